Source: an optimization exercise on an open RTL-to-GDS flow (aim: small area and a short achievable clock period). Production flows keep margins and buffers that such runs may drop.
RTL that was checked went through simulation tests only; none was proved equivalent to the original.
Order is by start time. A run may have started before the one above it ended, and the first run may already hold edits.
The series may have gaps, and a smaller design here may also do less where the tests do not look.
Only the layout flow was run in runs 1 to 4 and 6 to 8; the RTL was not checked for function there.
The clock port is modelled as an ideal driver; clocking choices that lean on that would not hold on a real chip.
No activity file was given, so power comes from the tool's default toggle rates.

**design.v**
```verilog
`default_nettype none
module instr_mem_loader #(
  parameter logic [7:0] LOAD_BASE      = 8'h00,
  parameter logic       ERR_ON_HI_BITS = 1'b1
) (
  input  logic       Clk,
  input  logic       Rst,
  input  logic [7:0] i_Addres_Instr_Bus,
  output logic [8:0] o_Instruction,
  input  logic       i_Load_Start,
  input  logic [7:0] i_Load_Byte,
  input  logic       i_Load_Valid,
  output logic       o_Load_Ready,
  output logic       o_Core_Hold,
  output logic       o_Load_Done,
  output logic       o_Load_Err,
  output logic [8:0] o_Load_Count
);
  typedef enum logic [2:0] {
    S_IDLE = 3'd0, S_LEN = 3'd1, S_LO = 3'd2, S_HI = 3'd3, S_DONE = 3'd5
  } state_t;
  state_t     r_state;
  state_t     w_state_nxt;
  logic [8:0] r_mem [256];
  logic [7:0] r_ptr;
  logic [7:0] r_lo;
  logic [8:0] r_remaining;
  logic       r_err_pend;
  logic       r_hold;
  logic       r_err;
  logic [8:0] r_count;
  logic w_ready;
  logic w_accept;
  logic w_last;
  logic w_hi_bad;
  logic w_we;
  assign o_Instruction = r_mem[i_Addres_Instr_Bus];
  assign o_Load_Ready  = w_ready;
  assign o_Core_Hold   = r_hold;
  assign o_Load_Err    = r_err;
  assign o_Load_Count  = r_count;
  assign w_last   = (r_remaining == 9'd1);
  assign w_hi_bad = ERR_ON_HI_BITS && (i_Load_Byte[7:1] != 7'd0);
  assign w_we     = w_accept && (r_state == S_HI) && !Rst;
  always_ff @(posedge Clk) begin
    if (Rst) begin
      r_state <= S_IDLE;
    end else begin
      r_state <= w_state_nxt;
    end
  end
  always_comb begin
    w_state_nxt = r_state;
    w_ready     = 1'b0;
    o_Load_Done = 1'b0;
    case (r_state)
      S_LEN, S_LO, S_HI: w_ready = 1'b1;
      S_DONE: begin
        o_Load_Done = ~r_err_pend;
        w_state_nxt = S_IDLE;
      end
      default: ;
    endcase
    w_accept = w_ready & i_Load_Valid & ~i_Load_Start;
    if (w_accept) begin
      case (r_state)
        S_LEN: w_state_nxt = S_LO;
        S_LO:  w_state_nxt = S_HI;
        S_HI:  w_state_nxt = w_last ? S_DONE : S_LO;
        default: ;
      endcase
    end
    if (i_Load_Start) begin
      w_state_nxt = S_LEN;
    end
  end
  always_ff @(posedge Clk) begin
    if (Rst) begin
      r_ptr       <= LOAD_BASE;
      r_lo        <= 8'd0;
      r_remaining <= 9'd0;
      r_err_pend  <= 1'b0;
      r_hold      <= 1'b0;
      r_err       <= 1'b0;
      r_count     <= 9'd0;
    end else if (i_Load_Start) begin
      r_ptr       <= LOAD_BASE;
      r_remaining <= 9'd0;
      r_err_pend  <= 1'b0;
      r_hold      <= 1'b1;
      r_err       <= 1'b0;
      r_count     <= 9'd0;
    end else begin
      if (w_accept) begin
        case (r_state)
          S_LEN: r_remaining <= (i_Load_Byte == 8'd0) ? 9'd256 : {1'b0, i_Load_Byte};
          S_LO:  r_lo <= i_Load_Byte;
          S_HI: begin
            r_ptr       <= r_ptr + 8'd1;
            r_remaining <= r_remaining - 9'd1;
            if (r_count != 9'h100) begin
              r_count <= r_count + 9'd1;
            end
            if (w_hi_bad) begin
              r_err_pend <= 1'b1;
            end
          end
          default: ;
        endcase
      end
      if (r_state == S_DONE) begin
        if (r_err_pend) begin
          r_err <= 1'b1;
        end else begin
          r_hold <= 1'b0;
        end
        r_err_pend <= 1'b0;
      end
    end
  end
  always_ff @(posedge Clk) begin
    if (w_we) begin
      r_mem[r_ptr] <= {i_Load_Byte[0], r_lo};
    end
  end
endmodule
`default_nettype wire
```
**config.mk**
```make
export PLATFORM = sky130hd
export DESIGN_NAME = instr_mem_loader
export DESIGN_NICKNAME = instr_mem_loader
export VERILOG_FILES = /design/flow/design.v
export SDC_FILE = /design/flow/constraint.sdc
export NUM_CORES = 4
export LEC_CHECK = 0
export CAP_MARGIN = 20
export CORE_MARGIN = 2
export CORE_UTILIZATION = 40
export SLEW_MARGIN = 20
```
**constraint.sdc**
```tcl
create_clock -name core_clock -period 8.0 [get_ports {Clk}]
set_input_delay 1.6000 -clock core_clock [delete_from_list [all_inputs] [get_ports {Clk}]]
set_output_delay 1.6000 -clock core_clock [all_outputs]
set_load 0.01 [all_outputs]
```
**run.sh**
```bash
#!/bin/bash
# synth_recipe.tcl (not shown) runs the flow's synth.tcl, then flattens the netlist and writes it again
# the make line also repeats each setting of config.mk as NAME=value (left out here)
make -C /OpenROAD-flow-scripts/flow DESIGN_CONFIG=/design/flow/config.mk WORK_HOME=/design/flow/orfs CLKGATE_MAP_FILE= SYNTH_SCRIPT=/design/flow/synth_recipe.tcl finish
```
==> report_table.html, run 1 <==
<table>
<tr><th>Metric</th><th>Value</th></tr>
<tr><th colspan="2">Clock tree</th></tr>
<tr><td>TritonCTS clock tree</td><td>built</td></tr>
<tr><td>H-tree depth</td><td>4</td></tr>
<tr><td>Clk Latency, worst-skew pair</td><td>between 0.8 and 0.9 ns</td></tr>
<tr><td>Total of hold buffers inserted after clock tree synthesis</td><td>0</td></tr>
<tr><td>Post-CTS setup-driven buffer insertion count</td><td>0</td></tr>
<tr><td>Clk root buf</td><td>sky130_fd_sc_hd__clkbuf_16</td></tr>
<tr><td>Clock transition at path regs</td><td>~0.07 ns</td></tr>
<tr><td>Count of cells resized by post-cts repair</td><td>0</td></tr>
<tr><td>Number of buffers added by the clock tree synthesis step</td><td>225</td></tr>
<tr><td>Count of clock tree sinks</td><td>between 2k and 2.5k</td></tr>
<tr><td>Maximum root-to-sink buffer count</td><td>3</td></tr>
<tr><th colspan="2">STA</th></tr>
<tr><td>Post-layout minimum cycle time</td><td>around 7.3 ns</td></tr>
<tr><td>Headroom to the max-slew limit</td><td>under 10%</td></tr>
<tr><td>Total count of max-transition violations in the final report</td><td>0</td></tr>
<tr><td>Max frequency</td><td>137 MHz</td></tr>
<tr><td>Sum of negative setup slack</td><td>0 ns</td></tr>
<tr><td>Count of endpoints failing hold in the final timing report</td><td>0</td></tr>
<tr><td>Period Utilization, post-route</td><td>91.2%</td></tr>
<tr><td>Final setup fails</td><td>0</td></tr>
<tr><td>Transition time at the pin with the least slew margin</td><td>between 1 and 1.5 ns</td></tr>
<tr><td>Clock skew after layout</td><td>0.0363 ns</td></tr>
<tr><td>Unrepaired setup endpoints after global routing</td><td>false</td></tr>
<tr><th colspan="2">Cells and area</th></tr>
<tr><td>Net total in the final layout</td><td>around 4.6k</td></tr>
<tr><td>Design area</td><td>~0.10 sq mm</td></tr>
<tr><td>Core Util, Final</td><td>45.3%</td></tr>
<tr><td>Area growth, synth to finish</td><td>13.0%</td></tr>
<tr><td>Proportion of layout cells with a drive suffix above 1</td><td>between 20% and 30%</td></tr>
<tr><td>Fill cell instance count of the final layout</td><td>around 19k</td></tr>
<tr><td>Non-filler cells, final</td><td>7,773</td></tr>
<tr><th colspan="2">Power</th></tr>
<tr><td>Leakage power summed over all cells</td><td>between 20 and 30 nW</td></tr>
<tr><td>Power after layout</td><td>~25 mW</td></tr>
<tr><td>Pwr/cell area</td><td>approximately 240 mW/mm^2</td></tr>
<tr><td>Worst vdd ir</td><td>approximately 0.21 mV</td></tr>
<tr><th colspan="2">Global route</th></tr>
<tr><td>All-Layer GR Usage</td><td>between 10% and 20%</td></tr>
<tr><td>Antenna violations before repair</td><td>12</td></tr>
<tr><td>Highest-utilization routing layer at the global route stage</td><td>met2</td></tr>
<tr><td>Routing usage on met3</td><td>~3.4%</td></tr>
<tr><td>Global-route wire length before repair</td><td>320,000 um</td></tr>
<tr><td>Met2 demand-to-capacity share in global routing</td><td>a little under a third</td></tr>
<tr><td>Met1 capacity usage during global routing</td><td>between 20% and 30%</td></tr>
<tr><td>Overall overflow remaining after global route</td><td>0</td></tr>
<tr><td>Vias in the first global route</td><td>approximately 44k</td></tr>
<tr><td>Maximum number of pins on one net before global-route repair</td><td>193</td></tr>
<tr><th colspan="2">Flow run</th></tr>
<tr><td>Max-cap violations</td><td>0</td></tr>
<tr><th colspan="2">Place</th></tr>
<tr><td>Final weighted congestion of routability-driven global placement</td><td>between 0.8 and 0.9</td></tr>
<tr><td>Placed instance area</td><td>0.0954 sq mm</td></tr>
<tr><td>Half-perimeter wire length after detailed placement</td><td>around 140,000 um</td></tr>
<tr><td>Cell count after placement</td><td>7,354</td></tr>
<tr><td>IO buf count</td><td>~40</td></tr>
<tr><th colspan="2">Floorplanning</th></tr>
<tr><td>Die Area</td><td>~0.23 sq mm</td></tr>
<tr><td>Chip width</td><td>~480 um</td></tr>
<tr><td>Starting Density</td><td>about 40%</td></tr>
<tr><td>Row cnt</td><td>~180</td></tr>
<tr><td>Die Y-Extent</td><td>481 um</td></tr>
<tr><td>Number of ports placed on the die boundary</td><td>42</td></tr>
<tr><td>Core area</td><td>roughly 0.23 sq mm</td></tr>
<tr><th colspan="2">Logic synthesis</th></tr>
<tr><td>Ranking of synthesized cells by instance count</td><td>sky130_fd_sc_hd__edfxtp_1, sky130_fd_sc_hd__mux4_2, sky130_fd_sc_hd__nor2_1, sky130_fd_sc_hd__a22oi_1, sky130_fd_sc_hd__a21oi_1</td></tr>
<tr><td>Number of unique standard cell types used by synthesis</td><td>62</td></tr>
<tr><td>Count of state elements after synthesis</td><td>2,344</td></tr>
<tr><td>Most area-hungry cell type in the Yosys netlist</td><td>sky130_fd_sc_hd__edfxtp_1</td></tr>
<tr><td>Share of the yosys chip area belonging to registers</td><td>just under 80%</td></tr>
<tr><td>Ranking of synthesized cells by area</td><td>sky130_fd_sc_hd__edfxtp_1, sky130_fd_sc_hd__mux4_2, sky130_fd_sc_hd__a22oi_1</td></tr>
<tr><td>Top flip-flop cell by instance count after synthesis</td><td>sky130_fd_sc_hd__edfxtp_1</td></tr>
<tr><td>Syn avg cell area</td><td>20.8 sq um</td></tr>
<tr><td>Async set-or-reset flop fraction in the synthesized netlist</td><td>0%</td></tr>
<tr><td>Net Count, Synth</td><td>about 4.4k</td></tr>
<tr><td>Gate count of the mapped netlist</td><td>between 4k and 5k</td></tr>
<tr><td>Yosys top cell area share</td><td>between 70 and 80%</td></tr>
<tr><td>Area of the mapped netlist</td><td>0.0910 sq mm</td></tr>
<tr><td>Cell with the most instances after synthesis</td><td>sky130_fd_sc_hd__edfxtp_1</td></tr>
<tr><td>Count of warnings emitted by yosys</td><td>1</td></tr>
<tr><td>Number of flops mapped to enable cells by yosys</td><td>between 2k and 2.5k</td></tr>
<tr><th colspan="2">Hold path</th></tr>
<tr><td>Number of cells traversed by the worst hold path</td><td>0</td></tr>
<tr><td>Worst Hold End</td><td>r_mem[138][6]$_DFFE_PP_</td></tr>
<tr><td>Startpoint of the lowest-slack hold path</td><td>r_lo[6]$_SDFFE_PP0P_</td></tr>
<tr><td>HP Class</td><td>flop to flop</td></tr>
<tr><th colspan="2">Status</th></tr>
<tr><td>Outcome</td><td>finished clean</td></tr>
<tr><th colspan="2">Setup path</th></tr>
<tr><td>Depth of the worst register-to-register path</td><td>6</td></tr>
<tr><td>Worst Path Required</td><td>between 6 and 7 ns</td></tr>
<tr><td>Critical register-to-register path startpoint</td><td>r_state[1]$_SDFF_PP0_</td></tr>
<tr><td>Kind of end point of the critical path</td><td>output pin</td></tr>
<tr><td>Worst endpoint data arrival time</td><td>roughly 5.7 ns</td></tr>
<tr><td>CP startpoint kind</td><td>input port</td></tr>
<tr><td>Critical path peak fanout</td><td>34</td></tr>
<tr><td>Reg2reg end</td><td>r_mem[98][4]$_DFFE_PP_</td></tr>
<tr><td>Path type of the worst setup path</td><td>input port to output pin</td></tr>
<tr><td>Internal reg-to-reg setup slack</td><td>about 3.6 ns</td></tr>
<tr><th colspan="2">Route</th></tr>
<tr><td>Average routed wire per standard cell</td><td>about 29 um</td></tr>
<tr><td>First-iteration detailed-routing DRC count</td><td>approximately 5k</td></tr>
<tr><td>Average via count per standard cell</td><td>5.74</td></tr>
<tr><td>Via count</td><td>between 40k and 50k</td></tr>
<tr><td>Final wirelength</td><td>approximately 220,000 um</td></tr>
<tr><td>Number of optimization iterations in the first detailed-route pass</td><td>5</td></tr>
<tr><td>Antenna-violating nets left</td><td>0</td></tr>
<tr><td>Post-detailed-route DRC marker count</td><td>0</td></tr>
</table>
-- logic make-up after synthesis --
kind of cell             synth area share [%]
flip-flops                               76.9
AND/OR/NAND/NOR                          2.70
AO/OA/AOI/OAI                            4.08
adder cells (fa/ha/maj)                 0.110
XOR/XNOR                                0.144
buffers and inverters                    1.96
multiplexers                             14.1
-- final cells by class --
| class | instances | area, sq um | area share, % |
|---|---|---|---|
| repair buffers | 233 | 2290 | 2.22 |
| diodes | 3 | 7.51 | 0.00731 |
| clock buffers | 271 | 5930 | 5.77 |
| multi-input cells | 1759 | 19400 | 18.8 |
| clock inverters | 144 | 1340 | 1.31 |
| well taps | 3009 | 3760 | 3.66 |
| flip-flops and latches | 2344 | 70000 | 68.1 |
| inverters | 10 | 37.5 | 0.0365 |
-- worst max path at each step --
stage                                startpoint                to  depth (start not counted)
after floorplan           i_Addres_Instr_Bus[0]  o_Instruction[0]                         10
final                     i_Addres_Instr_Bus[0]  o_Instruction[0]                         11
after global placement    i_Addres_Instr_Bus[4]  o_Instruction[0]                          9
after detailed placement  i_Addres_Instr_Bus[4]  o_Instruction[0]                          9
after global routing      i_Addres_Instr_Bus[0]  o_Instruction[0]                         11
after CTS                 i_Addres_Instr_Bus[4]  o_Instruction[0]                          9
-- power by group --
part	internal [mW]	switching [mW]
logic	0.321	0.533
registers	13.3	0.00599
clock network	5.94	4.55
-- metrics by stage --
stage	worst slack, ns	hold WS, ns
6_report	0.704	0.457
5_1_grt	0.624	0.481
4_1_cts	0.386	0.452
3_5_place_dp	0.429	0.462
3_3_place_gp	0.124	0.458
2_1_floorplan	2.99	0.440
-- layer usage --
metal  part of all wire [%]  wire [um]
met5                  0.011         25
met2                     48     108000
met1                     42      94000
met3                    6.9      15400
met4                    2.6       5840
-- worst max-delay path, cell delays in order --
cell                              delay (ns)
sky130_fd_sc_hd__buf_8                  0.39
sky130_fd_sc_hd__buf_4                  0.30
sky130_fd_sc_hd__buf_12                 0.24
sky130_fd_sc_hd__buf_4                  0.30
sky130_fd_sc_hd__mux2i_1                0.13
sky130_fd_sc_hd__o221ai_1               0.30
sky130_fd_sc_hd__o21ai_0                0.14
sky130_fd_sc_hd__a211oi_1               0.53
sky130_fd_sc_hd__nor4_2                 0.24
sky130_fd_sc_hd__nor4_2                 0.74
sky130_fd_sc_hd__clkdlybuf4s50_1        0.68
-- flip-flops by register name, summed over array words and instances, names as in the netlist --
| name | flops |
|---|---|
| r_mem | 2304 |
| r_count | 9 |
| r_remaining | 9 |
| r_lo | 8 |
| r_ptr | 8 |
| r_state | 3 |
| r_err | 1 |
| r_err_pend | 1 |
| r_hold | 1 |
-- cell usage in the layout, fill, tap and decap left out, types with 35 or more instances in the layout --
| master | n |
|---|---|
| sky130_fd_sc_hd__a211oi_1 | 38 |
| sky130_fd_sc_hd__a21oi_1 | 139 |
| sky130_fd_sc_hd__a22oi_1 | 201 |
| sky130_fd_sc_hd__buf_4 | 156 |
| sky130_fd_sc_hd__clkbuf_1 | 37 |
| sky130_fd_sc_hd__clkbuf_16 | 228 |
| sky130_fd_sc_hd__clkdlybuf4s50_1 | 35 |
| sky130_fd_sc_hd__clkinv_1 | 57 |
| sky130_fd_sc_hd__clkinv_2 | 38 |
| sky130_fd_sc_hd__edfxtp_1 | 2304 |
| sky130_fd_sc_hd__mux2i_1 | 131 |
| sky130_fd_sc_hd__mux4_2 | 506 |
| sky130_fd_sc_hd__nand2_1 | 76 |
| sky130_fd_sc_hd__nor2_1 | 336 |
==> run 2, diff against run 1 <==
--- a/config.mk
+++ b/config.mk
@@ -8,4 +8,5 @@
 export CAP_MARGIN = 20
 export CORE_MARGIN = 2
 export CORE_UTILIZATION = 40
+export SETUP_SLACK_MARGIN = 3
 export SLEW_MARGIN = 20
==> run 2 against run 1 <==
Effect of this change: final cell count increased by 1.5%; final area increased by 3.2%; routed wire length increased by 5.6%; non-clock buffer count increased by 116; worst setup slack improved by 1.6 ns; sequential share of layout area decreased by 2.1 points; sequential power about the same; core utilization increased by 1.4 points; highest routed layer unchanged.
==> report_table.html, run 2 <==
<table>
<tr><th>Metric</th><th>Value</th></tr>
<tr><th colspan="2">Floorplanning</th></tr>
<tr><td>Chip width</td><td>around 480 um</td></tr>
<tr><td>Number of ports placed on the die boundary</td><td>42</td></tr>
<tr><td>Starting Density</td><td>between 40% and 50%</td></tr>
<tr><td>Die Y-Extent</td><td>481 um</td></tr>
<tr><td>Core area</td><td>roughly 0.23 sq mm</td></tr>
<tr><td>Row cnt</td><td>roughly 180</td></tr>
<tr><td>Die Area</td><td>roughly 0.23 sq mm</td></tr>
<tr><th colspan="2">Place</th></tr>
<tr><td>Final weighted congestion of routability-driven global placement</td><td>approximately 0.84</td></tr>
<tr><td>Half-perimeter wire length after detailed placement</td><td>around 140,000 um</td></tr>
<tr><td>Placed instance area</td><td>roughly 0.095 sq mm</td></tr>
<tr><td>Cell count after placement</td><td>between 7k and 8k</td></tr>
<tr><td>IO buf count</td><td>41</td></tr>
<tr><th colspan="2">Logic synthesis</th></tr>
<tr><td>Number of unique standard cell types used by synthesis</td><td>62</td></tr>
<tr><td>Top flip-flop cell by instance count after synthesis</td><td>sky130_fd_sc_hd__edfxtp_1</td></tr>
<tr><td>Count of warnings emitted by yosys</td><td>1</td></tr>
<tr><td>Async set-or-reset flop fraction in the synthesized netlist</td><td>0%</td></tr>
<tr><td>Cell with the most instances after synthesis</td><td>sky130_fd_sc_hd__edfxtp_1</td></tr>
<tr><td>Yosys top cell area share</td><td>76.1%</td></tr>
<tr><td>Number of flops mapped to enable cells by yosys</td><td>2,304</td></tr>
<tr><td>Ranking of synthesized cells by instance count</td><td>sky130_fd_sc_hd__edfxtp_1, sky130_fd_sc_hd__mux4_2, sky130_fd_sc_hd__nor2_1, sky130_fd_sc_hd__a22oi_1, sky130_fd_sc_hd__a21oi_1</td></tr>
<tr><td>Syn avg cell area</td><td>around 21 sq um</td></tr>
<tr><td>Area of the mapped netlist</td><td>0.0910 sq mm</td></tr>
<tr><td>Share of the yosys chip area belonging to registers</td><td>roughly three quarters</td></tr>
<tr><td>Count of state elements after synthesis</td><td>~2.3k</td></tr>
<tr><td>Net Count, Synth</td><td>between 4k and 5k</td></tr>
<tr><td>Gate count of the mapped netlist</td><td>4,380</td></tr>
<tr><td>Most area-hungry cell type in the Yosys netlist</td><td>sky130_fd_sc_hd__edfxtp_1</td></tr>
<tr><td>Ranking of synthesized cells by area</td><td>sky130_fd_sc_hd__edfxtp_1, sky130_fd_sc_hd__mux4_2, sky130_fd_sc_hd__a22oi_1</td></tr>
<tr><th colspan="2">Setup path</th></tr>
<tr><td>Startpoint of the most critical setup path</td><td>i_Addres_Instr_Bus[0]</td></tr>
<tr><td>Critical path peak fanout</td><td>19</td></tr>
<tr><td>Reg2reg end</td><td>r_mem[209][2]$_DFFE_PP_</td></tr>
<tr><td>Internal reg-to-reg setup slack</td><td>between 3 and 4 ns</td></tr>
<tr><td>Worst endpoint data arrival time</td><td>4.11 ns</td></tr>
<tr><td>Worst Path Required</td><td>about 6.4 ns</td></tr>
<tr><td>Critical register-to-register path startpoint</td><td>r_state[1]$_SDFF_PP0_</td></tr>
<tr><td>Kind of end point of the critical path</td><td>output pin</td></tr>
<tr><td>CP startpoint kind</td><td>input port</td></tr>
<tr><td>Path type of the worst setup path</td><td>input port to output pin</td></tr>
<tr><td>Depth of the worst register-to-register path</td><td>6</td></tr>
<tr><th colspan="2">Cells and area</th></tr>
<tr><td>Proportion of layout cells with a drive suffix above 1</td><td>29.3%</td></tr>
<tr><td>Area growth, synth to finish</td><td>16.5%</td></tr>
<tr><td>Design area</td><td>~0.11 sq mm</td></tr>
<tr><td>Register bank with the most flops</td><td>r_mem</td></tr>
<tr><td>Non-filler cells, final</td><td>slightly below 8k</td></tr>
<tr><td>Net total in the final layout</td><td>4,717</td></tr>
<tr><td>Most frequent standard cell in the layout excluding fill and tap cells</td><td>sky130_fd_sc_hd__edfxtp_1</td></tr>
<tr><td>Registers with the most flip-flops</td><td>r_mem (2304), r_count (9), r_remaining (9)</td></tr>
<tr><td>Most frequent cells in the layout</td><td>sky130_fd_sc_hd__edfxtp_1, sky130_fd_sc_hd__mux4_2, sky130_fd_sc_hd__nor2_1, sky130_fd_sc_hd__clkbuf_16, sky130_fd_sc_hd__buf_4</td></tr>
<tr><td>Flip-flop count of the largest register, all copies and words added</td><td>about 2.3k</td></tr>
<tr><th colspan="2">Power</th></tr>
<tr><td>Worst vdd ir</td><td>0.218 mV</td></tr>
<tr><td>Pwr/cell area</td><td>~230 mW/mm^2</td></tr>
<tr><td>Leakage power summed over all cells</td><td>around 28 nW</td></tr>
<tr><th colspan="2">Route</th></tr>
<tr><td>First-iteration detailed-routing DRC count</td><td>~5.6k</td></tr>
<tr><td>Number of optimization iterations in the first detailed-route pass</td><td>6</td></tr>
<tr><td>Average routed wire per standard cell</td><td>slightly below 30 um</td></tr>
<tr><td>Final wirelength</td><td>between 200,000 and 250,000 um</td></tr>
<tr><td>Post-detailed-route DRC marker count</td><td>0</td></tr>
<tr><td>Antenna-violating nets left</td><td>0</td></tr>
<tr><td>Via count</td><td>45.6k</td></tr>
<tr><td>Average via count per standard cell</td><td>5.78</td></tr>
<tr><th colspan="2">STA</th></tr>
<tr><td>Transition time at the pin with the least slew margin</td><td>1.15 ns</td></tr>
<tr><td>Headroom to the max-slew limit</td><td>between 20 and 25%</td></tr>
<tr><td>Count of endpoints failing hold in the final timing report</td><td>0</td></tr>
<tr><td>Hold_ws</td><td>between 0.4 and 0.5 ns</td></tr>
<tr><td>Max frequency</td><td>about 180 MHz</td></tr>
<tr><td>Total count of max-transition violations in the final report</td><td>0</td></tr>
<tr><td>Final setup fails</td><td>0</td></tr>
<tr><td>Sum of negative setup slack</td><td>0 ns</td></tr>
<tr><td>Post-layout minimum cycle time</td><td>about 5.7 ns</td></tr>
<tr><td>Period Utilization, post-route</td><td>between 70% and 80%</td></tr>
<tr><td>Unrepaired setup endpoints after global routing</td><td>true</td></tr>
<tr><td>Clock skew after layout</td><td>~0.065 ns</td></tr>
<tr><th colspan="2">Clock tree</th></tr>
<tr><td>Clock transition at path regs</td><td>0.06 ns</td></tr>
<tr><td>Clk root buf</td><td>sky130_fd_sc_hd__clkbuf_16</td></tr>
<tr><td>H-tree depth</td><td>4</td></tr>
<tr><td>TritonCTS clock tree</td><td>built</td></tr>
<tr><td>Maximum root-to-sink buffer count</td><td>3</td></tr>
<tr><td>Number of buffers added by the clock tree synthesis step</td><td>approximately 220</td></tr>
<tr><td>Count of clock tree sinks</td><td>2,344</td></tr>
<tr><td>Clk Latency, worst-skew pair</td><td>~0.89 ns</td></tr>
<tr><th colspan="2">Global route</th></tr>
<tr><td>Global-route wire length before repair</td><td>335,000 um</td></tr>
<tr><td>Antenna violations before repair</td><td>6</td></tr>
<tr><td>Vias in the first global route</td><td>between 40k and 50k</td></tr>
<tr><td>Overall overflow remaining after global route</td><td>0</td></tr>
<tr><td>All-Layer GR Usage</td><td>between 20% and 30%</td></tr>
<tr><td>Maximum number of pins on one net before global-route repair</td><td>205</td></tr>
<tr><th colspan="2">Status</th></tr>
<tr><td>Outcome</td><td>finished clean</td></tr>
<tr><th colspan="2">Flow run</th></tr>
<tr><td>Max-cap violations</td><td>0</td></tr>
<tr><th colspan="2">Hold path</th></tr>
<tr><td>Worst Hold End</td><td>r_remaining[1]$_SDFFE_PP0P_</td></tr>
<tr><td>Startpoint of the lowest-slack hold path</td><td>r_remaining[1]$_SDFFE_PP0P_</td></tr>
<tr><td>HP Class</td><td>flop to flop</td></tr>
<tr><td>Number of cells traversed by the worst hold path</td><td>2</td></tr>
</table>
## run 2: cell count changes in the layout (fill, tap and decap cells not counted), moves of 14 or more
| cell | previous run | this run |
|---|---|---|
| sky130_fd_sc_hd__a22oi_2 | 0 | 65 |
| sky130_fd_sc_hd__buf_4 | 156 | 193 |
| sky130_fd_sc_hd__a211oi_1 | 38 | 17 |
| sky130_fd_sc_hd__nor4_1 | 17 | 3 |
| sky130_fd_sc_hd__a211oi_2 | 3 | 18 |
| sky130_fd_sc_hd__buf_16 | 1 | 35 |
| sky130_fd_sc_hd__a22oi_1 | 201 | 136 |
| sky130_fd_sc_hd__a21oi_1 | 139 | 98 |
| sky130_fd_sc_hd__buf_6 | 1 | 25 |
| sky130_fd_sc_hd__a21oi_2 | 0 | 33 |
| sky130_fd_sc_hd__nor4_4 | 0 | 15 |
## run 2: what timing repair did
item,4_1_cts,5_1_grt
setup buffers,93,19
endpoints found under the setup margin,144,270
hold buffers,0,0
pin swaps,66,26
gates resized for setup,379,53
cloned,28,0
## run 2: worst max-delay path: stages
cell	delay [ns]
sky130_fd_sc_hd__buf_16	0.16
sky130_fd_sc_hd__buf_12	0.14
sky130_fd_sc_hd__buf_16	0.18
sky130_fd_sc_hd__mux4_2	0.56
sky130_fd_sc_hd__a22oi_1	0.28
sky130_fd_sc_hd__a21oi_1	0.27
sky130_fd_sc_hd__nor4_4	0.55
sky130_fd_sc_hd__nor4_4	0.13
sky130_fd_sc_hd__buf_2	0.18
## run 2: report_power, final
part	internal (mW)	switching, mW	leakage [nW]	total, mW
Clock	5.63	4.58	3.43	10.2
Sequential	13.3	0.00566	17.0	13.3
Combinational	0.464	0.633	7.75	1.10
## run 2: metrics by stage
stage / power (mW) / util, % / worst slack [ns]
after global placement: 14.4 / 42.0 / 0.362
after floorplan: 14.1 / - / 3.00
after CTS: 24.8 / 46.6 / 2.25
after global routing: 25.3 / 46.8 / 2.25
final: 24.6 / 46.8 / 2.29
after detailed placement: 14.4 / 42.0 / 0.312
## run 2: per-layer routing
metal	global-route usage [%]	vias to the layer above	share of wire, %
li1	-	18900	-
met1	27.8	24500	41
met4	6.04	4	2.9
met3	3.72	345	7.5
met5	0	-	0.011
met2	32.8	1877	49
## run 2: area by class of cell
type / count / area [sq um]
flip-flops and latches: 2344 / 70000
inverters: 10 / 37.5
diodes: 4 / 10.0
clock inverters: 138 / 1190
fillers: 18500 / 121000
multi-input cells: 1761 / 20800
repair buffers: 349 / 4350
clock buffers: 273 / 5820
well taps: 3009 / 3760
## run 2: worst max path at each step
stage / to / slack (ns) / depth (start not counted)
CTS: o_Instruction[5] / 2.25 / 10
floorplan: o_Instruction[7] / 3.00 / 11
finish: o_Instruction[1] / 2.29 / 9
detailed placement: o_Instruction[1] / 0.31 / 10
global placement: o_Instruction[1] / 0.36 / 10
global route: o_Instruction[2] / 2.25 / 11
## run 2: cell families (layout without fill, tap and decap cells)
| kind of cell | Yosys count | count (layout) | share of synthesized area [%] |
|---|---|---|---|
| adders and majority gates | 8 | 8 | 0.110 |
| buffers and inverters | 277 | 770 | 1.96 |
| DFF | 2344 | 2344 | 76.9 |
| xor gates and xnor gates | 15 | 15 | 0.144 |
| and+or+nand+nor | 560 | 562 | 2.70 |
| AOI/OAI and AO/OA | 535 | 535 | 4.08 |
| muxes | 641 | 641 | 14.1 |
| other | 0 | 4 | 0 |
==> run 3, diff against run 2 <==
--- a/design.v
+++ b/design.v
@@ -34,7 +34,18 @@
   logic w_last;
   logic w_hi_bad;
   logic w_we;
-  assign o_Instruction = r_mem[i_Addres_Instr_Bus];
+  logic [255:0] w_sel;
+  logic [8:0]   w_rd;
+  always_comb begin
+    for (int i = 0; i < 256; i++) begin
+      w_sel[i] = (i_Addres_Instr_Bus == i[7:0]);
+    end
+    w_rd = 9'd0;
+    for (int i = 0; i < 256; i++) begin
+      w_rd = w_rd | (r_mem[i] & {9{w_sel[i]}});
+    end
+  end
+  assign o_Instruction = w_rd;
   assign o_Load_Ready  = w_ready;
   assign o_Core_Hold   = r_hold;
   assign o_Load_Err    = r_err;
==> run 3 against run 2 <==
Effect of this change: the layout now fails its checks (capacitance limit, slew limit); synthesized cell count up 17%; first-iteration DRC count rose to 2.8 times the previous value; via count up 46%; worst setup slack worse by 1.7 ns; core utilization up 3.2 points; sequential share of layout area down 1.6 points; global-route usage up 20 points; critical path depth up 3; clock power up 9%; largest power group unchanged.
==> report_table.html, run 3 <==
<table>
<tr><th>Metric</th><th>Value</th></tr>
<tr><th colspan="2">STA</th></tr>
<tr><td>Transition time at the pin with the least slew margin</td><td>around 1.6 ns</td></tr>
<tr><td>Clock skew after layout</td><td>roughly 0.06 ns</td></tr>
<tr><td>Total count of max-transition violations in the final report</td><td>9</td></tr>
<tr><td>Final setup fails</td><td>0</td></tr>
<tr><td>Post-layout minimum cycle time</td><td>about 7.4 ns</td></tr>
<tr><td>Unrepaired setup endpoints after global routing</td><td>true</td></tr>
<tr><td>Max frequency</td><td>approximately 140 MHz</td></tr>
<tr><td>Period Utilization, post-route</td><td>between 90% and 100%</td></tr>
<tr><td>Hold_ws</td><td>just under 0.5 ns</td></tr>
<tr><td>Headroom to the max-slew limit</td><td>-8.82%</td></tr>
<tr><td>Count of endpoints failing hold in the final timing report</td><td>0</td></tr>
<tr><th colspan="2">Floorplanning</th></tr>
<tr><td>Starting Density</td><td>40.3%</td></tr>
<tr><td>Core area</td><td>0.217 sq mm</td></tr>
<tr><td>Number of ports placed on the die boundary</td><td>42</td></tr>
<tr><td>Die Area</td><td>~0.22 sq mm</td></tr>
<tr><td>Die Y-Extent</td><td>472 um</td></tr>
<tr><td>Chip width</td><td>472 um</td></tr>
<tr><td>Row cnt</td><td>171</td></tr>
<tr><th colspan="2">Global route</th></tr>
<tr><td>All-Layer GR Usage</td><td>between 40% and 50%</td></tr>
<tr><td>Overall overflow remaining after global route</td><td>0</td></tr>
<tr><td>Vias in the first global route</td><td>approximately 58k</td></tr>
<tr><td>Maximum number of pins on one net before global-route repair</td><td>roughly 180</td></tr>
<tr><td>Antenna violations before repair</td><td>51</td></tr>
<tr><td>Global-route wire length before repair</td><td>approximately 580,000 um</td></tr>
<tr><th colspan="2">Logic synthesis</th></tr>
<tr><td>Most area-hungry cell type in the Yosys netlist</td><td>sky130_fd_sc_hd__edfxtp_1</td></tr>
<tr><td>Area of the mapped netlist</td><td>a little under 0.09 sq mm</td></tr>
<tr><td>Cell with the most instances after synthesis</td><td>sky130_fd_sc_hd__edfxtp_1</td></tr>
<tr><td>Gate count of the mapped netlist</td><td>~5k</td></tr>
<tr><td>Count of warnings emitted by yosys</td><td>1</td></tr>
<tr><td>Count of state elements after synthesis</td><td>2,344</td></tr>
<tr><td>Net Count, Synth</td><td>about 5.2k</td></tr>
<tr><td>Top flip-flop cell by instance count after synthesis</td><td>sky130_fd_sc_hd__edfxtp_1</td></tr>
<tr><td>Yosys top cell area share</td><td>between 70% and 80%</td></tr>
<tr><td>Syn avg cell area</td><td>between 15 and 20 sq um</td></tr>
<tr><td>Number of flops mapped to enable cells by yosys</td><td>between 2k and 2.5k</td></tr>
<tr><td>Share of the yosys chip area belonging to registers</td><td>79.9%</td></tr>
<tr><td>Ranking of synthesized cells by area</td><td>sky130_fd_sc_hd__edfxtp_1, sky130_fd_sc_hd__a22oi_1, sky130_fd_sc_hd__a32oi_1</td></tr>
<tr><td>Async set-or-reset flop fraction in the synthesized netlist</td><td>0%</td></tr>
<tr><td>Ranking of synthesized cells by instance count</td><td>sky130_fd_sc_hd__edfxtp_1, sky130_fd_sc_hd__a22oi_1, sky130_fd_sc_hd__nor2_1, sky130_fd_sc_hd__clkbuf_1, sky130_fd_sc_hd__a32oi_1</td></tr>
<tr><td>Number of unique standard cell types used by synthesis</td><td>65</td></tr>
<tr><th colspan="2">Cells and area</th></tr>
<tr><td>Register bank with the most flops</td><td>r_mem</td></tr>
<tr><td>Proportion of layout cells with a drive suffix above 1</td><td>between 20% and 30%</td></tr>
<tr><td>Most frequent standard cell in the layout excluding fill and tap cells</td><td>sky130_fd_sc_hd__edfxtp_1</td></tr>
<tr><td>Net total in the final layout</td><td>between 5k and 6k</td></tr>
<tr><td>Area growth, synth to finish</td><td>24.0%</td></tr>
<tr><td>Most frequent cells in the layout</td><td>sky130_fd_sc_hd__edfxtp_1, sky130_fd_sc_hd__a22oi_1, sky130_fd_sc_hd__buf_4, sky130_fd_sc_hd__nor2_1, sky130_fd_sc_hd__clkbuf_16</td></tr>
<tr><td>Registers with the most flip-flops</td><td>r_mem (2304), r_count (9), r_remaining (9)</td></tr>
<tr><td>Flip-flop count of the largest register, all copies and words added</td><td>approximately 2.3k</td></tr>
<tr><th colspan="2">Clock tree</th></tr>
<tr><td>Clk Latency, worst-skew pair</td><td>around 0.95 ns</td></tr>
<tr><td>Clk root buf</td><td>sky130_fd_sc_hd__clkbuf_16</td></tr>
<tr><td>H-tree depth</td><td>4</td></tr>
<tr><td>Number of buffers added by the clock tree synthesis step</td><td>roughly 230</td></tr>
<tr><td>Count of clock tree sinks</td><td>between 2k and 2.5k</td></tr>
<tr><td>Maximum root-to-sink buffer count</td><td>3</td></tr>
<tr><td>TritonCTS clock tree</td><td>built</td></tr>
<tr><td>Total of hold buffers inserted after clock tree synthesis</td><td>0</td></tr>
<tr><td>Clock transition at path regs</td><td>approximately 0.070 ns</td></tr>
<tr><th colspan="2">Setup path</th></tr>
<tr><td>Slowest Stage Delay on Critical Path</td><td>approximately 0.95 ns</td></tr>
<tr><td>CP startpoint kind</td><td>input port</td></tr>
<tr><td>Worst endpoint data arrival time</td><td>5.80 ns</td></tr>
<tr><td>Internal reg-to-reg setup slack</td><td>3.10 ns</td></tr>
<tr><td>Critical path peak fanout</td><td>11</td></tr>
<tr><td>Cells along the critical path</td><td>buf_16 -&gt; buf_4 -&gt; nand4b_1 -&gt; nor2_1 -&gt; buf_4 -&gt; a32oi_1 -&gt; nand4_1 -&gt; nor4_1 -&gt; and4_1 -&gt; nand4_1 -&gt; buf_4 -&gt; buf_6</td></tr>
<tr><td>Kind of end point of the critical path</td><td>output pin</td></tr>
<tr><td>Most frequent CP cell</td><td>sky130_fd_sc_hd__buf_4</td></tr>
<tr><td>Path type of the worst setup path</td><td>input port to output pin</td></tr>
<tr><td>Worst Path Required</td><td>roughly 6.4 ns</td></tr>
<tr><td>Critical-path cell with the highest stage delay</td><td>sky130_fd_sc_hd__a32oi_1</td></tr>
<tr><td>Reg2reg end</td><td>r_mem[235][7]$_DFFE_PP_</td></tr>
<tr><td>Startpoint of the most critical setup path</td><td>i_Addres_Instr_Bus[7]</td></tr>
<tr><td>Critical register-to-register path startpoint</td><td>r_state[0]$_SDFF_PP0_</td></tr>
<tr><td>Critical path endpoint</td><td>o_Instruction[3]</td></tr>
<tr><td>Depth of the worst register-to-register path</td><td>6</td></tr>
<tr><th colspan="2">Status</th></tr>
<tr><td>Causes of the layout check failure</td><td>capacitance limit, slew limit</td></tr>
<tr><td>Outcome</td><td>failed layout checks</td></tr>
<tr><th colspan="2">Route</th></tr>
<tr><td>Via count</td><td>66.4k</td></tr>
<tr><td>Number of optimization iterations in the first detailed-route pass</td><td>13</td></tr>
<tr><td>Final wirelength</td><td>461,000 um</td></tr>
<tr><td>First-iteration detailed-routing DRC count</td><td>15.5k</td></tr>
<tr><td>Average via count per standard cell</td><td>around 7.4</td></tr>
<tr><td>Post-detailed-route DRC marker count</td><td>0</td></tr>
<tr><td>Average routed wire per standard cell</td><td>51.6 um</td></tr>
<tr><td>Antenna-violating nets left</td><td>0</td></tr>
<tr><th colspan="2">Place</th></tr>
<tr><td>Final weighted congestion of routability-driven global placement</td><td>1.13</td></tr>
<tr><td>Half-perimeter wire length after detailed placement</td><td>just under 300,000 um</td></tr>
<tr><td>IO buf count</td><td>41</td></tr>
<tr><th colspan="2">Power</th></tr>
<tr><td>Pwr/cell area</td><td>approximately 230 mW/mm^2</td></tr>
<tr><td>Leakage power summed over all cells</td><td>38.6 nW</td></tr>
<tr><td>Worst vdd ir</td><td>0.199 mV</td></tr>
<tr><td>Power after layout</td><td>about 25 mW</td></tr>
<tr><th colspan="2">Flow run</th></tr>
<tr><td>Max-cap violations</td><td>2</td></tr>
<tr><th colspan="2">Hold path</th></tr>
<tr><td>HP Class</td><td>flop to flop</td></tr>
<tr><td>Number of cells traversed by the worst hold path</td><td>2</td></tr>
</table>
[run 3: timing repair]
item / CTS / global route
pin swaps: 102 / 111
setup endpoints to repair: 9 / 9
setup buffers: 152 / 75
resized for setup: 404 / 125
gates cloned: 33 / 4
[run 3: metal layers]
metal  GRT usage [%]  wire length (um)
met5            3.53              2020
met4            30.9             47900
met3            23.3             86800
met2            52.7            177000
met1            47.5            147000
[run 3: cells by family (layout without fill, tap and decap cells)]
kind of cell / count (synthesis) / in the layout / share of synthesized area, %
other cells: 0 / 41 / 0
mux: 10 / 10 / 0.116
flops: 2344 / 2344 / 79.9
simple gates: 1042 / 1051 / 6.02
compound gates: 1376 / 1376 / 12.0
buf+inv: 349 / 1244 / 1.69
fa+ha+maj: 8 / 8 / 0.114
xor+xnor: 15 / 15 / 0.150
[run 3: worst min-delay path by stage]
stage                                     start                          end
global route        r_remaining[8]$_SDFFE_PP0P_  r_remaining[8]$_SDFFE_PP0P_
CTS                 r_remaining[8]$_SDFFE_PP0P_  r_remaining[8]$_SDFFE_PP0P_
finish              r_remaining[0]$_SDFFE_PP0P_  r_remaining[0]$_SDFFE_PP0P_
floorplan           r_remaining[8]$_SDFFE_PP0P_  r_remaining[8]$_SDFFE_PP0P_
detailed placement  r_remaining[8]$_SDFFE_PP0P_  r_remaining[8]$_SDFFE_PP0P_
global placement    r_remaining[8]$_SDFFE_PP0P_  r_remaining[8]$_SDFFE_PP0P_
[run 3: stage by stage]
stage          setup slack, ns  cells  area (sq um)  setup TNS (ns)  utilization [%]
6_report                 0.604   8943        109000               0             50.0
5_1_grt                   1.08   8911        109000               0             49.9
4_1_cts                   1.22   8823        107000               0             49.3
3_5_place_dp             -1.04   8194         95500           -1.49             43.9
3_3_place_gp             -1.55   8185         95200           -2.86             43.8
2_1_floorplan             2.74   5144         88200               0                -
[run 3: critical path: cells and delay by family]
| kind | cells | cell delay, ns |
|---|---|---|
| AND/OR/NAND/NOR | 6 | 2.22 |
| AO/OA/AOI/OAI | 1 | 0.95 |
| buffers and inverters | 5 | 0.98 |
[run 3: where the power goes]
group | switching (mW) | internal [mW] | leakage (nW)
logic | 0.470 | 0.226 | 8.87
registers | 0.00412 | 13.3 | 26.0
clock network | 4.95 | 6.12 | 3.71
[run 3: area by class of cell]
| cell class | instances | area (sq um) |
|---|---|---|
| diodes | 41 | 103 |
| clock buffers | 302 | 6240 |
| clock inverters | 142 | 1360 |
| fillers | 17800 | 109000 |
| inverters | 11 | 41.3 |
| multi-input cells | 2460 | 18900 |
| flip-flops and latches | 2344 | 70000 |
| well taps | 2854 | 3570 |
| repair buffers | 789 | 8360 |
==> run 4, diff against run 3 <==
--- a/design.v
+++ b/design.v
@@ -34,16 +34,30 @@
   logic w_last;
   logic w_hi_bad;
   logic w_we;
+  logic [15:0]  w_dec_lo;
+  logic [15:0]  w_dec_hi;
   logic [255:0] w_sel;
+  logic [8:0]   w_grp [32];
   logic [8:0]   w_rd;
-  always_comb begin
-    for (int i = 0; i < 256; i++) begin
-      w_sel[i] = (i_Addres_Instr_Bus == i[7:0]);
+  iml_dec4 u_dec_lo (.i_a(i_Addres_Instr_Bus[3:0]), .o_y(w_dec_lo));
+  iml_dec4 u_dec_hi (.i_a(i_Addres_Instr_Bus[7:4]), .o_y(w_dec_hi));
+  for (genvar r = 0; r < 256; r++) begin : g_sel
+    assign w_sel[r] = w_dec_lo[r % 16] & w_dec_hi[r / 16];
+  end
+  for (genvar g = 0; g < 32; g++) begin : g_grp
+    iml_rd8 u_rd8 (
+      .i_sel(w_sel[8*g +: 8]),
+      .i_q0(r_mem[8*g+0]), .i_q1(r_mem[8*g+1]), .i_q2(r_mem[8*g+2]), .i_q3(r_mem[8*g+3]),
+      .i_q4(r_mem[8*g+4]), .i_q5(r_mem[8*g+5]), .i_q6(r_mem[8*g+6]), .i_q7(r_mem[8*g+7]),
+      .o_d(w_grp[g])
+    );
+  end
+  for (genvar b = 0; b < 9; b++) begin : g_bit
+    logic [31:0] w_col;
+    for (genvar g = 0; g < 32; g++) begin : g_col
+      assign w_col[g] = w_grp[g][b];
     end
-    w_rd = 9'd0;
-    for (int i = 0; i < 256; i++) begin
-      w_rd = w_rd | (r_mem[i] & {9{w_sel[i]}});
-    end
+    iml_or32 u_or32 (.i_a(w_col), .o_y(w_rd[b]));
   end
   assign o_Instruction = w_rd;
   assign o_Load_Ready  = w_ready;
@@ -135,4 +149,28 @@
     end
   end
 endmodule
+module iml_dec4 (
+  input  logic [3:0]  i_a,
+  output logic [15:0] o_y
+);
+  for (genvar i = 0; i < 16; i++) begin : g_y
+    assign o_y[i] = (i_a == i);
+  end
+endmodule
+module iml_rd8 (
+  input  logic [7:0] i_sel,
+  input  logic [8:0] i_q0, i_q1, i_q2, i_q3, i_q4, i_q5, i_q6, i_q7,
+  output logic [8:0] o_d
+);
+  assign o_d = ({9{i_sel[0]}} & i_q0) | ({9{i_sel[1]}} & i_q1)
+             | ({9{i_sel[2]}} & i_q2) | ({9{i_sel[3]}} & i_q3)
+             | ({9{i_sel[4]}} & i_q4) | ({9{i_sel[5]}} & i_q5)
+             | ({9{i_sel[6]}} & i_q6) | ({9{i_sel[7]}} & i_q7);
+endmodule
+module iml_or32 (
+  input  logic [31:0] i_a,
+  output logic        o_y
+);
+  assign o_y = |i_a;
+endmodule
 `default_nettype wire
--- a/config.mk
+++ b/config.mk
@@ -8,5 +8,6 @@
 export CAP_MARGIN = 20
 export CORE_MARGIN = 2
 export CORE_UTILIZATION = 40
-export SETUP_SLACK_MARGIN = 3
+export SETUP_SLACK_MARGIN = 4
 export SLEW_MARGIN = 20
+export SYNTH_HIERARCHICAL = 1
==> run 4 against run 3 <==
Effect of this change: the run now finishes clean; synthesized area rose by 1.8%; critical path depth is 1 lower; worst setup slack improved by 1.2 ns; global-route usage decreased by 19 points; synthesized cell count down 2.9%; power down 3.0%; die area rose by 1.8%; flip-flop and latch count did not move; clock skew grew 0.016 ns.
==> report_table.html, run 4 <==
<table>
<tr><th>Metric</th><th>Value</th></tr>
<tr><th colspan="2">Clock tree</th></tr>
<tr><td>Number of buffers added by the clock tree synthesis step</td><td>roughly 220</td></tr>
<tr><td>Maximum root-to-sink buffer count</td><td>3</td></tr>
<tr><td>Clock transition at path regs</td><td>about 0.060 ns</td></tr>
<tr><td>Clk Latency, worst-skew pair</td><td>0.90 ns</td></tr>
<tr><td>Clk root buf</td><td>sky130_fd_sc_hd__clkbuf_16</td></tr>
<tr><td>H-tree depth</td><td>4</td></tr>
<tr><td>TritonCTS clock tree</td><td>built</td></tr>
<tr><td>Count of clock tree sinks</td><td>2,344</td></tr>
<tr><th colspan="2">Logic synthesis</th></tr>
<tr><td>Syn avg cell area</td><td>around 18 sq um</td></tr>
<tr><td>Ranking of synthesized cells by area</td><td>sky130_fd_sc_hd__edfxtp_1, sky130_fd_sc_hd__a22oi_1, sky130_fd_sc_hd__buf_6</td></tr>
<tr><td>Net Count, Synth</td><td>5,023</td></tr>
<tr><td>Async set-or-reset flop fraction in the synthesized netlist</td><td>0%</td></tr>
<tr><td>Number of flops mapped to enable cells by yosys</td><td>around 2.3k</td></tr>
<tr><td>Area of the mapped netlist</td><td>between 0.08 and 0.09 sq mm</td></tr>
<tr><td>Number of unique standard cell types used by synthesis</td><td>57</td></tr>
<tr><td>Top flip-flop cell by instance count after synthesis</td><td>sky130_fd_sc_hd__edfxtp_1</td></tr>
<tr><td>Cell with the most instances after synthesis</td><td>sky130_fd_sc_hd__edfxtp_1</td></tr>
<tr><td>Gate count of the mapped netlist</td><td>~5.0k</td></tr>
<tr><td>Most area-hungry cell type in the Yosys netlist</td><td>sky130_fd_sc_hd__edfxtp_1</td></tr>
<tr><td>Yosys top cell area share</td><td>~78%</td></tr>
<tr><td>Count of warnings emitted by yosys</td><td>8</td></tr>
<tr><td>Count of state elements after synthesis</td><td>between 2k and 2.5k</td></tr>
<tr><td>Ranking of synthesized cells by instance count</td><td>sky130_fd_sc_hd__edfxtp_1, sky130_fd_sc_hd__a22oi_1, sky130_fd_sc_hd__nand4_1, sky130_fd_sc_hd__nor2_1, sky130_fd_sc_hd__and2_1</td></tr>
<tr><td>Share of the yosys chip area belonging to registers</td><td>just under 80%</td></tr>
<tr><th colspan="2">STA</th></tr>
<tr><td>Total count of max-transition violations in the final report</td><td>0</td></tr>
<tr><td>Headroom to the max-slew limit</td><td>under 10%</td></tr>
<tr><td>Post-layout minimum cycle time</td><td>~6 ns</td></tr>
<tr><td>Max frequency</td><td>between 150 and 200 MHz</td></tr>
<tr><td>Clock skew after layout</td><td>about 0.077 ns</td></tr>
<tr><td>Period Utilization, post-route</td><td>between 70% and 80%</td></tr>
<tr><td>Count of endpoints failing hold in the final timing report</td><td>0</td></tr>
<tr><td>Unrepaired setup endpoints after global routing</td><td>true</td></tr>
<tr><td>Sum of negative setup slack</td><td>0 ns</td></tr>
<tr><td>Final setup fails</td><td>0</td></tr>
<tr><td>Transition time at the pin with the least slew margin</td><td>~1.4 ns</td></tr>
<tr><th colspan="2">Hold path</th></tr>
<tr><td>Startpoint of the lowest-slack hold path</td><td>r_err$_SDFFE_PP0P_</td></tr>
<tr><td>HP Class</td><td>flop to flop</td></tr>
<tr><td>Worst Hold End</td><td>r_err$_SDFFE_PP0P_</td></tr>
<tr><td>Number of cells traversed by the worst hold path</td><td>2</td></tr>
<tr><th colspan="2">Place</th></tr>
<tr><td>Half-perimeter wire length after detailed placement</td><td>approximately 150,000 um</td></tr>
<tr><td>Final weighted congestion of routability-driven global placement</td><td>0.930</td></tr>
<tr><td>Placed instance area</td><td>0.0913 sq mm</td></tr>
<tr><td>IO buf count</td><td>41</td></tr>
<tr><th colspan="2">Cells and area</th></tr>
<tr><td>Area taken by flip-flops and latches</td><td>0.0700 sq mm</td></tr>
<tr><td>Most frequent cells in the layout</td><td>sky130_fd_sc_hd__edfxtp_1, sky130_fd_sc_hd__a22oi_1, sky130_fd_sc_hd__nand4_1, sky130_fd_sc_hd__a22oi_2, sky130_fd_sc_hd__clkbuf_16</td></tr>
<tr><td>Proportion of layout cells with a drive suffix above 1</td><td>between 20 and 25%</td></tr>
<tr><td>Design area</td><td>just over 0.1 sq mm</td></tr>
<tr><td>Registers with the most flip-flops</td><td>r_mem (2304), r_count (9), r_remaining (9)</td></tr>
<tr><td>Most frequent standard cell in the layout excluding fill and tap cells</td><td>sky130_fd_sc_hd__edfxtp_1</td></tr>
<tr><td>Register bank with the most flops</td><td>r_mem</td></tr>
<tr><td>Net total in the final layout</td><td>5,144</td></tr>
<tr><td>Flip-flop count of the largest register, all copies and words added</td><td>between 2k and 2.5k</td></tr>
<tr><td>Area growth, synth to finish</td><td>15.0%</td></tr>
<tr><td>Fill cell instance count of the final layout</td><td>~19k</td></tr>
<tr><td>Area taken by multi-input logic gates</td><td>~0.019 sq mm</td></tr>
<tr><th colspan="2">Setup path</th></tr>
<tr><td>Slowest Stage Delay on Critical Path</td><td>between 0.4 and 0.5 ns</td></tr>
<tr><td>Kind of cell with the highest combined delay on the critical path</td><td>simple AND/OR/NAND/NOR gates</td></tr>
<tr><td>Depth of the worst register-to-register path</td><td>3</td></tr>
<tr><td>Path type of the worst setup path</td><td>input port to output pin</td></tr>
<tr><td>CP startpoint kind</td><td>input port</td></tr>
<tr><td>Critical path peak fanout</td><td>9</td></tr>
<tr><td>Worst endpoint data arrival time</td><td>4.58 ns</td></tr>
<tr><td>Critical-path cell with the highest stage delay</td><td>sky130_fd_sc_hd__nor4_4</td></tr>
<tr><td>Internal reg-to-reg setup slack</td><td>4.44 ns</td></tr>
<tr><td>Cells along the critical path</td><td>buf_12 -&gt; buf_12 -&gt; and4bb_4 -&gt; buf_4 -&gt; and2_4 -&gt; a22oi_2 -&gt; nand4_1 -&gt; nor4_4 -&gt; nand4_1 -&gt; or2_4 -&gt; buf_6</td></tr>
<tr><td>Critical register-to-register path startpoint</td><td>r_ptr[6]$_SDFFE_PP0P_</td></tr>
<tr><td>Kind of end point of the critical path</td><td>output pin</td></tr>
<tr><td>Reg2reg end</td><td>r_mem[214][4]$_DFFE_PP_</td></tr>
<tr><td>Worst Path Required</td><td>~6.4 ns</td></tr>
<tr><td>Sum of buffers and inverters on the critical path</td><td>4</td></tr>
<tr><th colspan="2">Route</th></tr>
<tr><td>Average via count per standard cell</td><td>approximately 6.0</td></tr>
<tr><td>First-iteration detailed-routing DRC count</td><td>6,896</td></tr>
<tr><td>Antenna-violating nets left</td><td>0</td></tr>
<tr><td>Number of optimization iterations in the first detailed-route pass</td><td>6</td></tr>
<tr><td>Post-detailed-route DRC marker count</td><td>0</td></tr>
<tr><td>Via count</td><td>roughly 50k</td></tr>
<tr><td>Final wirelength</td><td>between 200,000 and 300,000 um</td></tr>
<tr><td>Average routed wire per standard cell</td><td>~30 um</td></tr>
<tr><th colspan="2">Power</th></tr>
<tr><td>Pwr/cell area</td><td>237 mW/mm^2</td></tr>
<tr><td>Leakage power summed over all cells</td><td>around 36 nW</td></tr>
<tr><td>Worst vdd ir</td><td>0.205 mV</td></tr>
<tr><th colspan="2">Floorplanning</th></tr>
<tr><td>Die Y-Extent</td><td>approximately 480 um</td></tr>
<tr><td>Chip width</td><td>476 um</td></tr>
<tr><td>Core area</td><td>0.222 sq mm</td></tr>
<tr><td>Row cnt</td><td>~170</td></tr>
<tr><td>Number of ports placed on the die boundary</td><td>42</td></tr>
<tr><td>Die Area</td><td>between 0.2 and 0.25 sq mm</td></tr>
<tr><td>Starting Density</td><td>about two fifths</td></tr>
<tr><th colspan="2">Global route</th></tr>
<tr><td>Vias in the first global route</td><td>~48k</td></tr>
<tr><td>All-Layer GR Usage</td><td>a little over a fifth</td></tr>
<tr><td>Maximum number of pins on one net before global-route repair</td><td>190</td></tr>
<tr><td>Global-route wire length before repair</td><td>around 360,000 um</td></tr>
<tr><td>Antenna violations before repair</td><td>21</td></tr>
<tr><td>Overall overflow remaining after global route</td><td>0</td></tr>
<tr><th colspan="2">Flow run</th></tr>
<tr><td>Max-cap violations</td><td>0</td></tr>
<tr><th colspan="2">Status</th></tr>
<tr><td>Outcome</td><td>finished clean</td></tr>
</table>
## run 4: cell count changes after synthesis, sizes merged, moves of 70 or more
cell    before   now
clkbuf     215    61
nand3      155    28
buf        123   283
a222oi      70     0
a22o        86     0
a22oi      631  1153
nor2       427   293
nand2      100    25
a21oi       87    12
o22ai      159     0
nand4      103   314
a32oi      183     0
and2         1   259
## run 4: stage by stage
stage	hold WS, ns	setup WS (ns)	utilization (%)	power, mW	cells
global route	0.502	1.83	46.2	24.9	8293
floorplan	0.457	3.13	-	13.6	4995
global placement	0.472	-0.257	41.1	13.7	7762
CTS	0.481	1.88	45.6	24.4	8259
finish	0.480	1.82	46.2	24.3	8296
detailed placement	0.462	-0.0360	41.1	13.8	7765
## run 4: worst min-delay path, cell delays in order (launching register included)
cell	delay, ns
sky130_fd_sc_hd__dfxtp_1	0.33
sky130_fd_sc_hd__a31oi_1	0.04
sky130_fd_sc_hd__nor2_1	0.07
## run 4: cell families (layout without fill, tap and decap cells)
group	after synthesis	after routing	synth area share [%]
AO/OA/AOI/OAI	1189	1189	10.5
XOR/XNOR	13	13	0.128
adder cells (fa/ha/maj)	8	8	0.112
buffers and inverters	355	669	3.46
flip-flops	2344	2344	78.5
multiplexers	13	13	0.146
other	0	7	0
AND/OR/NAND/NOR	1073	1078	7.15
## run 4: per-module statistics from Yosys (local to each module, per instance)
module / cells inside / flops+latches
iml_dec4: 20 / 0
iml_or32: 11 / 0
iml_rd8: 53 / 0
instr_mem_loader: 3160 / 2344
## run 4: metal layers
metal	vias to the layer above	track usage (%)	routed length (um)
met5	-	0	26
li1	20900	-	-
met2	2552	33.9	118000
met4	4	8.80	11000
met1	26000	29.5	101000
met3	463	4.23	22900
## run 4: area by class of cell
class                      instances  area share, %
antenna                            7         0.0171
clock buffer                     255           5.58
clock inverter                   168           1.77
inverter                          11         0.0403
multi-input combinational       2301           18.1
sequential                      2344           68.3
tap                             2975           3.63
timing repair buffer             235           2.56
## run 4: worst max-delay path by stage
| stage | start | slack [ns] | to | depth (start not counted) |
|---|---|---|---|---|
| floorplan | i_Addres_Instr_Bus[7] | 3.13 | o_Instruction[1] | 10 |
| global placement | i_Addres_Instr_Bus[2] | -0.26 | o_Instruction[8] | 10 |
| detailed placement | i_Addres_Instr_Bus[0] | -0.04 | o_Instruction[3] | 10 |
| CTS | i_Addres_Instr_Bus[0] | 1.88 | o_Instruction[0] | 11 |
| global route | i_Addres_Instr_Bus[0] | 1.83 | o_Instruction[0] | 11 |
| finish | i_Addres_Instr_Bus[0] | 1.82 | o_Instruction[0] | 11 |
## run 4: power breakdown
group | total, mW | internal (mW) | switching [mW]
Clock | 10.8 | 6.11 | 4.67
Sequential | 13.3 | 13.3 | 0.00409
Combinational | 0.239 | 0.0782 | 0.161
## run 4: repair_timing
action                      CTS  global route
setup buffers                64            26
gates resized for setup     538           268
hold buffers                  0             0
setup endpoints to repair  2314          1847
cloned                        7             2
pin swaps                   141            80
==> run 5, diff against run 4 <==
--- a/design.v
+++ b/design.v
@@ -34,30 +34,48 @@
   logic w_last;
   logic w_hi_bad;
   logic w_we;
-  logic [15:0]  w_dec_lo;
-  logic [15:0]  w_dec_hi;
+  logic [15:0]  w_dec_lo_n;
+  logic [15:0]  w_dec_hi_n;
   logic [255:0] w_sel;
-  logic [8:0]   w_grp [32];
   logic [8:0]   w_rd;
-  iml_dec4 u_dec_lo (.i_a(i_Addres_Instr_Bus[3:0]), .o_y(w_dec_lo));
-  iml_dec4 u_dec_hi (.i_a(i_Addres_Instr_Bus[7:4]), .o_y(w_dec_hi));
+  iml_dec4n u_dec_lo (.i_a(i_Addres_Instr_Bus[3:0]), .o_yn(w_dec_lo_n));
+  iml_dec4n u_dec_hi (.i_a(i_Addres_Instr_Bus[7:4]), .o_yn(w_dec_hi_n));
   for (genvar r = 0; r < 256; r++) begin : g_sel
-    assign w_sel[r] = w_dec_lo[r % 16] & w_dec_hi[r / 16];
-  end
-  for (genvar g = 0; g < 32; g++) begin : g_grp
-    iml_rd8 u_rd8 (
-      .i_sel(w_sel[8*g +: 8]),
-      .i_q0(r_mem[8*g+0]), .i_q1(r_mem[8*g+1]), .i_q2(r_mem[8*g+2]), .i_q3(r_mem[8*g+3]),
-      .i_q4(r_mem[8*g+4]), .i_q5(r_mem[8*g+5]), .i_q6(r_mem[8*g+6]), .i_q7(r_mem[8*g+7]),
-      .o_d(w_grp[g])
-    );
+    iml_nor2 u_sel (.i_a(w_dec_lo_n[r % 16]), .i_b(w_dec_hi_n[r / 16]), .o_y(w_sel[r]));
+  end
+  logic [8:0] w_q [256];
+  for (genvar r = 0; r < 256; r++) begin : g_q
+    assign w_q[r] = r_mem[r];
   end
   for (genvar b = 0; b < 9; b++) begin : g_bit
-    logic [31:0] w_col;
-    for (genvar g = 0; g < 32; g++) begin : g_col
-      assign w_col[g] = w_grp[g][b];
-    end
-    iml_or32 u_or32 (.i_a(w_col), .o_y(w_rd[b]));
+    logic [85:0] w_l1_n;
+    logic [21:0] w_l2;
+    logic [5:0]  w_l3_n;
+    logic [1:0]  w_l4;
+    for (genvar k = 0; k < 85; k++) begin : g_l1
+      iml_aoi222 u_aoi (
+        .i_a1(w_sel[3*k]),   .i_a2(w_q[3*k][b]),
+        .i_b1(w_sel[3*k+1]), .i_b2(w_q[3*k+1][b]),
+        .i_c1(w_sel[3*k+2]), .i_c2(w_q[3*k+2][b]),
+        .o_yn(w_l1_n[k])
+      );
+    end
+    iml_nand2 u_nand_row255 (.i_a(w_sel[255]), .i_b(w_q[255][b]), .o_y(w_l1_n[85]));
+    for (genvar k = 0; k < 21; k++) begin : g_l2
+      iml_nand4 u_nand (.i_a(w_l1_n[4*k]), .i_b(w_l1_n[4*k+1]), .i_c(w_l1_n[4*k+2]),
+                        .i_d(w_l1_n[4*k+3]), .o_y(w_l2[k]));
+    end
+    iml_nand2 u_nand_last (.i_a(w_l1_n[84]), .i_b(w_l1_n[85]), .o_y(w_l2[21]));
+    for (genvar k = 0; k < 5; k++) begin : g_l3
+      iml_nor4 u_nor (.i_a(w_l2[4*k]), .i_b(w_l2[4*k+1]), .i_c(w_l2[4*k+2]),
+                      .i_d(w_l2[4*k+3]), .o_yn(w_l3_n[k]));
+    end
+    iml_nor2 u_nor_last (.i_a(w_l2[20]), .i_b(w_l2[21]), .o_y(w_l3_n[5]));
+    for (genvar k = 0; k < 2; k++) begin : g_l4
+      iml_nand3 u_nand3 (.i_a(w_l3_n[3*k]), .i_b(w_l3_n[3*k+1]), .i_c(w_l3_n[3*k+2]),
+                         .o_y(w_l4[k]));
+    end
+    iml_or2 u_or (.i_a(w_l4[0]), .i_b(w_l4[1]), .o_y(w_rd[b]));
   end
   assign o_Instruction = w_rd;
   assign o_Load_Ready  = w_ready;
@@ -149,28 +167,36 @@
     end
   end
 endmodule
-module iml_dec4 (
+module iml_dec4n (
   input  logic [3:0]  i_a,
-  output logic [15:0] o_y
+  output logic [15:0] o_yn
 );
   for (genvar i = 0; i < 16; i++) begin : g_y
-    assign o_y[i] = (i_a == i);
-  end
-endmodule
-module iml_rd8 (
-  input  logic [7:0] i_sel,
-  input  logic [8:0] i_q0, i_q1, i_q2, i_q3, i_q4, i_q5, i_q6, i_q7,
-  output logic [8:0] o_d
+    assign o_yn[i] = (i_a != i);
+  end
+endmodule
+module iml_nor2 (input logic i_a, i_b, output logic o_y);
+  assign o_y = ~(i_a | i_b);
+endmodule
+module iml_nand2 (input logic i_a, i_b, output logic o_y);
+  assign o_y = ~(i_a & i_b);
+endmodule
+module iml_nand3 (input logic i_a, i_b, i_c, output logic o_y);
+  assign o_y = ~(i_a & i_b & i_c);
+endmodule
+module iml_nand4 (input logic i_a, i_b, i_c, i_d, output logic o_y);
+  assign o_y = ~(i_a & i_b & i_c & i_d);
+endmodule
+module iml_nor4 (input logic i_a, i_b, i_c, i_d, output logic o_yn);
+  assign o_yn = ~(i_a | i_b | i_c | i_d);
+endmodule
+module iml_or2 (input logic i_a, i_b, output logic o_y);
+  assign o_y = i_a | i_b;
+endmodule
+module iml_aoi222 (
+  input  logic i_a1, i_a2, i_b1, i_b2, i_c1, i_c2,
+  output logic o_yn
 );
-  assign o_d = ({9{i_sel[0]}} & i_q0) | ({9{i_sel[1]}} & i_q1)
-             | ({9{i_sel[2]}} & i_q2) | ({9{i_sel[3]}} & i_q3)
-             | ({9{i_sel[4]}} & i_q4) | ({9{i_sel[5]}} & i_q5)
-             | ({9{i_sel[6]}} & i_q6) | ({9{i_sel[7]}} & i_q7);
-endmodule
-module iml_or32 (
-  input  logic [31:0] i_a,
-  output logic        o_y
-);
-  assign o_y = |i_a;
+  assign o_yn = ~((i_a1 & i_a2) | (i_b1 & i_b2) | (i_c1 & i_c2));
 endmodule
 `default_nettype wire
--- a/config.mk
+++ b/config.mk
@@ -7,7 +7,9 @@
 export LEC_CHECK = 0
 export CAP_MARGIN = 20
 export CORE_MARGIN = 2
-export CORE_UTILIZATION = 40
-export SETUP_SLACK_MARGIN = 4
+export CORE_UTILIZATION = 60
+export CTS_CLUSTER_DIAMETER = 60
+export CTS_CLUSTER_SIZE = 25
+export SETUP_SLACK_MARGIN = 3
 export SLEW_MARGIN = 20
 export SYNTH_HIERARCHICAL = 1
==> run 5 against run 4 <==
Effect of this change: critical path depth stayed put; critical path type unchanged; global-route usage is 12 points higher; final cell count is 20% lower; synthesized area is 6.2% lower; clock power is 24% lower; die area is 37% lower; still clean; non-clock buffer count is 82 higher.
==> report_table.html, run 5 <==
<table>
<tr><th>Metric</th><th>Value</th></tr>
<tr><th colspan="2">Logic synthesis</th></tr>
<tr><td>Area fraction in and, or, nand and nor cells after synthesis</td><td>6.06%</td></tr>
<tr><td>Largest family of logic cells by synthesized area</td><td>compound AO/OA/AOI/OAI gates</td></tr>
<tr><td>Share of the synthesized netlist area taken by xor and xnor gates</td><td>less than 1%</td></tr>
<tr><td>Syn avg cell area</td><td>19.7 sq um</td></tr>
<tr><td>Net Count, Synth</td><td>~4.3k</td></tr>
<tr><td>Number of unique standard cell types used by synthesis</td><td>55</td></tr>
<tr><td>Share of the yosys chip area belonging to registers</td><td>83.7%</td></tr>
<tr><td>Gate count of the mapped netlist</td><td>between 4k and 5k</td></tr>
<tr><td>Ranking of synthesized cells by area</td><td>sky130_fd_sc_hd__edfxtp_1, sky130_fd_sc_hd__a222oi_1, sky130_fd_sc_hd__nor2_1</td></tr>
<tr><td>Ranking of synthesized cells by instance count</td><td>sky130_fd_sc_hd__edfxtp_1, sky130_fd_sc_hd__a222oi_1, sky130_fd_sc_hd__nor2_1, sky130_fd_sc_hd__nand4_1, sky130_fd_sc_hd__clkbuf_1</td></tr>
<tr><td>Area of the mapped netlist</td><td>about 0.084 sq mm</td></tr>
<tr><td>Compound-gate portion of the synthesized area</td><td>9.51%</td></tr>
<tr><td>Adder-cell share of the synthesized area</td><td>0.120%</td></tr>
<tr><td>Count of warnings emitted by yosys</td><td>9</td></tr>
<tr><td>Count of state elements after synthesis</td><td>2,344</td></tr>
<tr><td>Number of flops mapped to enable cells by yosys</td><td>roughly 2.3k</td></tr>
<tr><td>Top flip-flop cell by instance count after synthesis</td><td>sky130_fd_sc_hd__edfxtp_1</td></tr>
<tr><td>Cell with the most instances after synthesis</td><td>sky130_fd_sc_hd__edfxtp_1</td></tr>
<tr><td>Yosys top cell area share</td><td>a little over 80%</td></tr>
<tr><td>Async set-or-reset flop fraction in the synthesized netlist</td><td>0%</td></tr>
<tr><td>Most area-hungry cell type in the Yosys netlist</td><td>sky130_fd_sc_hd__edfxtp_1</td></tr>
<tr><td>Multiplexer share of the synthesized area</td><td>less than 1%</td></tr>
<tr><th colspan="2">Route</th></tr>
<tr><td>Post-detailed-route DRC marker count</td><td>0</td></tr>
<tr><td>Antenna-violating nets left</td><td>0</td></tr>
<tr><td>Via count</td><td>between 40k and 50k</td></tr>
<tr><td>Final wirelength</td><td>roughly 240,000 um</td></tr>
<tr><td>Average routed wire per standard cell</td><td>36.0 um</td></tr>
<tr><td>First-iteration detailed-routing DRC count</td><td>9,847</td></tr>
<tr><td>Average via count per standard cell</td><td>7.28</td></tr>
<tr><td>Number of optimization iterations in the first detailed-route pass</td><td>10</td></tr>
<tr><th colspan="2">Setup path</th></tr>
<tr><td>Worst Path Required</td><td>roughly 6.4 ns</td></tr>
<tr><td>Startpoint of the most critical setup path</td><td>i_Addres_Instr_Bus[4]</td></tr>
<tr><td>Kind of end point of the critical path</td><td>output pin</td></tr>
<tr><td>Cells along the critical path</td><td>buf_12 -&gt; bufbuf_16 -&gt; or4b_4 -&gt; nor2_2 -&gt; buf_4 -&gt; a222oi_1 -&gt; nand4_1 -&gt; nor4_4 -&gt; nand3_1 -&gt; or2_4 -&gt; buf_6</td></tr>
<tr><td>Slowest Stage Delay on Critical Path</td><td>0.55 ns</td></tr>
<tr><td>Critical register-to-register path startpoint</td><td>r_ptr[4]$_SDFFE_PP0P_</td></tr>
<tr><td>Critical path peak fanout</td><td>6</td></tr>
<tr><td>Path type of the worst setup path</td><td>input port to output pin</td></tr>
<tr><td>Worst endpoint data arrival time</td><td>roughly 4.7 ns</td></tr>
<tr><td>CP startpoint kind</td><td>input port</td></tr>
<tr><td>Critical-path cell with the highest stage delay</td><td>sky130_fd_sc_hd__nor4_4</td></tr>
<tr><th colspan="2">Floorplanning</th></tr>
<tr><td>Number of ports placed on the die boundary</td><td>42</td></tr>
<tr><td>Die Area</td><td>0.142 sq mm</td></tr>
<tr><td>Starting Density</td><td>~60%</td></tr>
<tr><td>Die Y-Extent</td><td>between 300 and 400 um</td></tr>
<tr><td>Core area</td><td>roughly 0.14 sq mm</td></tr>
<tr><td>Chip width</td><td>about 380 um</td></tr>
<tr><td>Row cnt</td><td>about 140</td></tr>
<tr><th colspan="2">Clock tree</th></tr>
<tr><td>Clock transition at path regs</td><td>roughly 0.07 ns</td></tr>
<tr><td>Clk root buf</td><td>sky130_fd_sc_hd__clkbuf_16</td></tr>
<tr><td>Number of buffers added by the clock tree synthesis step</td><td>roughly 150</td></tr>
<tr><td>Maximum root-to-sink buffer count</td><td>3</td></tr>
<tr><td>H-tree depth</td><td>4</td></tr>
<tr><td>Clk Latency, worst-skew pair</td><td>just over 0.8 ns</td></tr>
<tr><td>Count of clock tree sinks</td><td>~2.3k</td></tr>
<tr><td>TritonCTS clock tree</td><td>built</td></tr>
<tr><td>Total of hold buffers inserted after clock tree synthesis</td><td>0</td></tr>
<tr><th colspan="2">Cells and area</th></tr>
<tr><td>Flip-flop count of the largest register, all copies and words added</td><td>between 2k and 2.5k</td></tr>
<tr><td>Proportion of layout cells with a drive suffix above 1</td><td>~16%</td></tr>
<tr><td>Most frequent cells in the layout</td><td>sky130_fd_sc_hd__edfxtp_1, sky130_fd_sc_hd__a222oi_1, sky130_fd_sc_hd__nor2_1, sky130_fd_sc_hd__nand4_1, sky130_fd_sc_hd__buf_4</td></tr>
<tr><td>Register bank with the most flops</td><td>r_mem</td></tr>
<tr><td>Area taken by multi-input logic gates</td><td>0.0143 sq mm</td></tr>
<tr><td>Area growth, synth to finish</td><td>13.8%</td></tr>
<tr><td>Fill cell instance count of the final layout</td><td>around 9k</td></tr>
<tr><td>Area taken by flip-flops and latches</td><td>0.0700 sq mm</td></tr>
<tr><td>Most frequent standard cell in the layout excluding fill and tap cells</td><td>sky130_fd_sc_hd__edfxtp_1</td></tr>
<tr><td>Registers with the most flip-flops</td><td>r_mem (2304), r_count (9), r_remaining (9)</td></tr>
<tr><td>Net total in the final layout</td><td>around 4.7k</td></tr>
<tr><th colspan="2">Place</th></tr>
<tr><td>Final weighted congestion of routability-driven global placement</td><td>around 0.9</td></tr>
<tr><td>IO buf count</td><td>41</td></tr>
<tr><td>Half-perimeter wire length after detailed placement</td><td>about 140,000 um</td></tr>
<tr><th colspan="2">Hold path</th></tr>
<tr><td>Startpoint of the lowest-slack hold path</td><td>r_err$_SDFFE_PP0P_</td></tr>
<tr><td>HP Class</td><td>flop to flop</td></tr>
<tr><th colspan="2">STA</th></tr>
<tr><td>Unrepaired setup endpoints after global routing</td><td>true</td></tr>
<tr><td>Headroom to the max-slew limit</td><td>roughly 17%</td></tr>
<tr><td>Hold_ws</td><td>~0.48 ns</td></tr>
<tr><td>Max frequency</td><td>approximately 160 MHz</td></tr>
<tr><td>Period Utilization, post-route</td><td>roughly four fifths</td></tr>
<tr><td>Total count of max-transition violations in the final report</td><td>0</td></tr>
<tr><td>Clock skew after layout</td><td>0.0314 ns</td></tr>
<tr><td>Transition time at the pin with the least slew margin</td><td>1.24 ns</td></tr>
<tr><td>Sum of negative setup slack</td><td>0 ns</td></tr>
<tr><td>Post-layout minimum cycle time</td><td>6.25 ns</td></tr>
<tr><td>Final setup fails</td><td>0</td></tr>
<tr><td>Count of endpoints failing hold in the final timing report</td><td>0</td></tr>
<tr><th colspan="2">Power</th></tr>
<tr><td>Pwr/cell area</td><td>between 200 and 250 mW/mm^2</td></tr>
<tr><td>Sw frac</td><td>a little over a fifth</td></tr>
<tr><td>Leakage power summed over all cells</td><td>about 25 nW</td></tr>
<tr><td>Internal power</td><td>17.5 mW</td></tr>
<tr><td>Portion of total power attributed to sequential cells</td><td>approximately 60%</td></tr>
<tr><td>Worst vdd ir</td><td>0.212 mV</td></tr>
<tr><td>Switching power of the nets</td><td>~4.6 mW</td></tr>
<tr><td>Power after layout</td><td>22.1 mW</td></tr>
<tr><td>Clock network fraction of design power</td><td>a little under two fifths</td></tr>
<tr><td>Combinational fraction of design power</td><td>between 2 and 3%</td></tr>
<tr><th colspan="2">Global route</th></tr>
<tr><td>Antenna violations before repair</td><td>2</td></tr>
<tr><td>Overall overflow remaining after global route</td><td>0</td></tr>
<tr><td>Maximum number of pins on one net before global-route repair</td><td>just under 200</td></tr>
<tr><td>All-Layer GR Usage</td><td>33.5%</td></tr>
<tr><td>Global-route wire length before repair</td><td>~330,000 um</td></tr>
<tr><td>Vias in the first global route</td><td>approximately 45k</td></tr>
<tr><th colspan="2">Status</th></tr>
<tr><td>Outcome</td><td>finished clean</td></tr>
<tr><th colspan="2">Flow run</th></tr>
<tr><td>Max-cap violations</td><td>0</td></tr>
</table>
==> run 5: changes by cell type after synthesis, moves of 17 or more <==
cell | previous run | this run
sky130_fd_sc_hd__a22oi_1 | 1057 | 1
sky130_fd_sc_hd__buf_4 | 32 | 0
sky130_fd_sc_hd__nor4_1 | 68 | 5
sky130_fd_sc_hd__nand2_1 | 25 | 42
sky130_fd_sc_hd__nor2_1 | 293 | 554
sky130_fd_sc_hd__buf_2 | 39 | 4
sky130_fd_sc_hd__nand4_1 | 314 | 197
sky130_fd_sc_hd__and2_1 | 259 | 3
sky130_fd_sc_hd__a222oi_1 | 0 | 765
sky130_fd_sc_hd__a22oi_2 | 96 | 0
sky130_fd_sc_hd__nor4_2 | 11 | 45
sky130_fd_sc_hd__nand3_1 | 18 | 36
sky130_fd_sc_hd__buf_6 | 210 | 3
==> run 5: worst max-delay path: cells and delay by family <==
kind	cells	cell delay [ns]
simple gates	6	1.85
buf+inv	4	0.67
compound gates	1	0.51
==> run 5: kinds of logic after synthesis <==
kind of cell / Yosys count
AOI/OAI and AO/OA: 812
xor gates and xnor gates: 13
adders and majority gates: 8
buffers and inverters: 81
DFF: 2344
muxes: 9
and+or+nand+nor: 983
==> run 5: power groups by stage <==
stage / Clock, mW / Sequential [mW] / Combinational (mW)
finish: 8.26 / 13.3 / 0.561
global route: 8.74 / 13.3 / 0.564
CTS: 8.31 / 13.3 / 0.543
detailed placement: 0 / 13.6 / 0.424
global placement: 0 / 13.6 / 0.423
floorplan: 0 / 13.6 / 0.151
==> run 5: final timing paths <==
check                            end  slack [ns]  depth (start not counted)
max                 o_Instruction[5]        1.75                         11
min               r_err$_SDFFE_PP0P_        0.48                          2
max reg2reg  r_mem[125][2]$_DFFE_PP_        4.55                          4
min reg2reg       r_err$_SDFFE_PP0P_        0.48                          2
==> run 5: modules after synthesis (local to each module, per instance) <==
module	flops+latches	times used	cells	cell area, sq um
iml_dec4n	0	2	20	186
instr_mem_loader	2344	1	2901	72700
iml_nand4	0	189	1	6.26
iml_nor4	0	45	1	12.5
iml_nor2	0	265	1	3.75
iml_nand3	0	18	1	5.00
iml_or2	0	9	1	6.26
iml_nand2	0	18	1	3.75
iml_aoi222	0	765	1	10.0
==> run 5: metrics by stage <==
| step | std cells | util, % | cell area (sq um) | setup slack [ns] |
|---|---|---|---|---|
| 2_1_floorplan | 4250 | - | 83700 | 2.90 |
| 3_3_place_gp | 6256 | 63.0 | 87500 | 0.0415 |
| 3_5_place_dp | 6257 | 63.0 | 87600 | 0.0550 |
| 4_1_cts | 6634 | 68.3 | 95000 | 1.89 |
| 5_1_grt | 6646 | 68.4 | 95100 | 1.79 |
| 6_report | 6650 | 68.4 | 95200 | 1.75 |
==> run 5: area by class of cell <==
class / count / area share [%]
clock inverter: 99 / 1.16
antenna: 6 / 0.0158
timing repair buffer: 317 / 3.57
clock buffer: 167 / 4.17
tap: 1876 / 2.47
sequential: 2344 / 73.6
inverter: 14 / 0.0552
multi-input combinational: 1827 / 15.0
==> run 5: repair_timing <==
action / 4_1_cts / 5_1_grt
pin swaps: 220 / 36
setup endpoints to repair: 9 / 9
cloned: 15 / 0
gates resized for setup: 367 / 12
endpoints found under the hold margin: 0 / 0
setup buffers: 96 / 10
==> run 5: routing by layer <==
layer / global-route usage (%) / routed length (um) / vias up
met4: 10.1 / 7560 / 0
met1: 48.7 / 91100 / 25000
met2: 51.7 / 112000 / 3150
li1: - / - / 19900
met3: 7.22 / 28400 / 414
met5: 0 / 0 / -
==> run 6, diff against run 5 <==
--- a/design.v
+++ b/design.v
@@ -48,32 +48,28 @@
     assign w_q[r] = r_mem[r];
   end
   for (genvar b = 0; b < 9; b++) begin : g_bit
-    logic [85:0] w_l1_n;
-    logic [21:0] w_l2;
-    logic [5:0]  w_l3_n;
-    logic [1:0]  w_l4;
-    for (genvar k = 0; k < 85; k++) begin : g_l1
-      iml_aoi222 u_aoi (
-        .i_a1(w_sel[3*k]),   .i_a2(w_q[3*k][b]),
-        .i_b1(w_sel[3*k+1]), .i_b2(w_q[3*k+1][b]),
-        .i_c1(w_sel[3*k+2]), .i_c2(w_q[3*k+2][b]),
+    logic [127:0] w_l1_n;
+    logic [31:0]  w_l2;
+    logic [7:0]   w_l3_n;
+    logic [1:0]   w_l4;
+    for (genvar k = 0; k < 128; k++) begin : g_l1
+      iml_aoi22 u_aoi (
+        .i_a1(w_sel[2*k]),   .i_a2(w_q[2*k][b]),
+        .i_b1(w_sel[2*k+1]), .i_b2(w_q[2*k+1][b]),
         .o_yn(w_l1_n[k])
       );
     end
-    iml_nand2 u_nand_row255 (.i_a(w_sel[255]), .i_b(w_q[255][b]), .o_y(w_l1_n[85]));
-    for (genvar k = 0; k < 21; k++) begin : g_l2
+    for (genvar k = 0; k < 32; k++) begin : g_l2
       iml_nand4 u_nand (.i_a(w_l1_n[4*k]), .i_b(w_l1_n[4*k+1]), .i_c(w_l1_n[4*k+2]),
                         .i_d(w_l1_n[4*k+3]), .o_y(w_l2[k]));
     end
-    iml_nand2 u_nand_last (.i_a(w_l1_n[84]), .i_b(w_l1_n[85]), .o_y(w_l2[21]));
-    for (genvar k = 0; k < 5; k++) begin : g_l3
+    for (genvar k = 0; k < 8; k++) begin : g_l3
       iml_nor4 u_nor (.i_a(w_l2[4*k]), .i_b(w_l2[4*k+1]), .i_c(w_l2[4*k+2]),
                       .i_d(w_l2[4*k+3]), .o_yn(w_l3_n[k]));
     end
-    iml_nor2 u_nor_last (.i_a(w_l2[20]), .i_b(w_l2[21]), .o_y(w_l3_n[5]));
     for (genvar k = 0; k < 2; k++) begin : g_l4
-      iml_nand3 u_nand3 (.i_a(w_l3_n[3*k]), .i_b(w_l3_n[3*k+1]), .i_c(w_l3_n[3*k+2]),
-                         .o_y(w_l4[k]));
+      iml_nand4 u_nand4 (.i_a(w_l3_n[4*k]), .i_b(w_l3_n[4*k+1]), .i_c(w_l3_n[4*k+2]),
+                         .i_d(w_l3_n[4*k+3]), .o_y(w_l4[k]));
     end
     iml_or2 u_or (.i_a(w_l4[0]), .i_b(w_l4[1]), .o_y(w_rd[b]));
   end
@@ -178,12 +174,6 @@
 module iml_nor2 (input logic i_a, i_b, output logic o_y);
   assign o_y = ~(i_a | i_b);
 endmodule
-module iml_nand2 (input logic i_a, i_b, output logic o_y);
-  assign o_y = ~(i_a & i_b);
-endmodule
-module iml_nand3 (input logic i_a, i_b, i_c, output logic o_y);
-  assign o_y = ~(i_a & i_b & i_c);
-endmodule
 module iml_nand4 (input logic i_a, i_b, i_c, i_d, output logic o_y);
   assign o_y = ~(i_a & i_b & i_c & i_d);
 endmodule
@@ -193,10 +183,10 @@
 module iml_or2 (input logic i_a, i_b, output logic o_y);
   assign o_y = i_a | i_b;
 endmodule
-module iml_aoi222 (
-  input  logic i_a1, i_a2, i_b1, i_b2, i_c1, i_c2,
+module iml_aoi22 (
+  input  logic i_a1, i_a2, i_b1, i_b2,
   output logic o_yn
 );
-  assign o_yn = ~((i_a1 & i_a2) | (i_b1 & i_b2) | (i_c1 & i_c2));
+  assign o_yn = ~((i_a1 & i_a2) | (i_b1 & i_b2));
 endmodule
 `default_nettype wire
==> run 6 against run 5 <==
Effect of this change: fmax down 1.6%; sequential share of layout area decreased by 6.1 points; synthesized area increased by 9.1%; highest routed layer is now met5; combinational power grew 5.3%; sequential power barely moved; still clean on timing, DRC and antenna.
==> report_table.html, run 6 <==
<table>
<tr><th>Metric</th><th>Value</th></tr>
<tr><th colspan="2">Status</th></tr>
<tr><td>Outcome</td><td>finished clean</td></tr>
<tr><th colspan="2">Logic synthesis</th></tr>
<tr><td>Ranking of synthesized cells by area</td><td>sky130_fd_sc_hd__edfxtp_1, sky130_fd_sc_hd__a22oi_2, sky130_fd_sc_hd__nor2_1</td></tr>
<tr><td>Net Count, Synth</td><td>between 4k and 5k</td></tr>
<tr><td>Cell with the most instances after synthesis</td><td>sky130_fd_sc_hd__edfxtp_1</td></tr>
<tr><td>Async set-or-reset flop fraction in the synthesized netlist</td><td>0%</td></tr>
<tr><td>Ranking of synthesized cells by instance count</td><td>sky130_fd_sc_hd__edfxtp_1, sky130_fd_sc_hd__a22oi_2, sky130_fd_sc_hd__nor2_1, sky130_fd_sc_hd__nand4_1, sky130_fd_sc_hd__nor4_2</td></tr>
<tr><td>Number of flops mapped to enable cells by yosys</td><td>~2.3k</td></tr>
<tr><td>Gate count of the mapped netlist</td><td>~4.7k</td></tr>
<tr><td>Count of warnings emitted by yosys</td><td>9</td></tr>
<tr><td>Most area-hungry cell type in the Yosys netlist</td><td>sky130_fd_sc_hd__edfxtp_1</td></tr>
<tr><td>Count of state elements after synthesis</td><td>2,344</td></tr>
<tr><td>Yosys top cell area share</td><td>75.8%</td></tr>
<tr><td>Top flip-flop cell by instance count after synthesis</td><td>sky130_fd_sc_hd__edfxtp_1</td></tr>
<tr><td>Area of the mapped netlist</td><td>approximately 0.091 sq mm</td></tr>
<tr><td>Syn avg cell area</td><td>a little under 20 sq um</td></tr>
<tr><td>Share of the yosys chip area belonging to registers</td><td>about three quarters</td></tr>
<tr><td>Number of unique standard cell types used by synthesis</td><td>55</td></tr>
<tr><th colspan="2">STA</th></tr>
<tr><td>Sum of negative setup slack</td><td>0 ns</td></tr>
<tr><td>Clock skew after layout</td><td>around 0.027 ns</td></tr>
<tr><td>Total count of max-transition violations in the final report</td><td>0</td></tr>
<tr><td>Final setup fails</td><td>0</td></tr>
<tr><td>Count of endpoints failing hold in the final timing report</td><td>0</td></tr>
<tr><td>Transition time at the pin with the least slew margin</td><td>around 1.3 ns</td></tr>
<tr><td>Headroom to the max-slew limit</td><td>between 15 and 20%</td></tr>
<tr><td>Post-layout minimum cycle time</td><td>6.35 ns</td></tr>
<tr><td>Period Utilization, post-route</td><td>79.4%</td></tr>
<tr><td>Max frequency</td><td>approximately 160 MHz</td></tr>
<tr><td>Unrepaired setup endpoints after global routing</td><td>true</td></tr>
<tr><th colspan="2">Cells and area</th></tr>
<tr><td>Most frequent cells in the layout</td><td>sky130_fd_sc_hd__edfxtp_1, sky130_fd_sc_hd__a22oi_2, sky130_fd_sc_hd__nor2_1, sky130_fd_sc_hd__nand4_1, sky130_fd_sc_hd__buf_4</td></tr>
<tr><td>Flip-flop count of the largest register, all copies and words added</td><td>about 2.3k</td></tr>
<tr><td>Most frequent standard cell in the layout excluding fill and tap cells</td><td>sky130_fd_sc_hd__edfxtp_1</td></tr>
<tr><td>Fill cell instance count of the final layout</td><td>between 9k and 10k</td></tr>
<tr><td>Area taken by multi-input logic gates</td><td>around 0.022 sq mm</td></tr>
<tr><td>Proportion of layout cells with a drive suffix above 1</td><td>39.1%</td></tr>
<tr><td>Area growth, synth to finish</td><td>13.7%</td></tr>
<tr><td>Registers with the most flip-flops</td><td>r_mem (2304), r_count (9), r_remaining (9)</td></tr>
<tr><td>Design area</td><td>0.104 sq mm</td></tr>
<tr><td>Net total in the final layout</td><td>roughly 5.3k</td></tr>
<tr><td>Register bank with the most flops</td><td>r_mem</td></tr>
<tr><td>Area taken by flip-flops and latches</td><td>roughly 0.07 sq mm</td></tr>
<tr><th colspan="2">Hold path</th></tr>
<tr><td>Number of cells traversed by the worst hold path</td><td>2</td></tr>
<tr><td>HP Class</td><td>flop to flop</td></tr>
<tr><th colspan="2">Clock tree</th></tr>
<tr><td>Number of buffers added by the clock tree synthesis step</td><td>between 100 and 150</td></tr>
<tr><td>Count of clock tree sinks</td><td>between 2k and 2.5k</td></tr>
<tr><td>Clk Latency, worst-skew pair</td><td>0.80 ns</td></tr>
<tr><td>TritonCTS clock tree</td><td>built</td></tr>
<tr><td>H-tree depth</td><td>4</td></tr>
<tr><td>Maximum root-to-sink buffer count</td><td>3</td></tr>
<tr><td>Total of hold buffers inserted after clock tree synthesis</td><td>0</td></tr>
<tr><td>Clock transition at path regs</td><td>about 0.08 ns</td></tr>
<tr><td>Clk root buf</td><td>sky130_fd_sc_hd__clkbuf_16</td></tr>
<tr><th colspan="2">Floorplanning</th></tr>
<tr><td>Die Area</td><td>approximately 0.16 sq mm</td></tr>
<tr><td>Core area</td><td>0.152 sq mm</td></tr>
<tr><td>Row cnt</td><td>approximately 140</td></tr>
<tr><td>Number of ports placed on the die boundary</td><td>between 40 and 50</td></tr>
<tr><td>Starting Density</td><td>60.2%</td></tr>
<tr><td>Chip width</td><td>around 400 um</td></tr>
<tr><td>Die Y-Extent</td><td>just under 400 um</td></tr>
<tr><th colspan="2">Global route</th></tr>
<tr><td>All-Layer GR Usage</td><td>between 30 and 40%</td></tr>
<tr><td>Antenna violations before repair</td><td>8</td></tr>
<tr><td>Global-route wire length before repair</td><td>roughly 350,000 um</td></tr>
<tr><td>Maximum number of pins on one net before global-route repair</td><td>about 200</td></tr>
<tr><td>Vias in the first global route</td><td>47.9k</td></tr>
<tr><td>Overall overflow remaining after global route</td><td>0</td></tr>
<tr><th colspan="2">Flow run</th></tr>
<tr><td>Max-cap violations</td><td>0</td></tr>
<tr><th colspan="2">Route</th></tr>
<tr><td>Final wirelength</td><td>~250,000 um</td></tr>
<tr><td>Average routed wire per standard cell</td><td>roughly 34 um</td></tr>
<tr><td>Post-detailed-route DRC marker count</td><td>0</td></tr>
<tr><td>First-iteration detailed-routing DRC count</td><td>5,803</td></tr>
<tr><td>Average via count per standard cell</td><td>about 6.7</td></tr>
<tr><td>Via count</td><td>between 40k and 50k</td></tr>
<tr><td>Antenna-violating nets left</td><td>0</td></tr>
<tr><td>Number of optimization iterations in the first detailed-route pass</td><td>6</td></tr>
<tr><th colspan="2">Place</th></tr>
<tr><td>IO buf count</td><td>41</td></tr>
<tr><td>Final weighted congestion of routability-driven global placement</td><td>around 0.89</td></tr>
<tr><td>Half-perimeter wire length after detailed placement</td><td>approximately 160,000 um</td></tr>
<tr><td>Placed instance area</td><td>around 0.096 sq mm</td></tr>
<tr><th colspan="2">Setup path</th></tr>
<tr><td>Path type of the worst setup path</td><td>input port to output pin</td></tr>
<tr><td>Worst endpoint data arrival time</td><td>~4.8 ns</td></tr>
<tr><td>Kind of end point of the critical path</td><td>output pin</td></tr>
<tr><td>Critical path peak fanout</td><td>8</td></tr>
<tr><td>Worst Path Required</td><td>roughly 6.4 ns</td></tr>
<tr><td>CP startpoint kind</td><td>input port</td></tr>
<tr><td>Depth of the worst register-to-register path</td><td>5</td></tr>
<tr><th colspan="2">Power</th></tr>
<tr><td>Worst vdd ir</td><td>0.223 mV</td></tr>
<tr><td>Pwr/cell area</td><td>213 mW/mm^2</td></tr>
<tr><td>Leakage power summed over all cells</td><td>around 26 nW</td></tr>
</table>
-- run 6: changes by cell type in the layout (fill, tap and decap cells not counted), moves of 7 or more --
cell / previous run / this run
sky130_fd_sc_hd__a222oi_1: 765 / 0
sky130_fd_sc_hd__a22oi_2: 0 / 1152
sky130_fd_sc_hd__buf_12: 49 / 42
sky130_fd_sc_hd__buf_4: 187 / 298
sky130_fd_sc_hd__nand2_1: 36 / 18
sky130_fd_sc_hd__nand3_2: 10 / 2
sky130_fd_sc_hd__nand4_1: 197 / 314
sky130_fd_sc_hd__nor2_1: 465 / 390
sky130_fd_sc_hd__nor2_2: 69 / 97
sky130_fd_sc_hd__nor2_4: 21 / 58
sky130_fd_sc_hd__nor4_2: 19 / 39
sky130_fd_sc_hd__nor4_4: 26 / 33
-- run 6: Yosys stat by module, one instance, submodules excluded --
module,flops+latches,cells
iml_or2,0,1
iml_nand4,0,1
iml_nor2,0,1
iml_aoi22,0,1
iml_dec4n,0,20
instr_mem_loader,2344,2901
iml_nor4,0,1
-- run 6: cell type report --
class / instances / area share, %
repair buffers: 419 / 3.92
inverters: 14 / 0.0506
well taps: 2030 / 2.45
flip-flops and latches: 2344 / 67.5
clock inverters: 102 / 1.03
clock buffers: 162 / 3.78
diodes: 6 / 0.0145
multi-input cells: 2313 / 21.3
-- run 6: per-stage QoR --
step                hold slack, ns  std cells  worst slack (ns)  total power [mW]  util [%]
global placement             0.455       6941           -0.0971              14.0      63.1
floorplan                    0.458       4736              2.87              13.7         -
detailed placement           0.480       6941            -0.115              14.0      63.1
finish                       0.485       7390              1.65              22.1      68.5
CTS                          0.496       7311              1.74              22.1      68.0
global route                 0.524       7384              1.66              22.6      68.5
-- run 6: path summary, 6_finish.rpt --
check | start | endpoint | slack [ns]
worst max-delay path | i_Addres_Instr_Bus[5] | o_Instruction[0] | 1.65
worst min-delay path | r_err$_SDFFE_PP0P_ | r_err$_SDFFE_PP0P_ | 0.48
worst max register to register | r_state[1]$_SDFF_PP0_ | r_mem[74][6]$_DFFE_PP_ | 3.94
worst min register to register | r_err$_SDFFE_PP0P_ | r_err$_SDFFE_PP0P_ | 0.48
-- run 6: worst max-delay path, cell delays in order --
cell and delay (ns):
sky130_fd_sc_hd__buf_12 0.12, sky130_fd_sc_hd__buf_12 0.14, sky130_fd_sc_hd__buf_12 0.13, sky130_fd_sc_hd__buf_4 0.13, sky130_fd_sc_hd__nand4b_1 0.18, sky130_fd_sc_hd__buf_6 0.16, sky130_fd_sc_hd__buf_16 0.17, sky130_fd_sc_hd__buf_12 0.11
sky130_fd_sc_hd__nor2_4 0.05, sky130_fd_sc_hd__a22oi_2 0.26, sky130_fd_sc_hd__nand4_1 0.29, sky130_fd_sc_hd__nor4_4 0.56, sky130_fd_sc_hd__nand4_1 0.31, sky130_fd_sc_hd__or2_4 0.36, sky130_fd_sc_hd__buf_6 0.14
-- run 6: repair_timing --
action | 4_1_cts | 5_1_grt
setup buffers | 97 | 73
gates resized for setup | 403 | 51
gates cloned | 9 | 0
pin swaps | 123 | 70
endpoints found under the setup margin | 99 | 189
hold endpoints to repair | 0 | 0
-- run 6: cell families (layout without fill, tap and decap cells) --
| group | Yosys count | in the layout | synth area share, % |
|---|---|---|---|
| flip-flops | 2344 | 2344 | 76.7 |
| AO/OA/AOI/OAI | 1199 | 1199 | 16.1 |
| AND/OR/NAND/NOR | 1082 | 1084 | 6.51 |
| buffers and inverters | 81 | 697 | 0.365 |
| XOR/XNOR | 13 | 13 | 0.125 |
| multiplexers | 9 | 9 | 0.0987 |
| adder cells (fa/ha/maj) | 8 | 8 | 0.110 |
| other | 0 | 6 | 0 |
-- run 6: where the power goes --
group          switching (mW)  total, mW  internal [mW]
clock                    4.26       8.20           3.94
sequential            0.00494       13.3           13.3
combinational           0.372      0.591          0.219
-- run 6: routing by layer --
metal | wire length, um | vias up | GRT usage [%]
met1 | 102000 | 26000 | 46.4
met5 | 11 | - | 0
met2 | 121000 | 2258 | 51.7
li1 | - | 21100 | -
met3 | 19300 | 393 | 4.44
met4 | 8130 | 2 | 9.63
==> run 7, diff against run 6 <==
--- a/design.v
+++ b/design.v
@@ -43,35 +43,45 @@
   for (genvar r = 0; r < 256; r++) begin : g_sel
     iml_nor2 u_sel (.i_a(w_dec_lo_n[r % 16]), .i_b(w_dec_hi_n[r / 16]), .o_y(w_sel[r]));
   end
-  logic [8:0] w_q [256];
-  for (genvar r = 0; r < 256; r++) begin : g_q
-    assign w_q[r] = r_mem[r];
-  end
   for (genvar b = 0; b < 9; b++) begin : g_bit
-    logic [127:0] w_l1_n;
-    logic [31:0]  w_l2;
-    logic [7:0]   w_l3_n;
-    logic [1:0]   w_l4;
-    for (genvar k = 0; k < 128; k++) begin : g_l1
-      iml_aoi22 u_aoi (
-        .i_a1(w_sel[2*k]),   .i_a2(w_q[2*k][b]),
-        .i_b1(w_sel[2*k+1]), .i_b2(w_q[2*k+1][b]),
-        .o_yn(w_l1_n[k])
-      );
-    end
-    for (genvar k = 0; k < 32; k++) begin : g_l2
-      iml_nand4 u_nand (.i_a(w_l1_n[4*k]), .i_b(w_l1_n[4*k+1]), .i_c(w_l1_n[4*k+2]),
-                        .i_d(w_l1_n[4*k+3]), .o_y(w_l2[k]));
-    end
-    for (genvar k = 0; k < 8; k++) begin : g_l3
-      iml_nor4 u_nor (.i_a(w_l2[4*k]), .i_b(w_l2[4*k+1]), .i_c(w_l2[4*k+2]),
-                      .i_d(w_l2[4*k+3]), .o_yn(w_l3_n[k]));
-    end
-    for (genvar k = 0; k < 2; k++) begin : g_l4
-      iml_nand4 u_nand4 (.i_a(w_l3_n[4*k]), .i_b(w_l3_n[4*k+1]), .i_c(w_l3_n[4*k+2]),
-                         .i_d(w_l3_n[4*k+3]), .o_y(w_l4[k]));
-    end
-    iml_or2 u_or (.i_a(w_l4[0]), .i_b(w_l4[1]), .o_y(w_rd[b]));
+    logic [255:0] w_q;
+    logic [31:0]  w_grp;
+    for (genvar r = 0; r < 256; r++) begin : g_q
+      assign w_q[r] = r_mem[r][b];
+    end
+    iml_lf8 u_lf0 (.i_sel(w_sel[7:0]), .i_q(w_q[7:0]), .o_y(w_grp[0]));
+    iml_lf8 u_lf1 (.i_sel(w_sel[15:8]), .i_q(w_q[15:8]), .o_y(w_grp[1]));
+    iml_lf8 u_lf2 (.i_sel(w_sel[23:16]), .i_q(w_q[23:16]), .o_y(w_grp[2]));
+    iml_lf8 u_lf3 (.i_sel(w_sel[31:24]), .i_q(w_q[31:24]), .o_y(w_grp[3]));
+    iml_lf8 u_lf4 (.i_sel(w_sel[39:32]), .i_q(w_q[39:32]), .o_y(w_grp[4]));
+    iml_lf8 u_lf5 (.i_sel(w_sel[47:40]), .i_q(w_q[47:40]), .o_y(w_grp[5]));
+    iml_lf8 u_lf6 (.i_sel(w_sel[55:48]), .i_q(w_q[55:48]), .o_y(w_grp[6]));
+    iml_lf8 u_lf7 (.i_sel(w_sel[63:56]), .i_q(w_q[63:56]), .o_y(w_grp[7]));
+    iml_lf8 u_lf8 (.i_sel(w_sel[71:64]), .i_q(w_q[71:64]), .o_y(w_grp[8]));
+    iml_lf8 u_lf9 (.i_sel(w_sel[79:72]), .i_q(w_q[79:72]), .o_y(w_grp[9]));
+    iml_lf8 u_lf10 (.i_sel(w_sel[87:80]), .i_q(w_q[87:80]), .o_y(w_grp[10]));
+    iml_lf8 u_lf11 (.i_sel(w_sel[95:88]), .i_q(w_q[95:88]), .o_y(w_grp[11]));
+    iml_lf8 u_lf12 (.i_sel(w_sel[103:96]), .i_q(w_q[103:96]), .o_y(w_grp[12]));
+    iml_lf8 u_lf13 (.i_sel(w_sel[111:104]), .i_q(w_q[111:104]), .o_y(w_grp[13]));
+    iml_lf8 u_lf14 (.i_sel(w_sel[119:112]), .i_q(w_q[119:112]), .o_y(w_grp[14]));
+    iml_lf8 u_lf15 (.i_sel(w_sel[127:120]), .i_q(w_q[127:120]), .o_y(w_grp[15]));
+    iml_lf8 u_lf16 (.i_sel(w_sel[135:128]), .i_q(w_q[135:128]), .o_y(w_grp[16]));
+    iml_lf8 u_lf17 (.i_sel(w_sel[143:136]), .i_q(w_q[143:136]), .o_y(w_grp[17]));
+    iml_lf8 u_lf18 (.i_sel(w_sel[151:144]), .i_q(w_q[151:144]), .o_y(w_grp[18]));
+    iml_lf8 u_lf19 (.i_sel(w_sel[159:152]), .i_q(w_q[159:152]), .o_y(w_grp[19]));
+    iml_lf8 u_lf20 (.i_sel(w_sel[167:160]), .i_q(w_q[167:160]), .o_y(w_grp[20]));
+    iml_lf8 u_lf21 (.i_sel(w_sel[175:168]), .i_q(w_q[175:168]), .o_y(w_grp[21]));
+    iml_lf8 u_lf22 (.i_sel(w_sel[183:176]), .i_q(w_q[183:176]), .o_y(w_grp[22]));
+    iml_lf8 u_lf23 (.i_sel(w_sel[191:184]), .i_q(w_q[191:184]), .o_y(w_grp[23]));
+    iml_lf8 u_lf24 (.i_sel(w_sel[199:192]), .i_q(w_q[199:192]), .o_y(w_grp[24]));
+    iml_lf8 u_lf25 (.i_sel(w_sel[207:200]), .i_q(w_q[207:200]), .o_y(w_grp[25]));
+    iml_lf8 u_lf26 (.i_sel(w_sel[215:208]), .i_q(w_q[215:208]), .o_y(w_grp[26]));
+    iml_lf8 u_lf27 (.i_sel(w_sel[223:216]), .i_q(w_q[223:216]), .o_y(w_grp[27]));
+    iml_lf8 u_lf28 (.i_sel(w_sel[231:224]), .i_q(w_q[231:224]), .o_y(w_grp[28]));
+    iml_lf8 u_lf29 (.i_sel(w_sel[239:232]), .i_q(w_q[239:232]), .o_y(w_grp[29]));
+    iml_lf8 u_lf30 (.i_sel(w_sel[247:240]), .i_q(w_q[247:240]), .o_y(w_grp[30]));
+    iml_lf8 u_lf31 (.i_sel(w_sel[255:248]), .i_q(w_q[255:248]), .o_y(w_grp[31]));
+    iml_or32 u_or (.i_a(w_grp), .o_y(w_rd[b]));
   end
   assign o_Instruction = w_rd;
   assign o_Load_Ready  = w_ready;
@@ -174,19 +184,22 @@
 module iml_nor2 (input logic i_a, i_b, output logic o_y);
   assign o_y = ~(i_a | i_b);
 endmodule
-module iml_nand4 (input logic i_a, i_b, i_c, i_d, output logic o_y);
-  assign o_y = ~(i_a & i_b & i_c & i_d);
-endmodule
-module iml_nor4 (input logic i_a, i_b, i_c, i_d, output logic o_yn);
-  assign o_yn = ~(i_a | i_b | i_c | i_d);
-endmodule
-module iml_or2 (input logic i_a, i_b, output logic o_y);
-  assign o_y = i_a | i_b;
-endmodule
-module iml_aoi22 (
-  input  logic i_a1, i_a2, i_b1, i_b2,
-  output logic o_yn
-);
-  assign o_yn = ~((i_a1 & i_a2) | (i_b1 & i_b2));
+module iml_lf8 (
+  input  logic [7:0] i_sel,
+  input  logic [7:0] i_q,
+  output logic       o_y
+);
+  logic [3:0] w_n;
+  assign w_n[0] = ~((i_sel[0] & i_q[0]) | (i_sel[1] & i_q[1]));
+  assign w_n[1] = ~((i_sel[2] & i_q[2]) | (i_sel[3] & i_q[3]));
+  assign w_n[2] = ~((i_sel[4] & i_q[4]) | (i_sel[5] & i_q[5]));
+  assign w_n[3] = ~((i_sel[6] & i_q[6]) | (i_sel[7] & i_q[7]));
+  assign o_y = ~&w_n;
+endmodule
+module iml_or32 (
+  input  logic [31:0] i_a,
+  output logic        o_y
+);
+  assign o_y = |i_a;
 endmodule
 `default_nettype wire
==> run 7 against run 6 <==
Effect of this change: largest cell class unchanged; fmax is 1.8% higher; still clean; worst setup slack improved by 0.11 ns; clock skew fell by 0.0040 ns.
==> report_table.html, run 7 <==
<table>
<tr><th>Metric</th><th>Value</th></tr>
<tr><th colspan="2">Status</th></tr>
<tr><td>Outcome</td><td>finished clean</td></tr>
<tr><th colspan="2">STA</th></tr>
<tr><td>Transition time at the pin with the least slew margin</td><td>~1.3 ns</td></tr>
<tr><td>Total count of max-transition violations in the final report</td><td>0</td></tr>
<tr><td>Unrepaired setup endpoints after global routing</td><td>true</td></tr>
<tr><td>Hold_ws</td><td>0.486 ns</td></tr>
<tr><td>Slack of the critical path</td><td>between 1.5 and 2 ns</td></tr>
<tr><td>Clock skew after layout</td><td>0.0227 ns</td></tr>
<tr><td>Count of endpoints failing hold in the final timing report</td><td>0</td></tr>
<tr><td>Sum of negative setup slack</td><td>0 ns</td></tr>
<tr><td>Period Utilization, post-route</td><td>between 70 and 80%</td></tr>
<tr><td>Max frequency</td><td>roughly 160 MHz</td></tr>
<tr><td>Post-layout minimum cycle time</td><td>just over 6 ns</td></tr>
<tr><td>Final setup fails</td><td>0</td></tr>
<tr><td>Headroom to the max-slew limit</td><td>about 11%</td></tr>
<tr><th colspan="2">Power</th></tr>
<tr><td>Sw frac</td><td>about a fifth</td></tr>
<tr><td>Portion of total power attributed to sequential cells</td><td>around three fifths</td></tr>
<tr><td>Internal power</td><td>about 17 mW</td></tr>
<tr><td>Combinational fraction of design power</td><td>around 2.6%</td></tr>
<tr><td>Clock network fraction of design power</td><td>between 30% and 40%</td></tr>
<tr><td>Worst vdd ir</td><td>approximately 0.23 mV</td></tr>
<tr><td>Switching power of the nets</td><td>around 4.6 mW</td></tr>
<tr><td>Pwr/cell area</td><td>between 200 and 250 mW/mm^2</td></tr>
<tr><td>Leakage power summed over all cells</td><td>~25 nW</td></tr>
<tr><td>Power after layout</td><td>22.0 mW</td></tr>
<tr><th colspan="2">Logic synthesis</th></tr>
<tr><td>Largest family of logic cells by synthesized area</td><td>compound AO/OA/AOI/OAI gates</td></tr>
<tr><td>Gate count of the mapped netlist</td><td>between 4k and 5k</td></tr>
<tr><td>Ranking of synthesized cells by area</td><td>sky130_fd_sc_hd__edfxtp_1, sky130_fd_sc_hd__a22oi_1, sky130_fd_sc_hd__nor2_1</td></tr>
<tr><td>Syn avg cell area</td><td>roughly 18 sq um</td></tr>
<tr><td>Ranking of synthesized cells by instance count</td><td>sky130_fd_sc_hd__edfxtp_1, sky130_fd_sc_hd__a22oi_1, sky130_fd_sc_hd__nor2_1, sky130_fd_sc_hd__nand4_1, sky130_fd_sc_hd__nor4_1</td></tr>
<tr><td>Area of the mapped netlist</td><td>around 0.085 sq mm</td></tr>
<tr><td>Most area-hungry cell type in the Yosys netlist</td><td>sky130_fd_sc_hd__edfxtp_1</td></tr>
<tr><td>Multiplexer share of the synthesized area</td><td>less than 1%</td></tr>
<tr><td>Number of flops mapped to enable cells by yosys</td><td>about 2.3k</td></tr>
<tr><td>Share of the yosys chip area belonging to registers</td><td>82.2%</td></tr>
<tr><td>Async set-or-reset flop fraction in the synthesized netlist</td><td>0%</td></tr>
<tr><td>Adder-cell share of the synthesized area</td><td>less than 1%</td></tr>
<tr><td>Count of state elements after synthesis</td><td>about 2.3k</td></tr>
<tr><td>Compound-gate portion of the synthesized area</td><td>a little over a tenth</td></tr>
<tr><td>Area fraction in and, or, nand and nor cells after synthesis</td><td>6.52%</td></tr>
<tr><td>Count of warnings emitted by yosys</td><td>7</td></tr>
<tr><td>Yosys top cell area share</td><td>between 80% and 90%</td></tr>
<tr><td>Top flip-flop cell by instance count after synthesis</td><td>sky130_fd_sc_hd__edfxtp_1</td></tr>
<tr><td>Cell with the most instances after synthesis</td><td>sky130_fd_sc_hd__edfxtp_1</td></tr>
<tr><td>Share of the synthesized netlist area taken by xor and xnor gates</td><td>0.134%</td></tr>
<tr><td>Net Count, Synth</td><td>4,764</td></tr>
<tr><td>Number of unique standard cell types used by synthesis</td><td>54</td></tr>
<tr><th colspan="2">Route</th></tr>
<tr><td>First-iteration detailed-routing DRC count</td><td>between 7k and 8k</td></tr>
<tr><td>Via count</td><td>between 40k and 50k</td></tr>
<tr><td>Final wirelength</td><td>247,000 um</td></tr>
<tr><td>Average routed wire per standard cell</td><td>34.5 um</td></tr>
<tr><td>Antenna-violating nets left</td><td>0</td></tr>
<tr><td>Post-detailed-route DRC marker count</td><td>0</td></tr>
<tr><td>Number of optimization iterations in the first detailed-route pass</td><td>6</td></tr>
<tr><td>Average via count per standard cell</td><td>6.95</td></tr>
<tr><th colspan="2">Cells and area</th></tr>
<tr><td>Most frequent standard cell in the layout excluding fill and tap cells</td><td>sky130_fd_sc_hd__edfxtp_1</td></tr>
<tr><td>Flip-flop count of the largest register, all copies and words added</td><td>approximately 2.3k</td></tr>
<tr><td>Core Util, Final</td><td>between 60% and 70%</td></tr>
<tr><td>Area taken by multi-input logic gates</td><td>roughly 0.017 sq mm</td></tr>
<tr><td>Non-filler cells, final</td><td>between 7k and 8k</td></tr>
<tr><td>Most frequent cells in the layout</td><td>sky130_fd_sc_hd__edfxtp_1, sky130_fd_sc_hd__a22oi_1, sky130_fd_sc_hd__nor2_1, sky130_fd_sc_hd__nand4_1, sky130_fd_sc_hd__buf_4</td></tr>
<tr><td>Fill cell instance count of the final layout</td><td>9,210</td></tr>
<tr><td>Registers with the most flip-flops</td><td>r_mem (2304), r_count (9), r_remaining (9)</td></tr>
<tr><td>Proportion of layout cells with a drive suffix above 1</td><td>between 10% and 20%</td></tr>
<tr><td>Area taken by flip-flops and latches</td><td>around 0.070 sq mm</td></tr>
<tr><td>Design area</td><td>0.0981 sq mm</td></tr>
<tr><td>Register bank with the most flops</td><td>r_mem</td></tr>
<tr><td>Area growth, synth to finish</td><td>15.2%</td></tr>
<tr><td>Net total in the final layout</td><td>5,177</td></tr>
<tr><th colspan="2">Floorplanning</th></tr>
<tr><td>Die Y-Extent</td><td>roughly 380 um</td></tr>
<tr><td>Die Area</td><td>about 0.14 sq mm</td></tr>
<tr><td>Core area</td><td>between 0.1 and 0.15 sq mm</td></tr>
<tr><td>Row cnt</td><td>138</td></tr>
<tr><td>Number of ports placed on the die boundary</td><td>42</td></tr>
<tr><td>Chip width</td><td>381 um</td></tr>
<tr><td>Starting Density</td><td>roughly three fifths</td></tr>
<tr><th colspan="2">Setup path</th></tr>
<tr><td>Critical-path cell with the highest stage delay</td><td>sky130_fd_sc_hd__nor4_4</td></tr>
<tr><td>Startpoint of the most critical setup path</td><td>i_Addres_Instr_Bus[7]</td></tr>
<tr><td>Critical path peak fanout</td><td>13</td></tr>
<tr><td>Internal reg-to-reg setup slack</td><td>roughly 4.1 ns</td></tr>
<tr><td>Slowest Stage Delay on Critical Path</td><td>around 0.75 ns</td></tr>
<tr><td>Critical path endpoint</td><td>o_Instruction[0]</td></tr>
<tr><td>CP startpoint kind</td><td>input port</td></tr>
<tr><td>Cells along the critical path</td><td>buf_16 -&gt; buf_8 -&gt; nand4b_1 -&gt; buf_6 -&gt; buf_12 -&gt; buf_16 -&gt; nor2_4 -&gt; a22oi_1 -&gt; nand4_1 -&gt; nor4_4 -&gt; nand4_1 -&gt; or2_1 -&gt; buf_2</td></tr>
<tr><td>Path length in cells of the critical path</td><td>13</td></tr>
<tr><td>Worst endpoint data arrival time</td><td>~4.6 ns</td></tr>
<tr><td>Kind of cell with the highest combined delay on the critical path</td><td>simple AND/OR/NAND/NOR gates</td></tr>
<tr><td>Kind of end point of the critical path</td><td>output pin</td></tr>
<tr><td>Critical register-to-register path startpoint</td><td>r_state[2]$_SDFF_PP0_</td></tr>
<tr><td>Sum of buffers and inverters on the critical path</td><td>6</td></tr>
<tr><td>Depth of the worst register-to-register path</td><td>4</td></tr>
<tr><td>Path type of the worst setup path</td><td>input port to output pin</td></tr>
<tr><td>Worst Path Required</td><td>about 6.4 ns</td></tr>
<tr><td>Reg2reg end</td><td>r_mem[248][2]$_DFFE_PP_</td></tr>
<tr><th colspan="2">Clock tree</th></tr>
<tr><td>Count of clock tree sinks</td><td>about 2.3k</td></tr>
<tr><td>Clock transition at path regs</td><td>roughly 0.080 ns</td></tr>
<tr><td>Total of hold buffers inserted after clock tree synthesis</td><td>0</td></tr>
<tr><td>TritonCTS clock tree</td><td>built</td></tr>
<tr><td>H-tree depth</td><td>4</td></tr>
<tr><td>Clk root buf</td><td>sky130_fd_sc_hd__clkbuf_16</td></tr>
<tr><td>Clk Latency, worst-skew pair</td><td>0.83 ns</td></tr>
<tr><td>Number of buffers added by the clock tree synthesis step</td><td>between 100 and 150</td></tr>
<tr><td>Maximum root-to-sink buffer count</td><td>3</td></tr>
<tr><th colspan="2">Global route</th></tr>
<tr><td>Maximum number of pins on one net before global-route repair</td><td>211</td></tr>
<tr><td>Antenna violations before repair</td><td>11</td></tr>
<tr><td>All-Layer GR Usage</td><td>between 30% and 40%</td></tr>
<tr><td>Overall overflow remaining after global route</td><td>0</td></tr>
<tr><td>Vias in the first global route</td><td>approximately 47k</td></tr>
<tr><td>Global-route wire length before repair</td><td>345,000 um</td></tr>
<tr><th colspan="2">Place</th></tr>
<tr><td>Half-perimeter wire length after detailed placement</td><td>about 150,000 um</td></tr>
<tr><td>Worst Setup Slack post-DPL</td><td>-0.193 ns</td></tr>
<tr><td>Cell count after placement</td><td>a little under 7k</td></tr>
<tr><td>Placed instance area</td><td>roughly 0.09 sq mm</td></tr>
<tr><td>Final weighted congestion of routability-driven global placement</td><td>around 0.9</td></tr>
<tr><td>IO buf count</td><td>41</td></tr>
<tr><th colspan="2">Hold path</th></tr>
<tr><td>HP Class</td><td>flop to flop</td></tr>
<tr><td>Number of cells traversed by the worst hold path</td><td>2</td></tr>
<tr><th colspan="2">Flow run</th></tr>
<tr><td>Max-cap violations</td><td>0</td></tr>
</table>
-- run 7: cell type report --
class / count / share of cell area [%]
sequential: 2344 / 71.4
multi-input combinational: 2313 / 17.3
clock buffer: 154 / 3.76
timing repair buffer: 331 / 3.74
tap: 1890 / 2.41
clock inverter: 113 / 1.31
inverter: 14 / 0.0536
antenna: 3 / 0.00766
-- run 7: worst min path at each step --
stage / startpoint / endpoint / slack (ns)
3_3_place_gp: r_err$_SDFFE_PP0P_ / r_err$_SDFFE_PP0P_ / 0.46
3_5_place_dp: r_hold$_SDFFE_PP0P_ / r_hold$_SDFFE_PP0P_ / 0.48
4_1_cts: r_hold$_SDFFE_PP0P_ / r_hold$_SDFFE_PP0P_ / 0.49
6_report: r_hold$_SDFFE_PP0P_ / r_hold$_SDFFE_PP0P_ / 0.49
2_1_floorplan: r_err_pend$_SDFFE_PP0P_ / r_err_pend$_SDFFE_PP0P_ / 0.46
5_1_grt: r_err_pend$_SDFFE_PP0P_ / r_err_pend$_SDFFE_PP0P_ / 0.52
-- run 7: worst min-delay path, delay by kind of cell, from the launching register on --
family	cells	cell delay, ns
compound gates	2	0.13
flops	1	0.31
-- run 7: Yosys stat by module (local to each module, per instance) --
| module | cells inside | area (sq um) | flip-flops and latches |
|---|---|---|---|
| iml_dec4n | 20 | 186 | 0 |
| iml_lf8 | 5 | 36.3 | 0 |
| instr_mem_loader | 2901 | 72700 | 2344 |
| iml_or32 | 11 | 75.1 | 0 |
| iml_nor2 | 1 | 3.75 | 0 |
-- run 7: power groups by stage --
stage / Clock, mW / Combinational [mW] / Sequential (mW)
5_1_grt: 8.67 / 0.571 / 13.3
4_1_cts: 8.26 / 0.523 / 13.3
2_1_floorplan: 0 / 0.135 / 13.6
3_5_place_dp: 0 / 0.423 / 13.6
3_3_place_gp: 0 / 0.423 / 13.6
6_report: 8.19 / 0.566 / 13.3
-- run 7: kinds of logic after synthesis --
kind of cell / count (synthesis)
fa+ha+maj: 8
buf+inv: 81
mux: 9
xor+xnor: 13
flops: 2344
simple gates: 1082
compound gates: 1199
-- run 7: what timing repair did --
item	CTS	global route
hold endpoints to repair	0	0
gates resized for setup	574	87
cloned	10	5
setup buffers	87	42
pin swaps	173	70
endpoints found under the setup margin	9	9
-- run 7: per-layer routing --
layer	track usage, %	share of wire [%]	vias up
met2	51.7	47	2782
met5	0	0.020	-
met3	6.92	11	424
li1	-	-	20900
met4	10.8	3.4	8
met1	49.3	39	25700
==> run 8, diff against run 7 <==
==> design.v (replaced) <==
`default_nettype none
module instr_mem_loader #(
  parameter logic [7:0] LOAD_BASE      = 8'h00,
  parameter logic       ERR_ON_HI_BITS = 1'b1
) (
  input  logic       Clk,
  input  logic       Rst,
  input  logic [7:0] i_Addres_Instr_Bus,
  output logic [8:0] o_Instruction,
  input  logic       i_Load_Start,
  input  logic [7:0] i_Load_Byte,
  input  logic       i_Load_Valid,
  output logic       o_Load_Ready,
  output logic       o_Core_Hold,
  output logic       o_Load_Done,
  output logic       o_Load_Err,
  output logic [8:0] o_Load_Count
);
  typedef enum logic [2:0] {
    S_IDLE = 3'd0, S_LEN = 3'd1, S_LO = 3'd2, S_HI = 3'd3, S_DONE = 3'd5
  } state_t;
  state_t     r_state;
  state_t     w_state_nxt;
  logic [8:0] r_mem [256];
  logic [7:0] r_ptr;
  logic [7:0] r_lo;
  logic [8:0] r_remaining;
  logic       r_err_pend;
  logic       r_hold;
  logic       r_err;
  logic [8:0] r_count;
  logic w_ready;
  logic w_accept;
  logic w_last;
  logic w_hi_bad;
  logic w_we;
  logic [15:0] w_dec_lo;
  logic [15:0] w_dec_hi;
  logic [8:0]  w_rd;
  iml_dec4 u_dec_lo (.i_a(i_Addres_Instr_Bus[3:0]), .o_y(w_dec_lo));
  iml_dec4 u_dec_hi (.i_a(i_Addres_Instr_Bus[7:4]), .o_y(w_dec_hi));
  for (genvar b = 0; b < 9; b++) begin : g_bit
    logic [15:0] w_grp_n;
    for (genvar g = 0; g < 16; g++) begin : g_grp
      logic [15:0] w_q;
      logic [1:0]  w_half;
      for (genvar r = 0; r < 16; r++) begin : g_q
        assign w_q[r] = r_mem[16*g+r][b];
      end
      iml_lf8 u_lf0 (.i_sel(w_dec_lo[7:0]),  .i_q(w_q[7:0]),  .o_y(w_half[0]));
      iml_lf8 u_lf1 (.i_sel(w_dec_lo[15:8]), .i_q(w_q[15:8]), .o_y(w_half[1]));
      iml_oai21 u_gate (.i_a1(w_half[0]), .i_a2(w_half[1]), .i_b1(w_dec_hi[g]), .o_yn(w_grp_n[g]));
    end
    iml_nand16 u_or (.i_a(w_grp_n), .o_y(w_rd[b]));
  end
  assign o_Instruction = w_rd;
  assign o_Load_Ready  = w_ready;
  assign o_Core_Hold   = r_hold;
  assign o_Load_Err    = r_err;
  assign o_Load_Count  = r_count;
  assign w_last   = (r_remaining == 9'd1);
  assign w_hi_bad = ERR_ON_HI_BITS && (i_Load_Byte[7:1] != 7'd0);
  assign w_we     = w_accept && (r_state == S_HI) && !Rst;
  always_ff @(posedge Clk) begin
    if (Rst) begin
      r_state <= S_IDLE;
    end else begin
      r_state <= w_state_nxt;
    end
  end
  always_comb begin
    w_state_nxt = r_state;
    w_ready     = 1'b0;
    o_Load_Done = 1'b0;
    case (r_state)
      S_LEN, S_LO, S_HI: w_ready = 1'b1;
      S_DONE: begin
        o_Load_Done = ~r_err_pend;
        w_state_nxt = S_IDLE;
      end
      default: ;
    endcase
    w_accept = w_ready & i_Load_Valid & ~i_Load_Start;
    if (w_accept) begin
      case (r_state)
        S_LEN: w_state_nxt = S_LO;
        S_LO:  w_state_nxt = S_HI;
        S_HI:  w_state_nxt = w_last ? S_DONE : S_LO;
        default: ;
      endcase
    end
    if (i_Load_Start) begin
      w_state_nxt = S_LEN;
    end
  end
  always_ff @(posedge Clk) begin
    if (Rst) begin
      r_ptr       <= LOAD_BASE;
      r_lo        <= 8'd0;
      r_remaining <= 9'd0;
      r_err_pend  <= 1'b0;
      r_hold      <= 1'b0;
      r_err       <= 1'b0;
      r_count     <= 9'd0;
    end else if (i_Load_Start) begin
      r_ptr       <= LOAD_BASE;
      r_remaining <= 9'd0;
      r_err_pend  <= 1'b0;
      r_hold      <= 1'b1;
      r_err       <= 1'b0;
      r_count     <= 9'd0;
    end else begin
      if (w_accept) begin
        case (r_state)
          S_LEN: r_remaining <= (i_Load_Byte == 8'd0) ? 9'd256 : {1'b0, i_Load_Byte};
          S_LO:  r_lo <= i_Load_Byte;
          S_HI: begin
            r_ptr       <= r_ptr + 8'd1;
            r_remaining <= r_remaining - 9'd1;
            if (r_count != 9'h100) begin
              r_count <= r_count + 9'd1;
            end
            if (w_hi_bad) begin
              r_err_pend <= 1'b1;
            end
          end
          default: ;
        endcase
      end
      if (r_state == S_DONE) begin
        if (r_err_pend) begin
          r_err <= 1'b1;
        end else begin
          r_hold <= 1'b0;
        end
        r_err_pend <= 1'b0;
      end
    end
  end
  always_ff @(posedge Clk) begin
    if (w_we) begin
      r_mem[r_ptr] <= {i_Load_Byte[0], r_lo};
    end
  end
endmodule
module iml_dec4 (
  input  logic [3:0]  i_a,
  output logic [15:0] o_y
);
  for (genvar i = 0; i < 16; i++) begin : g_y
    assign o_y[i] = (i_a == i);
  end
endmodule
module iml_lf8 (
  input  logic [7:0] i_sel,
  input  logic [7:0] i_q,
  output logic       o_y
);
  logic [3:0] w_n;
  for (genvar c = 0; c < 4; c++) begin : g_c
    assign w_n[c] = ~((i_sel[2*c] & i_q[2*c]) | (i_sel[2*c+1] & i_q[2*c+1]));
  end
  assign o_y = ~&w_n;
endmodule
module iml_oai21 (input logic i_a1, i_a2, i_b1, output logic o_yn);
  assign o_yn = ~((i_a1 | i_a2) & i_b1);
endmodule
module iml_nand16 (
  input  logic [15:0] i_a,
  output logic        o_y
);
  assign o_y = ~&i_a;
endmodule
`default_nettype wire
==> run 8 against run 7 <==
Effect of this change: count of clock-buffer cells in the layout up 8; worst hold slack worse by 0.0057 ns; critical path depth down 2; synthesized area down 0.52%; register-to-register slack worse by 0.11 ns; final area down 1.9%; first-iteration DRC count down 5.1%; power up 2.4%; flip-flop and latch count unchanged; sequential share of layout area up 1.4 points; critical endpoint is now o_Instruction[7]; largest cell class unchanged; largest power group unchanged.
==> report_table.html, run 8 <==
<table>
<tr><th>Metric</th><th>Value</th></tr>
<tr><th colspan="2">Route</th></tr>
<tr><td>Antenna-violating nets left</td><td>0</td></tr>
<tr><td>Met2 wire length</td><td>around 120,000 um</td></tr>
<tr><td>Metal1 wirelength</td><td>slightly below 100,000 um</td></tr>
<tr><td>Post-detailed-route DRC marker count</td><td>0</td></tr>
<tr><td>Average via count per standard cell</td><td>around 7.1</td></tr>
<tr><td>Top metal layer carrying routed signals</td><td>met5</td></tr>
<tr><td>Average routed wire per standard cell</td><td>between 30 and 40 um</td></tr>
<tr><td>First-iteration detailed-routing DRC count</td><td>roughly 7k</td></tr>
<tr><td>Number of optimization iterations in the first detailed-route pass</td><td>6</td></tr>
<tr><td>Final wirelength</td><td>255,000 um</td></tr>
<tr><td>Via count</td><td>between 40k and 50k</td></tr>
<tr><td>Total met3 wirelength after detailed routing</td><td>around 27,000 um</td></tr>
<tr><th colspan="2">Global route</th></tr>
<tr><td>Vias in the first global route</td><td>approximately 46k</td></tr>
<tr><td>Overall overflow remaining after global route</td><td>0</td></tr>
<tr><td>Antenna violations before repair</td><td>11</td></tr>
<tr><td>Maximum number of pins on one net before global-route repair</td><td>187</td></tr>
<tr><td>All-Layer GR Usage</td><td>between 30 and 40%</td></tr>
<tr><td>Global-route wire length before repair</td><td>approximately 350,000 um</td></tr>
<tr><th colspan="2">Cells and area</th></tr>
<tr><td>Net total in the final layout</td><td>4,970</td></tr>
<tr><td>Flip-flop count of the largest register, all copies and words added</td><td>approximately 2.3k</td></tr>
<tr><td>Most frequent standard cell in the layout excluding fill and tap cells</td><td>sky130_fd_sc_hd__edfxtp_1</td></tr>
<tr><td>Registers with the most flip-flops</td><td>r_mem (2304), r_count (9), r_remaining (9)</td></tr>
<tr><td>Register bank with the most flops</td><td>r_mem</td></tr>
<tr><td>Area growth, synth to finish</td><td>13.6%</td></tr>
<tr><td>Most frequent cells in the layout</td><td>sky130_fd_sc_hd__edfxtp_1, sky130_fd_sc_hd__a22oi_1, sky130_fd_sc_hd__nand4_1, sky130_fd_sc_hd__nor2_1, sky130_fd_sc_hd__clkbuf_16</td></tr>
<tr><td>Proportion of layout cells with a drive suffix above 1</td><td>13.7%</td></tr>
<tr><td>Design area</td><td>between 0.09 and 0.1 sq mm</td></tr>
<tr><th colspan="2">Setup path</th></tr>
<tr><td>Depth of the worst register-to-register path</td><td>4</td></tr>
<tr><td>CP startpoint kind</td><td>input port</td></tr>
<tr><td>Critical path peak fanout</td><td>6</td></tr>
<tr><td>Critical-path cell with the highest stage delay</td><td>sky130_fd_sc_hd__or4_4</td></tr>
<tr><td>Worst endpoint data arrival time</td><td>between 4 and 5 ns</td></tr>
<tr><td>Sum of buffers and inverters on the critical path</td><td>5</td></tr>
<tr><td>Path length in cells of the critical path</td><td>11</td></tr>
<tr><td>Slowest Stage Delay on Critical Path</td><td>0.69 ns</td></tr>
<tr><td>Kind of end point of the critical path</td><td>output pin</td></tr>
<tr><td>Kind of cell with the highest combined delay on the critical path</td><td>simple AND/OR/NAND/NOR gates</td></tr>
<tr><td>Path type of the worst setup path</td><td>input port to output pin</td></tr>
<tr><td>Worst Path Required</td><td>around 6.4 ns</td></tr>
<tr><td>Cells along the critical path</td><td>buf_12 -&gt; buf_12 -&gt; and4bb_4 -&gt; buf_6 -&gt; buf_4 -&gt; a22oi_1 -&gt; nand4_1 -&gt; o21ai_1 -&gt; nand4_1 -&gt; or4_4 -&gt; buf_6</td></tr>
<tr><th colspan="2">Floorplanning</th></tr>
<tr><td>Core area</td><td>0.140 sq mm</td></tr>
<tr><td>Die Y-Extent</td><td>380 um</td></tr>
<tr><td>Chip width</td><td>between 300 and 400 um</td></tr>
<tr><td>Die Area</td><td>about 0.14 sq mm</td></tr>
<tr><td>Row cnt</td><td>137</td></tr>
<tr><td>Number of ports placed on the die boundary</td><td>42</td></tr>
<tr><td>Starting Density</td><td>between 60% and 70%</td></tr>
<tr><th colspan="2">Logic synthesis</th></tr>
<tr><td>Share of the yosys chip area belonging to registers</td><td>about 83%</td></tr>
<tr><td>Syn avg cell area</td><td>roughly 19 sq um</td></tr>
<tr><td>Number of flops mapped to enable cells by yosys</td><td>roughly 2.3k</td></tr>
<tr><td>Count of warnings emitted by yosys</td><td>7</td></tr>
<tr><td>Most area-hungry cell type in the Yosys netlist</td><td>sky130_fd_sc_hd__edfxtp_1</td></tr>
<tr><td>Top flip-flop cell by instance count after synthesis</td><td>sky130_fd_sc_hd__edfxtp_1</td></tr>
<tr><td>Gate count of the mapped netlist</td><td>~4.6k</td></tr>
<tr><td>Area of the mapped netlist</td><td>0.0847 sq mm</td></tr>
<tr><td>Yosys top cell area share</td><td>roughly 82%</td></tr>
<tr><td>Count of state elements after synthesis</td><td>about 2.3k</td></tr>
<tr><td>Net Count, Synth</td><td>approximately 4.6k</td></tr>
<tr><td>Number of unique standard cell types used by synthesis</td><td>55</td></tr>
<tr><td>Ranking of synthesized cells by area</td><td>sky130_fd_sc_hd__edfxtp_1, sky130_fd_sc_hd__a22oi_1, sky130_fd_sc_hd__nand4_1</td></tr>
<tr><td>Async set-or-reset flop fraction in the synthesized netlist</td><td>0%</td></tr>
<tr><td>Cell with the most instances after synthesis</td><td>sky130_fd_sc_hd__edfxtp_1</td></tr>
<tr><td>Ranking of synthesized cells by instance count</td><td>sky130_fd_sc_hd__edfxtp_1, sky130_fd_sc_hd__a22oi_1, sky130_fd_sc_hd__nand4_1, sky130_fd_sc_hd__nor2_1, sky130_fd_sc_hd__o21ai_1</td></tr>
<tr><th colspan="2">STA</th></tr>
<tr><td>Total count of max-transition violations in the final report</td><td>0</td></tr>
<tr><td>Max frequency</td><td>160 MHz</td></tr>
<tr><td>Sum of negative setup slack</td><td>0 ns</td></tr>
<tr><td>Final setup fails</td><td>0</td></tr>
<tr><td>Hold_ws</td><td>roughly 0.48 ns</td></tr>
<tr><td>Transition time at the pin with the least slew margin</td><td>1.17 ns</td></tr>
<tr><td>Period Utilization, post-route</td><td>about 78%</td></tr>
<tr><td>Post-layout minimum cycle time</td><td>around 6.2 ns</td></tr>
<tr><td>Count of endpoints failing hold in the final timing report</td><td>0</td></tr>
<tr><td>Unrepaired setup endpoints after global routing</td><td>true</td></tr>
<tr><td>Headroom to the max-slew limit</td><td>around 22%</td></tr>
<tr><td>Clock skew after layout</td><td>0.0245 ns</td></tr>
<tr><th colspan="2">Clock tree</th></tr>
<tr><td>Clk root buf</td><td>sky130_fd_sc_hd__clkbuf_16</td></tr>
<tr><td>Total of hold buffers inserted after clock tree synthesis</td><td>0</td></tr>
<tr><td>Count of clock tree sinks</td><td>about 2.3k</td></tr>
<tr><td>Clock transition at path regs</td><td>0.08 ns</td></tr>
<tr><td>Clk Latency, worst-skew pair</td><td>0.81 ns</td></tr>
<tr><td>Maximum root-to-sink buffer count</td><td>3</td></tr>
<tr><td>Number of buffers added by the clock tree synthesis step</td><td>approximately 140</td></tr>
<tr><td>H-tree depth</td><td>4</td></tr>
<tr><td>TritonCTS clock tree</td><td>built</td></tr>
<tr><th colspan="2">Power</th></tr>
<tr><td>Power after layout</td><td>22.6 mW</td></tr>
<tr><td>Leakage power summed over all cells</td><td>~25 nW</td></tr>
<tr><td>Worst vdd ir</td><td>around 0.23 mV</td></tr>
<tr><td>Pwr/cell area</td><td>between 200 and 250 mW/mm^2</td></tr>
<tr><th colspan="2">Status</th></tr>
<tr><td>Outcome</td><td>finished clean</td></tr>
<tr><th colspan="2">Place</th></tr>
<tr><td>Final weighted congestion of routability-driven global placement</td><td>between 0.8 and 0.9</td></tr>
<tr><td>Placed instance area</td><td>0.0886 sq mm</td></tr>
<tr><td>IO buf count</td><td>41</td></tr>
<tr><td>Half-perimeter wire length after detailed placement</td><td>roughly 140,000 um</td></tr>
<tr><th colspan="2">Hold path</th></tr>
<tr><td>Number of cells traversed by the worst hold path</td><td>2</td></tr>
<tr><td>HP Class</td><td>flop to flop</td></tr>
<tr><th colspan="2">Flow run</th></tr>
<tr><td>Max-cap violations</td><td>0</td></tr>
</table>
run 8: cell types whose count changed after synthesis, sizes merged, moves of 6 or more:
cell / before / now
o21ai: 13 / 157
or2: 28 / 19
clkbuf: 60 / 54
nor4b: 0 / 8
nand4: 314 / 330
nand4b: 10 / 2
nand4bb: 13 / 1
nor2: 545 / 289
nor4: 77 / 7
or4b: 10 / 2
and4b: 0 / 8
or4: 4 / 11
buf: 7 / 13
and4bb: 1 / 13
run 8: modules after synthesis, one instance, submodules excluded:
module            flops+latches  cells  copies in the design  area [sq um]
iml_lf8                       0      5                   288          36.3
instr_mem_loader           2344   2901                     1         72700
iml_oai21                     0      1                   144          5.00
iml_dec4                      0     20                     2           277
iml_nand16                    0      5                     9          32.5
run 8: through the flow:
stage | utilization (%) | cells | setup WS, ns
2_1_floorplan | - | 4570 | 0.407
3_3_place_gp | 63.4 | 6558 | 0.422
3_5_place_dp | 63.4 | 6558 | 0.361
4_1_cts | 68.3 | 6903 | 1.87
5_1_grt | 68.8 | 6938 | 1.76
6_report | 68.8 | 6940 | 1.76
run 8: per-layer routing:
metal  GRT usage, %  vias to the layer above
li1               -                    20400
met1           50.3                    25600
met2           52.6                     2994
met3           6.42                      485
met4           12.9                       12
met5              0                        -
run 8: worst paths after layout:
path,startpoint,to,slack (ns)
worst min-delay path,r_err$_SDFFE_PP0P_,r_err$_SDFFE_PP0P_,0.48
worst max-delay path,i_Addres_Instr_Bus[2],o_Instruction[7],1.76
worst min register to register,r_err$_SDFFE_PP0P_,r_err$_SDFFE_PP0P_,0.48
worst max register to register,r_state[0]$_SDFF_PP0_,r_mem[168][8]$_DFFE_PP_,3.97
run 8: area by class of cell:
class	count	area, sq um
fill	9167	43700
clock buffer	162	3960
timing repair buffer	281	3620
clock inverter	104	1130
antenna	2	5.00
inverter	14	52.6
tap	1876	2350
multi-input combinational	2157	15100
sequential	2344	70000
run 8: where the power goes:
part / leakage [nW] / switching, mW / total, mW / internal [mW]
sequential: 16.9 / 0.00393 / 13.3 / 13.3
combinational: 5.47 / 0.646 / 0.982 / 0.336
clock: 2.46 / 4.29 / 8.30 / 4.01
run 8: timing repair:
item | 4_1_cts | 5_1_grt
gates cloned | 27 | 9
endpoints found under the setup margin | 9 | 9
resized for setup | 225 | 48
pin swaps | 110 | 62
setup buffers | 52 | 24
run 8: worst min-delay path, cell delays in order, from the launching register on:
cell and delay, ns:
sky130_fd_sc_hd__dfxtp_1 0.34, sky130_fd_sc_hd__a21oi_1 0.04, sky130_fd_sc_hd__nor2_1 0.07
run 8: cells by family (layout without fill, tap and decap cells):
| family | after synthesis | count (layout) | share of synthesized area (%) |
|---|---|---|---|
| and+or+nand+nor | 772 | 784 | 5.13 |
| muxes | 9 | 9 | 0.106 |
| other | 0 | 2 | 0 |
| buffers and inverters | 81 | 561 | 0.446 |
| DFF | 2344 | 2344 | 82.6 |
| xor gates and xnor gates | 13 | 13 | 0.134 |
| adders and majority gates | 8 | 8 | 0.118 |
| AOI/OAI and AO/OA | 1343 | 1343 | 11.4 |
==> run 9, diff against run 8 <==
==> design.v: back to that of run 5 <==
==> flow/run.sh (new file) <==
#!/bin/bash
# Own layout flow: the standard layout (standard.sh, unchanged synthesis
# and steps), with clock tree synthesis told not to add dummy loads. The tree
# keeps the same sink clustering as config.mk sets.
set -euo pipefail
export CTS_ARGS="-sink_clustering_enable -repair_clock_nets -sink_clustering_size 25 -sink_clustering_max_diameter 60 -dont_use_dummy_load"
bash standard.sh > standard_flow.log 2>&1
==> standard.sh (new file) <==
#!/bin/bash
# synth_recipe.tcl (not shown) runs the flow's synth.tcl, then flattens the netlist and writes it again
# the make line also repeats each setting of config.mk as NAME=value (left out here)
make -C /OpenROAD-flow-scripts/flow DESIGN_CONFIG=/design/flow/config.mk WORK_HOME=/design/flow/orfs CLKGATE_MAP_FILE= SYNTH_SCRIPT=/design/flow/synth_recipe.tcl "${@:-finish}"
removed: run.sh
==> run 9 against run 8 <==
Effect of this change: count of clock-buffer cells in the layout fell by 17; register-to-register slack improved by 0.51 ns; worst setup slack got worse by 0.036 ns; core utilization fell by 1.4 points; global-route usage fell by 1.3 points; first-iteration DRC count rose by 30%; combinational power fell by 44%; synthesized area fell by 1.2%; critical path depth rose by 2; clock skew rose by 0.025 ns; via count fell by 3.0%; critical endpoint is now o_Instruction[1]; largest cell class unchanged; largest power group unchanged; highest routed layer is now met4.
==> report_table.html, run 9 <==
<table>
<tr><th>Metric</th><th>Value</th></tr>
<tr><th colspan="2">Flow run</th></tr>
<tr><td>Max-cap violations</td><td>0</td></tr>
<tr><th colspan="2">Clock tree</th></tr>
<tr><td>H-tree depth</td><td>4</td></tr>
<tr><td>Clk root buf</td><td>sky130_fd_sc_hd__clkbuf_16</td></tr>
<tr><td>Number of buffers added by the clock tree synthesis step</td><td>between 100 and 150</td></tr>
<tr><td>Clock transition at path regs</td><td>approximately 0.04 ns</td></tr>
<tr><td>TritonCTS clock tree</td><td>built</td></tr>
<tr><td>Count of clock tree sinks</td><td>about 2.3k</td></tr>
<tr><td>Maximum root-to-sink buffer count</td><td>3</td></tr>
<tr><td>Clk Latency, worst-skew pair</td><td>0.81 ns</td></tr>
<tr><th colspan="2">Logic synthesis</th></tr>
<tr><td>Gate count of the mapped netlist</td><td>around 4.3k</td></tr>
<tr><td>Net Count, Synth</td><td>4,278</td></tr>
<tr><td>Async set-or-reset flop fraction in the synthesized netlist</td><td>0%</td></tr>
<tr><td>Most area-hungry cell type in the Yosys netlist</td><td>sky130_fd_sc_hd__edfxtp_1</td></tr>
<tr><td>Number of unique standard cell types used by synthesis</td><td>55</td></tr>
<tr><td>Top flip-flop cell by instance count after synthesis</td><td>sky130_fd_sc_hd__edfxtp_1</td></tr>
<tr><td>Number of flops mapped to enable cells by yosys</td><td>2,304</td></tr>
<tr><td>Share of the yosys chip area belonging to registers</td><td>roughly 84%</td></tr>
<tr><td>Count of state elements after synthesis</td><td>roughly 2.3k</td></tr>
<tr><td>Yosys top cell area share</td><td>slightly above 80%</td></tr>
<tr><td>Cell with the most instances after synthesis</td><td>sky130_fd_sc_hd__edfxtp_1</td></tr>
<tr><td>Ranking of synthesized cells by instance count</td><td>sky130_fd_sc_hd__edfxtp_1, sky130_fd_sc_hd__a222oi_1, sky130_fd_sc_hd__nor2_1, sky130_fd_sc_hd__nand4_1, sky130_fd_sc_hd__clkbuf_1</td></tr>
<tr><td>Ranking of synthesized cells by area</td><td>sky130_fd_sc_hd__edfxtp_1, sky130_fd_sc_hd__a222oi_1, sky130_fd_sc_hd__nor2_1</td></tr>
<tr><td>Syn avg cell area</td><td>slightly below 20 sq um</td></tr>
<tr><td>Count of warnings emitted by yosys</td><td>9</td></tr>
<tr><td>Area of the mapped netlist</td><td>0.0837 sq mm</td></tr>
<tr><th colspan="2">Global route</th></tr>
<tr><td>Global-route wire length before repair</td><td>around 330,000 um</td></tr>
<tr><td>Overall overflow remaining after global route</td><td>0</td></tr>
<tr><td>Maximum number of pins on one net before global-route repair</td><td>just under 200</td></tr>
<tr><td>Antenna violations before repair</td><td>1</td></tr>
<tr><td>All-Layer GR Usage</td><td>between 30 and 40%</td></tr>
<tr><td>Vias in the first global route</td><td>roughly 45k</td></tr>
<tr><th colspan="2">Cells and area</th></tr>
<tr><td>Area taken by flip-flops and latches</td><td>roughly 0.07 sq mm</td></tr>
<tr><td>Registers with the most flip-flops</td><td>r_mem (2304), r_count (9), r_remaining (9)</td></tr>
<tr><td>Design area</td><td>roughly 0.094 sq mm</td></tr>
<tr><td>Flip-flop count of the largest register, all copies and words added</td><td>about 2.3k</td></tr>
<tr><td>Most frequent standard cell in the layout excluding fill and tap cells</td><td>sky130_fd_sc_hd__edfxtp_1</td></tr>
<tr><td>Register bank with the most flops</td><td>r_mem</td></tr>
<tr><td>Most frequent cells in the layout</td><td>sky130_fd_sc_hd__edfxtp_1, sky130_fd_sc_hd__a222oi_1, sky130_fd_sc_hd__nor2_1, sky130_fd_sc_hd__nand4_1, sky130_fd_sc_hd__buf_4</td></tr>
<tr><td>Fill cell instance count of the final layout</td><td>between 9k and 10k</td></tr>
<tr><td>Core Util, Final</td><td>67.3%</td></tr>
<tr><td>Area growth, synth to finish</td><td>11.9%</td></tr>
<tr><td>Proportion of layout cells with a drive suffix above 1</td><td>14.2%</td></tr>
<tr><td>Net total in the final layout</td><td>4,678</td></tr>
<tr><td>Area taken by multi-input logic gates</td><td>around 0.014 sq mm</td></tr>
<tr><th colspan="2">Power</th></tr>
<tr><td>Leakage power summed over all cells</td><td>approximately 24 nW</td></tr>
<tr><td>Combinational fraction of design power</td><td>under 10%</td></tr>
<tr><td>Internal power</td><td>roughly 17 mW</td></tr>
<tr><td>Worst vdd ir</td><td>approximately 0.20 mV</td></tr>
<tr><td>Portion of total power attributed to sequential cells</td><td>64.1%</td></tr>
<tr><td>Sw frac</td><td>19.4%</td></tr>
<tr><td>Switching power of the nets</td><td>4.01 mW</td></tr>
<tr><td>Clock network fraction of design power</td><td>between 30 and 40%</td></tr>
<tr><td>Pwr/cell area</td><td>221 mW/mm^2</td></tr>
<tr><th colspan="2">Floorplanning</th></tr>
<tr><td>Die Area</td><td>between 0.1 and 0.15 sq mm</td></tr>
<tr><td>Chip width</td><td>around 380 um</td></tr>
<tr><td>Die Y-Extent</td><td>377 um</td></tr>
<tr><td>Number of ports placed on the die boundary</td><td>between 40 and 50</td></tr>
<tr><td>Starting Density</td><td>60.2%</td></tr>
<tr><td>Core area</td><td>about 0.14 sq mm</td></tr>
<tr><td>Row cnt</td><td>about 140</td></tr>
<tr><th colspan="2">Setup path</th></tr>
<tr><td>Path type of the worst setup path</td><td>input port to output pin</td></tr>
<tr><td>CP startpoint kind</td><td>input port</td></tr>
<tr><td>Worst endpoint data arrival time</td><td>about 4.7 ns</td></tr>
<tr><td>Critical path peak fanout</td><td>7</td></tr>
<tr><td>Kind of end point of the critical path</td><td>output pin</td></tr>
<tr><td>Worst Path Required</td><td>approximately 6.4 ns</td></tr>
<tr><th colspan="2">Place</th></tr>
<tr><td>Half-perimeter wire length after detailed placement</td><td>between 100,000 and 150,000 um</td></tr>
<tr><td>Final weighted congestion of routability-driven global placement</td><td>0.895</td></tr>
<tr><td>Placed instance area</td><td>0.0876 sq mm</td></tr>
<tr><td>IO buf count</td><td>41</td></tr>
<tr><th colspan="2">STA</th></tr>
<tr><td>Hold_ws</td><td>around 0.47 ns</td></tr>
<tr><td>Clock skew after layout</td><td>a little under 0.05 ns</td></tr>
<tr><td>Max frequency</td><td>roughly 160 MHz</td></tr>
<tr><td>Final setup fails</td><td>0</td></tr>
<tr><td>Period Utilization, post-route</td><td>78.4%</td></tr>
<tr><td>Sum of negative setup slack</td><td>0 ns</td></tr>
<tr><td>Transition time at the pin with the least slew margin</td><td>1.18 ns</td></tr>
<tr><td>Total count of max-transition violations in the final report</td><td>0</td></tr>
<tr><td>Headroom to the max-slew limit</td><td>20.9%</td></tr>
<tr><td>Post-layout minimum cycle time</td><td>approximately 6.3 ns</td></tr>
<tr><td>Unrepaired setup endpoints after global routing</td><td>true</td></tr>
<tr><td>Count of endpoints failing hold in the final timing report</td><td>0</td></tr>
<tr><th colspan="2">Route</th></tr>
<tr><td>Number of optimization iterations in the first detailed-route pass</td><td>10</td></tr>
<tr><td>Post-detailed-route DRC marker count</td><td>0</td></tr>
<tr><td>Antenna-violating nets left</td><td>0</td></tr>
<tr><td>Average routed wire per standard cell</td><td>roughly 36 um</td></tr>
<tr><td>First-iteration detailed-routing DRC count</td><td>around 9.4k</td></tr>
<tr><td>Via count</td><td>about 48k</td></tr>
<tr><td>Final wirelength</td><td>between 200,000 and 250,000 um</td></tr>
<tr><td>Average via count per standard cell</td><td>around 7.3</td></tr>
<tr><th colspan="2">Status</th></tr>
<tr><td>Outcome</td><td>finished clean</td></tr>
<tr><th colspan="2">Hold path</th></tr>
<tr><td>HP Class</td><td>flop to flop</td></tr>
</table>
[run 9: area by class of cell]
class,count,share of cell area (%)
Tap cell,1876,2.51
Sequential cell,2344,74.8
Inverter,14,0.0561
Timing Repair Buffer,319,3.58
Clock buffer,145,3.88
Antenna cell,5,0.0134
Multi-Input combinational cell,1826,15.2
[run 9: modules after synthesis (local to each module, per instance), a selection]
module	flops+latches	cells	area (sq um)
iml_nor4	0	1	12.5
iml_nor2	0	1	3.75
iml_nand4	0	1	6.26
instr_mem_loader	2344	2901	72700
iml_nand3	0	1	5.00
iml_dec4n	0	20	186
[run 9: routing by layer]
metal  global-route usage (%)  part of all wire (%)  up-vias
li1                         -                     -    19700
met1                     48.5                    38    24800
met2                     51.1                    47     3096
met3                     6.86                    11      391
met4                     10.2                   3.4        0
met5                        0                     0        -
[run 9: worst paths after layout]
check                                      startpoint                      to  slack, ns  depth (start not counted)
worst max-delay path            i_Addres_Instr_Bus[5]        o_Instruction[1]       1.73                         13
worst min-delay path               r_err$_SDFFE_PP0P_      r_err$_SDFFE_PP0P_       0.47                          2
worst max register to register  r_state[0]$_SDFF_PP0_  r_mem[20][5]$_DFFE_PP_       4.48                          4
worst min register to register     r_err$_SDFFE_PP0P_      r_err$_SDFFE_PP0P_       0.47                          2
[run 9: what timing repair did]
action	in CTS	in global routing
setup endpoints to repair	9	9
cloned	10	1
hold endpoints to repair	0	0
gates resized for setup	337	19
hold buffers	0	0
pin swaps	189	62
setup buffers	89	22
[run 9: through the flow]
step | instances | power, mW | setup WS (ns)
floorplan | 4250 | 13.7 | 2.90
global placement | 6256 | 14.0 | 0.0415
detailed placement | 6257 | 14.0 | 0.0550
CTS | 6501 | 20.7 | 1.86
global route | 6524 | 21.2 | 1.80
finish | 6529 | 20.7 | 1.73
[run 9: worst max-delay path: stages]
cell	delay [ns]
sky130_fd_sc_hd__buf_12	0.12
sky130_fd_sc_hd__buf_8	0.12
sky130_fd_sc_hd__nand4bb_4	0.18
sky130_fd_sc_hd__buf_8	0.16
sky130_fd_sc_hd__nor2_2	0.06
sky130_fd_sc_hd__buf_4	0.16
sky130_fd_sc_hd__buf_4	0.14
sky130_fd_sc_hd__a222oi_1	0.51
sky130_fd_sc_hd__nand4_1	0.41
sky130_fd_sc_hd__nor4_4	0.55
sky130_fd_sc_hd__nand3_1	0.19
sky130_fd_sc_hd__or2_4	0.33
sky130_fd_sc_hd__buf_6	0.13
[run 9: cells by family (layout without fill, tap and decap cells)]
group	Yosys count	count (layout)	share of synthesized area [%]
flip-flops	2344	2344	83.7
buffers and inverters	81	478	0.398
AO/OA/AOI/OAI	812	812	9.51
multiplexers	9	9	0.108
adder cells (fa/ha/maj)	8	8	0.120
XOR/XNOR	13	13	0.136
other	0	5	0
AND/OR/NAND/NOR	983	984	6.06
[run 9: power by group through the flow]
stage / clock, mW / sequential (mW) / combinational, mW
3_5_place_dp: 0 / 13.6 / 0.424
3_3_place_gp: 0 / 13.6 / 0.423
2_1_floorplan: 0 / 13.6 / 0.151
6_report: 6.88 / 13.3 / 0.552
4_1_cts: 6.93 / 13.3 / 0.531
5_1_grt: 7.33 / 13.3 / 0.557
==> run 10, diff against run 9 <==
--- a/design.v
+++ b/design.v
@@ -34,48 +34,32 @@
   logic w_last;
   logic w_hi_bad;
   logic w_we;
-  logic [15:0]  w_dec_lo_n;
-  logic [15:0]  w_dec_hi_n;
-  logic [255:0] w_sel;
-  logic [8:0]   w_rd;
-  iml_dec4n u_dec_lo (.i_a(i_Addres_Instr_Bus[3:0]), .o_yn(w_dec_lo_n));
-  iml_dec4n u_dec_hi (.i_a(i_Addres_Instr_Bus[7:4]), .o_yn(w_dec_hi_n));
-  for (genvar r = 0; r < 256; r++) begin : g_sel
-    iml_nor2 u_sel (.i_a(w_dec_lo_n[r % 16]), .i_b(w_dec_hi_n[r / 16]), .o_y(w_sel[r]));
-  end
-  logic [8:0] w_q [256];
-  for (genvar r = 0; r < 256; r++) begin : g_q
-    assign w_q[r] = r_mem[r];
-  end
+  logic [15:0] w_dec_lo;
+  logic [15:0] w_dec_hi;
+  logic [8:0]  w_rd;
+  iml_dec4 u_dec_lo (.i_a(i_Addres_Instr_Bus[3:0]), .o_y(w_dec_lo));
+  iml_dec4 u_dec_hi (.i_a(i_Addres_Instr_Bus[7:4]), .o_y(w_dec_hi));
   for (genvar b = 0; b < 9; b++) begin : g_bit
-    logic [85:0] w_l1_n;
-    logic [21:0] w_l2;
-    logic [5:0]  w_l3_n;
-    logic [1:0]  w_l4;
-    for (genvar k = 0; k < 85; k++) begin : g_l1
-      iml_aoi222 u_aoi (
-        .i_a1(w_sel[3*k]),   .i_a2(w_q[3*k][b]),
-        .i_b1(w_sel[3*k+1]), .i_b2(w_q[3*k+1][b]),
-        .i_c1(w_sel[3*k+2]), .i_c2(w_q[3*k+2][b]),
-        .o_yn(w_l1_n[k])
-      );
+    logic [15:0] w_grp_n;
+    for (genvar g = 0; g < 16; g++) begin : g_grp
+      logic [15:0] w_q;
+      logic [1:0]  w_half;
+      for (genvar r = 0; r < 16; r++) begin : g_q
+        assign w_q[r] = r_mem[16*g+r][b];
+      end
+      iml_lf8 u_lf0 (.i_sel(w_dec_lo[7:0]),  .i_q(w_q[7:0]),  .o_y(w_half[0]));
+      iml_lf8 u_lf1 (.i_sel(w_dec_lo[15:8]), .i_q(w_q[15:8]), .o_y(w_half[1]));
+      iml_oai21 u_gate (.i_a1(w_half[0]), .i_a2(w_half[1]), .i_b1(w_dec_hi[g]), .o_yn(w_grp_n[g]));
     end
-    iml_nand2 u_nand_row255 (.i_a(w_sel[255]), .i_b(w_q[255][b]), .o_y(w_l1_n[85]));
-    for (genvar k = 0; k < 21; k++) begin : g_l2
-      iml_nand4 u_nand (.i_a(w_l1_n[4*k]), .i_b(w_l1_n[4*k+1]), .i_c(w_l1_n[4*k+2]),
-                        .i_d(w_l1_n[4*k+3]), .o_y(w_l2[k]));
+    logic [3:0] w_q4;
+    logic [1:0] w_q2_n;
+    for (genvar k = 0; k < 4; k++) begin : g_n4
+      iml_nand4 u_n4 (.i_a(w_grp_n[4*k+3:4*k]), .o_y(w_q4[k]));
     end
-    iml_nand2 u_nand_last (.i_a(w_l1_n[84]), .i_b(w_l1_n[85]), .o_y(w_l2[21]));
-    for (genvar k = 0; k < 5; k++) begin : g_l3
-      iml_nor4 u_nor (.i_a(w_l2[4*k]), .i_b(w_l2[4*k+1]), .i_c(w_l2[4*k+2]),
-                      .i_d(w_l2[4*k+3]), .o_yn(w_l3_n[k]));
+    for (genvar k = 0; k < 2; k++) begin : g_n2
+      iml_nor2 u_o2 (.i_a(w_q4[2*k]), .i_b(w_q4[2*k+1]), .o_yn(w_q2_n[k]));
     end
-    iml_nor2 u_nor_last (.i_a(w_l2[20]), .i_b(w_l2[21]), .o_y(w_l3_n[5]));
-    for (genvar k = 0; k < 2; k++) begin : g_l4
-      iml_nand3 u_nand3 (.i_a(w_l3_n[3*k]), .i_b(w_l3_n[3*k+1]), .i_c(w_l3_n[3*k+2]),
-                         .o_y(w_l4[k]));
-    end
-    iml_or2 u_or (.i_a(w_l4[0]), .i_b(w_l4[1]), .o_y(w_rd[b]));
+    iml_nand2 u_out (.i_a(w_q2_n[0]), .i_b(w_q2_n[1]), .o_y(w_rd[b]));
   end
   assign o_Instruction = w_rd;
   assign o_Load_Ready  = w_ready;
@@ -167,36 +151,35 @@
     end
   end
 endmodule
-module iml_dec4n (
+module iml_dec4 (
   input  logic [3:0]  i_a,
-  output logic [15:0] o_yn
+  output logic [15:0] o_y
 );
   for (genvar i = 0; i < 16; i++) begin : g_y
-    assign o_yn[i] = (i_a != i);
+    assign o_y[i] = (i_a == i);
   end
 endmodule
-module iml_nor2 (input logic i_a, i_b, output logic o_y);
-  assign o_y = ~(i_a | i_b);
+module iml_lf8 (
+  input  logic [7:0] i_sel,
+  input  logic [7:0] i_q,
+  output logic       o_y
+);
+  logic [3:0] w_n;
+  for (genvar c = 0; c < 4; c++) begin : g_c
+    assign w_n[c] = ~((i_sel[2*c] & i_q[2*c]) | (i_sel[2*c+1] & i_q[2*c+1]));
+  end
+  assign o_y = ~&w_n;
+endmodule
+module iml_oai21 (input logic i_a1, i_a2, i_b1, output logic o_yn);
+  assign o_yn = ~((i_a1 | i_a2) & i_b1);
+endmodule
+module iml_nand4 (input logic [3:0] i_a, output logic o_y);
+  assign o_y = ~&i_a;
+endmodule
+module iml_nor2 (input logic i_a, i_b, output logic o_yn);
+  assign o_yn = ~(i_a | i_b);
 endmodule
 module iml_nand2 (input logic i_a, i_b, output logic o_y);
   assign o_y = ~(i_a & i_b);
 endmodule
-module iml_nand3 (input logic i_a, i_b, i_c, output logic o_y);
-  assign o_y = ~(i_a & i_b & i_c);
-endmodule
-module iml_nand4 (input logic i_a, i_b, i_c, i_d, output logic o_y);
-  assign o_y = ~(i_a & i_b & i_c & i_d);
-endmodule
-module iml_nor4 (input logic i_a, i_b, i_c, i_d, output logic o_yn);
-  assign o_yn = ~(i_a | i_b | i_c | i_d);
-endmodule
-module iml_or2 (input logic i_a, i_b, output logic o_y);
-  assign o_y = i_a | i_b;
-endmodule
-module iml_aoi222 (
-  input  logic i_a1, i_a2, i_b1, i_b2, i_c1, i_c2,
-  output logic o_yn
-);
-  assign o_yn = ~((i_a1 & i_a2) | (i_b1 & i_b2) | (i_c1 & i_c2));
-endmodule
 `default_nettype wire
==> run.sh (new file) <==
#!/bin/bash
# synth_recipe.tcl (not shown) runs the flow's synth.tcl, then flattens the netlist and writes it again
# the make line also repeats each setting of config.mk as NAME=value (left out here)
make -C /OpenROAD-flow-scripts/flow DESIGN_CONFIG=/design/flow/config.mk WORK_HOME=/design/flow/orfs CLKGATE_MAP_FILE= SYNTH_SCRIPT=/design/flow/synth_recipe.tcl finish
removed: flow/run.sh
removed: standard.sh
==> run 10 against run 9 <==
Effect of this change: power increased by 9.0%; largest power group unchanged; clock power increased by about 20%; fmax increased by 2.2%; routed wire length increased by 11%.
==> report_table.html, run 10 <==
<table>
<tr><th>Metric</th><th>Value</th></tr>
<tr><th colspan="2">Power</th></tr>
<tr><td>Worst vdd ir</td><td>around 0.22 mV</td></tr>
<tr><td>Leakage power summed over all cells</td><td>25.7 nW</td></tr>
<tr><td>Pwr/cell area</td><td>230 mW/mm^2</td></tr>
<tr><td>Power after layout</td><td>between 20 and 25 mW</td></tr>
<tr><th colspan="2">Logic synthesis</th></tr>
<tr><td>Count of warnings emitted by yosys</td><td>7</td></tr>
<tr><td>Async set-or-reset flop fraction in the synthesized netlist</td><td>0%</td></tr>
<tr><td>Cell with the most instances after synthesis</td><td>sky130_fd_sc_hd__edfxtp_1</td></tr>
<tr><td>Gate count of the mapped netlist</td><td>between 4k and 5k</td></tr>
<tr><td>Number of flops mapped to enable cells by yosys</td><td>between 2k and 2.5k</td></tr>
<tr><td>Top flip-flop cell by instance count after synthesis</td><td>sky130_fd_sc_hd__edfxtp_1</td></tr>
<tr><td>Syn avg cell area</td><td>about 18 sq um</td></tr>
<tr><td>Count of state elements after synthesis</td><td>approximately 2.3k</td></tr>
<tr><td>Yosys top cell area share</td><td>about 80%</td></tr>
<tr><td>Ranking of synthesized cells by area</td><td>sky130_fd_sc_hd__edfxtp_1, sky130_fd_sc_hd__a22oi_1, sky130_fd_sc_hd__nand4_1</td></tr>
<tr><td>Share of the yosys chip area belonging to registers</td><td>between 80% and 90%</td></tr>
<tr><td>Most area-hungry cell type in the Yosys netlist</td><td>sky130_fd_sc_hd__edfxtp_1</td></tr>
<tr><td>Net Count, Synth</td><td>between 4k and 5k</td></tr>
<tr><td>Ranking of synthesized cells by instance count</td><td>sky130_fd_sc_hd__edfxtp_1, sky130_fd_sc_hd__a22oi_1, sky130_fd_sc_hd__nand4_1, sky130_fd_sc_hd__nor2_1, sky130_fd_sc_hd__o21ai_1</td></tr>
<tr><td>Number of unique standard cell types used by synthesis</td><td>55</td></tr>
<tr><td>Area of the mapped netlist</td><td>between 0.08 and 0.09 sq mm</td></tr>
<tr><th colspan="2">Setup path</th></tr>
<tr><td>CP startpoint kind</td><td>input port</td></tr>
<tr><td>Critical path peak fanout</td><td>8</td></tr>
<tr><td>Worst Path Required</td><td>6.40 ns</td></tr>
<tr><td>Worst endpoint data arrival time</td><td>between 4 and 5 ns</td></tr>
<tr><td>Critical-path cell with the highest stage delay</td><td>sky130_fd_sc_hd__nand4_1</td></tr>
<tr><td>Cells along the critical path</td><td>buf_16 -&gt; buf_12 -&gt; buf_12 -&gt; and4bb_4 -&gt; buf_8 -&gt; buf_16 -&gt; a22oi_2 -&gt; nand4_1 -&gt; o21ai_2 -&gt; nand4_1 -&gt; nor2_2 -&gt; nand2_2 -&gt; buf_6</td></tr>
<tr><td>Internal reg-to-reg setup slack</td><td>about 4 ns</td></tr>
<tr><td>Slowest Stage Delay on Critical Path</td><td>between 0.5 and 0.6 ns</td></tr>
<tr><td>Depth of the worst register-to-register path</td><td>4</td></tr>
<tr><td>Path type of the worst setup path</td><td>input port to output pin</td></tr>
<tr><td>Kind of end point of the critical path</td><td>output pin</td></tr>
<tr><th colspan="2">Route</th></tr>
<tr><td>Via count</td><td>roughly 50k</td></tr>
<tr><td>Antenna-violating nets left</td><td>0</td></tr>
<tr><td>First-iteration detailed-routing DRC count</td><td>7,608</td></tr>
<tr><td>Average via count per standard cell</td><td>7.14</td></tr>
<tr><td>Final wirelength</td><td>between 200,000 and 300,000 um</td></tr>
<tr><td>Average routed wire per standard cell</td><td>37.2 um</td></tr>
<tr><td>Number of optimization iterations in the first detailed-route pass</td><td>6</td></tr>
<tr><td>Post-detailed-route DRC marker count</td><td>0</td></tr>
<tr><th colspan="2">Floorplanning</th></tr>
<tr><td>Die Area</td><td>between 0.1 and 0.15 sq mm</td></tr>
<tr><td>Chip width</td><td>380 um</td></tr>
<tr><td>Row cnt</td><td>roughly 140</td></tr>
<tr><td>Number of ports placed on the die boundary</td><td>between 40 and 50</td></tr>
<tr><td>Die Y-Extent</td><td>380 um</td></tr>
<tr><td>Starting Density</td><td>about 61%</td></tr>
<tr><td>Core area</td><td>0.140 sq mm</td></tr>
<tr><th colspan="2">Place</th></tr>
<tr><td>IO buf count</td><td>41</td></tr>
<tr><td>Worst Setup Slack post-DPL</td><td>about 0.54 ns</td></tr>
<tr><td>Final weighted congestion of routability-driven global placement</td><td>around 0.89</td></tr>
<tr><td>Half-perimeter wire length after detailed placement</td><td>about 140,000 um</td></tr>
<tr><th colspan="2">Clock tree</th></tr>
<tr><td>TritonCTS clock tree</td><td>built</td></tr>
<tr><td>Count of clock tree sinks</td><td>2,344</td></tr>
<tr><td>H-tree depth</td><td>4</td></tr>
<tr><td>Total of hold buffers inserted after clock tree synthesis</td><td>0</td></tr>
<tr><td>Clk Latency, worst-skew pair</td><td>0.81 ns</td></tr>
<tr><td>Clk root buf</td><td>sky130_fd_sc_hd__clkbuf_16</td></tr>
<tr><td>Number of buffers added by the clock tree synthesis step</td><td>about 140</td></tr>
<tr><td>Maximum root-to-sink buffer count</td><td>3</td></tr>
<tr><td>Clock transition at path regs</td><td>roughly 0.07 ns</td></tr>
<tr><th colspan="2">Cells and area</th></tr>
<tr><td>Net total in the final layout</td><td>a little over 5k</td></tr>
<tr><td>Most frequent cells in the layout</td><td>sky130_fd_sc_hd__edfxtp_1, sky130_fd_sc_hd__a22oi_1, sky130_fd_sc_hd__nand4_1, sky130_fd_sc_hd__nor2_1, sky130_fd_sc_hd__buf_4</td></tr>
<tr><td>Flip-flop count of the largest register, all copies and words added</td><td>around 2.3k</td></tr>
<tr><td>Register bank with the most flops</td><td>r_mem</td></tr>
<tr><td>Core Util, Final</td><td>around 70%</td></tr>
<tr><td>Most frequent standard cell in the layout excluding fill and tap cells</td><td>sky130_fd_sc_hd__edfxtp_1</td></tr>
<tr><td>Area growth, synth to finish</td><td>15.9%</td></tr>
<tr><td>Proportion of layout cells with a drive suffix above 1</td><td>16.9%</td></tr>
<tr><td>Registers with the most flip-flops</td><td>r_mem (2304), r_count (9), r_remaining (9)</td></tr>
<tr><th colspan="2">STA</th></tr>
<tr><td>Sum of negative setup slack</td><td>0 ns</td></tr>
<tr><td>Hold_ws</td><td>a little under 0.5 ns</td></tr>
<tr><td>Transition time at the pin with the least slew margin</td><td>roughly 1.2 ns</td></tr>
<tr><td>Max frequency</td><td>163 MHz</td></tr>
<tr><td>Post-layout minimum cycle time</td><td>6.14 ns</td></tr>
<tr><td>Slack of the critical path</td><td>about 1.9 ns</td></tr>
<tr><td>Clock skew after layout</td><td>~0.029 ns</td></tr>
<tr><td>Count of endpoints failing hold in the final timing report</td><td>0</td></tr>
<tr><td>Final setup fails</td><td>0</td></tr>
<tr><td>Unrepaired setup endpoints after global routing</td><td>true</td></tr>
<tr><td>Total count of max-transition violations in the final report</td><td>0</td></tr>
<tr><td>Headroom to the max-slew limit</td><td>a little over a fifth</td></tr>
<tr><td>Period Utilization, post-route</td><td>around 77%</td></tr>
<tr><th colspan="2">Global route</th></tr>
<tr><td>Vias in the first global route</td><td>46.9k</td></tr>
<tr><td>Overall overflow remaining after global route</td><td>0</td></tr>
<tr><td>Maximum number of pins on one net before global-route repair</td><td>about 240</td></tr>
<tr><td>Global-route wire length before repair</td><td>between 300,000 and 400,000 um</td></tr>
<tr><td>All-Layer GR Usage</td><td>35.6%</td></tr>
<tr><td>Antenna violations before repair</td><td>10</td></tr>
<tr><th colspan="2">Status</th></tr>
<tr><td>Outcome</td><td>finished clean</td></tr>
<tr><th colspan="2">Flow run</th></tr>
<tr><td>Max-cap violations</td><td>0</td></tr>
<tr><th colspan="2">Hold path</th></tr>
<tr><td>Number of cells traversed by the worst hold path</td><td>2</td></tr>
<tr><td>HP Class</td><td>flop to flop</td></tr>
</table>
-- run 10: Yosys stat by module (local to each module, per instance) --
module | cells inside | copies in the design | flip-flops and latches
iml_oai21 | 1 | 144 | 0
iml_nand4 | 1 | 36 | 0
iml_dec4 | 20 | 2 | 0
iml_nor2 | 1 | 18 | 0
instr_mem_loader | 2901 | 1 | 2344
iml_nand2 | 1 | 9 | 0
iml_lf8 | 5 | 288 | 0
-- run 10: final cells by class --
| class | count | area, sq um |
|---|---|---|
| Inverter | 14 | 52.6 |
| Timing Repair Buffer | 396 | 5250 |
| Fill cell | 8987 | 41700 |
| Clock buffer | 164 | 3920 |
| Sequential cell | 2344 | 70000 |
| Antenna cell | 1 | 2.50 |
| Tap cell | 1876 | 2350 |
| Multi-Input combinational cell | 2173 | 15500 |
| Clock inverter | 101 | 1090 |
-- run 10: what timing repair did --
item | 4_1_cts | 5_1_grt
pin swaps | 162 | 124
setup endpoints to repair | 9 | 9
gates resized for setup | 340 | 78
gates cloned | 40 | 10
setup buffers | 104 | 29
-- run 10: kinds of logic (layout without fill, tap and decap cells) --
family | Yosys count | in the layout | synth area share (%)
AOI/OAI and AO/OA | 1343 | 1343 | 11.4
other | 0 | 1 | 0
muxes | 9 | 9 | 0.106
buffers and inverters | 81 | 675 | 0.446
adders and majority gates | 8 | 8 | 0.118
xor gates and xnor gates | 13 | 13 | 0.134
DFF | 2344 | 2344 | 82.6
and+or+nand+nor | 790 | 800 | 5.17
-- run 10: per-layer routing --
layer	share of wire [%]	GRT usage, %
met1	38	52.2
met2	45	53.6
met3	12	7.33
met4	4.4	13.0
met5	0.017	0
-- run 10: power by group --
group          internal, mW  switching, mW  leakage, nW
Combinational         0.386          0.666         6.44
Sequential             13.3        0.00396         16.9
Clock                  3.99           4.26         2.43
-- run 10: worst paths after layout --
check                                            from                       to
worst max-delay path            i_Addres_Instr_Bus[1]         o_Instruction[6]
worst max register to register  r_state[2]$_SDFF_PP0_  r_mem[170][3]$_DFFE_PP_
worst min register to register    r_hold$_SDFFE_PP0P_      r_hold$_SDFFE_PP0P_
worst min-delay path              r_hold$_SDFFE_PP0P_      r_hold$_SDFFE_PP0P_
-- run 10: metrics by stage --
step,cells,instance area (sq um)
finish,7069,98200
global route,7069,98200
CTS,7026,97200
detailed placement,6617,89000
global placement,6617,89000
floorplan,4588,84700
-- run 10: worst max-delay path, delay by kind of cell --
family	cells	cell delay, ns
buffers and inverters	6	0.85
AO/OA/AOI/OAI	2	0.48
AND/OR/NAND/NOR	5	1.57
==> run 11, diff against run 10 <==
==> design.v: back to that of run 5 <==
==> flow/run.sh (new file) <==
#!/bin/bash
# Own layout flow: the standard layout (standard.sh, unchanged synthesis
# and steps), with clock tree synthesis told not to add dummy loads. The tree
# keeps the same sink clustering as config.mk sets.
set -euo pipefail
export CTS_ARGS="-sink_clustering_enable -repair_clock_nets -sink_clustering_size 25 -sink_clustering_max_diameter 60 -dont_use_dummy_load"
bash standard.sh > standard_flow.log 2>&1
==> standard.sh (new file) <==
#!/bin/bash
# synth_recipe.tcl (not shown) runs the flow's synth.tcl, then flattens the netlist and writes it again
# the make line also repeats each setting of config.mk as NAME=value (left out here)
make -C /OpenROAD-flow-scripts/flow DESIGN_CONFIG=/design/flow/config.mk WORK_HOME=/design/flow/orfs CLKGATE_MAP_FILE= SYNTH_SCRIPT=/design/flow/synth_recipe.tcl "${@:-finish}"
--- a/config.mk
+++ b/config.mk
@@ -10,6 +10,7 @@
 export CORE_UTILIZATION = 60
 export CTS_CLUSTER_DIAMETER = 60
 export CTS_CLUSTER_SIZE = 25
+export PLACE_DENSITY = 0.75
 export SETUP_SLACK_MARGIN = 3
 export SLEW_MARGIN = 20
 export SYNTH_HIERARCHICAL = 1
removed: run.sh
==> run 11 against run 10 <==
Effect of this change: still clean; non-clock buffer count down 30; combinational power is 46% lower; power down 9.6%; fmax shrank 0.77%; via count shrank 1.1%; synthesized area is 1.3% lower; flip-flop and latch count unchanged; highest routed layer unchanged.
==> report_table.html, run 11 <==
<table>
<tr><th>Metric</th><th>Value</th></tr>
<tr><th colspan="2">Route</th></tr>
<tr><td>Via count</td><td>49.9k</td></tr>
<tr><td>Average via count per standard cell</td><td>around 7.6</td></tr>
<tr><td>Final wirelength</td><td>236,000 um</td></tr>
<tr><td>Antenna-violating nets left</td><td>0</td></tr>
<tr><td>First-iteration detailed-routing DRC count</td><td>12.1k</td></tr>
<tr><td>Average routed wire per standard cell</td><td>between 30 and 40 um</td></tr>
<tr><td>Number of optimization iterations in the first detailed-route pass</td><td>13</td></tr>
<tr><td>Post-detailed-route DRC marker count</td><td>0</td></tr>
<tr><th colspan="2">Global route</th></tr>
<tr><td>Vias in the first global route</td><td>roughly 47k</td></tr>
<tr><td>Maximum number of pins on one net before global-route repair</td><td>198</td></tr>
<tr><td>Antenna violations before repair</td><td>7</td></tr>
<tr><td>All-Layer GR Usage</td><td>around 33%</td></tr>
<tr><td>Overall overflow remaining after global route</td><td>0</td></tr>
<tr><td>Global-route wire length before repair</td><td>332,000 um</td></tr>
<tr><th colspan="2">Place</th></tr>
<tr><td>Final weighted congestion of routability-driven global placement</td><td>roughly 0.96</td></tr>
<tr><td>Half-perimeter wire length after detailed placement</td><td>around 140,000 um</td></tr>
<tr><td>IO buf count</td><td>41</td></tr>
<tr><td>Worst Setup Slack post-DPL</td><td>approximately 0.27 ns</td></tr>
<tr><th colspan="2">Logic synthesis</th></tr>
<tr><td>Ranking of synthesized cells by instance count</td><td>sky130_fd_sc_hd__edfxtp_1, sky130_fd_sc_hd__a222oi_1, sky130_fd_sc_hd__nor2_1, sky130_fd_sc_hd__nand4_1, sky130_fd_sc_hd__clkbuf_1</td></tr>
<tr><td>Area of the mapped netlist</td><td>0.0837 sq mm</td></tr>
<tr><td>Multiplexer share of the synthesized area</td><td>less than 1%</td></tr>
<tr><td>Largest family of logic cells by synthesized area</td><td>compound AO/OA/AOI/OAI gates</td></tr>
<tr><td>Number of flops mapped to enable cells by yosys</td><td>around 2.3k</td></tr>
<tr><td>Compound-gate portion of the synthesized area</td><td>9.51%</td></tr>
<tr><td>Share of the yosys chip area belonging to registers</td><td>83.7%</td></tr>
<tr><td>Share of the synthesized netlist area taken by xor and xnor gates</td><td>less than 1%</td></tr>
<tr><td>Number of unique standard cell types used by synthesis</td><td>55</td></tr>
<tr><td>Top flip-flop cell by instance count after synthesis</td><td>sky130_fd_sc_hd__edfxtp_1</td></tr>
<tr><td>Yosys top cell area share</td><td>just over 80%</td></tr>
<tr><td>Count of state elements after synthesis</td><td>about 2.3k</td></tr>
<tr><td>Count of warnings emitted by yosys</td><td>9</td></tr>
<tr><td>Most area-hungry cell type in the Yosys netlist</td><td>sky130_fd_sc_hd__edfxtp_1</td></tr>
<tr><td>Gate count of the mapped netlist</td><td>roughly 4.3k</td></tr>
<tr><td>Area fraction in and, or, nand and nor cells after synthesis</td><td>slightly above 6%</td></tr>
<tr><td>Net Count, Synth</td><td>roughly 4.3k</td></tr>
<tr><td>Async set-or-reset flop fraction in the synthesized netlist</td><td>0%</td></tr>
<tr><td>Ranking of synthesized cells by area</td><td>sky130_fd_sc_hd__edfxtp_1, sky130_fd_sc_hd__a222oi_1, sky130_fd_sc_hd__nor2_1</td></tr>
<tr><td>Cell with the most instances after synthesis</td><td>sky130_fd_sc_hd__edfxtp_1</td></tr>
<tr><td>Adder-cell share of the synthesized area</td><td>0.120%</td></tr>
<tr><td>Syn avg cell area</td><td>about 20 sq um</td></tr>
<tr><th colspan="2">Cells and area</th></tr>
<tr><td>Fill cell instance count of the final layout</td><td>approximately 8.4k</td></tr>
<tr><td>Flip-flop count of the largest register, all copies and words added</td><td>~2.3k</td></tr>
<tr><td>Proportion of layout cells with a drive suffix above 1</td><td>~16%</td></tr>
<tr><td>Net total in the final layout</td><td>around 4.7k</td></tr>
<tr><td>Most frequent cells in the layout</td><td>sky130_fd_sc_hd__edfxtp_1, sky130_fd_sc_hd__a222oi_1, sky130_fd_sc_hd__nor2_1, sky130_fd_sc_hd__buf_4, sky130_fd_sc_hd__nand4_1</td></tr>
<tr><td>Registers with the most flip-flops</td><td>r_mem (2304), r_count (9), r_remaining (9)</td></tr>
<tr><td>Most frequent standard cell in the layout excluding fill and tap cells</td><td>sky130_fd_sc_hd__edfxtp_1</td></tr>
<tr><td>Register bank with the most flops</td><td>r_mem</td></tr>
<tr><td>Area growth, synth to finish</td><td>12.7%</td></tr>
<tr><th colspan="2">STA</th></tr>
<tr><td>Transition time at the pin with the least slew margin</td><td>approximately 1.2 ns</td></tr>
<tr><td>Final setup fails</td><td>0</td></tr>
<tr><td>Max frequency</td><td>162 MHz</td></tr>
<tr><td>Period Utilization, post-route</td><td>77.3%</td></tr>
<tr><td>Slack of the critical path</td><td>approximately 1.8 ns</td></tr>
<tr><td>Sum of negative setup slack</td><td>0 ns</td></tr>
<tr><td>Clock skew after layout</td><td>0.0773 ns</td></tr>
<tr><td>Post-layout minimum cycle time</td><td>6.19 ns</td></tr>
<tr><td>Total count of max-transition violations in the final report</td><td>0</td></tr>
<tr><td>Unrepaired setup endpoints after global routing</td><td>true</td></tr>
<tr><td>Headroom to the max-slew limit</td><td>roughly 17%</td></tr>
<tr><td>Count of endpoints failing hold in the final timing report</td><td>0</td></tr>
<tr><th colspan="2">Power</th></tr>
<tr><td>Pwr/cell area</td><td>217 mW/mm^2</td></tr>
<tr><td>Worst vdd ir</td><td>approximately 0.25 mV</td></tr>
<tr><td>Leakage power summed over all cells</td><td>24.7 nW</td></tr>
<tr><th colspan="2">Setup path</th></tr>
<tr><td>Cells along the critical path</td><td>buf_6 -&gt; nand4b_1 -&gt; buf_12 -&gt; buf_4 -&gt; nor2_1 -&gt; buf_4 -&gt; a222oi_1 -&gt; nand4_1 -&gt; nor4_2 -&gt; nand3_2 -&gt; or2_4 -&gt; buf_6</td></tr>
<tr><td>Path type of the worst setup path</td><td>input port to output pin</td></tr>
<tr><td>Worst endpoint data arrival time</td><td>around 4.6 ns</td></tr>
<tr><td>Kind of end point of the critical path</td><td>output pin</td></tr>
<tr><td>Slowest Stage Delay on Critical Path</td><td>~0.65 ns</td></tr>
<tr><td>Worst Path Required</td><td>6.40 ns</td></tr>
<tr><td>Critical path peak fanout</td><td>16</td></tr>
<tr><td>CP startpoint kind</td><td>input port</td></tr>
<tr><td>Critical-path cell with the highest stage delay</td><td>sky130_fd_sc_hd__a222oi_1</td></tr>
<tr><td>Internal reg-to-reg setup slack</td><td>~3.8 ns</td></tr>
<tr><th colspan="2">Floorplanning</th></tr>
<tr><td>Chip width</td><td>approximately 380 um</td></tr>
<tr><td>Starting Density</td><td>around 60%</td></tr>
<tr><td>Row cnt</td><td>~140</td></tr>
<tr><td>Number of ports placed on the die boundary</td><td>42</td></tr>
<tr><td>Die Y-Extent</td><td>377 um</td></tr>
<tr><td>Die Area</td><td>0.142 sq mm</td></tr>
<tr><td>Core area</td><td>approximately 0.14 sq mm</td></tr>
<tr><th colspan="2">Clock tree</th></tr>
<tr><td>Clk Latency, worst-skew pair</td><td>about 0.83 ns</td></tr>
<tr><td>Count of clock tree sinks</td><td>2,344</td></tr>
<tr><td>Maximum root-to-sink buffer count</td><td>3</td></tr>
<tr><td>TritonCTS clock tree</td><td>built</td></tr>
<tr><td>Number of buffers added by the clock tree synthesis step</td><td>134</td></tr>
<tr><td>H-tree depth</td><td>4</td></tr>
<tr><td>Clock transition at path regs</td><td>approximately 0.090 ns</td></tr>
<tr><td>Clk root buf</td><td>sky130_fd_sc_hd__clkbuf_16</td></tr>
<tr><th colspan="2">Hold path</th></tr>
<tr><td>HP Class</td><td>flop to flop</td></tr>
<tr><th colspan="2">Flow run</th></tr>
<tr><td>Max-cap violations</td><td>0</td></tr>
<tr><th colspan="2">Status</th></tr>
<tr><td>Outcome</td><td>finished clean</td></tr>
</table>
==> run 11: cell types whose count changed after synthesis, moves of 10 or more <==
cell,change
sky130_fd_sc_hd__nor4_2,+43
sky130_fd_sc_hd__a222oi_1,+765
sky130_fd_sc_hd__nand3_1,+18
sky130_fd_sc_hd__nand4_1,-133
sky130_fd_sc_hd__o21ai_1,-144
sky130_fd_sc_hd__nor2_1,+247
sky130_fd_sc_hd__a22oi_1,-1152
sky130_fd_sc_hd__and4bb_1,-10
sky130_fd_sc_hd__nand4bb_1,+12
==> run 11: where the power goes <==
| part | switching [mW] | internal (mW) |
|---|---|---|
| registers | 0.00446 | 13.3 |
| logic | 0.350 | 0.217 |
| clock network | 3.58 | 2.98 |
==> run 11: Yosys stat by module (local to each module, per instance) <==
module            cells  flip-flops and latches
iml_aoi222            1                       0
iml_dec4n            20                       0
iml_nand2             1                       0
iml_nand3             1                       0
iml_nand4             1                       0
iml_nor2              1                       0
iml_nor4              1                       0
iml_or2               1                       0
instr_mem_loader   2901                    2344
==> run 11: per-stage QoR <==
step | instances | hold slack (ns) | utilization (%) | power [mW] | cell area (sq um)
CTS | 6538 | 0.501 | 67.4 | 20.3 | 93700
global route | 6566 | 0.531 | 67.8 | 20.8 | 94200
finish | 6574 | 0.504 | 67.8 | 20.4 | 94200
global placement | 6276 | 0.476 | 63.2 | 14.0 | 87800
floorplan | 4250 | 0.458 | - | 13.7 | 83700
detailed placement | 6276 | 0.492 | 63.2 | 14.0 | 87800
==> run 11: cell type report <==
class                           instances  area (sq um)  area share [%]
Sequential cell                      2344         70000            74.3
Clock buffer                          134          3350            3.56
Timing Repair Buffer                  366          3850            4.08
Inverter                               14          52.6          0.0558
Antenna cell                            9          22.5          0.0239
Multi-Input combinational cell       1831         14600            15.5
Tap cell                             1876          2350            2.49
==> run 11: layer usage <==
metal	track usage, %	share of wire, %	vias to the layer above
li1	-	-	19800
met1	45.6	33	24900
met2	49.4	45	4628
met3	10.1	17	643
met4	12.8	4.5	4
met5	0	0.011	-
==> run 11: worst paths after layout <==
kind                                start                      end  depth (start not counted)
setup / recovery    i_Addres_Instr_Bus[2]         o_Instruction[7]                         12
hold / removal    r_err_pend$_SDFFE_PP0P_  r_err_pend$_SDFFE_PP0P_                          2
setup reg to reg    r_state[2]$_SDFF_PP0_   r_mem[42][7]$_DFFE_PP_                          4
hold reg to reg   r_err_pend$_SDFFE_PP0P_  r_err_pend$_SDFFE_PP0P_                          2
==> run 11: timing repair <==
| item | in CTS | in global routing |
|---|---|---|
| setup buffers | 117 | 22 |
| cloned | 11 | 4 |
| pin swaps | 204 | 91 |
| hold endpoints to repair | 0 | 0 |
| endpoints found under the setup margin | 9 | 185 |
| hold buffers | 0 | 0 |
| resized for setup | 379 | 78 |
==> run 11: worst max-delay path: cells and delay by family <==
kind | cells | cell delay (ns)
AND/OR/NAND/NOR | 6 | 1.38
buffers and inverters | 5 | 0.93
AO/OA/AOI/OAI | 1 | 0.65
==> run 11: logic make-up (layout without fill, tap and decap cells) <==
family                   count (synthesis)  in the layout
AO/OA/AOI/OAI                          812            812
XOR/XNOR                                13             13
adder cells (fa/ha/maj)                  8              8
buffers and inverters                   81            514
flip-flops                            2344           2344
multiplexers                             9              9
other                                    0              9
AND/OR/NAND/NOR                        983            989
==> run 12, diff against run 11 <==
==> design.v: back to that of run 10 <==
==> run 12 against run 11 <==
Effect of this change: count of clock-buffer cells in the layout decreased by 13; worst setup slack improved by 0.44 ns; clock power decreased by 4.7%; synthesized area increased by 1.3%; combinational power increased by 94%; sequential power about the same; core utilization increased by 1.7 points; final cell count increased by 5.5%; worst hold slack got worse by 0.026 ns; largest power group unchanged.
==> report_table.html, run 12 <==
<table>
<tr><th>Metric</th><th>Value</th></tr>
<tr><th colspan="2">Setup path</th></tr>
<tr><td>CP startpoint kind</td><td>input port</td></tr>
<tr><td>Critical path endpoint</td><td>o_Instruction[6]</td></tr>
<tr><td>Worst endpoint data arrival time</td><td>between 4 and 5 ns</td></tr>
<tr><td>Critical path peak fanout</td><td>12</td></tr>
<tr><td>Startpoint of the most critical setup path</td><td>i_Addres_Instr_Bus[0]</td></tr>
<tr><td>Kind of end point of the critical path</td><td>output pin</td></tr>
<tr><td>Critical register-to-register path startpoint</td><td>r_state[1]$_SDFF_PP0_</td></tr>
<tr><td>Reg2reg end</td><td>r_mem[40][6]$_DFFE_PP_</td></tr>
<tr><td>Path type of the worst setup path</td><td>input port to output pin</td></tr>
<tr><td>Depth of the worst register-to-register path</td><td>4</td></tr>
<tr><td>Worst Path Required</td><td>approximately 6.4 ns</td></tr>
<tr><td>Internal reg-to-reg setup slack</td><td>roughly 3.7 ns</td></tr>
<tr><th colspan="2">STA</th></tr>
<tr><td>Headroom to the max-slew limit</td><td>approximately 17%</td></tr>
<tr><td>Count of endpoints failing hold in the final timing report</td><td>0</td></tr>
<tr><td>Sum of negative setup slack</td><td>0 ns</td></tr>
<tr><td>Clock skew after layout</td><td>between 0.08 and 0.09 ns</td></tr>
<tr><td>Period Utilization, post-route</td><td>between 70 and 80%</td></tr>
<tr><td>Post-layout minimum cycle time</td><td>~5.7 ns</td></tr>
<tr><td>Final setup fails</td><td>0</td></tr>
<tr><td>Unrepaired setup endpoints after global routing</td><td>true</td></tr>
<tr><td>Total count of max-transition violations in the final report</td><td>0</td></tr>
<tr><td>Max frequency</td><td>roughly 170 MHz</td></tr>
<tr><td>Transition time at the pin with the least slew margin</td><td>between 1 and 1.5 ns</td></tr>
<tr><th colspan="2">Logic synthesis</th></tr>
<tr><td>Area of the mapped netlist</td><td>about 0.085 sq mm</td></tr>
<tr><td>Ranking of synthesized cells by area</td><td>sky130_fd_sc_hd__edfxtp_1, sky130_fd_sc_hd__a22oi_1, sky130_fd_sc_hd__nand4_1</td></tr>
<tr><td>Gate count of the mapped netlist</td><td>4,588</td></tr>
<tr><td>Syn avg cell area</td><td>18.5 sq um</td></tr>
<tr><td>Share of the yosys chip area belonging to registers</td><td>82.6%</td></tr>
<tr><td>Count of warnings emitted by yosys</td><td>7</td></tr>
<tr><td>Ranking of synthesized cells by instance count</td><td>sky130_fd_sc_hd__edfxtp_1, sky130_fd_sc_hd__a22oi_1, sky130_fd_sc_hd__nand4_1, sky130_fd_sc_hd__nor2_1, sky130_fd_sc_hd__o21ai_1</td></tr>
<tr><td>Number of unique standard cell types used by synthesis</td><td>55</td></tr>
<tr><td>Async set-or-reset flop fraction in the synthesized netlist</td><td>0%</td></tr>
<tr><td>Number of flops mapped to enable cells by yosys</td><td>~2.3k</td></tr>
<tr><td>Yosys top cell area share</td><td>roughly four fifths</td></tr>
<tr><td>Count of state elements after synthesis</td><td>approximately 2.3k</td></tr>
<tr><td>Net Count, Synth</td><td>roughly 4.6k</td></tr>
<tr><td>Top flip-flop cell by instance count after synthesis</td><td>sky130_fd_sc_hd__edfxtp_1</td></tr>
<tr><td>Cell with the most instances after synthesis</td><td>sky130_fd_sc_hd__edfxtp_1</td></tr>
<tr><td>Most area-hungry cell type in the Yosys netlist</td><td>sky130_fd_sc_hd__edfxtp_1</td></tr>
<tr><th colspan="2">Cells and area</th></tr>
<tr><td>Net total in the final layout</td><td>5,077</td></tr>
<tr><td>Core Util, Final</td><td>69.5%</td></tr>
<tr><td>Fill cell instance count of the final layout</td><td>approximately 8.3k</td></tr>
<tr><td>Area taken by multi-input logic gates</td><td>0.0159 sq mm</td></tr>
<tr><td>Flip-flop count of the largest register, all copies and words added</td><td>2,304</td></tr>
<tr><td>Registers with the most flip-flops</td><td>r_mem (2304), r_count (9), r_remaining (9)</td></tr>
<tr><td>Area taken by flip-flops and latches</td><td>0.0700 sq mm</td></tr>
<tr><td>Area growth, synth to finish</td><td>14.8%</td></tr>
<tr><td>Most frequent cells in the layout</td><td>sky130_fd_sc_hd__edfxtp_1, sky130_fd_sc_hd__a22oi_1, sky130_fd_sc_hd__nand4_1, sky130_fd_sc_hd__nor2_1, sky130_fd_sc_hd__a22oi_2</td></tr>
<tr><td>Proportion of layout cells with a drive suffix above 1</td><td>between 10% and 20%</td></tr>
<tr><td>Register bank with the most flops</td><td>r_mem</td></tr>
<tr><td>Most frequent standard cell in the layout excluding fill and tap cells</td><td>sky130_fd_sc_hd__edfxtp_1</td></tr>
<tr><th colspan="2">Power</th></tr>
<tr><td>Internal power</td><td>approximately 16 mW</td></tr>
<tr><td>Portion of total power attributed to sequential cells</td><td>between 60 and 70%</td></tr>
<tr><td>Combinational fraction of design power</td><td>~5.3%</td></tr>
<tr><td>Clock network fraction of design power</td><td>between 30% and 40%</td></tr>
<tr><td>Switching power of the nets</td><td>4.27 mW</td></tr>
<tr><td>Pwr/cell area</td><td>~210 mW/mm^2</td></tr>
<tr><td>Sw frac</td><td>approximately 21%</td></tr>
<tr><td>Leakage power summed over all cells</td><td>about 25 nW</td></tr>
<tr><td>Worst vdd ir</td><td>about 0.21 mV</td></tr>
<tr><th colspan="2">Clock tree</th></tr>
<tr><td>Maximum root-to-sink buffer count</td><td>3</td></tr>
<tr><td>H-tree depth</td><td>3</td></tr>
<tr><td>TritonCTS clock tree</td><td>built</td></tr>
<tr><td>Count of clock tree sinks</td><td>between 2k and 2.5k</td></tr>
<tr><td>Number of buffers added by the clock tree synthesis step</td><td>121</td></tr>
<tr><td>Clk root buf</td><td>sky130_fd_sc_hd__clkbuf_16</td></tr>
<tr><td>Clk Latency, worst-skew pair</td><td>slightly below 0.8 ns</td></tr>
<tr><td>Clock transition at path regs</td><td>around 0.09 ns</td></tr>
<tr><th colspan="2">Global route</th></tr>
<tr><td>Antenna violations before repair</td><td>9</td></tr>
<tr><td>Routing usage on met3</td><td>roughly 11%</td></tr>
<tr><td>Highest-utilization routing layer at the global route stage</td><td>met2</td></tr>
<tr><td>All-Layer GR Usage</td><td>between 30% and 40%</td></tr>
<tr><td>Vias in the first global route</td><td>roughly 50k</td></tr>
<tr><td>Met1 capacity usage during global routing</td><td>47.0%</td></tr>
<tr><td>Global-route wire length before repair</td><td>356,000 um</td></tr>
<tr><td>Met2 demand-to-capacity share in global routing</td><td>51.7%</td></tr>
<tr><td>Maximum number of pins on one net before global-route repair</td><td>between 200 and 250</td></tr>
<tr><td>Overall overflow remaining after global route</td><td>0</td></tr>
<tr><th colspan="2">Place</th></tr>
<tr><td>IO buf count</td><td>41</td></tr>
<tr><td>Final weighted congestion of routability-driven global placement</td><td>approximately 0.89</td></tr>
<tr><td>Half-perimeter wire length after detailed placement</td><td>between 100,000 and 150,000 um</td></tr>
<tr><th colspan="2">Route</th></tr>
<tr><td>Final wirelength</td><td>around 260,000 um</td></tr>
<tr><td>Average via count per standard cell</td><td>7.51</td></tr>
<tr><td>Number of optimization iterations in the first detailed-route pass</td><td>14</td></tr>
<tr><td>Average routed wire per standard cell</td><td>between 30 and 40 um</td></tr>
<tr><td>Via count</td><td>52.1k</td></tr>
<tr><td>First-iteration detailed-routing DRC count</td><td>slightly below 10k</td></tr>
<tr><td>Post-detailed-route DRC marker count</td><td>0</td></tr>
<tr><td>Antenna-violating nets left</td><td>0</td></tr>
<tr><th colspan="2">Floorplanning</th></tr>
<tr><td>Die Area</td><td>around 0.14 sq mm</td></tr>
<tr><td>Row cnt</td><td>approximately 140</td></tr>
<tr><td>Starting Density</td><td>between 60% and 70%</td></tr>
<tr><td>Number of ports placed on the die boundary</td><td>42</td></tr>
<tr><td>Chip width</td><td>380 um</td></tr>
<tr><td>Die Y-Extent</td><td>approximately 380 um</td></tr>
<tr><td>Core area</td><td>0.140 sq mm</td></tr>
<tr><th colspan="2">Flow run</th></tr>
<tr><td>Max-cap violations</td><td>0</td></tr>
<tr><th colspan="2">Hold path</th></tr>
<tr><td>HP Class</td><td>flop to flop</td></tr>
<tr><th colspan="2">Status</th></tr>
<tr><td>Outcome</td><td>finished clean</td></tr>
</table>
-- run 12: cell types whose count changed after synthesis, moves of 18 or more --
cell	delta
sky130_fd_sc_hd__a222oi_1	-765
sky130_fd_sc_hd__a22oi_1	+1152
sky130_fd_sc_hd__nand3_1	-18
sky130_fd_sc_hd__nand4_1	+133
sky130_fd_sc_hd__nor2_1	-247
sky130_fd_sc_hd__nor4_2	-43
sky130_fd_sc_hd__o21ai_1	+144
-- run 12: how the worst min path moves through the flow --
stage	cells after the start	end	slack, ns	startpoint
after global placement	2	r_err$_SDFFE_PP0P_	0.46	r_err$_SDFFE_PP0P_
after floorplan	2	r_err_pend$_SDFFE_PP0P_	0.46	r_err_pend$_SDFFE_PP0P_
after global routing	2	r_hold$_SDFFE_PP0P_	0.52	r_hold$_SDFFE_PP0P_
final	2	r_err$_SDFFE_PP0P_	0.48	r_err$_SDFFE_PP0P_
after detailed placement	2	r_err$_SDFFE_PP0P_	0.47	r_err$_SDFFE_PP0P_
after CTS	2	r_err$_SDFFE_PP0P_	0.48	r_err$_SDFFE_PP0P_
-- run 12: per-stage QoR --
stage          setup slack (ns)  hold slack [ns]  power [mW]  area [sq um]  std cells
6_report                   2.26            0.477        20.6         97200       6935
5_1_grt                    2.34            0.525        21.0         97200       6924
4_1_cts                    2.42            0.485        20.4         95900       6880
3_5_place_dp              0.550            0.466        14.4         88700       6568
3_3_place_gp              0.653            0.463        14.3         88700       6568
2_1_floorplan             0.397            0.458        14.0         84700       4588
-- run 12: area by class of cell --
cell class                 instances  share of cell area (%)
multi-input combinational       2179                    16.4
clock buffer                     121                    3.11
tap                             1876                    2.41
inverter                          14                  0.0541
antenna                           12                  0.0309
sequential                      2344                    72.0
timing repair buffer             389                    6.01
-- run 12: critical path: stages --
cell and delay (ns):
sky130_fd_sc_hd__buf_16 0.11, sky130_fd_sc_hd__buf_4 0.23, sky130_fd_sc_hd__and4bb_2 0.45, sky130_fd_sc_hd__a22oi_1 0.25
sky130_fd_sc_hd__nand4_1 0.23, sky130_fd_sc_hd__o21ai_1 0.42, sky130_fd_sc_hd__nand4_1 0.37, sky130_fd_sc_hd__nor2_2 0.24
sky130_fd_sc_hd__nand2_4 0.09, sky130_fd_sc_hd__buf_6 0.13
-- run 12: cells by family after synthesis --
| group | count (synthesis) | share of synthesized area (%) |
|---|---|---|
| buffers and inverters | 81 | 0.446 |
| adder cells (fa/ha/maj) | 8 | 0.118 |
| multiplexers | 9 | 0.106 |
| AO/OA/AOI/OAI | 1343 | 11.4 |
| flip-flops | 2344 | 82.6 |
| XOR/XNOR | 13 | 0.134 |
| AND/OR/NAND/NOR | 790 | 5.17 |
-- run 12: repair_timing --
| item | in CTS | in global routing |
|---|---|---|
| pin swaps | 197 | 153 |
| resized for setup | 413 | 149 |
| endpoints found under the setup margin | 153 | 274 |
| hold buffers | 0 | 0 |
| setup buffers | 126 | 30 |
| cloned | 65 | 11 |
-- run 12: layer usage --
metal,part of all wire [%],wire (um),up-vias
met4,5.8,14900,8
met3,17,42700,850
met1,33,85300,26000
met2,45,115000,4730
met5,0.089,230,-
li1,-,-,20500
-- run 12: power groups by stage --
stage          Combinational [mW]  Sequential [mW]  Clock (mW)
2_1_floorplan               0.419             13.6           0
3_3_place_gp                0.774             13.6           0
3_5_place_dp                0.785             13.6           0
4_1_cts                      1.00             13.3        6.16
5_1_grt                      1.11             13.3        6.56
6_report                     1.10             13.3        6.25
-- run 12: per-module statistics from Yosys (local to each module, per instance) --
module / cell area (sq um) / flops+latches / copies in the design
iml_nand4: 6.26 / 0 / 36
iml_dec4: 277 / 0 / 2
iml_nor2: 3.75 / 0 / 18
iml_lf8: 36.3 / 0 / 288
instr_mem_loader: 72700 / 2344 / 1
iml_oai21: 5.00 / 0 / 144
iml_nand2: 3.75 / 0 / 9
==> run 13, diff against run 12 <==
--- a/config.mk
+++ b/config.mk
@@ -10,7 +10,7 @@
 export CORE_UTILIZATION = 60
 export CTS_CLUSTER_DIAMETER = 60
 export CTS_CLUSTER_SIZE = 25
-export PLACE_DENSITY = 0.75
+export PLACE_DENSITY = 0.85
 export SETUP_SLACK_MARGIN = 3
 export SLEW_MARGIN = 20
 export SYNTH_HIERARCHICAL = 1
==> run 13 against run 12 <==
Effect of this change: power up 1.5%; critical path type unchanged; routed wire length up 0.98%; non-clock buffer count fell by 99; sequential power about the same; critical endpoint is now o_Instruction[7]; now fails the layout checks on capacitance limit, slew limit; global-route usage shrank 1.5 points.
==> report_table.html, run 13 <==
<table>
<tr><th>Metric</th><th>Value</th></tr>
<tr><th colspan="2">Route</th></tr>
<tr><td>Average routed wire per standard cell</td><td>38.1 um</td></tr>
<tr><td>Post-detailed-route DRC marker count</td><td>0</td></tr>
<tr><td>Number of optimization iterations in the first detailed-route pass</td><td>9</td></tr>
<tr><td>Via count</td><td>~53k</td></tr>
<tr><td>First-iteration detailed-routing DRC count</td><td>12.6k</td></tr>
<tr><td>Antenna-violating nets left</td><td>0</td></tr>
<tr><td>Final wirelength</td><td>261,000 um</td></tr>
<tr><td>Average via count per standard cell</td><td>7.82</td></tr>
<tr><th colspan="2">Clock tree</th></tr>
<tr><td>Clk Latency, worst-skew pair</td><td>slightly above 0.8 ns</td></tr>
<tr><td>Total of hold buffers inserted after clock tree synthesis</td><td>0</td></tr>
<tr><td>Count of clock tree sinks</td><td>approximately 2.3k</td></tr>
<tr><td>Maximum root-to-sink buffer count</td><td>3</td></tr>
<tr><td>Clock transition at path regs</td><td>about 0.080 ns</td></tr>
<tr><td>TritonCTS clock tree</td><td>built</td></tr>
<tr><td>H-tree depth</td><td>4</td></tr>
<tr><td>Number of buffers added by the clock tree synthesis step</td><td>132</td></tr>
<tr><td>Clk root buf</td><td>sky130_fd_sc_hd__clkbuf_16</td></tr>
<tr><th colspan="2">Logic synthesis</th></tr>
<tr><td>Async set-or-reset flop fraction in the synthesized netlist</td><td>0%</td></tr>
<tr><td>Syn avg cell area</td><td>between 15 and 20 sq um</td></tr>
<tr><td>Number of unique standard cell types used by synthesis</td><td>55</td></tr>
<tr><td>Gate count of the mapped netlist</td><td>roughly 4.6k</td></tr>
<tr><td>Net Count, Synth</td><td>approximately 4.6k</td></tr>
<tr><td>Share of the yosys chip area belonging to registers</td><td>roughly 83%</td></tr>
<tr><td>Yosys top cell area share</td><td>between 80% and 90%</td></tr>
<tr><td>Most area-hungry cell type in the Yosys netlist</td><td>sky130_fd_sc_hd__edfxtp_1</td></tr>
<tr><td>Number of flops mapped to enable cells by yosys</td><td>roughly 2.3k</td></tr>
<tr><td>Count of warnings emitted by yosys</td><td>7</td></tr>
<tr><td>Ranking of synthesized cells by instance count</td><td>sky130_fd_sc_hd__edfxtp_1, sky130_fd_sc_hd__a22oi_1, sky130_fd_sc_hd__nand4_1, sky130_fd_sc_hd__nor2_1, sky130_fd_sc_hd__o21ai_1</td></tr>
<tr><td>Area of the mapped netlist</td><td>between 0.08 and 0.09 sq mm</td></tr>
<tr><td>Top flip-flop cell by instance count after synthesis</td><td>sky130_fd_sc_hd__edfxtp_1</td></tr>
<tr><td>Ranking of synthesized cells by area</td><td>sky130_fd_sc_hd__edfxtp_1, sky130_fd_sc_hd__a22oi_1, sky130_fd_sc_hd__nand4_1</td></tr>
<tr><td>Count of state elements after synthesis</td><td>2,344</td></tr>
<tr><td>Cell with the most instances after synthesis</td><td>sky130_fd_sc_hd__edfxtp_1</td></tr>
<tr><th colspan="2">Floorplanning</th></tr>
<tr><td>Die Area</td><td>approximately 0.14 sq mm</td></tr>
<tr><td>Chip width</td><td>roughly 380 um</td></tr>
<tr><td>Die Y-Extent</td><td>roughly 380 um</td></tr>
<tr><td>Row cnt</td><td>137</td></tr>
<tr><td>Starting Density</td><td>60.6%</td></tr>
<tr><td>Core area</td><td>~0.14 sq mm</td></tr>
<tr><td>Number of ports placed on the die boundary</td><td>42</td></tr>
<tr><th colspan="2">Place</th></tr>
<tr><td>Final weighted congestion of routability-driven global placement</td><td>roughly 0.9</td></tr>
<tr><td>Half-perimeter wire length after detailed placement</td><td>~130,000 um</td></tr>
<tr><td>IO buf count</td><td>41</td></tr>
<tr><th colspan="2">STA</th></tr>
<tr><td>Count of endpoints failing hold in the final timing report</td><td>0</td></tr>
<tr><td>Transition time at the pin with the least slew margin</td><td>1.50 ns</td></tr>
<tr><td>Headroom to the max-slew limit</td><td>-0.0600%</td></tr>
<tr><td>Sum of negative setup slack</td><td>0 ns</td></tr>
<tr><td>Period Utilization, post-route</td><td>between 70% and 80%</td></tr>
<tr><td>Unrepaired setup endpoints after global routing</td><td>true</td></tr>
<tr><td>Total count of max-transition violations in the final report</td><td>1</td></tr>
<tr><td>Post-layout minimum cycle time</td><td>slightly above 6 ns</td></tr>
<tr><td>Max frequency</td><td>roughly 160 MHz</td></tr>
<tr><td>Clock skew after layout</td><td>~0.1 ns</td></tr>
<tr><td>Final setup fails</td><td>0</td></tr>
<tr><th colspan="2">Status</th></tr>
<tr><td>Causes of the layout check failure</td><td>capacitance limit, slew limit</td></tr>
<tr><td>Outcome</td><td>failed layout checks</td></tr>
<tr><th colspan="2">Power</th></tr>
<tr><td>Worst vdd ir</td><td>roughly 0.24 mV</td></tr>
<tr><td>Leakage power summed over all cells</td><td>24.1 nW</td></tr>
<tr><td>Power after layout</td><td>around 21 mW</td></tr>
<tr><td>Pwr/cell area</td><td>~220 mW/mm^2</td></tr>
<tr><th colspan="2">Flow run</th></tr>
<tr><td>Max-cap violations</td><td>1</td></tr>
<tr><th colspan="2">Global route</th></tr>
<tr><td>Global-route wire length before repair</td><td>between 300,000 and 400,000 um</td></tr>
<tr><td>Vias in the first global route</td><td>roughly 50k</td></tr>
<tr><td>Maximum number of pins on one net before global-route repair</td><td>191</td></tr>
<tr><td>Antenna violations before repair</td><td>10</td></tr>
<tr><td>Overall overflow remaining after global route</td><td>0</td></tr>
<tr><td>All-Layer GR Usage</td><td>about a third</td></tr>
<tr><th colspan="2">Cells and area</th></tr>
<tr><td>Registers with the most flip-flops</td><td>r_mem (2304), r_count (9), r_remaining (9)</td></tr>
<tr><td>Area growth, synth to finish</td><td>12.0%</td></tr>
<tr><td>Register bank with the most flops</td><td>r_mem</td></tr>
<tr><td>Proportion of layout cells with a drive suffix above 1</td><td>about 13%</td></tr>
<tr><td>Most frequent cells in the layout</td><td>sky130_fd_sc_hd__edfxtp_1, sky130_fd_sc_hd__a22oi_1, sky130_fd_sc_hd__nand4_1, sky130_fd_sc_hd__nor2_1, sky130_fd_sc_hd__clkbuf_16</td></tr>
<tr><td>Most frequent standard cell in the layout excluding fill and tap cells</td><td>sky130_fd_sc_hd__edfxtp_1</td></tr>
<tr><td>Fill cell instance count of the final layout</td><td>7,961</td></tr>
<tr><td>Net total in the final layout</td><td>between 4k and 5k</td></tr>
<tr><td>Flip-flop count of the largest register, all copies and words added</td><td>between 2k and 2.5k</td></tr>
<tr><th colspan="2">Setup path</th></tr>
<tr><td>Cells along the critical path</td><td>buf_16 -&gt; buf_12 -&gt; and4bb_4 -&gt; buf_16 -&gt; buf_4 -&gt; a22oi_1 -&gt; nand4_1 -&gt; o21ai_1 -&gt; nand4_1 -&gt; nor2_4 -&gt; nand2_4 -&gt; buf_4</td></tr>
<tr><td>Worst endpoint data arrival time</td><td>approximately 4.5 ns</td></tr>
<tr><td>Kind of end point of the critical path</td><td>output pin</td></tr>
<tr><td>Slowest Stage Delay on Critical Path</td><td>0.45 ns</td></tr>
<tr><td>CP startpoint kind</td><td>input port</td></tr>
<tr><td>Critical path peak fanout</td><td>10</td></tr>
<tr><td>Sum of buffers and inverters on the critical path</td><td>5</td></tr>
<tr><td>Path type of the worst setup path</td><td>input port to output pin</td></tr>
<tr><td>Critical-path cell with the highest stage delay</td><td>sky130_fd_sc_hd__nand4_1</td></tr>
<tr><td>Kind of cell with the highest combined delay on the critical path</td><td>simple AND/OR/NAND/NOR gates</td></tr>
<tr><td>Worst Path Required</td><td>6.40 ns</td></tr>
<tr><th colspan="2">Hold path</th></tr>
<tr><td>HP Class</td><td>flop to flop</td></tr>
</table>
-- run 13: worst min-delay path: stages (launching register included) --
cell and delay [ns]:
sky130_fd_sc_hd__dfxtp_1 0.34, sky130_fd_sc_hd__a21oi_1 0.05, sky130_fd_sc_hd__nor2_1 0.08
-- run 13: kinds of logic after synthesis --
family | count (synthesis) | synth area share, %
AO/OA/AOI/OAI | 1343 | 11.4
XOR/XNOR | 13 | 0.134
adder cells (fa/ha/maj) | 8 | 0.118
buffers and inverters | 81 | 0.446
flip-flops | 2344 | 82.6
multiplexers | 9 | 0.106
AND/OR/NAND/NOR | 790 | 5.17
-- run 13: per-stage QoR --
stage	cells	setup slack (ns)	hold slack [ns]	util (%)	cell area (sq um)
global route	6831	2.05	0.526	67.8	94900
detailed placement	6571	0.651	0.470	63.4	88700
global placement	6571	0.756	0.457	63.4	88700
floorplan	4588	0.397	0.458	-	84700
finish	6840	1.92	0.506	67.8	94900
CTS	6763	2.17	0.494	66.9	93500
-- run 13: layout make-up --
| type | count | area (sq um) | share of cell area [%] |
|---|---|---|---|
| multi-input combinational | 2175 | 15400 | 16.3 |
| antenna | 9 | 22.5 | 0.0237 |
| sequential | 2344 | 70000 | 73.8 |
| tap | 1876 | 2350 | 2.47 |
| clock buffer | 132 | 3300 | 3.48 |
| timing repair buffer | 290 | 3730 | 3.93 |
| inverter | 14 | 52.6 | 0.0554 |
-- run 13: what timing repair did --
action / 4_1_cts / 5_1_grt
gates resized for setup: 236 / 99
pin swaps: 94 / 98
gates cloned: 20 / 24
setup endpoints to repair: 247 / 50
setup buffers: 40 / 41
-- run 13: where the power goes --
part / switching, mW / internal (mW)
Sequential: 0.00478 / 13.3
Combinational: 0.686 / 0.339
Clock: 3.69 / 2.94
-- run 13: worst paths after layout --
path                                       startpoint                     to  slack (ns)  cells past startpoint
worst min-delay path               r_err$_SDFFE_PP0P_     r_err$_SDFFE_PP0P_        0.51                      2
worst max-delay path            i_Addres_Instr_Bus[3]       o_Instruction[7]        1.92                     12
worst min register to register     r_err$_SDFFE_PP0P_     r_err$_SDFFE_PP0P_        0.51                      2
worst max register to register  r_state[0]$_SDFF_PP0_  r_mem[0][3]$_DFFE_PP_        3.89                      4
-- run 13: per-module statistics from Yosys (local to each module, per instance) --
| module | area (sq um) | cells |
|---|---|---|
| iml_oai21 | 5.00 | 1 |
| iml_nand2 | 3.75 | 1 |
| iml_lf8 | 36.3 | 5 |
| instr_mem_loader | 72700 | 2901 |
| iml_nor2 | 3.75 | 1 |
| iml_nand4 | 6.26 | 1 |
| iml_dec4 | 277 | 20 |
-- run 13: metal layers --
| metal | GRT usage [%] | up-vias | share of wire (%) |
|---|---|---|---|
| li1 | - | 20200 | - |
| met1 | 42.9 | 25800 | 29 |
| met2 | 49.4 | 6093 | 44 |
| met3 | 11.9 | 1375 | 19 |
| met4 | 17.9 | 16 | 7.8 |
| met5 | 0 | - | 0.069 |
==> run 14, diff against run 13 <==
--- a/design.v
+++ b/design.v
@@ -34,10 +34,12 @@
   logic w_last;
   logic w_hi_bad;
   logic w_we;
-  logic [15:0] w_dec_lo;
+  logic [15:0] w_dec_lo [4];
   logic [15:0] w_dec_hi;
   logic [8:0]  w_rd;
-  iml_dec4 u_dec_lo (.i_a(i_Addres_Instr_Bus[3:0]), .o_y(w_dec_lo));
+  for (genvar k = 0; k < 4; k++) begin : g_dec_lo
+    iml_dec4 u_dec_lo (.i_a(i_Addres_Instr_Bus[3:0]), .o_y(w_dec_lo[k]));
+  end
   iml_dec4 u_dec_hi (.i_a(i_Addres_Instr_Bus[7:4]), .o_y(w_dec_hi));
   for (genvar b = 0; b < 9; b++) begin : g_bit
     logic [15:0] w_grp_n;
@@ -47,8 +49,8 @@
       for (genvar r = 0; r < 16; r++) begin : g_q
         assign w_q[r] = r_mem[16*g+r][b];
       end
-      iml_lf8 u_lf0 (.i_sel(w_dec_lo[7:0]),  .i_q(w_q[7:0]),  .o_y(w_half[0]));
-      iml_lf8 u_lf1 (.i_sel(w_dec_lo[15:8]), .i_q(w_q[15:8]), .o_y(w_half[1]));
+      iml_lf8 u_lf0 (.i_sel(w_dec_lo[g/4][7:0]),  .i_q(w_q[7:0]),  .o_y(w_half[0]));
+      iml_lf8 u_lf1 (.i_sel(w_dec_lo[g/4][15:8]), .i_q(w_q[15:8]), .o_y(w_half[1]));
       iml_oai21 u_gate (.i_a1(w_half[0]), .i_a2(w_half[1]), .i_b1(w_dec_hi[g]), .o_yn(w_grp_n[g]));
     end
     logic [3:0] w_q4;
==> flow/run.sh (replaced) <==
#!/bin/bash
# Own layout flow: the standard layout (standard.sh, unchanged synthesis
# and steps), with two changes after placement:
#  - clock tree synthesis is told not to add dummy loads (same sink clustering
#    as config.mk sets);
#  - after clock tree synthesis and its timing repair, cells whose paths have
#    slack to spare are sized down where the worst slack does not drop
#    (flow/area_recover.tcl, run from flow/post_cts.tcl).
set -euo pipefail
export IML_FLOW_DIR="$PWD/flow"
export CTS_ARGS="-sink_clustering_enable -repair_clock_nets -sink_clustering_size 25 -sink_clustering_max_diameter 60 -dont_use_dummy_load"
export POST_CTS_TCL="$PWD/flow/post_cts.tcl"
bash standard.sh > standard_flow.log 2>&1
==> flow/area_recover.tcl (new file) <==
# Area recovery: try smaller drive strengths of cells whose paths have slack to
# spare, and keep a smaller size only if the worst setup slack does not drop and
# no max slew or max capacitance violation appears.
proc ar_sizes {cell} {
  if {![regexp {^(.*)_([0-9]+)$} $cell -> base drv]} { return {} }
  set out {}
  foreach lc [get_lib_cells -quiet "*/${base}_*"] {
    set n [get_name $lc]
    if {[regexp "^${base}_(\[0-9\]+)\$" $n -> d] && $d < $drv} { lappend out [list $d $n] }
  }
  set r {}
  foreach x [lsort -integer -index 0 $out] { lappend r [lindex $x 1] }
  return $r
}

proc ar_est {} {
  if {[info exists ::ar_grt] && $::ar_grt} {
    estimate_parasitics -global_routing
  } else {
    estimate_parasitics -placement
  }
}

proc ar_viol {} {
  return [expr {[sta::max_slew_violation_count] + [sta::max_capacitance_violation_count]}]
}

proc area_recover {spare} {
  ar_est
  set wns0 [sta::worst_slack_cmd max]
  set v0 [ar_viol]
  set saved 0.0
  set n 0
  foreach inst [get_cells *] {
    set cell [get_property $inst ref_name]
    if {![string match "sky130_fd_sc_hd__*" $cell]} { continue }
    if {[string match "*df*" $cell] || [string match "*clk*" $cell]} { continue }
    set cands [ar_sizes $cell]
    if {[llength $cands] == 0} { continue }
    set worst 1e9
    foreach pin [get_pins -of_objects $inst -filter "direction == output"] {
      set s [get_property $pin slack_max]
      if {$s < $worst} { set worst $s }
    }
    if {$worst < $wns0 + $spare} { continue }
    set a0 [get_property [get_lib_cells */$cell] area]
    foreach c $cands {
      replace_cell $inst $c
      ar_est
      if {[sta::worst_slack_cmd max] >= $wns0 - 1e-13 && [ar_viol] <= $v0} {
        set saved [expr {$saved + $a0 - [get_property [get_lib_cells */$c] area]}]
        incr n
        set cell ""
        break
      }
    }
    if {$cell ne ""} { replace_cell $inst $cell; ar_est }
  }
  puts "area_recover: resized $n cells, saved $saved um2, wns [sta::worst_slack_cmd max]"
}
==> flow/post_cts.tcl (new file) <==
# Run by ORFS's cts.tcl after clock tree synthesis and its timing repair
# (POST_CTS_TCL), before the result is written: recover area from cells with
# slack to spare, then legalise the placement again.
source $::env(IML_FLOW_DIR)/area_recover.tcl
area_recover 0.2
detailed_placement
check_placement -verbose
estimate_parasitics -placement
report_worst_slack -max
report_design_area
--- a/config.mk
+++ b/config.mk
@@ -10,7 +10,7 @@
 export CORE_UTILIZATION = 60
 export CTS_CLUSTER_DIAMETER = 60
 export CTS_CLUSTER_SIZE = 25
-export PLACE_DENSITY = 0.85
+export PLACE_DENSITY = 0.75
 export SETUP_SLACK_MARGIN = 3
 export SLEW_MARGIN = 20
 export SYNTH_HIERARCHICAL = 1
==> run 14 against run 13 <==
Effect of this change: the run now finishes clean; clock power down 1%; via count down 5.3%; worst hold slack worse by 0.014 ns; synthesized area up 0.98%; critical endpoint is now o_Instruction[5]; sequential power about the same; count of clock-buffer cells in the layout up 1; worst setup slack better by 0.29 ns; flip-flop and latch count unchanged; sequential share of layout area up 0.31 points; core utilization down 1.1 points; critical path depth down 1.
==> report_table.html, run 14 <==
<table>
<tr><th>Metric</th><th>Value</th></tr>
<tr><th colspan="2">Status</th></tr>
<tr><td>Outcome</td><td>finished clean</td></tr>
<tr><th colspan="2">Floorplanning</th></tr>
<tr><td>Chip width</td><td>382 um</td></tr>
<tr><td>Row cnt</td><td>around 140</td></tr>
<tr><td>Die Y-Extent</td><td>between 300 and 400 um</td></tr>
<tr><td>Die Area</td><td>about 0.15 sq mm</td></tr>
<tr><td>Starting Density</td><td>approximately three fifths</td></tr>
<tr><td>Core area</td><td>0.142 sq mm</td></tr>
<tr><td>Number of ports placed on the die boundary</td><td>between 40 and 50</td></tr>
<tr><th colspan="2">Cells and area</th></tr>
<tr><td>Registers with the most flip-flops</td><td>r_mem (2304), r_count (9), r_remaining (9)</td></tr>
<tr><td>Non-filler cells, final</td><td>around 6.9k</td></tr>
<tr><td>Most frequent standard cell in the layout excluding fill and tap cells</td><td>sky130_fd_sc_hd__edfxtp_1</td></tr>
<tr><td>Net total in the final layout</td><td>approximately 5.0k</td></tr>
<tr><td>Area growth, synth to finish</td><td>10.5%</td></tr>
<tr><td>Proportion of layout cells with a drive suffix above 1</td><td>around an eighth</td></tr>
<tr><td>Most frequent cells in the layout</td><td>sky130_fd_sc_hd__edfxtp_1, sky130_fd_sc_hd__a22oi_1, sky130_fd_sc_hd__nand4_1, sky130_fd_sc_hd__nor2_1, sky130_fd_sc_hd__clkbuf_16</td></tr>
<tr><td>Register bank with the most flops</td><td>r_mem</td></tr>
<tr><td>Flip-flop count of the largest register, all copies and words added</td><td>2,304</td></tr>
<tr><th colspan="2">Clock tree</th></tr>
<tr><td>Clk Latency, worst-skew pair</td><td>0.79 ns</td></tr>
<tr><td>TritonCTS clock tree</td><td>built</td></tr>
<tr><td>Clock transition at path regs</td><td>roughly 0.060 ns</td></tr>
<tr><td>Count of clock tree sinks</td><td>between 2k and 2.5k</td></tr>
<tr><th colspan="2">Setup path</th></tr>
<tr><td>Sum of buffers and inverters on the critical path</td><td>4</td></tr>
<tr><td>Kind of cell with the highest combined delay on the critical path</td><td>simple AND/OR/NAND/NOR gates</td></tr>
<tr><td>Worst Path Required</td><td>around 6.4 ns</td></tr>
<tr><td>CP startpoint kind</td><td>input port</td></tr>
<tr><td>Critical path peak fanout</td><td>6</td></tr>
<tr><td>Path type of the worst setup path</td><td>input port to output pin</td></tr>
<tr><td>Slowest Stage Delay on Critical Path</td><td>0.56 ns</td></tr>
<tr><td>Kind of end point of the critical path</td><td>output pin</td></tr>
<tr><td>Critical-path cell with the highest stage delay</td><td>sky130_fd_sc_hd__nand4_1</td></tr>
<tr><td>Cells along the critical path</td><td>buf_12 -&gt; buf_8 -&gt; and4b_4 -&gt; buf_12 -&gt; a22oi_2 -&gt; nand4_1 -&gt; o21ai_2 -&gt; nand4_1 -&gt; nor2_4 -&gt; nand2_4 -&gt; buf_6</td></tr>
<tr><td>Worst endpoint data arrival time</td><td>about 4.2 ns</td></tr>
<tr><th colspan="2">STA</th></tr>
<tr><td>Sum of negative setup slack</td><td>0 ns</td></tr>
<tr><td>Total count of max-transition violations in the final report</td><td>0</td></tr>
<tr><td>Max frequency</td><td>approximately 170 MHz</td></tr>
<tr><td>Count of endpoints failing hold in the final timing report</td><td>0</td></tr>
<tr><td>Final setup fails</td><td>0</td></tr>
<tr><td>Clock skew after layout</td><td>between 0.06 and 0.07 ns</td></tr>
<tr><td>Headroom to the max-slew limit</td><td>7.22%</td></tr>
<tr><td>Transition time at the pin with the least slew margin</td><td>roughly 1.4 ns</td></tr>
<tr><td>Period Utilization, post-route</td><td>between 70% and 80%</td></tr>
<tr><td>Unrepaired setup endpoints after global routing</td><td>true</td></tr>
<tr><td>Post-layout minimum cycle time</td><td>5.79 ns</td></tr>
<tr><th colspan="2">Route</th></tr>
<tr><td>Average via count per standard cell</td><td>~7.3</td></tr>
<tr><td>First-iteration detailed-routing DRC count</td><td>around 8.8k</td></tr>
<tr><td>Number of optimization iterations in the first detailed-route pass</td><td>6</td></tr>
<tr><td>Average routed wire per standard cell</td><td>between 30 and 40 um</td></tr>
<tr><td>Final wirelength</td><td>about 240,000 um</td></tr>
<tr><td>Antenna-violating nets left</td><td>0</td></tr>
<tr><td>Post-detailed-route DRC marker count</td><td>0</td></tr>
<tr><td>Via count</td><td>about 51k</td></tr>
<tr><th colspan="2">Logic synthesis</th></tr>
<tr><td>Count of warnings emitted by yosys</td><td>8</td></tr>
<tr><td>Gate count of the mapped netlist</td><td>roughly 4.6k</td></tr>
<tr><td>Ranking of synthesized cells by area</td><td>sky130_fd_sc_hd__edfxtp_1, sky130_fd_sc_hd__a22oi_1, sky130_fd_sc_hd__nand4_1</td></tr>
<tr><td>Most area-hungry cell type in the Yosys netlist</td><td>sky130_fd_sc_hd__edfxtp_1</td></tr>
<tr><td>Area of the mapped netlist</td><td>roughly 0.086 sq mm</td></tr>
<tr><td>Number of unique standard cell types used by synthesis</td><td>55</td></tr>
<tr><td>Count of state elements after synthesis</td><td>approximately 2.3k</td></tr>
<tr><td>Syn avg cell area</td><td>between 15 and 20 sq um</td></tr>
<tr><td>Cell with the most instances after synthesis</td><td>sky130_fd_sc_hd__edfxtp_1</td></tr>
<tr><td>Yosys top cell area share</td><td>between 80% and 90%</td></tr>
<tr><td>Async set-or-reset flop fraction in the synthesized netlist</td><td>0%</td></tr>
<tr><td>Share of the yosys chip area belonging to registers</td><td>81.8%</td></tr>
<tr><td>Number of flops mapped to enable cells by yosys</td><td>2,304</td></tr>
<tr><td>Net Count, Synth</td><td>4,676</td></tr>
<tr><td>Ranking of synthesized cells by instance count</td><td>sky130_fd_sc_hd__edfxtp_1, sky130_fd_sc_hd__a22oi_1, sky130_fd_sc_hd__nand4_1, sky130_fd_sc_hd__nor2_1, sky130_fd_sc_hd__o21ai_1</td></tr>
<tr><td>Top flip-flop cell by instance count after synthesis</td><td>sky130_fd_sc_hd__edfxtp_1</td></tr>
<tr><th colspan="2">Power</th></tr>
<tr><td>Internal power</td><td>between 15 and 20 mW</td></tr>
<tr><td>Portion of total power attributed to sequential cells</td><td>63.9%</td></tr>
<tr><td>Combinational fraction of design power</td><td>between 4 and 5%</td></tr>
<tr><td>Clock network fraction of design power</td><td>roughly a third</td></tr>
<tr><td>Worst vdd ir</td><td>about 0.27 mV</td></tr>
<tr><td>Sw frac</td><td>20.3%</td></tr>
<tr><td>Pwr/cell area</td><td>220 mW/mm^2</td></tr>
<tr><td>Leakage power summed over all cells</td><td>23.9 nW</td></tr>
<tr><td>Switching power of the nets</td><td>~4.2 mW</td></tr>
<tr><th colspan="2">Global route</th></tr>
<tr><td>Maximum number of pins on one net before global-route repair</td><td>a little under 200</td></tr>
<tr><td>Vias in the first global route</td><td>48.4k</td></tr>
<tr><td>Global-route wire length before repair</td><td>around 340,000 um</td></tr>
<tr><td>Antenna violations before repair</td><td>4</td></tr>
<tr><td>Overall overflow remaining after global route</td><td>0</td></tr>
<tr><td>All-Layer GR Usage</td><td>between 30% and 40%</td></tr>
<tr><th colspan="2">Flow run</th></tr>
<tr><td>Max-cap violations</td><td>0</td></tr>
<tr><th colspan="2">Hold path</th></tr>
<tr><td>HP Class</td><td>flop to flop</td></tr>
<tr><th colspan="2">Place</th></tr>
<tr><td>Final weighted congestion of routability-driven global placement</td><td>0.905</td></tr>
<tr><td>Cell count after placement</td><td>6,613</td></tr>
<tr><td>Half-perimeter wire length after detailed placement</td><td>roughly 130,000 um</td></tr>
<tr><td>IO buf count</td><td>slightly above 40</td></tr>
</table>
[run 14: cell types whose count changed in the layout (fill, tap and decap cells not counted), sizes merged]
| cell | change |
|---|---|
| and4b | +12 |
| diode | -3 |
| clkbuf | +2 |
| and4bb | +23 |
| buf | -14 |
| nor4b | +12 |
| and4 | +1 |
| clkdlybuf4s15 | +1 |
| bufbuf | +6 |
| nor4 | +3 |
[run 14: per-stage QoR]
stage	setup WS, ns	power (mW)	instance area [sq um]	util, %	hold WS, ns
2_1_floorplan	3.01	14.0	85600	-	0.458
3_3_place_gp	0.905	14.4	88800	62.7	0.460
3_5_place_dp	0.925	14.4	88800	62.7	0.478
5_1_grt	2.36	21.2	94500	66.7	0.518
6_report	2.21	20.8	94500	66.7	0.491
[run 14: cells by family (layout without fill, tap and decap cells)]
family,count (synthesis),after routing,synth area share [%]
XOR/XNOR,13,13,0.133
AND/OR/NAND/NOR,838,853,5.93
AO/OA/AOI/OAI,1343,1343,11.3
multiplexers,9,9,0.105
flip-flops,2344,2344,81.8
adder cells (fa/ha/maj),8,8,0.117
other,0,6,0
buffers and inverters,93,431,0.600
[run 14: Yosys stat by module (local to each module, per instance)]
module	times used	flip-flops and latches	cells	cell area (sq um)
iml_nand4	36	0	1	6.26
iml_lf8	288	0	5	36.3
iml_nor2	18	0	1	3.75
iml_dec4	5	0	20	277
iml_nand2	9	0	1	3.75
instr_mem_loader	1	2344	2901	72700
iml_oai21	144	0	1	5.00
[run 14: routing by layer]
metal,wire [um],track usage (%),part of all wire (%)
met1,82000,43.9,35
met2,110000,49.4,46
met3,33700,8.70,14
met4,11400,13.4,4.8
met5,101,0,0.043
[run 14: final timing paths]
| path | from | endpoint | slack, ns | cells after the start |
|---|---|---|---|---|
| setup / recovery | i_Addres_Instr_Bus[3] | o_Instruction[5] | 2.21 | 11 |
| setup reg to reg | r_state[0]$_SDFF_PP0_ | r_mem[78][5]$_DFFE_PP_ | 3.67 | 5 |
| hold / removal | r_hold$_SDFFE_PP0P_ | r_hold$_SDFFE_PP0P_ | 0.49 | 2 |
| hold reg to reg | r_hold$_SDFFE_PP0P_ | r_hold$_SDFFE_PP0P_ | 0.49 | 2 |
[run 14: power groups by stage]
stage,Combinational (mW),Sequential [mW],Clock (mW)
after floorplan,0.425,13.6,0
after global placement,0.798,13.6,0
after detailed placement,0.806,13.6,0
after global routing,0.989,13.3,6.89
final,0.973,13.3,6.54
[run 14: layout make-up]
cell class / count / area (sq um)
antenna: 6 / 15.0
clock buffer: 133 / 3330
fill: 9110 / 47100
inverter: 14 / 52.6
multi-input combinational: 2226 / 15900
sequential: 2344 / 70000
tap: 1890 / 2360
timing repair buffer: 284 / 2820
[run 14: worst reg2reg max path: stages (launching register included)]
cell and delay [ns]:
sky130_fd_sc_hd__dfxtp_1 0.50, sky130_fd_sc_hd__and4bb_1 0.73, sky130_fd_sc_hd__nand2_1 0.49, sky130_fd_sc_hd__or2_0 0.78, sky130_fd_sc_hd__buf_1 0.73, sky130_fd_sc_hd__nor2_2 0.74
==> run 15, diff against run 14 <==
--- a/design.v
+++ b/design.v
@@ -34,12 +34,10 @@
   logic w_last;
   logic w_hi_bad;
   logic w_we;
-  logic [15:0] w_dec_lo [4];
+  logic [15:0] w_dec_lo;
   logic [15:0] w_dec_hi;
   logic [8:0]  w_rd;
-  for (genvar k = 0; k < 4; k++) begin : g_dec_lo
-    iml_dec4 u_dec_lo (.i_a(i_Addres_Instr_Bus[3:0]), .o_y(w_dec_lo[k]));
-  end
+  iml_dec4 u_dec_lo (.i_a(i_Addres_Instr_Bus[3:0]), .o_y(w_dec_lo));
   iml_dec4 u_dec_hi (.i_a(i_Addres_Instr_Bus[7:4]), .o_y(w_dec_hi));
   for (genvar b = 0; b < 9; b++) begin : g_bit
     logic [15:0] w_grp_n;
@@ -49,8 +47,8 @@
       for (genvar r = 0; r < 16; r++) begin : g_q
         assign w_q[r] = r_mem[16*g+r][b];
       end
-      iml_lf8 u_lf0 (.i_sel(w_dec_lo[g/4][7:0]),  .i_q(w_q[7:0]),  .o_y(w_half[0]));
-      iml_lf8 u_lf1 (.i_sel(w_dec_lo[g/4][15:8]), .i_q(w_q[15:8]), .o_y(w_half[1]));
+      iml_lf8 u_lf0 (.i_sel(w_dec_lo[7:0]),  .i_q(w_q[7:0]),  .o_y(w_half[0]));
+      iml_lf8 u_lf1 (.i_sel(w_dec_lo[15:8]), .i_q(w_q[15:8]), .o_y(w_half[1]));
       iml_oai21 u_gate (.i_a1(w_half[0]), .i_a2(w_half[1]), .i_b1(w_dec_hi[g]), .o_yn(w_grp_n[g]));
     end
     logic [3:0] w_q4;
==> run 15 against run 14 <==
Effect of this change: critical path type unchanged; synthesized area down 0.97%; worst hold slack got worse by 0.014 ns; via count grew 1.8%; combinational power is essentially flat; clock power down 4.7%; still clean.
==> report_table.html, run 15 <==
<table>
<tr><th>Metric</th><th>Value</th></tr>
<tr><th colspan="2">Setup path</th></tr>
<tr><td>Path type of the worst setup path</td><td>input port to output pin</td></tr>
<tr><td>Sum of buffers and inverters on the critical path</td><td>4</td></tr>
<tr><td>Kind of cell with the highest combined delay on the critical path</td><td>simple AND/OR/NAND/NOR gates</td></tr>
<tr><td>Reg2reg end</td><td>r_mem[186][4]$_DFFE_PP_</td></tr>
<tr><td>Depth of the worst register-to-register path</td><td>4</td></tr>
<tr><td>Worst endpoint data arrival time</td><td>~4.2 ns</td></tr>
<tr><td>Critical-path cell with the highest stage delay</td><td>sky130_fd_sc_hd__nand4_1</td></tr>
<tr><td>CP startpoint kind</td><td>input port</td></tr>
<tr><td>Critical path peak fanout</td><td>7</td></tr>
<tr><td>Internal reg-to-reg setup slack</td><td>between 3 and 4 ns</td></tr>
<tr><td>Worst Path Required</td><td>6.40 ns</td></tr>
<tr><td>Critical register-to-register path startpoint</td><td>r_state[1]$_SDFF_PP0_</td></tr>
<tr><td>Slowest Stage Delay on Critical Path</td><td>about 0.43 ns</td></tr>
<tr><td>Cells along the critical path</td><td>buf_8 -&gt; and4bb_4 -&gt; buf_6 -&gt; buf_2 -&gt; a22oi_2 -&gt; nand4_1 -&gt; o21ai_2 -&gt; nand4_1 -&gt; nor2_2 -&gt; nand2_4 -&gt; buf_6</td></tr>
<tr><td>Kind of end point of the critical path</td><td>output pin</td></tr>
<tr><th colspan="2">Cells and area</th></tr>
<tr><td>Net total in the final layout</td><td>approximately 5.1k</td></tr>
<tr><td>Area growth, synth to finish</td><td>11.9%</td></tr>
<tr><td>Flip-flop count of the largest register, all copies and words added</td><td>2,304</td></tr>
<tr><td>Area taken by flip-flops and latches</td><td>approximately 0.07 sq mm</td></tr>
<tr><td>Non-filler cells, final</td><td>around 6.9k</td></tr>
<tr><td>Most frequent standard cell in the layout excluding fill and tap cells</td><td>sky130_fd_sc_hd__edfxtp_1</td></tr>
<tr><td>Proportion of layout cells with a drive suffix above 1</td><td>between 10% and 20%</td></tr>
<tr><td>Registers with the most flip-flops</td><td>r_mem (2304), r_count (9), r_remaining (9)</td></tr>
<tr><td>Fill cell instance count of the final layout</td><td>about 8.8k</td></tr>
<tr><td>Area taken by multi-input logic gates</td><td>~0.015 sq mm</td></tr>
<tr><td>Most frequent cells in the layout</td><td>sky130_fd_sc_hd__edfxtp_1, sky130_fd_sc_hd__a22oi_1, sky130_fd_sc_hd__nand4_1, sky130_fd_sc_hd__nor2_1, sky130_fd_sc_hd__clkbuf_16</td></tr>
<tr><td>Register bank with the most flops</td><td>r_mem</td></tr>
<tr><th colspan="2">STA</th></tr>
<tr><td>Final setup fails</td><td>0</td></tr>
<tr><td>Transition time at the pin with the least slew margin</td><td>roughly 1.3 ns</td></tr>
<tr><td>Unrepaired setup endpoints after global routing</td><td>true</td></tr>
<tr><td>Period Utilization, post-route</td><td>72.2%</td></tr>
<tr><td>Hold_ws</td><td>between 0.4 and 0.5 ns</td></tr>
<tr><td>Max frequency</td><td>between 150 and 200 MHz</td></tr>
<tr><td>Clock skew after layout</td><td>~0.082 ns</td></tr>
<tr><td>Sum of negative setup slack</td><td>0 ns</td></tr>
<tr><td>Headroom to the max-slew limit</td><td>~13%</td></tr>
<tr><td>Total count of max-transition violations in the final report</td><td>0</td></tr>
<tr><td>Post-layout minimum cycle time</td><td>5.78 ns</td></tr>
<tr><td>Count of endpoints failing hold in the final timing report</td><td>0</td></tr>
<tr><th colspan="2">Floorplanning</th></tr>
<tr><td>Starting Density</td><td>around three fifths</td></tr>
<tr><td>Core area</td><td>0.140 sq mm</td></tr>
<tr><td>Row cnt</td><td>137</td></tr>
<tr><td>Chip width</td><td>380 um</td></tr>
<tr><td>Die Y-Extent</td><td>380 um</td></tr>
<tr><td>Number of ports placed on the die boundary</td><td>42</td></tr>
<tr><td>Die Area</td><td>0.144 sq mm</td></tr>
<tr><th colspan="2">Logic synthesis</th></tr>
<tr><td>Cell with the most instances after synthesis</td><td>sky130_fd_sc_hd__edfxtp_1</td></tr>
<tr><td>Async set-or-reset flop fraction in the synthesized netlist</td><td>0%</td></tr>
<tr><td>Number of unique standard cell types used by synthesis</td><td>55</td></tr>
<tr><td>Ranking of synthesized cells by instance count</td><td>sky130_fd_sc_hd__edfxtp_1, sky130_fd_sc_hd__a22oi_1, sky130_fd_sc_hd__nand4_1, sky130_fd_sc_hd__nor2_1, sky130_fd_sc_hd__o21ai_1</td></tr>
<tr><td>Top flip-flop cell by instance count after synthesis</td><td>sky130_fd_sc_hd__edfxtp_1</td></tr>
<tr><td>Number of flops mapped to enable cells by yosys</td><td>2,304</td></tr>
<tr><td>Count of warnings emitted by yosys</td><td>7</td></tr>
<tr><td>Most area-hungry cell type in the Yosys netlist</td><td>sky130_fd_sc_hd__edfxtp_1</td></tr>
<tr><td>Area of the mapped netlist</td><td>about 0.085 sq mm</td></tr>
<tr><td>Share of the yosys chip area belonging to registers</td><td>82.6%</td></tr>
<tr><td>Gate count of the mapped netlist</td><td>approximately 4.6k</td></tr>
<tr><td>Yosys top cell area share</td><td>about four fifths</td></tr>
<tr><td>Net Count, Synth</td><td>~4.6k</td></tr>
<tr><td>Ranking of synthesized cells by area</td><td>sky130_fd_sc_hd__edfxtp_1, sky130_fd_sc_hd__a22oi_1, sky130_fd_sc_hd__nand4_1</td></tr>
<tr><td>Syn avg cell area</td><td>~18 sq um</td></tr>
<tr><td>Count of state elements after synthesis</td><td>2,344</td></tr>
<tr><th colspan="2">Route</th></tr>
<tr><td>Total met3 wirelength after detailed routing</td><td>approximately 41,000 um</td></tr>
<tr><td>Met2 wire length</td><td>around 110,000 um</td></tr>
<tr><td>Antenna-violating nets left</td><td>0</td></tr>
<tr><td>Final wirelength</td><td>255,000 um</td></tr>
<tr><td>Average via count per standard cell</td><td>roughly 7.4</td></tr>
<tr><td>Number of optimization iterations in the first detailed-route pass</td><td>7</td></tr>
<tr><td>First-iteration detailed-routing DRC count</td><td>between 9k and 10k</td></tr>
<tr><td>Top metal layer carrying routed signals</td><td>met5</td></tr>
<tr><td>Post-detailed-route DRC marker count</td><td>0</td></tr>
<tr><td>Average routed wire per standard cell</td><td>36.8 um</td></tr>
<tr><td>Via count</td><td>just over 50k</td></tr>
<tr><td>Metal1 wirelength</td><td>about 84,000 um</td></tr>
<tr><th colspan="2">Status</th></tr>
<tr><td>Outcome</td><td>finished clean</td></tr>
<tr><th colspan="2">Place</th></tr>
<tr><td>IO buf count</td><td>41</td></tr>
<tr><td>Cell count after placement</td><td>6,568</td></tr>
<tr><td>Half-perimeter wire length after detailed placement</td><td>approximately 130,000 um</td></tr>
<tr><td>Final weighted congestion of routability-driven global placement</td><td>0.887</td></tr>
<tr><th colspan="2">Clock tree</th></tr>
<tr><td>Clock transition at path regs</td><td>0.08 ns</td></tr>
<tr><td>Clk Latency, worst-skew pair</td><td>0.79 ns</td></tr>
<tr><td>Count of clock tree sinks</td><td>roughly 2.3k</td></tr>
<tr><td>TritonCTS clock tree</td><td>built</td></tr>
<tr><th colspan="2">Global route</th></tr>
<tr><td>All-Layer GR Usage</td><td>approximately 35%</td></tr>
<tr><td>Global-route wire length before repair</td><td>~360,000 um</td></tr>
<tr><td>Overall overflow remaining after global route</td><td>0</td></tr>
<tr><td>Maximum number of pins on one net before global-route repair</td><td>about 210</td></tr>
<tr><td>Antenna violations before repair</td><td>11</td></tr>
<tr><td>Vias in the first global route</td><td>48.8k</td></tr>
<tr><th colspan="2">Hold path</th></tr>
<tr><td>Worst Hold End</td><td>r_err$_SDFFE_PP0P_</td></tr>
<tr><td>HP Class</td><td>flop to flop</td></tr>
<tr><td>Startpoint of the lowest-slack hold path</td><td>r_err$_SDFFE_PP0P_</td></tr>
<tr><td>Number of cells traversed by the worst hold path</td><td>2</td></tr>
<tr><th colspan="2">Flow run</th></tr>
<tr><td>Max-cap violations</td><td>0</td></tr>
<tr><th colspan="2">Power</th></tr>
<tr><td>Leakage power summed over all cells</td><td>between 20 and 25 nW</td></tr>
<tr><td>Worst vdd ir</td><td>~0.21 mV</td></tr>
<tr><td>Pwr/cell area</td><td>approximately 220 mW/mm^2</td></tr>
</table>
## run 15: cell types whose count changed in the layout (fill, tap and decap cells not counted), sizes merged
cell / change
bufbuf: -2
and4bb: -19
clkbuf: -16
and4b: -13
nor4: -3
nor4b: -12
and4: -1
clkdlybuf4s15: +2
buf: +94
diode: +3
## run 15: area by class of cell
| class | instances | area share [%] |
|---|---|---|
| well taps | 1876 | 2.48 |
| repair buffers | 374 | 4.09 |
| inverters | 14 | 0.0555 |
| multi-input cells | 2178 | 16.3 |
| clock buffers | 121 | 3.20 |
| flip-flops and latches | 2344 | 73.9 |
| diodes | 9 | 0.0238 |
## run 15: worst max-delay path by stage
stage,slack [ns],startpoint,to,cells past startpoint
3_3_place_gp,0.65,i_Addres_Instr_Bus[3],o_Instruction[2],11
2_1_floorplan,0.40,i_Addres_Instr_Bus[2],o_Instruction[0],8
5_1_grt,2.26,i_Addres_Instr_Bus[2],o_Instruction[2],11
3_5_place_dp,0.55,i_Addres_Instr_Bus[3],o_Instruction[1],11
6_report,2.22,i_Addres_Instr_Bus[3],o_Instruction[2],11
## run 15: routing by layer
layer	global-route usage, %	vias up
met5	0	-
met2	51.8	4629
met3	10.7	822
met4	15.7	10
li1	-	20400
met1	47.1	25700
## run 15: stage by stage
step           setup WS [ns]  utilization [%]  total power, mW  instance area [sq um]
2_1_floorplan          0.397                -             14.0                  84700
3_3_place_gp           0.653             63.4             14.3                  88700
3_5_place_dp           0.550             63.4             14.4                  88700
5_1_grt                 2.26             67.7             20.9                  94700
6_report                2.22             67.7             20.5                  94800
## run 15: modules after synthesis, one instance, submodules excluded
module | times used | cells inside | area [sq um]
iml_nand2 | 9 | 1 | 3.75
iml_oai21 | 144 | 1 | 5.00
iml_dec4 | 2 | 20 | 277
iml_nand4 | 36 | 1 | 6.26
iml_lf8 | 288 | 5 | 36.3
iml_nor2 | 18 | 1 | 3.75
instr_mem_loader | 1 | 2901 | 72700
## run 15: worst register-to-register path, delay by kind of cell (launching register included)
family | cells | cell delay (ns)
simple gates | 3 | 2.66
buf+inv | 1 | 0.25
flops | 1 | 1.04
## run 15: cells by family (layout without fill, tap and decap cells)
family | Yosys count | count (layout) | synth area share (%)
AO/OA/AOI/OAI | 1343 | 1343 | 11.4
XOR/XNOR | 13 | 13 | 0.134
buffers and inverters | 81 | 509 | 0.446
adder cells (fa/ha/maj) | 8 | 8 | 0.118
AND/OR/NAND/NOR | 790 | 805 | 5.17
other | 0 | 9 | 0
multiplexers | 9 | 9 | 0.106
flip-flops | 2344 | 2344 | 82.6
## run 15: power breakdown
| group | total (mW) | switching, mW | internal [mW] | leakage [nW] |
|---|---|---|---|---|
| clock network | 6.23 | 3.56 | 2.67 | 1.49 |
| logic | 1.00 | 0.666 | 0.336 | 5.71 |
| registers | 13.3 | 0.00505 | 13.3 | 16.9 |
==> run 16, diff against run 15 <==
--- a/config.mk
+++ b/config.mk
@@ -7,7 +7,7 @@
 export LEC_CHECK = 0
 export CAP_MARGIN = 20
 export CORE_MARGIN = 2
-export CORE_UTILIZATION = 60
+export CORE_UTILIZATION = 70
 export CTS_CLUSTER_DIAMETER = 60
 export CTS_CLUSTER_SIZE = 25
 export PLACE_DENSITY = 0.75
==> run 16 against run 15 <==
Effect of this change: synthesized area unchanged; via count is 0.37% lower; sequential power about the same; first-iteration DRC count fell by 3.1%; final area shrank 0.90%; largest cell class unchanged; highest routed layer unchanged.
==> report_table.html, run 16 <==
<table>
<tr><th>Metric</th><th>Value</th></tr>
<tr><th colspan="2">Logic synthesis</th></tr>
<tr><td>Area of the mapped netlist</td><td>around 0.085 sq mm</td></tr>
<tr><td>Top flip-flop cell by instance count after synthesis</td><td>sky130_fd_sc_hd__edfxtp_1</td></tr>
<tr><td>Yosys top cell area share</td><td>81.7%</td></tr>
<tr><td>Gate count of the mapped netlist</td><td>around 4.6k</td></tr>
<tr><td>Count of warnings emitted by yosys</td><td>7</td></tr>
<tr><td>Number of unique standard cell types used by synthesis</td><td>55</td></tr>
<tr><td>Ranking of synthesized cells by area</td><td>sky130_fd_sc_hd__edfxtp_1, sky130_fd_sc_hd__a22oi_1, sky130_fd_sc_hd__nand4_1</td></tr>
<tr><td>Net Count, Synth</td><td>4,616</td></tr>
<tr><td>Syn avg cell area</td><td>between 15 and 20 sq um</td></tr>
<tr><td>Most area-hungry cell type in the Yosys netlist</td><td>sky130_fd_sc_hd__edfxtp_1</td></tr>
<tr><td>Async set-or-reset flop fraction in the synthesized netlist</td><td>0%</td></tr>
<tr><td>Ranking of synthesized cells by instance count</td><td>sky130_fd_sc_hd__edfxtp_1, sky130_fd_sc_hd__a22oi_1, sky130_fd_sc_hd__nand4_1, sky130_fd_sc_hd__nor2_1, sky130_fd_sc_hd__o21ai_1</td></tr>
<tr><td>Number of flops mapped to enable cells by yosys</td><td>between 2k and 2.5k</td></tr>
<tr><td>Share of the yosys chip area belonging to registers</td><td>slightly above 80%</td></tr>
<tr><td>Cell with the most instances after synthesis</td><td>sky130_fd_sc_hd__edfxtp_1</td></tr>
<tr><td>Count of state elements after synthesis</td><td>2,344</td></tr>
<tr><th colspan="2">STA</th></tr>
<tr><td>Total count of max-transition violations in the final report</td><td>0</td></tr>
<tr><td>Max frequency</td><td>~170 MHz</td></tr>
<tr><td>Sum of negative setup slack</td><td>0 ns</td></tr>
<tr><td>Transition time at the pin with the least slew margin</td><td>around 1.4 ns</td></tr>
<tr><td>Post-layout minimum cycle time</td><td>between 5 and 6 ns</td></tr>
<tr><td>Period Utilization, post-route</td><td>about 74%</td></tr>
<tr><td>Headroom to the max-slew limit</td><td>under 10%</td></tr>
<tr><td>Slack of the critical path</td><td>about 2.1 ns</td></tr>
<tr><td>Clock skew after layout</td><td>roughly 0.070 ns</td></tr>
<tr><td>Unrepaired setup endpoints after global routing</td><td>true</td></tr>
<tr><td>Hold_ws</td><td>0.486 ns</td></tr>
<tr><td>Final setup fails</td><td>0</td></tr>
<tr><td>Count of endpoints failing hold in the final timing report</td><td>0</td></tr>
<tr><th colspan="2">Setup path</th></tr>
<tr><td>Cells along the critical path</td><td>buf_6 -&gt; and4b_4 -&gt; buf_6 -&gt; buf_1 -&gt; a22oi_1 -&gt; nand4_1 -&gt; o21ai_2 -&gt; nand4_1 -&gt; nor2_2 -&gt; nand2_4 -&gt; buf_1</td></tr>
<tr><td>Slowest Stage Delay on Critical Path</td><td>around 0.39 ns</td></tr>
<tr><td>Depth of the worst register-to-register path</td><td>5</td></tr>
<tr><td>Worst Path Required</td><td>about 6.4 ns</td></tr>
<tr><td>Path type of the worst setup path</td><td>input port to output pin</td></tr>
<tr><td>Internal reg-to-reg setup slack</td><td>3.77 ns</td></tr>
<tr><td>Critical register-to-register path startpoint</td><td>r_state[0]$_SDFF_PP0_</td></tr>
<tr><td>Kind of end point of the critical path</td><td>output pin</td></tr>
<tr><td>Critical path peak fanout</td><td>16</td></tr>
<tr><td>CP startpoint kind</td><td>input port</td></tr>
<tr><td>Critical-path cell with the highest stage delay</td><td>sky130_fd_sc_hd__nand4_1</td></tr>
<tr><td>Reg2reg end</td><td>r_mem[237][2]$_DFFE_PP_</td></tr>
<tr><td>Worst endpoint data arrival time</td><td>roughly 4.3 ns</td></tr>
<tr><th colspan="2">Floorplanning</th></tr>
<tr><td>Number of ports placed on the die boundary</td><td>between 40 and 50</td></tr>
<tr><td>Row cnt</td><td>about 130</td></tr>
<tr><td>Die Y-Extent</td><td>approximately 350 um</td></tr>
<tr><td>Die Area</td><td>0.124 sq mm</td></tr>
<tr><td>Starting Density</td><td>70.6%</td></tr>
<tr><td>Core area</td><td>0.120 sq mm</td></tr>
<tr><td>Chip width</td><td>352 um</td></tr>
<tr><th colspan="2">Route</th></tr>
<tr><td>Antenna-violating nets left</td><td>0</td></tr>
<tr><td>Number of optimization iterations in the first detailed-route pass</td><td>9</td></tr>
<tr><td>Post-detailed-route DRC marker count</td><td>0</td></tr>
<tr><td>Average via count per standard cell</td><td>roughly 7.8</td></tr>
<tr><td>Average routed wire per standard cell</td><td>38.0 um</td></tr>
<tr><td>Via count</td><td>between 50k and 60k</td></tr>
<tr><td>First-iteration detailed-routing DRC count</td><td>9,509</td></tr>
<tr><td>Final wirelength</td><td>~250,000 um</td></tr>
<tr><th colspan="2">Place</th></tr>
<tr><td>IO buf count</td><td>41</td></tr>
<tr><td>Final weighted congestion of routability-driven global placement</td><td>~0.88</td></tr>
<tr><td>Worst Setup Slack post-DPL</td><td>about 0.57 ns</td></tr>
<tr><td>Half-perimeter wire length after detailed placement</td><td>roughly 130,000 um</td></tr>
<tr><td>Cell count after placement</td><td>between 6k and 7k</td></tr>
<tr><th colspan="2">Clock tree</th></tr>
<tr><td>Clock transition at path regs</td><td>about 0.060 ns</td></tr>
<tr><td>Count of clock tree sinks</td><td>2,344</td></tr>
<tr><td>Clk Latency, worst-skew pair</td><td>between 0.7 and 0.8 ns</td></tr>
<tr><td>TritonCTS clock tree</td><td>built</td></tr>
<tr><th colspan="2">Hold path</th></tr>
<tr><td>Startpoint of the lowest-slack hold path</td><td>r_err$_SDFFE_PP0P_</td></tr>
<tr><td>Worst Hold End</td><td>r_err$_SDFFE_PP0P_</td></tr>
<tr><td>HP Class</td><td>flop to flop</td></tr>
<tr><td>Number of cells traversed by the worst hold path</td><td>2</td></tr>
<tr><th colspan="2">Global route</th></tr>
<tr><td>Antenna violations before repair</td><td>10</td></tr>
<tr><td>Overall overflow remaining after global route</td><td>0</td></tr>
<tr><td>Vias in the first global route</td><td>48.2k</td></tr>
<tr><td>All-Layer GR Usage</td><td>between 40% and 50%</td></tr>
<tr><td>Global-route wire length before repair</td><td>349,000 um</td></tr>
<tr><td>Maximum number of pins on one net before global-route repair</td><td>between 150 and 200</td></tr>
<tr><th colspan="2">Cells and area</th></tr>
<tr><td>Flip-flop count of the largest register, all copies and words added</td><td>about 2.3k</td></tr>
<tr><td>Registers with the most flip-flops</td><td>r_mem (2304), r_count (9), r_remaining (9)</td></tr>
<tr><td>Net total in the final layout</td><td>5,020</td></tr>
<tr><td>Proportion of layout cells with a drive suffix above 1</td><td>11.6%</td></tr>
<tr><td>Most frequent cells in the layout</td><td>sky130_fd_sc_hd__edfxtp_1, sky130_fd_sc_hd__a22oi_1, sky130_fd_sc_hd__nand4_1, sky130_fd_sc_hd__nor2_1, sky130_fd_sc_hd__clkbuf_16</td></tr>
<tr><td>Most frequent standard cell in the layout excluding fill and tap cells</td><td>sky130_fd_sc_hd__edfxtp_1</td></tr>
<tr><td>Register bank with the most flops</td><td>r_mem</td></tr>
<tr><td>Non-filler cells, final</td><td>6,607</td></tr>
<tr><td>Area growth, synth to finish</td><td>10.8%</td></tr>
<tr><td>Fill cell instance count of the final layout</td><td>approximately 6.3k</td></tr>
<tr><th colspan="2">Power</th></tr>
<tr><td>Worst vdd ir</td><td>0.244 mV</td></tr>
<tr><td>Leakage power summed over all cells</td><td>about 24 nW</td></tr>
<tr><td>Pwr/cell area</td><td>around 220 mW/mm^2</td></tr>
<tr><th colspan="2">Status</th></tr>
<tr><td>Outcome</td><td>finished clean</td></tr>
<tr><th colspan="2">Flow run</th></tr>
<tr><td>Max-cap violations</td><td>0</td></tr>
</table>
## run 16: how the worst max path moves through the flow
stage	from	slack [ns]	endpoint	cells after the start
2_1_floorplan	i_Addres_Instr_Bus[2]	0.40	o_Instruction[0]	8
3_3_place_gp	i_Addres_Instr_Bus[2]	0.61	o_Instruction[3]	11
3_5_place_dp	i_Addres_Instr_Bus[2]	0.57	o_Instruction[3]	11
5_1_grt	i_Addres_Instr_Bus[3]	2.14	o_Instruction[5]	12
6_report	i_Addres_Instr_Bus[1]	2.09	o_Instruction[3]	11
## run 16: cell type report
class,instances,area (sq um),share of cell area (%)
timing repair buffer,310,2980,3.17
inverter,14,52.6,0.0560
antenna,5,12.5,0.0133
clock buffer,141,3530,3.76
tap,1612,2020,2.15
sequential,2344,70000,74.6
multi-input combinational,2181,15300,16.3
## run 16: worst max-delay path: cells and delay by family
kind	cells	cell delay, ns
buf+inv	4	0.86
compound gates	2	0.56
simple gates	5	1.26
## run 16: through the flow
stage / total power, mW / cell area (sq um) / util, %
detailed placement: 14.3 / 88400 / 73.7
finish: 21.0 / 93900 / 78.3
global route: 21.3 / 93900 / 78.3
floorplan: 14.0 / 84700 / -
global placement: 14.3 / 88400 / 73.7
## run 16: logic make-up (layout without fill, tap and decap cells)
group / Yosys count / after routing / share of synthesized area (%)
flops: 2344 / 2344 / 82.6
compound gates: 1343 / 1343 / 11.4
simple gates: 790 / 808 / 5.17
buf+inv: 81 / 465 / 0.446
xor+xnor: 13 / 13 / 0.134
mux: 9 / 9 / 0.106
fa+ha+maj: 8 / 8 / 0.118
other cells: 0 / 5 / 0
## run 16: modules after synthesis, one instance, submodules excluded
module            cell area [sq um]  copies in the design  flip-flops and latches
instr_mem_loader              72700                     1                    2344
iml_dec4                        277                     2                       0
iml_lf8                        36.3                   288                       0
iml_nand4                      6.26                    36                       0
iml_oai21                      5.00                   144                       0
iml_nand2                      3.75                     9                       0
iml_nor2                       3.75                    18                       0
## run 16: where the power goes
part	internal [mW]	leakage, nW	switching [mW]
registers	13.3	16.9	0.00436
clock network	3.13	1.74	3.62
logic	0.307	5.27	0.645
## run 16: per-layer routing
metal  GRT usage [%]  vias up  wire, um
li1                -    20300         -
met1            56.6    25600     83100
met2            59.0     4656    112000
met3            13.0      774     42000
met4            20.5       10     14400
met5               0        -        96

static timing again, ports no longer ideal:
In the flow no input, the clock included, has a driving cell. The finished layouts below were timed again as built, in two steps.
Step 1 assumes that a clkbuf_16 drives the clock port and a buf_2 every other input.
Step 2 also shifts input and output timing later by t, the mid clock arrival at the registers, as if the neighbouring blocks saw the same clock.
Three values: ideal ports, drivers, drivers and shift; two values: the first two.
| run | shift t [ns] | setup WS [ns] | worst hold slack (ns) | worst setup path after step 2 |
|---|---|---|---|---|
| run 1 | 0.930 | 0.704 / 0.655 / 0.655 | 0.457 / 0.457 / 0.457 | input to output |
| run 2 | 0.946 | 2.286 / 1.773 / 1.773 | 0.478 / 0.478 / 0.478 | input to output |
| run 3 | 1.019 | 0.604 / 0.429 / 0.429 | 0.486 / 0.486 / 0.486 | input to output |
| run 4 | 0.938 | 1.819 / 1.650 / 1.650 | 0.480 / 0.480 / 0.480 | input to output |
| run 5 | 0.872 | 1.751 / 1.659 / 1.659 | 0.480 / 0.480 / 0.480 | input to output |
| run 6 | 0.867 | 1.650 / 1.574 / 1.574 | 0.485 / 0.485 / 0.485 | input to output |
| run 7 | 0.886 | 1.761 / 1.631 / 1.631 | 0.486 / 0.486 / 0.486 | input to output |
| run 8 | 0.897 | 1.763 / 1.563 / 1.563 | 0.480 / 0.480 / 0.480 | input to output |
| run 9 | 0.861 | 1.727 / 1.660 / 1.660 | 0.472 / 0.472 / 0.472 | input to output |
| run 10 | 0.888 | 1.862 / 1.801 / 1.801 | 0.489 / 0.489 / 0.489 | input to output |
| run 11 | 0.855 | 1.814 / 1.763 / 1.763 | 0.504 / 0.504 / 0.504 | input to output |
| run 12 | 0.841 | 2.257 / 1.971 / 1.971 | 0.477 / 0.477 / 0.477 | input to output |
| run 13 | 0.870 | 1.916 / 1.730 / 1.730 | 0.506 / 0.506 / 0.506 | input to output |
| run 14 | 0.846 | 2.208 / 1.897 / 1.897 | 0.491 / 0.491 / 0.491 | input to output |
| run 15 | 0.839 | 2.224 / 1.918 / 1.918 | 0.477 / 0.477 / 0.477 | input to output |
| run 16 | 0.817 | 2.091 / 1.929 / 1.929 | 0.486 / 0.486 / 0.486 | input to output |
The setup slack of run 2, which loses most, moves by -0.513 ns with the drivers and by -0.513 ns with both steps.
